This is an optimization exercise on Yosys and OpenROAD, whose aim is small area and few clock cycles per item, not a production implementation.
Function was checked by simulation only, so behaviour that the tests miss may differ from the original.
Runs are listed by start time; runs that overlapped did not see each other's results, and the first one shown may already differ from the original design.
Not every run is shown, and edits may drop behaviour that the tests do not exercise.

`flow/run.sh`:
```
#!/bin/bash
# synth_recipe.tcl (not shown) runs the flow's synth.tcl, then flattens the netlist and writes it again
# the make line also repeats each setting of config.mk as NAME=value (left out here)
make -C /OpenROAD-flow-scripts/flow DESIGN_CONFIG=/design/flow/config.mk WORK_HOME=/design/flow/orfs CLKGATE_MAP_FILE= SYNTH_SCRIPT=/design/flow/synth_recipe.tcl finish
```
`flow/design.v`:
```
package cam_analyzer_pkg;
    typedef enum logic [1:0] {
        COL_NONE  = 2'd0,
        COL_RED   = 2'd1,
        COL_GREEN = 2'd2,
        COL_BLUE  = 2'd3
    } color_e;
    typedef enum logic [1:0] {
        FIG_NONE = 2'd0,
        FIG_TRI  = 2'd1,
        FIG_CIRC = 2'd2,
        FIG_SQR  = 2'd3
    } figure_e;
    typedef enum logic [2:0] {
        ST_IDLE   = 3'd0,
        ST_SCAN   = 3'd1,
        ST_DRAIN  = 3'd2,
        ST_AREA   = 3'd3,
        ST_DECIDE = 3'd4,
        ST_DONE   = 3'd5
    } state_e;
    localparam int unsigned FILL_DEN_SHIFT = 3;
    localparam int unsigned FILL_SQR_NUM   = 7;
    localparam int unsigned FILL_CIRC_NUM  = 5;
endpackage
module pixel_classifier
#(
    parameter int CH_BITS = 4,
    parameter int DW      = 12,
    parameter int MARGIN  = 3
) (
    input  logic          clk,
    input  logic          rst,
    input  logic [DW-1:0] pix,
    input  logic          valid,
    output logic [1:0]    cls,
    output logic          cls_valid
);
    localparam logic [CH_BITS:0] MARGIN_E = (CH_BITS+1)'(MARGIN);
    logic [CH_BITS:0] r_s, g_s, b_s;
    logic [CH_BITS:0] r_m_s, g_m_s, b_m_s;
    cam_analyzer_pkg::color_e           cls_s;
    assign r_s   = {1'b0, pix[3*CH_BITS-1 -: CH_BITS]};
    assign g_s   = {1'b0, pix[2*CH_BITS-1 -: CH_BITS]};
    assign b_s   = {1'b0, pix[CH_BITS-1:0]};
    assign r_m_s = r_s + MARGIN_E;
    assign g_m_s = g_s + MARGIN_E;
    assign b_m_s = b_s + MARGIN_E;
    always_comb begin
        cls_s = cam_analyzer_pkg::COL_NONE;
        if (r_s > g_m_s && r_s > b_m_s) begin
            cls_s = cam_analyzer_pkg::COL_RED;
        end else if (g_s > r_m_s && g_s > b_m_s) begin
            cls_s = cam_analyzer_pkg::COL_GREEN;
        end else if (b_s > r_m_s && b_s > g_m_s) begin
            cls_s = cam_analyzer_pkg::COL_BLUE;
        end else begin
            cls_s = cam_analyzer_pkg::COL_NONE;
        end
    end
    always_ff @(posedge clk or negedge rst) begin
        if (!rst) begin
            cls       <= 2'd0;
            cls_valid <= 1'b0;
        end else begin
            cls       <= cls_s;
            cls_valid <= valid;
        end
    end
endmodule
module cam_frame_analyzer
#(
    parameter int FRAME_W = 160,
    parameter int FRAME_H = 120,
    parameter int AW      = 15,
    parameter int CH_BITS = 4,
    parameter int DW      = 12,
    parameter int MARGIN  = 3,
    parameter int MIN_PIX = 64
) (
    input  logic          clk,
    input  logic          rst,
    input  logic          init,
    output logic [AW-1:0] mem_addr,
    input  logic [DW-1:0] mem_data,
    output logic          busy,
    output logic          done,
    output logic [1:0]    color,
    output logic [1:0]    figure,
    output logic [AW-1:0] pix_count
);
    localparam int              CW      = 2*AW + 3;
    localparam logic [AW-1:0]   ZERO_A  = {AW{1'b0}};
    localparam logic [AW-1:0]   ONE_A   = {{(AW-1){1'b0}}, 1'b1};
    localparam logic [AW-1:0]   CNT_MAX = {AW{1'b1}};
    localparam logic [AW-1:0]   FW_A    = AW'(FRAME_W);
    localparam logic [AW-1:0]   XMAX_A  = AW'(FRAME_W - 1);
    localparam logic [AW-1:0]   YMAX_A  = AW'(FRAME_H - 1);
    localparam logic [AW-1:0]   MIN_A   = AW'(MIN_PIX);
    localparam logic [CW-1:0]   SQR_K   = CW'(cam_analyzer_pkg::FILL_SQR_NUM);
    localparam logic [CW-1:0]   CIRC_K  = CW'(cam_analyzer_pkg::FILL_CIRC_NUM);
    cam_analyzer_pkg::state_e          state_r;
    logic            accept_s;
    logic            scan_last_s;
    logic [AW-1:0]   x_r, y_r, nx_s, ny_s;
    logic [AW-1:0]   x1_r, y1_r, x2_r, y2_r;
    logic            v1_r;
    logic [1:0]      cls_s;
    logic            cls_valid_s;
    logic [AW-1:0]   cnt_red_r, cnt_green_r, cnt_blue_r;
    logic [AW-1:0]   xmin_r, xmax_r, ymin_r, ymax_r;
    cam_analyzer_pkg::color_e          dom_col_s, dom_col_r;
    logic [AW-1:0]   dom_cnt_s, dom_cnt_r;
    logic [AW-1:0]   dx_s, dy_s;
    logic [2*AW-1:0] area_s, area_r;
    logic [CW-1:0]   fill_lhs_s, sqr_rhs_s, circ_rhs_s;
    cam_analyzer_pkg::figure_e         fig_s;
    logic [AW-1:0]   win_x0_s, win_x1_s, win_y0_s, win_y1_s;
    logic [AW-1:0]   start_x_s, start_y_s;
    logic            win_empty_s;
    assign start_x_s   = ZERO_A;
    assign start_y_s   = ZERO_A;
    assign win_empty_s = 1'b0;
    assign win_x0_s    = ZERO_A;
    assign win_x1_s    = XMAX_A;
    assign win_y0_s    = ZERO_A;
    assign win_y1_s    = YMAX_A;
    assign accept_s    = init && (state_r == cam_analyzer_pkg::ST_IDLE || state_r == cam_analyzer_pkg::ST_DONE);
    assign scan_last_s = (x_r == win_x1_s) && (y_r == win_y1_s);
    always_comb begin
        nx_s = x_r;
        ny_s = y_r;
        if (x_r == win_x1_s) begin
            nx_s = win_x0_s;
            ny_s = y_r + ONE_A;
        end else begin
            nx_s = x_r + ONE_A;
            ny_s = y_r;
        end
    end
    always_ff @(posedge clk or negedge rst) begin
        if (!rst) begin
            v1_r <= 1'b0;
            x1_r <= ZERO_A;
            y1_r <= ZERO_A;
            x2_r <= ZERO_A;
            y2_r <= ZERO_A;
        end else begin
            v1_r <= (state_r == cam_analyzer_pkg::ST_SCAN);
            x1_r <= x_r;
            y1_r <= y_r;
            x2_r <= x1_r;
            y2_r <= y1_r;
        end
    end
    pixel_classifier #(
        .CH_BITS (CH_BITS),
        .DW      (DW),
        .MARGIN  (MARGIN)
    ) u_classifier (
        .clk       (clk),
        .rst       (rst),
        .pix       (mem_data),
        .valid     (v1_r),
        .cls       (cls_s),
        .cls_valid (cls_valid_s)
    );
    always_ff @(posedge clk or negedge rst) begin
        if (!rst) begin
            cnt_red_r   <= ZERO_A;
            cnt_green_r <= ZERO_A;
            cnt_blue_r  <= ZERO_A;
            xmin_r      <= XMAX_A;
            ymin_r      <= YMAX_A;
            xmax_r      <= ZERO_A;
            ymax_r      <= ZERO_A;
        end else if (accept_s) begin
            cnt_red_r   <= ZERO_A;
            cnt_green_r <= ZERO_A;
            cnt_blue_r  <= ZERO_A;
            xmin_r      <= XMAX_A;
            ymin_r      <= YMAX_A;
            xmax_r      <= ZERO_A;
            ymax_r      <= ZERO_A;
        end else if (cls_valid_s && cls_s != cam_analyzer_pkg::COL_NONE) begin
            case (cls_s)
                cam_analyzer_pkg::COL_RED:   cnt_red_r   <= (cnt_red_r   == CNT_MAX) ? cnt_red_r   : cnt_red_r   + ONE_A;
                cam_analyzer_pkg::COL_GREEN: cnt_green_r <= (cnt_green_r == CNT_MAX) ? cnt_green_r : cnt_green_r + ONE_A;
                cam_analyzer_pkg::COL_BLUE:  cnt_blue_r  <= (cnt_blue_r  == CNT_MAX) ? cnt_blue_r  : cnt_blue_r  + ONE_A;
                default:   cnt_red_r   <= cnt_red_r;
            endcase
            if (x2_r < xmin_r) xmin_r <= x2_r;
            if (x2_r > xmax_r) xmax_r <= x2_r;
            if (y2_r < ymin_r) ymin_r <= y2_r;
            if (y2_r > ymax_r) ymax_r <= y2_r;
        end
    end
    always_comb begin
        dom_col_s = cam_analyzer_pkg::COL_RED;
        dom_cnt_s = cnt_red_r;
        if (cnt_red_r >= cnt_green_r && cnt_red_r >= cnt_blue_r) begin
            dom_col_s = cam_analyzer_pkg::COL_RED;
            dom_cnt_s = cnt_red_r;
        end else if (cnt_green_r >= cnt_blue_r) begin
            dom_col_s = cam_analyzer_pkg::COL_GREEN;
            dom_cnt_s = cnt_green_r;
        end else begin
            dom_col_s = cam_analyzer_pkg::COL_BLUE;
            dom_cnt_s = cnt_blue_r;
        end
        dx_s   = xmax_r - xmin_r + ONE_A;
        dy_s   = ymax_r - ymin_r + ONE_A;
        area_s = {{AW{1'b0}}, dx_s} * {{AW{1'b0}}, dy_s};
    end
    always_comb begin
        fill_lhs_s = CW'(dom_cnt_r) << cam_analyzer_pkg::FILL_DEN_SHIFT;
        sqr_rhs_s  = CW'(area_r) * SQR_K;
        circ_rhs_s = CW'(area_r) * CIRC_K;
        fig_s      = cam_analyzer_pkg::FIG_TRI;
        if (fill_lhs_s >= sqr_rhs_s) begin
            fig_s = cam_analyzer_pkg::FIG_SQR;
        end else if (fill_lhs_s >= circ_rhs_s) begin
            fig_s = cam_analyzer_pkg::FIG_CIRC;
        end else begin
            fig_s = cam_analyzer_pkg::FIG_TRI;
        end
    end
    always_ff @(posedge clk or negedge rst) begin
        if (!rst) begin
            state_r   <= cam_analyzer_pkg::ST_IDLE;
            x_r       <= ZERO_A;
            y_r       <= ZERO_A;
            mem_addr  <= ZERO_A;
            busy      <= 1'b0;
            done      <= 1'b0;
            color     <= 2'd0;
            figure    <= 2'd0;
            pix_count <= ZERO_A;
            dom_col_r <= cam_analyzer_pkg::COL_NONE;
            dom_cnt_r <= ZERO_A;
            area_r    <= {(2*AW){1'b0}};
        end else begin
            case (state_r)
                cam_analyzer_pkg::ST_IDLE, cam_analyzer_pkg::ST_DONE: begin
                    if (accept_s) begin
                        busy      <= 1'b1;
                        done      <= 1'b0;
                        dom_cnt_r <= ZERO_A;
                        x_r       <= start_x_s;
                        y_r       <= start_y_s;
                        if (win_empty_s) begin
                            state_r <= cam_analyzer_pkg::ST_DECIDE;
                        end else begin
                            mem_addr <= start_y_s * FW_A + start_x_s;
                            state_r  <= cam_analyzer_pkg::ST_SCAN;
                        end
                    end
                end
                cam_analyzer_pkg::ST_SCAN: begin
                    if (scan_last_s) begin
                        mem_addr <= ZERO_A;
                        state_r  <= cam_analyzer_pkg::ST_DRAIN;
                    end else begin
                        x_r      <= nx_s;
                        y_r      <= ny_s;
                        mem_addr <= ny_s * FW_A + nx_s;
                    end
                end
                cam_analyzer_pkg::ST_DRAIN: begin
                    if (!v1_r) state_r <= cam_analyzer_pkg::ST_AREA;
                end
                cam_analyzer_pkg::ST_AREA: begin
                    dom_col_r <= dom_col_s;
                    dom_cnt_r <= dom_cnt_s;
                    area_r    <= area_s;
                    state_r   <= cam_analyzer_pkg::ST_DECIDE;
                end
                cam_analyzer_pkg::ST_DECIDE: begin
                    pix_count <= dom_cnt_r;
                    if (dom_cnt_r < MIN_A) begin
                        color  <= cam_analyzer_pkg::COL_NONE;
                        figure <= cam_analyzer_pkg::FIG_NONE;
                    end else begin
                        color  <= dom_col_r;
                        figure <= fig_s;
                    end
                    busy    <= 1'b0;
                    done    <= 1'b1;
                    state_r <= cam_analyzer_pkg::ST_DONE;
                end
                default: begin
                    state_r  <= cam_analyzer_pkg::ST_IDLE;
                    mem_addr <= ZERO_A;
                    busy     <= 1'b0;
                end
            endcase
        end
    end
endmodule
```
`flow/constraint.sdc`:
```
create_clock -name core_clock -period 12.0 [get_ports {clk}]
set_input_delay 2.4000 -clock core_clock [delete_from_list [all_inputs] [get_ports {clk}]]
set_output_delay 2.4000 -clock core_clock [all_outputs]
set_load 0.01 [all_outputs]
```
`flow/config.mk`:
```
export PLATFORM = sky130hd
export DESIGN_NAME = cam_frame_analyzer
export DESIGN_NICKNAME = cam_frame_analyzer
export VERILOG_FILES = /design/flow/design.v
export SDC_FILE = /design/flow/constraint.sdc
export NUM_CORES = 4
export LEC_CHECK = 0
export CAP_MARGIN = 20
export CORE_MARGIN = 2
export CORE_UTILIZATION = 40
export SLEW_MARGIN = 20
```
==> metrics.json, run 1 <==
{
  "number_of_antenna_violations_at_the_first_check_in_global_routing": 0,
  "layout-drive-gt1-share_pct": 4.12,
  "reg2reg_depth": 34,
  "mappedNetlistArea_um2": 28500,
  "post_cts_resize_count": 0,
  "wl_um": 69000,
  "synth_nets": 3731,
  "crit_top_cell": "sky130_fd_sc_hd__fa_1",
  "ys_async_rst_share_pct": 100,
  "portion_of_synthesized_cell_area_occupied_by_the_leading_cell_type_pct": 24.0,
  "floorplan.die.width_um": 271,
  "fillers": 6821,
  "drtPass1Iterations": 5,
  "dpl_worst_slack_ns": 2.15,
  "fp.dieArea_um2": 73300,
  "worstMarginPinSlew_ns": 1.14,
  "whs_ns": 0.325,
  "cp_data_arrival_time_ns": 10.33,
  "initial_utilization_pct": 40.5,
  "registers.top_by_ff_count": "area_r",
  "finalNetCount": 3765,
  "floorplan.rows": 97,
  "slowest_delay_ns": 0.56,
  "cts_root_buffer": "sky130_fd_sc_hd__clkbuf_16",
  "finalHoldViolations": 0,
  "grt_setup_unrepaired": "no",
  "clock.fmax_ghz": 0.101,
  "area.growth.synth_to_final_pct": 10.1,
  "post_synth_inst_count": 3093,
  "first_global_vias": 21400,
  "yosysWarnings": 2,
  "clock_insertion_delay_worst_skew_ns": 0.55,
  "grt_pass1_wl_um": 114000,
  "final.period_utilization_pct": 82.8,
  "reg2reg_start": "ymin_r[2]",
  "grt.overflow.total": 0,
  "setup_violating_endpoint_count_in_the_final_report": 0,
  "cts-root-to-sink-buffers": 3,
  "core_region_area_um2": 70300,
  "postSynth.topFlopCell": "sky130_fd_sc_hd__dfrtp_1",
  "finalWeightedCongestion": 0.883,
  "cell_depth_of_the_worst_hold_path": 0,
  "postCtsHoldBufs": 0,
  "setup_slack_ns": 2.06,
  "sequential_fraction_of_the_synthesis_area_pct": 25.1,
  "hold_path_end": "y2_r[13]",
  "synthDominantAreaCellType": "sky130_fd_sc_hd__dfrtp_1",
  "slew_headroom_pct": 24.0,
  "number_of_levels_in_the_clock_h_tree": 2,
  "reg2reg_setup_slack_ns": 2.06,
  "detail_route.wl_per_cell_um": 16.9,
  "fin_tns_setup_ns": 0,
  "endpoint_kind": "register",
  "final.setup_skew_ns": 0.0293,
  "cts_tree": "done",
  "maximum_number_of_pins_on_one_net_before_global_route_repair": 167,
  "run_status": "finished clean",
  "critPathSlowestCell": "sky130_fd_sc_hd__fa_1",
  "slew_viol_final": 0,
  "ys_top_cells_by_area": "sky130_fd_sc_hd__dfrtp_1, sky130_fd_sc_hd__ha_1, sky130_fd_sc_hd__fa_1",
  "number_of_drc_violations_after_detailed_routing": 0,
  "rr_endpoint": "area_r[29]",
  "synth_enable_flop_cells": 0,
  "crit_path_max_fanout": 9,
  "library_cells_used_by_synthesis": 73,
  "critical_path.startpoint_type": "register",
  "detail_route.iter0.violations": 1278,
  "ys_seq_elements": 285,
  "finalCriticalPeriod_ns": 9.94,
  "required_ns": 12.39,
  "global_route.usage.total_pct": 19.0,
  "clk_pin_slew_worst_paths_ns": 0.06,
  "synth_area_per_cell_um2": 9.21,
  "port_buffers": 50,
  "clock-sinks": 285,
  "hpwlAfterDp_um": 52900,
  "cts-buffers-inserted": 35,
  "most-common-layout-cells": "sky130_fd_sc_hd__ha_1, sky130_fd_sc_hd__inv_1, sky130_fd_sc_hd__nand2_1",
  "cap_violations": 0,
  "via_per_inst": 5.25,
  "largest_reg_flops": 30,
  "mostFrequentLayoutCell": "sky130_fd_sc_hd__ha_1",
  "min-delay-path-class": "register to register",
  "chipHeight_um": 271,
  "via_count": 21500,
  "hold_path.startpoint": "y1_r[13]",
  "ios": 51,
  "critPathKind": "register to register",
  "cts_setup_buffers": 0,
  "drt.antenna.violating_nets": 0
}
## kinds of logic (layout without fill, tap and decap cells)
kind of cell | after synthesis | in the layout | synth area share (%)
AOI/OAI and AO/OA | 568 | 568 | 12.8
xor gates and xnor gates | 189 | 189 | 5.81
adders and majority gates | 623 | 623 | 32.7
buffers and inverters | 444 | 504 | 5.96
DFF | 285 | 285 | 25.1
muxes | 80 | 80 | 2.82
other | 0 | 1 | 0
and+or+nand+nor | 904 | 904 | 14.8
## synthesized netlist by cell type (17+ instances only)
library cell,instances
sky130_fd_sc_hd__o31ai_1,21
sky130_fd_sc_hd__o21bai_1,21
sky130_fd_sc_hd__a21o_1,82
sky130_fd_sc_hd__xor2_1,76
sky130_fd_sc_hd__o21a_1,17
sky130_fd_sc_hd__and2_1,81
sky130_fd_sc_hd__nand4_1,46
sky130_fd_sc_hd__nor2b_1,21
sky130_fd_sc_hd__mux2i_1,79
sky130_fd_sc_hd__dfrtp_1,273
sky130_fd_sc_hd__nand2b_1,30
sky130_fd_sc_hd__nand3_1,64
sky130_fd_sc_hd__nand2_1,320
sky130_fd_sc_hd__o21ai_0,151
sky130_fd_sc_hd__ha_1,421
sky130_fd_sc_hd__nor3_1,39
sky130_fd_sc_hd__xnor2_1,113
sky130_fd_sc_hd__o211ai_1,18
sky130_fd_sc_hd__a211oi_1,23
sky130_fd_sc_hd__fa_1,202
sky130_fd_sc_hd__nor2_1,223
sky130_fd_sc_hd__a21oi_1,125
sky130_fd_sc_hd__inv_1,362
sky130_fd_sc_hd__and3_1,24
sky130_fd_sc_hd__clkbuf_1,74
## metal layers
metal / GRT usage (%) / part of all wire (%) / up-vias
li1: - / - / 10600
met1: 27.3 / 48 / 10400
met2: 30.2 / 45 / 388
met3: 2.57 / 4.1 / 97
met4: 4.74 / 2.1 / 0
met5: 0 / 0 / -
## area by class of cell
class	count	area (um^2)	share of cell area (%)
Sequential cell	285	7150	22.8
Antenna cell	1	2.50	0.00798
Timing Repair Buffer	78	732	2.33
Clock buffer	47	992	3.16
Inverter	363	1360	4.35
Clock inverter	16	218	0.694
Multi-Input combinational cell	2364	19700	62.9
Tap cell	940	1180	3.75
## through the flow
stage	utilization [%]	cells	cell area [um^2]
after global placement	42.8	4029	30100
after CTS	44.6	4092	31300
after detailed placement	42.8	4029	30100
after floorplan	-	3093	28500
after global routing	44.6	4093	31400
final	44.6	4094	31400
## worst max path at each step
stage / slack, ns / end / depth (start not counted) / startpoint
after detailed placement: 2.15 / area_r[29] / 35 / ymin_r[0]
after floorplan: 2.99 / area_r[29] / 34 / ymin_r[2]
after global placement: 2.30 / area_r[29] / 35 / xmin_r[2]
after global routing: 1.44 / area_r[29] / 34 / ymin_r[2]
final: 2.06 / area_r[29] / 34 / ymin_r[2]
after CTS: 2.10 / area_r[29] / 35 / ymin_r[0]
## critical path: cells and delay by family, from the launching register on
family | cells | cell delay (ns)
and+or+nand+nor | 4 | 0.93
AOI/OAI and AO/OA | 15 | 3.26
DFF | 1 | 0.53
xor gates and xnor gates | 2 | 0.66
buffers and inverters | 4 | 0.19
adders and majority gates | 9 | 4.17
Testbench counts, summed over its fixed seeds: cycles 921,832, frames 48.
Power of run 1 is left out: the tool's default activity adds up to more than one toggle a clock period on the data nets, which glitch-free logic cannot reach.
==> inputs of run 2 (changes only) <==
==> flow/design.v (replaced) <==
package cam_analyzer_pkg;
    typedef enum logic [1:0] {
        COL_NONE  = 2'd0,
        COL_RED   = 2'd1,
        COL_GREEN = 2'd2,
        COL_BLUE  = 2'd3
    } color_e;
    typedef enum logic [1:0] {
        FIG_NONE = 2'd0,
        FIG_TRI  = 2'd1,
        FIG_CIRC = 2'd2,
        FIG_SQR  = 2'd3
    } figure_e;
    typedef enum logic [2:0] {
        ST_IDLE   = 3'd0,
        ST_SCAN   = 3'd1,
        ST_DRAIN  = 3'd2,
        ST_AREA   = 3'd3,
        ST_DECIDE = 3'd4,
        ST_DONE   = 3'd5
    } state_e;
    localparam int FILL_DEN_SHIFT = 3;
    localparam int FILL_SQR_NUM   = 7;
    localparam int FILL_CIRC_NUM  = 5;
endpackage
module pixel_classifier
#(
    parameter int CH_BITS = 4,
    parameter int DW      = 12,
    parameter int MARGIN  = 3
) (
    input  logic [DW-1:0] pix,
    output logic          is_r,
    output logic          is_g,
    output logic          is_b
);
    logic [CH_BITS:0] r_s, g_s, b_s;
    assign r_s = {1'b0, pix[3*CH_BITS-1 -: CH_BITS]};
    assign g_s = {1'b0, pix[2*CH_BITS-1 -: CH_BITS]};
    assign b_s = {1'b0, pix[CH_BITS-1:0]};
    assign is_r = (r_s > g_s + MARGIN) && (r_s > b_s + MARGIN);
    assign is_g = (g_s > r_s + MARGIN) && (g_s > b_s + MARGIN);
    assign is_b = (b_s > r_s + MARGIN) && (b_s > g_s + MARGIN);
endmodule
module cam_frame_analyzer
(
    input  logic        clk,
    input  logic        rst,
    input  logic        init,
    output logic [14:0] mem_addr,
    input  logic [11:0] mem_data,
    output logic        busy,
    output logic        done,
    output logic [1:0]  color,
    output logic [1:0]  figure,
    output logic [14:0] pix_count
);
    localparam logic [2:0] ST_IDLE = 3'b000;
    localparam logic [2:0] ST_DONE = 3'b001;
    localparam logic [2:0] ST_SCAN = 3'b100;
    localparam logic [2:0] ST_DOM1 = 3'b101;
    localparam logic [2:0] ST_DOM2 = 3'b110;
    localparam logic [2:0] ST_COL  = 3'b111;
    localparam logic [2:0] ST_MUL  = 3'b010;
    logic [2:0]  st;
    logic [7:0]  x;
    logic [9:0]  z;
    logic [14:0] red, grn, blu;
    logic [7:0]  xmin, xmax;
    logic [6:0]  h, dy;
    logic        seen;
    logic s_scan, s_dom1, s_dom2, s_col, s_mul;
    logic accept, xz, scan_end, x_end;
    logic is_r, is_g, is_b, col;
    logic [7:0] v;
    logic lt, gt, in_box;
    logic [14:0] other;
    logic gtr, big, cin_m;
    logic [2:0] k, s;
    assign s_scan = (st == ST_SCAN);
    assign s_dom1 = (st == ST_DOM1);
    assign s_dom2 = (st == ST_DOM2);
    assign s_col  = (st == ST_COL);
    assign s_mul  = (st == ST_MUL);
    assign busy      = st[2] | st[1];
    assign done      = (st == ST_DONE);
    assign pix_count = red;
    assign mem_addr  = {z, x[4:0]};
    assign accept = init & ~busy;
    assign xz     = (x == 8'd0);
    assign scan_end   = s_scan & xz & (z == 10'd0);
    assign x_end  = (x == 8'd159);
    assign v      = {x[7] | xz, x[6], x[5] | xz, x[4:0]};
    pixel_classifier u_cls (
        .pix  (mem_data),
        .is_r (is_r),
        .is_g (is_g),
        .is_b (is_b)
    );
    assign col    = is_r | is_g | is_b;
    assign lt     = v < xmin;
    assign gt     = v > xmax;
    assign in_box = ~lt & ~gt;
    assign other = s_dom1 ? grn : blu;
    assign gtr   = other > red;
    assign big   = |red[14:6];
    assign k = grn[2:0];
    assign s = h[2:0];
    always_comb begin
        case (s)
            3'd0: cin_m = (k != 3'd0);
            3'd1: cin_m = (k >= 3'd2);
            3'd2: cin_m = (k >= 3'd4);
            3'd3: cin_m = (k >= 3'd5);
            3'd4: cin_m = (k == 3'd7);
            3'd5: cin_m = (k >= 3'd3);
            3'd6: cin_m = (k >= 3'd6);
            default: cin_m = 1'b0;
        endcase
    end
    always_ff @(posedge clk or negedge rst) begin
        if (!rst) begin
            st     <= ST_IDLE;
            x      <= 8'd0;
            z      <= 10'd0;
            red    <= 15'd0;
            color  <= 2'd0;
            figure <= 2'd0;
        end else begin
            if (accept | (s_scan & ~scan_end) | s_col)
                x <= x_end ? 8'd0 : x + 8'd1;
            if (s_scan & (x[4:0] == 5'd31))
                z <= (z == 10'd599) ? 10'd0 : z + 10'd1;
            if (accept)
                red <= 15'd0;
            else if (s_scan)
                red <= red + {14'd0, is_r};
            else if ((s_dom1 | s_dom2) & gtr)
                red <= other;
            if (s_dom1)
                color <= gtr ? 2'd2 : 2'd1;
            else if (s_dom2 & gtr)
                color <= 2'd3;
            else if (s_mul & (s == 3'd7))
                color <= big ? color : 2'd0;
            if (s_mul & (s == 3'd5))
                figure <= {~gtr, 1'b0};
            else if (s_mul & (s == 3'd7))
                figure <= big ? {figure[1], ~gtr | ~figure[1]} : 2'd0;
            case (st)
                ST_IDLE, ST_DONE: if (accept) st <= ST_SCAN;
                ST_SCAN: if (scan_end) st <= ST_DOM1;
                ST_DOM1: st <= ST_DOM2;
                ST_DOM2: st <= ST_COL;
                ST_COL:  if (x_end) st <= ST_MUL;
                ST_MUL:  if (s == 3'd7) st <= ST_DONE;
                default: st <= ST_IDLE;
            endcase
        end
    end
    always_ff @(posedge clk) begin
        if (accept | s_dom2)
            grn <= 15'd0;
        else if (s_scan)
            grn <= grn + {14'd0, is_g};
        else if (s_col)
            grn <= grn + (in_box ? {8'd0, dy} : 15'd0);
        if (accept | s_col)
            blu <= 15'd0;
        else if (s_scan)
            blu <= blu + {14'd0, is_b};
        else if (s_mul)
            blu <= blu + {3'd0, grn[14:3]} + {14'd0, cin_m};
        if (accept)
            seen <= 1'b0;
        else if (s_scan & col)
            seen <= 1'b1;
        if (s_scan & col & (~seen | lt)) xmin <= v;
        if (s_scan & col & (~seen | gt)) xmax <= v;
        if (s_scan & col) dy <= h;
        if (accept)
            h <= 7'd1;
        else if (scan_end | s_col)
            h <= 7'd0;
        else if ((s_scan & xz & (seen | col)) | s_mul)
            h <= h + 7'd1;
    end
endmodule
==> metrics.json, run 2 <==
{
  "finalNetCount": {"value": 993, "change": "-74%"},
  "core_region_area": {"value": 18100, "unit": "um^2", "change": "-74%"},
  "via_count": {"value": 6218, "change": "-71%"},
  "finalCriticalPeriod": {"value": 5.90, "unit": "ns", "change": "-4.04 ns"},
  "slew_headroom": {"value": 36.3, "unit": "%", "change": "+12 points"},
  "floorplan.die.width": {"value": 141, "unit": "um", "change": "-48%"},
  "slew_viol_final": {"value": 0, "change": "unchanged"},
  "ys_async_rst_share": {"value": 39.6, "unit": "%", "change": "-60 points"},
  "post_cts_resize_count": {"value": 0, "change": "unchanged"},
  "ys_top_cells_by_area": "sky130_fd_sc_hd__ha_1, sky130_fd_sc_hd__dfrtp_1, sky130_fd_sc_hd__dfxtp_1",
  "cts_setup_buffers": {"value": 0, "change": "unchanged"},
  "registers_with_the_most_flip_flops": "blu x15, grn x15, red x15",
  "cts_tree": "done",
  "mappedNetlistArea": {"value": 7470, "unit": "um^2", "change": "-74%"},
  "grt.overflow.total": {"value": 0, "change": "unchanged"},
  "synth_enable_flop_cells": {"value": 23, "change": "+23"},
  "postSynth.topFlopCell": "sky130_fd_sc_hd__dfrtp_1",
  "drtPass1Iterations": {"value": 5, "change": "unchanged"},
  "finalWeightedCongestion": {"value": 0.850, "change": "-3.7%"},
  "layout-drive-gt1-share": {"value": 6.83, "unit": "%", "change": "+2.7 points"},
  "number_of_drc_violations_after_detailed_routing": {"value": 0, "change": "unchanged"},
  "post_synth_inst_count": {"value": 849, "change": "-73%"},
  "drt.antenna.violating_nets": {"value": 0, "change": "unchanged"},
  "critPathKind": "primary input to register",
  "sequential_fraction_of_the_synthesis_area": {"value": 32.8, "unit": "%", "change": "+7.8 points"},
  "grt_setup_unrepaired": "no",
  "cts-buffers-inserted": {"value": 9, "change": "-74%"},
  "cts-root-to-sink-buffers": {"value": 2, "change": "-1"},
  "number_of_antenna_violations_at_the_first_check_in_global_routing": {"value": 0, "change": "unchanged"},
  "synthDominantAreaCellType": "sky130_fd_sc_hd__ha_1",
  "fin_tns_setup": {"value": 0, "unit": "ns", "change": "unchanged"},
  "portion_of_synthesized_cell_area_occupied_by_the_leading_cell_type": {"value": 14.6, "unit": "%", "change": "-9.4 points"},
  "reg2reg_start": "x[0]",
  "via_per_inst": {"value": 5.54, "change": "+5.6%"},
  "cts_root_buffer": "sky130_fd_sc_hd__clkbuf_16",
  "most-common-layout-cells": "sky130_fd_sc_hd__ha_1, sky130_fd_sc_hd__nand2_1, sky130_fd_sc_hd__inv_1",
  "synth_area_per_cell": {"value": 8.79, "unit": "um^2", "change": "-4.5%"},
  "cap_violations": {"value": 0, "change": "unchanged"},
  "worst_setup_path_startpoint": "mem_data[1]",
  "ys_seq_elements": {"value": 101, "change": "-65%"},
  "cp_data_arrival_time": {"value": 6.15, "unit": "ns", "change": "-4.18 ns"},
  "ios": {"value": 51, "change": "unchanged"},
  "clock-sinks": {"value": 101, "change": "-65%"},
  "critical_path.startpoint_type": "primary input",
  "final.setup_skew": {"value": 0.00785, "unit": "ns", "change": "-0.0215 ns"},
  "port_buffers": {"value": 50, "change": "unchanged"},
  "floorplan.rows": {"value": 49, "change": "-49%"},
  "final_cell_count_no_fill": {"value": 1122, "change": "-73%"},
  "hold_path.startpoint": "h[6]",
  "clock_insertion_delay_worst_skew": {"value": 0.36, "unit": "ns", "change": "-0.19 ns"},
  "chipHeight": {"value": 141, "unit": "um", "change": "-48%"},
  "first_global_vias": {"value": 5893, "change": "-72%"},
  "required": {"value": 12.25, "unit": "ns", "change": "-0.14 ns"},
  "synth_most_common_cell": "sky130_fd_sc_hd__ha_1",
  "numPlacedInstances": {"value": 1106, "change": "-73%"},
  "fp.dieArea": {"value": 19800, "unit": "um^2", "change": "-73%"},
  "setup_violating_endpoint_count_in_the_final_report": {"value": 0, "change": "unchanged"},
  "global_route.usage.total": {"value": 19.8, "unit": "%", "change": "+0.75 points"},
  "antenna_cells": {"value": 0, "change": "-1"},
  "synth.top_cells.by_count": "sky130_fd_sc_hd__ha_1, sky130_fd_sc_hd__nand2_1, sky130_fd_sc_hd__inv_1",
  "final.period_utilization": {"value": 49.1, "unit": "%", "change": "-34 points"},
  "postCtsHoldBufs": {"value": 0, "change": "unchanged"},
  "min-delay-path-class": "register to register",
  "library_cells_used_by_synthesis": {"value": 79, "change": "+8.2%"},
  "worstMarginPinSlew": {"value": 0.956, "unit": "ns", "change": "-0.184 ns"},
  "initial_utilization": {"value": 41.1, "unit": "%", "change": "+0.62 points"},
  "run_status": "finished clean",
  "yosysWarnings": {"value": 1, "change": "-1"},
  "mostFrequentLayoutCell": "sky130_fd_sc_hd__ha_1",
  "synth_nets": {"value": 954, "change": "-74%"},
  "endpoint_kind": "register",
  "number_of_levels_in_the_clock_h_tree": {"value": 3, "change": "+1"},
  "crit_path_max_fanout": {"value": 4, "change": "-5"},
  "clock.fmax": {"value": 0.170, "unit": "GHz", "change": "+69%"},
  "finalHoldViolations": {"value": 0, "change": "unchanged"},
  "area.growth.synth_to_final_pct": 13.0,
  "maximum_number_of_pins_on_one_net_before_global_route_repair": {"value": 41, "change": "-75%"},
  "detail_route.iter0.violations": {"value": 465, "change": "-64%"},
  "grt_pass1_wl": {"value": 31300, "unit": "um", "change": "-72%"},
  "hpwlAfterDp": {"value": 14000, "unit": "um", "change": "-74%"},
  "wl": {"value": 18600, "unit": "um", "change": "-73%"},
  "detail_route.wl_per_cell": {"value": 16.6, "unit": "um", "change": "-1.6%"},
  "clk_pin_slew_worst_paths": {"value": 0.07, "unit": "ns", "change": "about the same"}
}
-- run 2: per-stage QoR --
step,hold slack (ns),utilization (%),worst slack (ns),instance area (um^2)
finish,0.435,46.5,6.10,8430
global route,0.464,46.5,5.76,8430
CTS,0.440,46.5,6.11,8430
detailed placement,0.422,44.9,5.75,8140
global placement,0.421,44.9,5.82,8140
floorplan,0.408,-,6.62,7470
-- run 2: cell type report --
cell class | instances | area (um^2)
repair buffers | 54 | 526
fillers | 1778 | 9710
clock buffers | 10 | 250
inverters | 65 | 244
multi-input cells | 657 | 4630
well taps | 229 | 287
flip-flops and latches | 101 | 2450
clock inverters | 6 | 42.5
-- run 2: cells by family (layout without fill, tap and decap cells) --
group           after synthesis  in the layout  share of synthesized area [%]
compound gates              203            203                           17.5
xor+xnor                     43             43                           5.14
fa+ha+maj                    90             90                           15.4
buf+inv                      91            135                           5.20
flops                       101            101                           32.8
mux                          20             20                           2.90
simple gates                301            301                           21.0
-- run 2: final timing paths --
| kind | to | slack [ns] | cells after the start |
|---|---|---|---|
| max | grn[12] | 6.10 | 19 |
| max reg2reg | grn[12] | 7.26 | 21 |
| min in group asynchronous | x[1] | 2.18 | 1 |
| min reg2reg | dy[6] | 0.44 | 0 |
| max in group asynchronous | red[4] | 9.22 | 1 |
| min | dy[6] | 0.44 | 0 |
-- run 2: per-layer routing --
metal | global-route usage [%] | up-vias | wire length [um]
met1 | 29.9 | 2927 | 9580
met4 | 4.79 | 0 | 193
li1 | - | 3160 | -
met3 | 2.68 | 18 | 701
met2 | 29.9 | 113 | 8140
met5 | 0 | - | 0
-- run 2: worst max-delay path: stages --
cell	delay [ns]
sky130_fd_sc_hd__clkdlybuf4s50_1	0.53
sky130_fd_sc_hd__inv_1	0.06
sky130_fd_sc_hd__ha_1	0.19
sky130_fd_sc_hd__xor2_1	0.17
sky130_fd_sc_hd__ha_1	0.31
sky130_fd_sc_hd__nand2_1	0.05
sky130_fd_sc_hd__o21ai_0	0.27
sky130_fd_sc_hd__nand3_1	0.16
sky130_fd_sc_hd__a2bb2o_1	0.27
sky130_fd_sc_hd__ha_1	0.16
sky130_fd_sc_hd__inv_1	0.05
sky130_fd_sc_hd__fa_1	0.38
sky130_fd_sc_hd__nor2b_1	0.16
sky130_fd_sc_hd__o21a_1	0.14
sky130_fd_sc_hd__o21ai_0	0.14
sky130_fd_sc_hd__a21oi_1	0.35
sky130_fd_sc_hd__nand3_1	0.14
sky130_fd_sc_hd__xor2_1	0.15
sky130_fd_sc_hd__nor2_1	0.05
Testbench counts for the RTL of run 2, summed over its fixed seeds: cycles 929,800, frames 48.
Power of run 2 is not shown: the default activity estimate is doubtful for this run.
==> inputs of run 3 (changes only) <==
--- a/flow/config.mk
+++ b/flow/config.mk
@@ -5,6 +5,7 @@
 export SDC_FILE = /design/flow/constraint.sdc
 export NUM_CORES = 4
 export LEC_CHECK = 0
+export ABC_AREA = 1
 export CAP_MARGIN = 20
 export CORE_MARGIN = 2
 export CORE_UTILIZATION = 40
==> metrics.json, run 3 <==
{
  "run_status": "finished clean",
  "postCtsHoldBufs": {"value": 0, "change": "unchanged"},
  "yosysWarnings": {"value": 1, "change": "unchanged"},
  "initial_utilization": {"value": 40.4, "unit": "%", "change": "-0.74 points"},
  "endpoint_kind": "register",
  "drtPass1Iterations": {"value": 5, "change": "unchanged"},
  "clk_pin_slew_worst_paths": {"value": 0.07, "unit": "ns", "change": "about the same"},
  "fillers": {"value": 1983, "change": "+12%"},
  "hpwlAfterDp": {"value": 15200, "unit": "um", "change": "+8.4%"},
  "postSynth.topFlopCell": "sky130_fd_sc_hd__dfrtp_1",
  "finalWeightedCongestion": {"value": 0.860, "change": "+1.1%"},
  "critPathSlowestCell": "sky130_fd_sc_hd__clkdlybuf4s50_1",
  "synth_nets": {"value": 1198, "change": "+26%"},
  "cts_root_buffer": "sky130_fd_sc_hd__clkbuf_16",
  "final.period_utilization": {"value": 48.3, "unit": "%", "change": "-0.86 points"},
  "fp.dieArea": {"value": 20700, "unit": "um^2", "change": "+4.5%"},
  "finalCriticalPeriod": {"value": 5.79, "unit": "ns", "change": "-0.103 ns"},
  "ios": {"value": 51, "change": "unchanged"},
  "cts_setup_buffers": {"value": 0, "change": "unchanged"},
  "critPathKind": "primary input to register",
  "global_route.usage.total": {"value": 19.9, "unit": "%", "change": "+0.092 points"},
  "synth_enable_flop_cells": {"value": 23, "change": "unchanged"},
  "layout-drive-gt1-share": {"value": 3.52, "unit": "%", "change": "-3.3 points"},
  "numPlacedInstances": {"value": 1384, "change": "+25%"},
  "post_cts_resize_count": {"value": 0, "change": "unchanged"},
  "setup_slack": {"value": 6.21, "unit": "ns", "change": "+0.103 ns"},
  "setup_violating_endpoint_count_in_the_final_report": {"value": 0, "change": "unchanged"},
  "via_count": {"value": 7133, "change": "+15%"},
  "floorplan.die.width": {"value": 144, "unit": "um", "change": "+2.2%"},
  "critical_path.startpoint_type": "primary input",
  "detail_route.iter0.violations": {"value": 367, "change": "-21%"},
  "finalNetCount": {"value": 1235, "change": "+24%"},
  "finalHoldViolations": {"value": 0, "change": "unchanged"},
  "crit_chain": "clkdlybuf4s50_1 > inv_1 > ha_1 > xor2_1 > ha_1 > nand4_1 > nand2_1 > nor2_1 > nand3_1 > o22ai_1 > ha_1 > inv_1 > fa_1 > o211ai_1 > nand2_1 > nand2_1 > nand3_1 > o21ai_0 > a21oi_1",
  "antenna_cells": {"value": 0, "change": "unchanged"},
  "first_global_vias": {"value": 6700, "change": "+14%"},
  "cp_data_arrival_time": {"value": 6.03, "unit": "ns", "change": "-0.12 ns"},
  "worstMarginPinSlew": {"value": 0.922, "unit": "ns", "change": "-0.0338 ns"},
  "grt.overflow.total": {"value": 0, "change": "unchanged"},
  "number_of_antenna_violations_at_the_first_check_in_global_routing": {"value": 0, "change": "unchanged"},
  "mappedNetlistArea": {"value": 7810, "unit": "um^2", "change": "+4.6%"},
  "sequential_fraction_of_the_synthesis_area": {"value": 31.4, "unit": "%", "change": "-1.5 points"},
  "detail_route.wl_per_cell": {"value": 14.1, "unit": "um", "change": "-15%"},
  "clock_insertion_delay_worst_skew": {"value": 0.35, "unit": "ns", "change": "about the same"},
  "slew_viol_final": {"value": 0, "change": "unchanged"},
  "clock-sinks": {"value": 101, "change": "unchanged"},
  "port_buffers": {"value": 50, "change": "unchanged"},
  "area.growth.synth_to_final": {"value": 13.0, "unit": "%", "change": "about the same"},
  "slowest_delay": {"value": 0.58, "unit": "ns", "change": "+0.05 ns"},
  "dpl_worst_slack": {"value": 5.83, "unit": "ns", "change": "+0.0745 ns"},
  "maximum_number_of_pins_on_one_net_before_global_route_repair": {"value": 41, "change": "unchanged"},
  "ys_async_rst_share": {"value": 39.6, "unit": "%", "change": "unchanged"},
  "cts_tree": "done",
  "slew_headroom": {"value": 38.5, "unit": "%", "change": "+2.3 points"},
  "synth_area_per_cell": {"value": 7.15, "unit": "um^2", "change": "-19%"},
  "ys_top_cells_by_area": "sky130_fd_sc_hd__ha_1, sky130_fd_sc_hd__dfrtp_1, sky130_fd_sc_hd__nand2_1",
  "synth_most_common_cell": "sky130_fd_sc_hd__nand2_1",
  "grt_setup_unrepaired": "no",
  "via_per_inst": {"value": 5.10, "change": "-8.1%"},
  "final_cell_count_no_fill": {"value": 1400, "change": "+25%"},
  "min-delay-path-class": "register to register",
  "mostFrequentLayoutCell": "sky130_fd_sc_hd__nand2_1",
  "registers_with_the_most_flip_flops": "blu x15, grn x15, red x15",
  "number_of_levels_in_the_clock_h_tree": {"value": 3, "change": "unchanged"},
  "wl": {"value": 19700, "unit": "um", "change": "+5.9%"},
  "final.setup_skew": {"value": 0.0105, "unit": "ns", "change": "+0.00262 ns"},
  "chipHeight": {"value": 144, "unit": "um", "change": "+2.2%"},
  "whs": {"value": 0.507, "unit": "ns", "change": "+0.0721 ns"},
  "core_region_area": {"value": 19300, "unit": "um^2", "change": "+6.5%"},
  "crit_path_max_fanout": {"value": 4, "change": "unchanged"},
  "synth.top_cells.by_count": "sky130_fd_sc_hd__nand2_1, sky130_fd_sc_hd__inv_1, sky130_fd_sc_hd__o21ai_0",
  "grt_pass1_wl": {"value": 32900, "unit": "um", "change": "+5.0%"},
  "fin_tns_setup": {"value": 0, "unit": "ns", "change": "unchanged"},
  "cp_top_family": "adder cells",
  "drt.antenna.violating_nets": {"value": 0, "change": "unchanged"},
  "post_synth_inst_count": {"value": 1093, "change": "+29%"},
  "most-common-layout-cells": "sky130_fd_sc_hd__nand2_1, sky130_fd_sc_hd__inv_1, sky130_fd_sc_hd__o21ai_0",
  "synthDominantAreaCellType": "sky130_fd_sc_hd__ha_1",
  "cap_violations": {"value": 0, "change": "unchanged"},
  "clock.fmax": {"value": 0.173, "unit": "GHz", "change": "+1.8%"},
  "cts-buffers-inserted": {"value": 9, "change": "unchanged"},
  "crit_buf_inv": {"value": 3, "change": "unchanged"},
  "floorplan.rows": {"value": 51, "change": "+4.1%"},
  "number_of_drc_violations_after_detailed_routing": {"value": 0, "change": "unchanged"},
  "cts-root-to-sink-buffers": {"value": 2, "change": "unchanged"},
  "ys_seq_elements": {"value": 101, "change": "unchanged"},
  "required": {"value": 12.24, "unit": "ns", "change": "about the same"},
  "library_cells_used_by_synthesis": {"value": 44, "change": "-44%"},
  "portion_of_synthesized_cell_area_occupied_by_the_leading_cell_type": {"value": 13.9, "unit": "%", "change": "-0.64 points"}
}
==> run 3: cell count changes in the layout (fill, tap and decap cells not counted), moves of 8 or more <==
| cell | delta |
|---|---|
| sky130_fd_sc_hd__xor2_1 | +10 |
| sky130_fd_sc_hd__and3_1 | -14 |
| sky130_fd_sc_hd__nor2b_1 | -8 |
| sky130_fd_sc_hd__nand3_1 | +34 |
| sky130_fd_sc_hd__inv_1 | +93 |
| sky130_fd_sc_hd__o21a_1 | -9 |
| sky130_fd_sc_hd__o21ai_0 | +44 |
| sky130_fd_sc_hd__nor2_1 | +15 |
| sky130_fd_sc_hd__and2_1 | -16 |
| sky130_fd_sc_hd__a21oi_1 | +23 |
| sky130_fd_sc_hd__xnor2_1 | -20 |
| sky130_fd_sc_hd__a21o_1 | -12 |
| sky130_fd_sc_hd__nand2_1 | +181 |
| sky130_fd_sc_hd__mux2_2 | -12 |
==> run 3: final timing paths <==
path                             startpoint       to  slack [ns]  depth (start not counted)
worst min register to register         h[6]    dy[6]        0.51                          0
worst min-delay path                   h[6]    dy[6]        0.51                          0
max in group asynchronous               rst   red[7]        9.24                          1
worst max register to register         x[0]  grn[14]        7.72                         20
min in group asynchronous               rst     z[4]        2.18                          1
worst max-delay path            mem_data[1]  grn[14]        6.21                         19
==> run 3: metrics by stage <==
stage               instance area (um^2)  utilization, %
global route                        8830            45.6
CTS                                 8820            45.6
global placement                    8520            44.1
detailed placement                  8520            44.1
floorplan                           7810               -
finish                              8830            45.6
==> run 3: routing by layer <==
| layer | track usage, % | up-vias | share of wire [%] |
|---|---|---|---|
| met1 | 27.1 | 3277 | 49 |
| met2 | 32.4 | 125 | 46 |
| li1 | - | 3708 | - |
| met4 | 5.78 | 0 | 1.9 |
| met5 | 0 | - | 0 |
| met3 | 3.40 | 23 | 3.4 |
==> run 3: logic make-up (layout without fill, tap and decap cells) <==
logic type / Yosys count / count (layout) / synth area share (%)
fa+ha+maj: 90 / 90 / 14.7
xor+xnor: 32 / 32 / 3.59
simple gates: 471 / 471 / 26.2
compound gates: 211 / 211 / 14.6
flops: 101 / 101 / 31.4
buf+inv: 188 / 230 / 9.43
==> run 3: area by class of cell <==
| type | instances | area [um^2] | share of cell area [%] |
|---|---|---|---|
| well taps | 265 | 332 | 3.76 |
| inverters | 163 | 612 | 6.93 |
| repair buffers | 51 | 503 | 5.70 |
| multi-input cells | 804 | 4630 | 52.4 |
| clock inverters | 5 | 57.6 | 0.652 |
| flip-flops and latches | 101 | 2450 | 27.8 |
| clock buffers | 11 | 243 | 2.75 |
Power of run 3 is not shown: the default activity estimate is doubtful for this run.
==> inputs of run 4 (changes only) <==
==> flow/design.v (replaced) <==
package cam_analyzer_pkg;
    typedef enum logic [1:0] {
        COL_NONE  = 2'd0,
        COL_RED   = 2'd1,
        COL_GREEN = 2'd2,
        COL_BLUE  = 2'd3
    } color_e;
    typedef enum logic [1:0] {
        FIG_NONE = 2'd0,
        FIG_TRI  = 2'd1,
        FIG_CIRC = 2'd2,
        FIG_SQR  = 2'd3
    } figure_e;
    typedef enum logic [2:0] {
        ST_IDLE   = 3'd0,
        ST_SCAN   = 3'd1,
        ST_DRAIN  = 3'd2,
        ST_AREA   = 3'd3,
        ST_DECIDE = 3'd4,
        ST_DONE   = 3'd5
    } state_e;
    localparam int FILL_DEN_SHIFT = 3;
    localparam int FILL_SQR_NUM   = 7;
    localparam int FILL_CIRC_NUM  = 5;
endpackage
module pixel_classifier
(
    input  logic [11:0] pix,
    output logic        is_r,
    output logic        is_g,
    output logic        is_b
);
    function automatic logic dom4(input logic [3:0] a, input logic [3:0] b);
        logic [4:0] t;
        logic       gg;
        t = {1'b0, b} + 5'd3;
        gg = 1'b0;
        for (int i = 0; i < 4; i++)
            gg = (a[i] ^ t[i]) ? a[i] : gg;
        dom4 = gg & ~t[4];
    endfunction
    logic [3:0] r, g, b;
    assign r = pix[11:8];
    assign g = pix[7:4];
    assign b = pix[3:0];
    assign is_r = dom4(r, g) & dom4(r, b);
    assign is_g = dom4(g, r) & dom4(g, b);
    assign is_b = dom4(b, r) & dom4(b, g);
endmodule
module cam_frame_analyzer
(
    input  logic        clk,
    input  logic        rst,
    input  logic        init,
    output logic [14:0] mem_addr,
    input  logic [11:0] mem_data,
    output logic        busy,
    output logic        done,
    output logic [1:0]  color,
    output logic [1:0]  figure,
    output logic [14:0] pix_count
);
    localparam logic [2:0] ST_IDLE = 3'b000;
    localparam logic [2:0] ST_DONE = 3'b001;
    localparam logic [2:0] ST_SCAN = 3'b100;
    localparam logic [2:0] ST_DOM1 = 3'b101;
    localparam logic [2:0] ST_DOM2 = 3'b110;
    localparam logic [2:0] ST_COL  = 3'b111;
    localparam logic [2:0] ST_MUL  = 3'b010;
    logic [2:0]  st;
    logic [7:0]  x;
    logic [9:0]  z;
    logic [14:0] red, grn, blu;
    logic [7:0]  xmin, xmax;
    logic [6:0]  h, dy;
    logic        seen;
    logic s_scan, s_dom1, s_dom2, s_col, s_mul, s_dom;
    logic accept, xz, scan_end, x_end, z_end, x_adv, z_adv;
    logic is_r, is_g, is_b, col, pix_c;
    logic [7:0] v;
    logic lt, gt, in_box;
    logic [14:0] other;
    logic gtr, big, cin_m, ld;
    logic [2:0] k, s;
    logic [14:0] red_inc, grn_sum, blu_sum, grn_op, blu_op;
    logic        red_ci, grn_ci, blu_ci, h_ci;
    logic [7:0]  x_inc;
    logic [9:0]  z_inc;
    logic [6:0]  h_inc;
    logic        c;
    assign s_scan = (st == ST_SCAN);
    assign s_dom1 = (st == ST_DOM1);
    assign s_dom2 = (st == ST_DOM2);
    assign s_col  = (st == ST_COL);
    assign s_mul  = (st == ST_MUL);
    assign s_dom  = s_dom1 | s_dom2;
    assign busy      = st[2] | st[1];
    assign done      = (st == ST_DONE);
    assign pix_count = red;
    assign mem_addr  = {z, x[4:0]};
    assign accept   = init & ~busy;
    assign xz       = (x == 8'd0);
    assign scan_end = s_scan & xz & (z == 10'd0);
    assign x_end    = x[7] & (&x[4:0]);
    assign z_end    = z[9] & z[6] & z[4] & z[2] & z[1] & z[0];
    assign v        = {x[7] | xz, x[6], x[5] | xz, x[4:0]};
    pixel_classifier u_cls (
        .pix  (mem_data),
        .is_r (is_r),
        .is_g (is_g),
        .is_b (is_b)
    );
    assign col   = is_r | is_g | is_b;
    assign pix_c = s_scan & col;
    always_comb begin
        lt = 1'b0;
        gt = 1'b0;
        for (int i = 0; i < 8; i++) begin
            lt = (v[i] ^ xmin[i]) ? xmin[i] : lt;
            gt = (v[i] ^ xmax[i]) ? v[i]    : gt;
        end
    end
    assign in_box = ~lt & ~gt;
    assign other = s_dom1 ? grn : blu;
    always_comb begin
        gtr = 1'b0;
        for (int i = 0; i < 15; i++)
            gtr = (other[i] ^ red[i]) ? other[i] : gtr;
    end
    assign big = |red[14:6];
    assign ld  = s_dom & gtr;
    assign k = grn[2:0];
    assign s = h[2:0];
    always_comb begin
        case (s)
            3'd0: cin_m = (k != 3'd0);
            3'd1: cin_m = (k >= 3'd2);
            3'd2: cin_m = (k >= 3'd4);
            3'd3: cin_m = (k >= 3'd5);
            3'd4: cin_m = (k == 3'd7);
            3'd5: cin_m = (k >= 3'd3);
            3'd6: cin_m = (k >= 3'd6);
            default: cin_m = 1'b0;
        endcase
    end
    assign x_adv  = accept | (s_scan & ~scan_end) | s_col;
    assign z_adv  = s_scan & (&x[4:0]);
    assign red_ci = s_scan & is_r;
    assign grn_ci = s_scan & is_g;
    assign grn_op = {8'd0, dy & {7{s_col & in_box}}};
    assign blu_ci = (s_scan & is_b) | (s_mul & cin_m);
    assign blu_op = {3'd0, grn[14:3] & {12{s_mul}}};
    assign h_ci   = (s_scan & xz & (seen | col)) | s_mul;
    always_comb begin
        c = red_ci;
        for (int i = 0; i < 15; i++) begin
            red_inc[i] = red[i] ^ c;
            c = red[i] & c;
        end
        c = grn_ci;
        for (int i = 0; i < 15; i++) begin
            grn_sum[i] = grn[i] ^ grn_op[i] ^ c;
            c = (grn[i] & grn_op[i]) | (grn[i] & c) | (grn_op[i] & c);
        end
        c = blu_ci;
        for (int i = 0; i < 15; i++) begin
            blu_sum[i] = blu[i] ^ blu_op[i] ^ c;
            c = (blu[i] & blu_op[i]) | (blu[i] & c) | (blu_op[i] & c);
        end
        c = x_adv;
        for (int i = 0; i < 8; i++) begin
            x_inc[i] = x[i] ^ c;
            c = x[i] & c;
        end
        c = z_adv;
        for (int i = 0; i < 10; i++) begin
            z_inc[i] = z[i] ^ c;
            c = z[i] & c;
        end
        c = h_ci;
        for (int i = 0; i < 7; i++) begin
            h_inc[i] = h[i] ^ c;
            c = h[i] & c;
        end
    end
    always_ff @(posedge clk or negedge rst) begin
        if (!rst) begin
            st     <= ST_IDLE;
            x      <= 8'd0;
            z      <= 10'd0;
            red    <= 15'd0;
            color  <= 2'd0;
            figure <= 2'd0;
        end else begin
            x <= {x_inc[7] & ~(x_end & x_adv), x_inc[6], x_inc[5] & ~(x_end & x_adv), x_inc[4:0]};
            z <= {z_inc[9] & ~(z_end & z_adv), z_inc[8:7], z_inc[6] & ~(z_end & z_adv), z_inc[5],
                  z_inc[4:3] & ~{2{z_end & z_adv}}, z_inc[2:0]};
            if (accept)
                red <= 15'd0;
            else if (ld)
                red <= other;
            else
                red <= red_inc;
            if (s_dom1)
                color <= gtr ? 2'd2 : 2'd1;
            else if (s_dom2 & gtr)
                color <= 2'd3;
            else if (s_mul & (s == 3'd7))
                color <= big ? color : 2'd0;
            if (s_mul & (s == 3'd5))
                figure <= {~gtr, 1'b0};
            else if (s_mul & (s == 3'd7))
                figure <= big ? {figure[1], ~gtr | ~figure[1]} : 2'd0;
            case (st)
                ST_IDLE, ST_DONE: if (accept) st <= ST_SCAN;
                ST_SCAN: if (scan_end) st <= ST_DOM1;
                ST_DOM1: st <= ST_DOM2;
                ST_DOM2: st <= ST_COL;
                ST_COL:  if (x_end) st <= ST_MUL;
                ST_MUL:  if (s == 3'd7) st <= ST_DONE;
                default: st <= ST_IDLE;
            endcase
        end
    end
    always_ff @(posedge clk) begin
        grn  <= (accept | s_dom2) ? 15'd0 : grn_sum;
        blu  <= (accept | s_col)  ? 15'd0 : blu_sum;
        seen <= ~accept & (seen | pix_c);
        if (pix_c & (~seen | lt)) xmin <= v;
        if (pix_c & (~seen | gt)) xmax <= v;
        if (pix_c) dy <= h;
        if (accept)
            h <= 7'd1;
        else if (scan_end | s_col)
            h <= 7'd0;
        else
            h <= h_inc;
    end
endmodule
--- a/flow/config.mk
+++ b/flow/config.mk
@@ -5,7 +5,6 @@
 export SDC_FILE = /design/flow/constraint.sdc
 export NUM_CORES = 4
 export LEC_CHECK = 0
-export ABC_AREA = 1
 export CAP_MARGIN = 20
 export CORE_MARGIN = 2
 export CORE_UTILIZATION = 40
==> metrics.json, run 4 <==
{
  "reg2reg_setup_slack": {"value": 5.22, "unit": "ns", "change": "-2.50 ns"},
  "critPathSlowestCell": "sky130_fd_sc_hd__clkdlybuf4s50_1",
  "wl": {"value": 12200, "unit": "um", "change": "-38%"},
  "yosysWarnings": {"value": 2, "change": "+1"},
  "postCtsHoldBufs": {"value": 0, "change": "unchanged"},
  "number_of_antenna_violations_at_the_first_check_in_global_routing": {"value": 0, "change": "unchanged"},
  "whs": {"value": 0.437, "unit": "ns", "change": "-0.0704 ns"},
  "detail_route.wl_per_cell": {"value": 15.6, "unit": "um", "change": "+11%"},
  "layout-drive-gt1-share": {"value": 5.16, "unit": "%", "change": "+1.6 points"},
  "number_of_drc_violations_after_detailed_routing": {"value": 0, "change": "unchanged"},
  "most-common-layout-cells": "sky130_fd_sc_hd__clkdlybuf4s50_1, sky130_fd_sc_hd__ha_1, sky130_fd_sc_hd__and2_1",
  "cap_violations": {"value": 0, "change": "unchanged"},
  "clk_pin_slew_worst_paths": {"value": 0.07, "unit": "ns", "change": "about the same"},
  "synth_area_per_cell": {"value": 10.7, "unit": "um^2", "change": "+50%"},
  "fp.dieArea": {"value": 15700, "unit": "um^2", "change": "-24%"},
  "detail_route.iter0.violations": {"value": 172, "change": "-53%"},
  "postSynth.topFlopCell": "sky130_fd_sc_hd__dfrtp_1",
  "first_global_vias": {"value": 4164, "change": "-38%"},
  "critical_path.startpoint_type": "primary input",
  "clock-sinks": {"value": 101, "change": "unchanged"},
  "dpl_worst_slack": {"value": 1.96, "unit": "ns", "change": "-3.86 ns"},
  "finalNetCount": {"value": 678, "change": "-45%"},
  "clock_insertion_delay_worst_skew": {"value": 0.34, "unit": "ns", "change": "about the same"},
  "reg2reg_start": "st[0]",
  "crit_top_cell": "sky130_fd_sc_hd__fa_1",
  "floorplan.die.width": {"value": 125, "unit": "um", "change": "-13%"},
  "mappedNetlistArea": {"value": 5900, "unit": "um^2", "change": "-24%"},
  "synth.top_cells.by_count": "sky130_fd_sc_hd__ha_1, sky130_fd_sc_hd__and2_1, sky130_fd_sc_hd__dfrtp_1, sky130_fd_sc_hd__nand2_1, sky130_fd_sc_hd__dfxtp_1",
  "port_buffers": {"value": 50, "change": "unchanged"},
  "sequential_fraction_of_the_synthesis_area": {"value": 41.5, "unit": "%", "change": "+10 points"},
  "post_cts_resize_count": {"value": 0, "change": "unchanged"},
  "drtPass1Iterations": {"value": 4, "change": "-1"},
  "synth_most_common_cell": "sky130_fd_sc_hd__ha_1",
  "worstMarginPinSlew": {"value": 0.882, "unit": "ns", "change": "-0.0396 ns"},
  "registers_with_the_most_flip_flops": "blu x15, grn x15, red x15",
  "final.setup_skew": {"value": 0.0112, "unit": "ns", "change": "+0.000707 ns"},
  "library_cells_used_by_synthesis": {"value": 61, "change": "+39%"},
  "cp_data_arrival_time": {"value": 9.98, "unit": "ns", "change": "+3.95 ns"},
  "slowest_delay": {"value": 0.54, "unit": "ns", "change": "-0.04 ns"},
  "core_region_area": {"value": 14500, "unit": "um^2", "change": "-25%"},
  "critPathKind": "primary input to register",
  "synthDominantAreaCellType": "sky130_fd_sc_hd__dfrtp_1",
  "synth_nets": {"value": 634, "change": "-47%"},
  "setup_violating_endpoint_count_in_the_final_report": {"value": 0, "change": "unchanged"},
  "global_route.usage.total": {"value": 16.3, "unit": "%", "change": "-3.5 points"},
  "floorplan.rows": {"value": 44, "change": "-14%"},
  "mostFrequentLayoutCell": "sky130_fd_sc_hd__clkdlybuf4s50_1",
  "chipHeight": {"value": 125, "unit": "um", "change": "-13%"},
  "synth_enable_flop_cells": {"value": 23, "change": "unchanged"},
  "slew_headroom": {"value": 41.1, "unit": "%", "change": "+2.5 points"},
  "initial_utilization": {"value": 40.8, "unit": "%", "change": "+0.38 points"},
  "grt_setup_unrepaired": "no",
  "min-delay-path-class": "register to register",
  "hpwlAfterDp": {"value": 9320, "unit": "um", "change": "-39%"},
  "grt_pass1_wl": {"value": 20800, "unit": "um", "change": "-37%"},
  "cts-buffers-inserted": {"value": 9, "change": "unchanged"},
  "cts_root_buffer": "sky130_fd_sc_hd__clkbuf_16",
  "endpoint_kind": "register",
  "cts-root-to-sink-buffers": {"value": 2, "change": "unchanged"},
  "portion_of_synthesized_cell_area_occupied_by_the_leading_cell_type": {"value": 17.0, "unit": "%", "change": "+3.0 points"},
  "worst_setup_path_startpoint": "mem_data[4]",
  "post_synth_inst_count": {"value": 552, "change": "-49%"},
  "ys_seq_elements": {"value": 101, "change": "unchanged"},
  "rr_endpoint": "blu[14]",
  "slew_viol_final": {"value": 0, "change": "unchanged"},
  "number_of_levels_in_the_clock_h_tree": {"value": 3, "change": "unchanged"},
  "via_count": {"value": 4123, "change": "-42%"},
  "via_per_inst": {"value": 5.25, "change": "+3.1%"},
  "clock.fmax": {"value": 0.103, "unit": "GHz", "change": "-41%"},
  "setup_slack": {"value": 2.26, "unit": "ns", "change": "-3.95 ns"},
  "setup.worst_path.end": "blu[14]",
  "finalWeightedCongestion": {"value": 0.826, "change": "-3.9%"},
  "cts_tree": "done",
  "required": {"value": 12.23, "unit": "ns", "change": "about the same"},
  "finalCriticalPeriod": {"value": 9.74, "unit": "ns", "change": "+3.95 ns"},
  "ios": {"value": 51, "change": "unchanged"},
  "antenna_cells": {"value": 0, "change": "unchanged"},
  "finalHoldViolations": {"value": 0, "change": "unchanged"},
  "ys_async_rst_share": {"value": 39.6, "unit": "%", "change": "unchanged"},
  "crit_path_max_fanout": {"value": 5, "change": "+1"},
  "cts_setup_buffers": {"value": 0, "change": "unchanged"},
  "maximum_number_of_pins_on_one_net_before_global_route_repair": {"value": 48, "change": "+17%"},
  "grt.overflow.total": {"value": 0, "change": "unchanged"},
  "area.growth.synth_to_final_pct": 15.9,
  "final.period_utilization": {"value": 81.2, "unit": "%", "change": "+33 points"},
  "ys_top_cells_by_area": "sky130_fd_sc_hd__dfrtp_1, sky130_fd_sc_hd__dfxtp_1, sky130_fd_sc_hd__edfxtp_1",
  "run_status": "finished clean",
  "drt.antenna.violating_nets": {"value": 0, "change": "unchanged"},
  "reg2reg_depth": {"value": 19, "change": "-5.0%"},
  "fin_tns_setup": {"value": 0, "unit": "ns", "change": "unchanged"}
}
run 4: cell types whose count changed after synthesis, moves of 21 or more:
cell	change
sky130_fd_sc_hd__inv_1	-124
sky130_fd_sc_hd__o21ai_0	-76
sky130_fd_sc_hd__nand3_1	-74
sky130_fd_sc_hd__nand2_1	-210
sky130_fd_sc_hd__and2_1	+41
sky130_fd_sc_hd__nand4_1	-21
sky130_fd_sc_hd__nor2_1	-44
sky130_fd_sc_hd__ha_1	-39
sky130_fd_sc_hd__a21oi_1	-78
sky130_fd_sc_hd__nand2b_1	+21
sky130_fd_sc_hd__mux2i_1	+31
run 4: critical path: cells and delay by family:
family | cells | cell delay, ns
compound gates | 4 | 0.69
xor+xnor | 1 | 0.13
fa+ha+maj | 16 | 5.91
buf+inv | 2 | 0.60
simple gates | 2 | 0.22
run 4: area by class of cell:
class                   count  area [um^2]
well taps                 184          230
flip-flops and latches    101         2450
clock inverters             3         43.8
repair buffers             54          528
clock buffers              13          264
fillers                  1335         7640
inverters                  34          128
multi-input cells         396         3200
run 4: worst min-delay path by stage:
| stage | startpoint | end | slack, ns | cells past startpoint |
|---|---|---|---|---|
| 6_report | h[4] | dy[4] | 0.44 | 0 |
| 5_1_grt | h[5] | dy[5] | 0.45 | 0 |
| 4_1_cts | h[4] | dy[4] | 0.44 | 0 |
| 3_5_place_dp | h[4] | dy[4] | 0.42 | 0 |
| 3_3_place_gp | h[5] | dy[5] | 0.42 | 0 |
| 2_1_floorplan | h[3] | dy[3] | 0.41 | 0 |
run 4: cell families (layout without fill, tap and decap cells):
family | count (synthesis) | in the layout | share of synthesized area, %
flip-flops | 101 | 101 | 41.5
AO/OA/AOI/OAI | 82 | 82 | 10.5
multiplexers | 31 | 31 | 5.26
buffers and inverters | 55 | 104 | 4.34
AND/OR/NAND/NOR | 194 | 194 | 18.3
XOR/XNOR | 13 | 13 | 1.93
adder cells (fa/ha/maj) | 76 | 76 | 18.1
run 4: metal layers:
metal | vias to the layer above | part of all wire [%] | track usage, %
li1 | 2049 | - | -
met1 | 1994 | 48 | 21.7
met2 | 69 | 47 | 26.7
met3 | 11 | 3.3 | 2.74
met4 | 0 | 1.6 | 6.54
met5 | - | 0 | 0
run 4: through the flow:
step / cells / utilization (%) / area [um^2]
after floorplan: 552 / - / 5900
after global placement: 769 / 45.1 / 6530
after detailed placement: 769 / 45.1 / 6530
after CTS: 785 / 47.2 / 6840
after global routing: 785 / 47.3 / 6840
final: 785 / 47.3 / 6840
Testbench counts for the RTL of run 4, summed over its fixed seeds: cycles 929,800, frames 48.
Power of run 4 is not shown: the default activity estimate is doubtful for this run.
==> inputs of run 5 (changes only) <==
--- a/flow/design.v
+++ b/flow/design.v
@@ -31,13 +31,12 @@
     output logic        is_b
 );
     function automatic logic dom4(input logic [3:0] a, input logic [3:0] b);
-        logic [4:0] t;
-        logic       gg;
-        t = {1'b0, b} + 5'd3;
-        gg = 1'b0;
-        for (int i = 0; i < 4; i++)
-            gg = (a[i] ^ t[i]) ? a[i] : gg;
-        dom4 = gg & ~t[4];
+        logic ge2, eq1, ge0;
+        ge2 = a[3] & ~b[3] & (a[2] | ~b[2]);
+        eq1 = (~a[3] & a[2] & ~b[3] & ~b[2]) | (a[3] & ~a[2] & ~b[3] & b[2]) |
+              (a[3] & a[2] & b[3] & ~b[2]);
+        ge0 = (a[1] & ~b[1]) | ((a[1] | ~b[1]) & (a[0] | ~b[0]));
+        dom4 = ge2 | (eq1 & ge0);
     endfunction
     logic [3:0] r, g, b;
     assign r = pix[11:8];
@@ -116,8 +115,8 @@
         lt = 1'b0;
         gt = 1'b0;
         for (int i = 0; i < 8; i++) begin
-            lt = (v[i] ^ xmin[i]) ? xmin[i] : lt;
-            gt = (v[i] ^ xmax[i]) ? v[i]    : gt;
+            lt = (xmin[i] & ~v[i]) | ((xmin[i] | ~v[i]) & lt);
+            gt = (v[i] & ~xmax[i]) | ((v[i] | ~xmax[i]) & gt);
         end
     end
     assign in_box = ~lt & ~gt;
@@ -125,7 +124,7 @@
     always_comb begin
         gtr = 1'b0;
         for (int i = 0; i < 15; i++)
-            gtr = (other[i] ^ red[i]) ? other[i] : gtr;
+            gtr = (other[i] & ~red[i]) | ((other[i] | ~red[i]) & gtr);
     end
     assign big = |red[14:6];
     assign ld  = s_dom & gtr;
==> flow/flow/run.sh (new file) <==
#!/bin/bash
set -euo pipefail
export BUFFER_PORTS_ARGS="-buffer_cell sky130_fd_sc_hd__buf_1"
bash standard.sh finish > standard.log 2>&1
==> flow/standard.sh (new file) <==
#!/bin/bash
# synth_recipe.tcl (not shown) runs the flow's synth.tcl, then flattens the netlist and writes it again
# the make line also repeats each setting of config.mk as NAME=value (left out here)
make -C /OpenROAD-flow-scripts/flow DESIGN_CONFIG=/design/flow/config.mk WORK_HOME=/design/flow/orfs CLKGATE_MAP_FILE= SYNTH_SCRIPT=/design/flow/synth_recipe.tcl "${@:-finish}"
--- a/flow/config.mk
+++ b/flow/config.mk
@@ -8,4 +8,5 @@
 export CAP_MARGIN = 20
 export CORE_MARGIN = 2
 export CORE_UTILIZATION = 40
+export CTS_BUF_LIST = sky130_fd_sc_hd__clkbuf_8
 export SLEW_MARGIN = 20
removed: flow/run.sh
==> metrics.json, run 5 <==
{
  "maximum_number_of_pins_on_one_net_before_global_route_repair": {"value": 45, "change": "-6.3%"},
  "port_buffers": {"value": 50, "change": "unchanged"},
  "fillers": {"value": 1318, "change": "-1.3%"},
  "cp_top_family": "adder cells",
  "synthDominantAreaCellType": "sky130_fd_sc_hd__dfrtp_1",
  "fp.dieArea": {"value": 15500, "unit": "um^2", "change": "-1.8%"},
  "synth_area_per_cell": {"value": 10.6, "unit": "um^2", "change": "-1.1%"},
  "synth_nets": {"value": 627, "change": "-1.1%"},
  "portion_of_synthesized_cell_area_occupied_by_the_leading_cell_type": {"value": 17.3, "unit": "%", "change": "+0.31 points"},
  "finalHoldViolations": {"value": 0, "change": "unchanged"},
  "core_region_area": {"value": 14000, "unit": "um^2", "change": "-3.0%"},
  "post_synth_inst_count": {"value": 548, "change": "-0.72%"},
  "setup_violating_endpoint_count_in_the_final_report": {"value": 0, "change": "unchanged"},
  "grt_setup_unrepaired": "no",
  "antenna_cells": {"value": 0, "change": "unchanged"},
  "slew_viol_final": {"value": 0, "change": "unchanged"},
  "clk_pin_slew_worst_paths": {"value": 0.10, "unit": "ns", "change": "+0.03 ns"},
  "floorplan.die.width": {"value": 124, "unit": "um", "change": "-0.89%"},
  "drt.antenna.violating_nets": {"value": 0, "change": "unchanged"},
  "min-delay-path-class": "register to register",
  "grt_pass1_wl": {"value": 20600, "unit": "um", "change": "-1.2%"},
  "sequential_fraction_of_the_synthesis_area": {"value": 42.3, "unit": "%", "change": "+0.77 points"},
  "synth_most_common_cell": "sky130_fd_sc_hd__ha_1",
  "library_cells_used_by_synthesis": {"value": 59, "change": "-3.3%"},
  "grt.overflow.total": {"value": 0, "change": "unchanged"},
  "final.setup_skew": {"value": 0.0100, "unit": "ns", "change": "-0.00114 ns"},
  "number_of_drc_violations_after_detailed_routing": {"value": 0, "change": "unchanged"},
  "postCtsHoldBufs": {"value": 0, "change": "unchanged"},
  "finalNetCount": {"value": 669, "change": "-1.3%"},
  "fin_tns_setup": {"value": 0, "unit": "ns", "change": "unchanged"},
  "wl": {"value": 12100, "unit": "um", "change": "-1.3%"},
  "detail_route.wl_per_cell": {"value": 15.6, "unit": "um", "change": "about the same"},
  "run_status": "finished clean",
  "initial_utilization": {"value": 41.3, "unit": "%", "change": "+0.50 points"},
  "cts-buffers-inserted": {"value": 9, "change": "unchanged"},
  "global_route.usage.total": {"value": 16.4, "unit": "%", "change": "+0.034 points"},
  "registers_with_the_most_flip_flops": "blu x15, grn x15, red x15",
  "cts_setup_buffers": {"value": 0, "change": "unchanged"},
  "clock-sinks": {"value": 101, "change": "unchanged"},
  "cts_tree": "done",
  "cp_data_arrival_time": {"value": 8.94, "unit": "ns", "change": "-1.04 ns"},
  "number_of_antenna_violations_at_the_first_check_in_global_routing": {"value": 0, "change": "unchanged"},
  "critPathSlowestCell": "sky130_fd_sc_hd__fa_1",
  "mostFrequentLayoutCell": "sky130_fd_sc_hd__buf_1",
  "yosysWarnings": {"value": 2, "change": "unchanged"},
  "crit_path_max_fanout": {"value": 5, "change": "unchanged"},
  "ys_seq_elements": {"value": 101, "change": "unchanged"},
  "synth_enable_flop_cells": {"value": 23, "change": "unchanged"},
  "first_global_vias": {"value": 4218, "change": "+1.3%"},
  "finalCriticalPeriod": {"value": 8.66, "unit": "ns", "change": "-1.08 ns"},
  "synth.top_cells.by_count": "sky130_fd_sc_hd__ha_1, sky130_fd_sc_hd__and2_1, sky130_fd_sc_hd__nand2_1",
  "ios": {"value": 51, "change": "unchanged"},
  "hpwlAfterDp": {"value": 9170, "unit": "um", "change": "-1.6%"},
  "layout-drive-gt1-share": {"value": 5.04, "unit": "%", "change": "-0.12 points"},
  "cts-root-to-sink-buffers": {"value": 2, "change": "unchanged"},
  "chipHeight": {"value": 124, "unit": "um", "change": "-0.89%"},
  "postSynth.topFlopCell": "sky130_fd_sc_hd__dfrtp_1",
  "final.period_utilization": {"value": 72.2, "unit": "%", "change": "-9.0 points"},
  "ys_top_cells_by_area": "sky130_fd_sc_hd__dfrtp_1, sky130_fd_sc_hd__dfxtp_1, sky130_fd_sc_hd__edfxtp_1",
  "cap_violations": {"value": 0, "change": "unchanged"},
  "most-common-layout-cells": "sky130_fd_sc_hd__buf_1, sky130_fd_sc_hd__ha_1, sky130_fd_sc_hd__and2_1",
  "crit_top_cell": "sky130_fd_sc_hd__fa_1",
  "area.growth.synth_to_final_pct": 8.12,
  "ys_async_rst_share": {"value": 39.6, "unit": "%", "change": "unchanged"},
  "crit_buf_inv": {"value": 1, "change": "-1"},
  "mappedNetlistArea": {"value": 5800, "unit": "um^2", "change": "-1.8%"},
  "crit_chain": "buf_1 > nand2b_1 > o211ai_1 > a21oi_1 > o21ai_0 > o21ai_0 > o21ai_0 > o22ai_1 > fa_1 > fa_1 > fa_1 > fa_1 > fa_1 > fa_1 > fa_1 > fa_1 > fa_1 > fa_1 > fa_1 > fa_1 > ha_1 > ha_1 > xor2_1 > and3_1",
  "slew_headroom": {"value": 39.6, "unit": "%", "change": "-1.4 points"},
  "worstMarginPinSlew": {"value": 0.905, "unit": "ns", "change": "+0.0232 ns"},
  "post_cts_resize_count": {"value": 0, "change": "unchanged"},
  "number_of_levels_in_the_clock_h_tree": {"value": 3, "change": "unchanged"},
  "via_count": {"value": 4118, "change": "-0.12%"},
  "cts_root_buffer": "sky130_fd_sc_hd__clkbuf_8",
  "critical_path.startpoint_type": "primary input",
  "endpoint_kind": "register",
  "drtPass1Iterations": {"value": 5, "change": "+1"},
  "via_per_inst": {"value": 5.31, "change": "+1.2%"},
  "clock_insertion_delay_worst_skew": {"value": 0.38, "unit": "ns", "change": "+0.04 ns"},
  "floorplan.rows": {"value": 43, "change": "-2.3%"},
  "clock.fmax": {"value": 0.115, "unit": "GHz", "change": "+13%"},
  "detail_route.iter0.violations": {"value": 178, "change": "+3.5%"},
  "slowest_delay": {"value": 0.41, "unit": "ns", "change": "-0.13 ns"},
  "critPathKind": "primary input to register",
  "finalWeightedCongestion": {"value": 0.796, "change": "-3.7%"},
  "required": {"value": 12.28, "unit": "ns", "change": "+0.05 ns"}
}
[run 5: logic make-up after synthesis]
kind of cell               count (synthesis)  share of synthesized area [%]
xor gates and xnor gates                   6                          0.907
DFF                                      101                           42.3
and+or+nand+nor                          193                           18.1
AOI/OAI and AO/OA                         92                           10.3
adders and majority gates                 76                           18.4
buffers and inverters                     48                           4.32
muxes                                     32                           5.61
[run 5: final timing paths]
kind | startpoint | endpoint | slack, ns | depth (start not counted)
hold / removal | h[5] | dy[5] | 0.44 | 0
max in group asynchronous | rst | red[14] | 9.53 | 2
setup / recovery | mem_data[0] | blu[14] | 3.34 | 24
hold reg to reg | h[5] | dy[5] | 0.44 | 0
min in group asynchronous | rst | z[9] | 2.08 | 2
setup reg to reg | x[0] | grn[14] | 4.79 | 25
[run 5: worst register-to-register path: stages (launching register included)]
cell and delay, ns:
sky130_fd_sc_hd__dfrtp_1 0.48, sky130_fd_sc_hd__nand2b_1 0.11, sky130_fd_sc_hd__maj3_1 0.36, sky130_fd_sc_hd__maj3_1 0.36, sky130_fd_sc_hd__maj3_1 0.35, sky130_fd_sc_hd__o2111ai_1 0.10
sky130_fd_sc_hd__o2111ai_1 0.26, sky130_fd_sc_hd__o2111ai_1 0.26, sky130_fd_sc_hd__a31oi_1 0.23, sky130_fd_sc_hd__and2_1 0.25, sky130_fd_sc_hd__fa_1 0.41, sky130_fd_sc_hd__fa_1 0.39
sky130_fd_sc_hd__fa_1 0.40, sky130_fd_sc_hd__fa_1 0.40, sky130_fd_sc_hd__fa_1 0.39, sky130_fd_sc_hd__fa_1 0.40, sky130_fd_sc_hd__fa_1 0.39, sky130_fd_sc_hd__ha_1 0.19
sky130_fd_sc_hd__ha_1 0.19, sky130_fd_sc_hd__ha_1 0.18, sky130_fd_sc_hd__ha_1 0.19, sky130_fd_sc_hd__ha_1 0.19, sky130_fd_sc_hd__ha_1 0.19, sky130_fd_sc_hd__ha_1 0.19
sky130_fd_sc_hd__xor2_1 0.13, sky130_fd_sc_hd__and2_1 0.15
[run 5: cell type report]
cell class                 count  area [um^2]  share of cell area, %
clock inverter                 7         55.1                  0.878
inverter                      24         90.1                   1.44
multi-input combinational    399         3090                   49.4
clock buffer                   9          124                   1.98
tap                          180          225                   3.59
sequential                   101         2450                   39.1
timing repair buffer          55          226                   3.61
[run 5: metal layers]
metal,wire [um],vias to the layer above,track usage [%]
li1,-,2027,-
met1,5500,1996,20.8
met2,5860,75,27.1
met3,479,20,4.64
met4,232,0,4.89
met5,0,-,0
[run 5: per-stage QoR]
stage	hold slack [ns]	worst slack, ns	cell area, um^2	cells	util, %
2_1_floorplan	0.415	3.47	5800	548	-
3_3_place_gp	0.428	3.08	6090	759	43.4
3_5_place_dp	0.436	2.98	6090	759	43.4
4_1_cts	0.452	3.39	6270	775	44.6
5_1_grt	0.467	3.03	6270	775	44.6
6_report	0.444	3.34	6270	775	44.6
Testbench counts for the RTL of run 5, summed over its fixed seeds: cycles 929,800, frames 48.
Power of run 5 is not shown: the default activity estimate is doubtful for this run.
==> inputs of run 6 (changes only) <==
==> flow/flow/run.sh (replaced) <==
#!/bin/bash
set -euo pipefail
bash standard.sh BUFFER_PORTS_ARGS="-buffer_cell sky130_fd_sc_hd__buf_1" finish > standard.log 2>&1
--- a/flow/config.mk
+++ b/flow/config.mk
@@ -5,6 +5,7 @@
 export SDC_FILE = /design/flow/constraint.sdc
 export NUM_CORES = 4
 export LEC_CHECK = 0
+export ABC_AREA = 1
 export CAP_MARGIN = 20
 export CORE_MARGIN = 2
 export CORE_UTILIZATION = 40
==> metrics.json, run 6 <==
{
  "cts-root-to-sink-buffers": {"value": 2, "change": "unchanged"},
  "finalNetCount": {"value": 808, "change": "+21%"},
  "clock_insertion_delay_worst_skew": {"value": 0.36, "unit": "ns", "change": "-0.02 ns"},
  "drtPass1Iterations": {"value": 7, "change": "+2"},
  "synth.top_cells.by_count": "sky130_fd_sc_hd__inv_1, sky130_fd_sc_hd__nor2_1, sky130_fd_sc_hd__nand2_1",
  "detail_route.iter0.violations": {"value": 268, "change": "+51%"},
  "most-common-layout-cells": "sky130_fd_sc_hd__inv_1, sky130_fd_sc_hd__nor2_1, sky130_fd_sc_hd__nand2_1",
  "clk_pin_slew_worst_paths": {"value": 0.09, "unit": "ns", "change": "about the same"},
  "required": {"value": 12.24, "unit": "ns", "change": "-0.04 ns"},
  "ys_seq_elements": {"value": 101, "change": "unchanged"},
  "reg2reg_start": "st[1]",
  "layout-drive-gt1-share": {"value": 3.68, "unit": "%", "change": "-1.4 points"},
  "ys_top_cells_by_area": "sky130_fd_sc_hd__dfrtp_1, sky130_fd_sc_hd__dfxtp_1, sky130_fd_sc_hd__edfxtp_1",
  "final.period_utilization": {"value": 70.5, "unit": "%", "change": "-1.7 points"},
  "synth_enable_flop_cells": {"value": 23, "change": "unchanged"},
  "worst_setup_path_startpoint": "mem_data[3]",
  "yosysWarnings": {"value": 2, "change": "unchanged"},
  "clock-sinks": {"value": 101, "change": "unchanged"},
  "via_count": {"value": 4476, "change": "+8.7%"},
  "ys_async_rst_share": {"value": 39.6, "unit": "%", "change": "unchanged"},
  "wl": {"value": 11800, "unit": "um", "change": "-2.3%"},
  "grt.overflow.total": {"value": 0, "change": "unchanged"},
  "hpwlAfterDp": {"value": 9040, "unit": "um", "change": "-1.4%"},
  "slew_headroom": {"value": 27.1, "unit": "%", "change": "-13 points"},
  "sequential_fraction_of_the_synthesis_area": {"value": 42.6, "unit": "%", "change": "+0.27 points"},
  "cts_tree": "done",
  "final.setup_skew": {"value": 0.0129, "unit": "ns", "change": "+0.00283 ns"},
  "worstMarginPinSlew": {"value": 1.09, "unit": "ns", "change": "+0.186 ns"},
  "hold_path.startpoint": "h[3]",
  "floorplan.die.width": {"value": 124, "unit": "um", "change": "-0.30%"},
  "cp_data_arrival_time": {"value": 8.70, "unit": "ns", "change": "-0.24 ns"},
  "global_route.usage.total": {"value": 16.6, "unit": "%", "change": "+0.26 points"},
  "number_of_drc_violations_after_detailed_routing": {"value": 0, "change": "unchanged"},
  "setup_violating_endpoint_count_in_the_final_report": {"value": 0, "change": "unchanged"},
  "chipHeight": {"value": 124, "unit": "um", "change": "-0.30%"},
  "clock.fmax": {"value": 0.118, "unit": "GHz", "change": "+2.4%"},
  "area.growth.synth_to_final_pct": 7.84,
  "crit_path_max_fanout": {"value": 5, "change": "unchanged"},
  "portion_of_synthesized_cell_area_occupied_by_the_leading_cell_type": {"value": 17.4, "unit": "%", "change": "+0.11 points"},
  "core_region_area": {"value": 14000, "unit": "um^2", "change": "-0.38%"},
  "synth_nets": {"value": 767, "change": "+22%"},
  "floorplan.rows": {"value": 43, "change": "unchanged"},
  "drt.antenna.violating_nets": {"value": 0, "change": "unchanged"},
  "fin_tns_setup": {"value": 0, "unit": "ns", "change": "unchanged"},
  "maximum_number_of_pins_on_one_net_before_global_route_repair": {"value": 41, "change": "-8.9%"},
  "synth_area_per_cell": {"value": 8.37, "unit": "um^2", "change": "-21%"},
  "registers_with_the_most_flip_flops": "blu x15, grn x15, red x15",
  "detail_route.wl_per_cell": {"value": 12.9, "unit": "um", "change": "-17%"},
  "synthDominantAreaCellType": "sky130_fd_sc_hd__dfrtp_1",
  "finalCriticalPeriod": {"value": 8.46, "unit": "ns", "change": "-0.200 ns"},
  "cap_violations": {"value": 0, "change": "unchanged"},
  "via_per_inst": {"value": 4.90, "change": "-7.8%"},
  "mostFrequentLayoutCell": "sky130_fd_sc_hd__inv_1",
  "mappedNetlistArea": {"value": 5760, "unit": "um^2", "change": "-0.63%"},
  "cts-buffers-inserted": {"value": 9, "change": "unchanged"},
  "postSynth.topFlopCell": "sky130_fd_sc_hd__dfrtp_1",
  "cts_root_buffer": "sky130_fd_sc_hd__clkbuf_8",
  "critPathKind": "primary input to register",
  "min-delay-path-class": "register to register",
  "endpoint_kind": "register",
  "grt_pass1_wl": {"value": 20100, "unit": "um", "change": "-2.2%"},
  "port_buffers": {"value": 50, "change": "unchanged"},
  "cts_setup_buffers": {"value": 0, "change": "unchanged"},
  "post_cts_resize_count": {"value": 0, "change": "unchanged"},
  "finalHoldViolations": {"value": 0, "change": "unchanged"},
  "fp.dieArea": {"value": 15400, "unit": "um^2", "change": "-0.60%"},
  "number_of_antenna_violations_at_the_first_check_in_global_routing": {"value": 0, "change": "unchanged"},
  "critical_path.startpoint_type": "primary input",
  "run_status": "finished clean",
  "post_synth_inst_count": {"value": 688, "change": "+26%"},
  "antenna_cells": {"value": 0, "change": "unchanged"},
  "ios": {"value": 51, "change": "unchanged"},
  "grt_setup_unrepaired": "no",
  "postCtsHoldBufs": {"value": 0, "change": "unchanged"},
  "synth_most_common_cell": "sky130_fd_sc_hd__inv_1",
  "slew_viol_final": {"value": 0, "change": "unchanged"},
  "library_cells_used_by_synthesis": {"value": 43, "change": "-27%"},
  "initial_utilization": {"value": 41.2, "unit": "%", "change": "-0.10 points"},
  "finalWeightedCongestion": {"value": 0.961, "change": "+21%"},
  "first_global_vias": {"value": 4313, "change": "+2.3%"},
  "number_of_levels_in_the_clock_h_tree": {"value": 3, "change": "unchanged"}
}
## run 6: path summary, 6_finish.rpt
kind | cells past startpoint | slack [ns] | to
hold / removal | 0 | 0.45 | dy[3]
min in group asynchronous | 1 | 2.15 | z[7]
max in group asynchronous | 1 | 9.26 | red[8]
hold reg to reg | 0 | 0.45 | dy[3]
setup / recovery | 22 | 3.54 | blu[14]
setup reg to reg | 24 | 5.07 | blu[14]
## run 6: cells by family after synthesis
| kind of cell | share of synthesized area (%) |
|---|---|
| AO/OA/AOI/OAI | 8.01 |
| flip-flops | 42.6 |
| XOR/XNOR | 0.912 |
| adder cells (fa/ha/maj) | 16.7 |
| AND/OR/NAND/NOR | 21.6 |
| buffers and inverters | 10.1 |
## run 6: cell type report
type / count / area, um^2
multi-input cells: 446 / 2720
well taps: 180 / 225
fillers: 1408 / 7780
inverters: 121 / 454
clock inverters: 7 / 43.8
clock buffers: 9 / 124
repair buffers: 50 / 189
flip-flops and latches: 101 / 2450
## run 6: routing by layer
| layer | GRT usage [%] | vias to the layer above | part of all wire (%) |
|---|---|---|---|
| li1 | - | 2280 | - |
| met1 | 22.5 | 2100 | 49 |
| met2 | 27.6 | 87 | 46 |
| met3 | 2.06 | 9 | 3.1 |
| met4 | 5.69 | 0 | 1.1 |
| met5 | 0 | - | 0 |
## run 6: critical path: stages
cell	delay [ns]
sky130_fd_sc_hd__buf_1	0.11
sky130_fd_sc_hd__inv_1	0.16
sky130_fd_sc_hd__nor2_1	0.08
sky130_fd_sc_hd__a221oi_1	0.31
sky130_fd_sc_hd__a211o_1	0.20
sky130_fd_sc_hd__o21ai_0	0.12
sky130_fd_sc_hd__fa_1	0.41
sky130_fd_sc_hd__fa_1	0.39
sky130_fd_sc_hd__fa_1	0.39
sky130_fd_sc_hd__fa_1	0.39
sky130_fd_sc_hd__fa_1	0.40
sky130_fd_sc_hd__fa_1	0.39
sky130_fd_sc_hd__fa_1	0.39
sky130_fd_sc_hd__fa_1	0.39
sky130_fd_sc_hd__fa_1	0.41
sky130_fd_sc_hd__fa_1	0.41
sky130_fd_sc_hd__fa_1	0.39
sky130_fd_sc_hd__fa_1	0.37
sky130_fd_sc_hd__ha_1	0.19
sky130_fd_sc_hd__ha_1	0.19
sky130_fd_sc_hd__xnor2_1	0.14
sky130_fd_sc_hd__nor2_1	0.06
## run 6: stage by stage
stage	area [um^2]	hold slack, ns	instances	setup slack, ns	util, %
5_1_grt	6210	0.463	914	3.22	44.4
4_1_cts	6210	0.452	914	3.56	44.4
6_report	6210	0.449	914	3.54	44.4
2_1_floorplan	5760	0.415	688	3.73	-
3_5_place_dp	6040	0.429	898	3.22	43.2
3_3_place_gp	6040	0.420	898	3.30	43.2
Power of run 6 is not shown: the default activity estimate is doubtful for this run.
==> inputs of run 7 (changes only) <==
--- a/flow/design.v
+++ b/flow/design.v
@@ -74,17 +74,16 @@
     logic [6:0]  h, dy;
     logic        seen;
     logic s_scan, s_dom1, s_dom2, s_col, s_mul, s_dom;
-    logic accept, xz, scan_end, x_end, z_end, x_adv, z_adv;
+    logic accept, x_end, z_end, scan_end, x_adv, z_adv, x_wrap, z_wrap, mul_end;
     logic is_r, is_g, is_b, col, pix_c;
-    logic [7:0] v;
     logic lt, gt, in_box;
     logic [14:0] other;
     logic gtr, big, cin_m, ld;
     logic [2:0] k, s;
     logic [14:0] red_inc, grn_sum, blu_sum, grn_op, blu_op;
     logic        red_ci, grn_ci, blu_ci, h_ci;
-    logic [7:0]  x_inc;
-    logic [9:0]  z_inc;
+    logic [7:0]  x_inc, x_nx;
+    logic [9:0]  z_inc, z_nx;
     logic [6:0]  h_inc;
     logic        c;
     assign s_scan = (st == ST_SCAN);
@@ -96,13 +95,10 @@
     assign busy      = st[2] | st[1];
     assign done      = (st == ST_DONE);
     assign pix_count = red;
-    assign mem_addr  = {z, x[4:0]};
     assign accept   = init & ~busy;
-    assign xz       = (x == 8'd0);
-    assign scan_end = s_scan & xz & (z == 10'd0);
     assign x_end    = x[7] & (&x[4:0]);
     assign z_end    = z[9] & z[6] & z[4] & z[2] & z[1] & z[0];
-    assign v        = {x[7] | xz, x[6], x[5] | xz, x[4:0]};
+    assign scan_end = s_scan & x_end & z_end;
     pixel_classifier u_cls (
         .pix  (mem_data),
         .is_r (is_r),
@@ -115,8 +111,8 @@
         lt = 1'b0;
         gt = 1'b0;
         for (int i = 0; i < 8; i++) begin
-            lt = (xmin[i] & ~v[i]) | ((xmin[i] | ~v[i]) & lt);
-            gt = (v[i] & ~xmax[i]) | ((v[i] | ~xmax[i]) & gt);
+            lt = (xmin[i] & ~x[i]) | ((xmin[i] | ~x[i]) & lt);
+            gt = (x[i] & ~xmax[i]) | ((x[i] | ~xmax[i]) & gt);
         end
     end
     assign in_box = ~lt & ~gt;
@@ -129,7 +125,7 @@
     assign big = |red[14:6];
     assign ld  = s_dom & gtr;
     assign k = grn[2:0];
-    assign s = h[2:0];
+    assign s = x[2:0];
     always_comb begin
         case (s)
             3'd0: cin_m = (k != 3'd0);
@@ -142,14 +138,15 @@
             default: cin_m = 1'b0;
         endcase
     end
-    assign x_adv  = accept | (s_scan & ~scan_end) | s_col;
+    assign mul_end = s_mul & (s == 3'd7);
+    assign x_adv  = s_scan | s_col | s_mul;
     assign z_adv  = s_scan & (&x[4:0]);
     assign red_ci = s_scan & is_r;
     assign grn_ci = s_scan & is_g;
     assign grn_op = {8'd0, dy & {7{s_col & in_box}}};
     assign blu_ci = (s_scan & is_b) | (s_mul & cin_m);
     assign blu_op = {3'd0, grn[14:3] & {12{s_mul}}};
-    assign h_ci   = (s_scan & xz & (seen | col)) | s_mul;
+    assign h_ci   = s_scan & x_end & (seen | col);
     always_comb begin
         c = red_ci;
         for (int i = 0; i < 15; i++) begin
@@ -182,6 +179,13 @@
             c = h[i] & c;
         end
     end
+    assign x_wrap = x_end & x_adv;
+    assign z_wrap = z_end & z_adv;
+    assign x_nx = {x_inc[7] & ~x_wrap, x_inc[6], x_inc[5] & ~x_wrap, x_inc[4],
+                   x_inc[3] & ~mul_end, x_inc[2:0]};
+    assign z_nx = {z_inc[9] & ~z_wrap, z_inc[8:7], z_inc[6] & ~z_wrap, z_inc[5],
+                   z_inc[4:3] & ~{2{z_wrap}}, z_inc[2:0]};
+    assign mem_addr = {z_nx, x_nx[4:0]};
     always_ff @(posedge clk or negedge rst) begin
         if (!rst) begin
             st     <= ST_IDLE;
@@ -191,9 +195,8 @@
             color  <= 2'd0;
             figure <= 2'd0;
         end else begin
-            x <= {x_inc[7] & ~(x_end & x_adv), x_inc[6], x_inc[5] & ~(x_end & x_adv), x_inc[4:0]};
-            z <= {z_inc[9] & ~(z_end & z_adv), z_inc[8:7], z_inc[6] & ~(z_end & z_adv), z_inc[5],
-                  z_inc[4:3] & ~{2{z_end & z_adv}}, z_inc[2:0]};
+            x <= x_nx;
+            z <= z_nx;
             if (accept)
                 red <= 15'd0;
             else if (ld)
@@ -204,11 +207,11 @@
                 color <= gtr ? 2'd2 : 2'd1;
             else if (s_dom2 & gtr)
                 color <= 2'd3;
-            else if (s_mul & (s == 3'd7))
+            else if (mul_end)
                 color <= big ? color : 2'd0;
             if (s_mul & (s == 3'd5))
                 figure <= {~gtr, 1'b0};
-            else if (s_mul & (s == 3'd7))
+            else if (mul_end)
                 figure <= big ? {figure[1], ~gtr | ~figure[1]} : 2'd0;
             case (st)
                 ST_IDLE, ST_DONE: if (accept) st <= ST_SCAN;
@@ -216,7 +219,7 @@
                 ST_DOM1: st <= ST_DOM2;
                 ST_DOM2: st <= ST_COL;
                 ST_COL:  if (x_end) st <= ST_MUL;
-                ST_MUL:  if (s == 3'd7) st <= ST_DONE;
+                ST_MUL:  if (mul_end) st <= ST_DONE;
                 default: st <= ST_IDLE;
             endcase
         end
@@ -225,14 +228,9 @@
         grn  <= (accept | s_dom2) ? 15'd0 : grn_sum;
         blu  <= (accept | s_col)  ? 15'd0 : blu_sum;
         seen <= ~accept & (seen | pix_c);
-        if (pix_c & (~seen | lt)) xmin <= v;
-        if (pix_c & (~seen | gt)) xmax <= v;
+        h    <= accept ? 7'd1 : h_inc;
+        if (pix_c & (~seen | lt)) xmin <= x;
+        if (pix_c & (~seen | gt)) xmax <= x;
         if (pix_c) dy <= h;
-        if (accept)
-            h <= 7'd1;
-        else if (scan_end | s_col)
-            h <= 7'd0;
-        else
-            h <= h_inc;
     end
 endmodule
==> flow/flow/run.sh (replaced) <==
#!/bin/bash
# The standard layout (standard.sh) with two changes:
#  - synthesis is synth_recipe.tcl with an area-only abc script (flow/synth.tcl);
#  - the port buffers use the smallest buffer cell (buf_1); every input and
#    output port still gets its own buffer.
# The full make output goes to standard.log; ORFS keeps each step's log
# under orfs/logs/.
set -euo pipefail
here=$(pwd)
bash standard.sh \
  SYNTH_SCRIPT="$here/flow/synth.tcl" \
  FLOW_SYNTH_TCL="$here/synth_recipe.tcl" \
  AREA_ABC_SCRIPT="$here/flow/area.abc" \
  BUFFER_PORTS_ARGS="-buffer_cell sky130_fd_sc_hd__buf_1" \
  finish > standard.log 2>&1
==> flow/flow/area.abc (new file) <==
strash
balance
 rewrite
 refactor
 balance
 rewrite
 rewrite -z
 balance
 refactor -z
 rewrite -z
 balance
balance
 rewrite
 refactor
 balance
 rewrite
 rewrite -z
 balance
 refactor -z
 rewrite -z
 balance
balance
 rewrite
 refactor
 balance
 rewrite
 rewrite -z
 balance
 refactor -z
 rewrite -z
 balance
dch -f
amap
topo
==> flow/flow/synth.tcl (new file) <==
# The standard synthesis (synth_recipe.tcl, run unchanged), except that
# abc maps the combinational logic with flow/area.abc, an area-only script
# (rewriting, then the amap standard-cell mapper), instead of ORFS's script.
# Flip-flops are mapped before abc and are left exactly as the standard
# synthesis makes them.
proc abc {args} {
  set i [lsearch -exact $args -script]
  if {$i >= 0} {
    set args [lreplace $args $i [expr {$i + 1}] -script $::env(AREA_ABC_SCRIPT)]
  }
  yosys abc {*}$args
}
source $::env(FLOW_SYNTH_TCL)
--- a/flow/config.mk
+++ b/flow/config.mk
@@ -5,7 +5,6 @@
 export SDC_FILE = /design/flow/constraint.sdc
 export NUM_CORES = 4
 export LEC_CHECK = 0
-export ABC_AREA = 1
 export CAP_MARGIN = 20
 export CORE_MARGIN = 2
 export CORE_UTILIZATION = 40
==> metrics.json, run 7 <==
{
  "run_status": "finished clean",
  "mappedNetlistArea": {"value": 5110, "unit": "um^2", "change": "-11%"},
  "hold_path_end": "dy[2]",
  "clock.fmax": {"value": 0.114, "unit": "GHz", "change": "-3.5%"},
  "finalNetCount": {"value": 625, "change": "-23%"},
  "multi_input_area": {"value": 2500, "unit": "um^2", "change": "-8.0%"},
  "synthDominantAreaCellType": "sky130_fd_sc_hd__dfrtp_1",
  "postSynth.topFlopCell": "sky130_fd_sc_hd__dfrtp_1",
  "cap_violations": {"value": 0, "change": "unchanged"},
  "layout-drive-gt1-share": {"value": 3.63, "unit": "%", "change": "-0.049 points"},
  "synth_most_common_cell": "sky130_fd_sc_hd__nor2_1",
  "reg2reg_setup_slack": {"value": 5.09, "unit": "ns", "change": "+0.02 ns"},
  "grt.overflow.total": {"value": 0, "change": "unchanged"},
  "reg2reg_depth": {"value": 24, "change": "unchanged"},
  "critPathKind": "primary input to register",
  "area.growth.synth_to_final_pct": 11.4,
  "post_synth_inst_count": {"value": 489, "change": "-29%"},
  "detail_route.wl_per_cell": {"value": 15.0, "unit": "um", "change": "+16%"},
  "cts_tree": "done",
  "fin_tns_setup": {"value": 0, "unit": "ns", "change": "unchanged"},
  "hpwlAfterDp": {"value": 8010, "unit": "um", "change": "-11%"},
  "endpoint_kind": "register",
  "synth.top_cells.by_count": "sky130_fd_sc_hd__nor2_1, sky130_fd_sc_hd__ha_1, sky130_fd_sc_hd__dfrtp_1",
  "drt.antenna.violating_nets": {"value": 0, "change": "unchanged"},
  "final.setup_skew": {"value": 0.00466, "unit": "ns", "change": "-0.00820 ns"},
  "ys_top_cells_by_area": "sky130_fd_sc_hd__dfrtp_1, sky130_fd_sc_hd__dfxtp_1, sky130_fd_sc_hd__edfxtp_1",
  "portion_of_synthesized_cell_area_occupied_by_the_leading_cell_type": {"value": 19.6, "unit": "%", "change": "+2.2 points"},
  "maximum_number_of_pins_on_one_net_before_global_route_repair": {"value": 42, "change": "+2.4%"},
  "via_count": {"value": 3800, "change": "-15%"},
  "cts_setup_buffers": {"value": 0, "change": "unchanged"},
  "cts-buffers-inserted": {"value": 9, "change": "unchanged"},
  "sequential_fraction_of_the_synthesis_area": {"value": 48.0, "unit": "%", "change": "+5.4 points"},
  "initial_utilization": {"value": 40.7, "unit": "%", "change": "-0.51 points"},
  "seqCellArea": {"value": 2450, "unit": "um^2", "change": "unchanged"},
  "global_route.usage.total": {"value": 17.1, "unit": "%", "change": "+0.47 points"},
  "fillers": {"value": 1188, "change": "-16%"},
  "mostFrequentLayoutCell": "sky130_fd_sc_hd__nor2_1",
  "worst_setup_path_startpoint": "mem_data[6]",
  "first_global_vias": {"value": 3810, "change": "-12%"},
  "synth_area_per_cell": {"value": 10.5, "unit": "um^2", "change": "+25%"},
  "slowest_delay": {"value": 0.51, "unit": "ns", "change": "+0.10 ns"},
  "cp_top_family": "adder cells",
  "floorplan.rows": {"value": 41, "change": "-4.7%"},
  "critPathSlowestCell": "sky130_fd_sc_hd__o311ai_0",
  "dpl_worst_slack": {"value": 2.82, "unit": "ns", "change": "-0.394 ns"},
  "grt_setup_unrepaired": "no",
  "ys_async_rst_share": {"value": 39.6, "unit": "%", "change": "unchanged"},
  "finalCriticalPeriod": {"value": 8.76, "unit": "ns", "change": "+0.302 ns"},
  "setup_violating_endpoint_count_in_the_final_report": {"value": 0, "change": "unchanged"},
  "ys_seq_elements": {"value": 101, "change": "unchanged"},
  "whs": {"value": 0.449, "unit": "ns", "change": "+0.000591 ns"},
  "synth_enable_flop_cells": {"value": 23, "change": "unchanged"},
  "drtPass1Iterations": {"value": 4, "change": "-3"},
  "yosysWarnings": {"value": 2, "change": "unchanged"},
  "worstMarginPinSlew": {"value": 0.970, "unit": "ns", "change": "-0.121 ns"},
  "critical_path.startpoint_type": "primary input",
  "floorplan.die.width": {"value": 117, "unit": "um", "change": "-5.6%"},
  "path_depth": {"value": 21, "change": "-4.5%"},
  "chipHeight": {"value": 117, "unit": "um", "change": "-5.6%"},
  "finalHoldViolations": {"value": 0, "change": "unchanged"},
  "detail_route.iter0.violations": {"value": 255, "change": "-4.9%"},
  "crit_chain": "buf_1 > clkinv_1 > nor2_1 > nor2_1 > o311ai_0 > o22ai_1 > fa_1 > fa_1 > fa_1 > fa_1 > fa_1 > fa_1 > fa_1 > fa_1 > fa_1 > fa_1 > fa_1 > fa_1 > ha_1 > ha_1 > a2111oi_0",
  "number_of_levels_in_the_clock_h_tree": {"value": 3, "change": "unchanged"},
  "postCtsHoldBufs": {"value": 0, "change": "unchanged"},
  "clock-sinks": {"value": 101, "change": "unchanged"},
  "clk_pin_slew_worst_paths": {"value": 0.10, "unit": "ns", "change": "about the same"},
  "cp_data_arrival_time": {"value": 9.00, "unit": "ns", "change": "+0.30 ns"},
  "cts_root_buffer": "sky130_fd_sc_hd__clkbuf_8",
  "slew_headroom": {"value": 35.3, "unit": "%", "change": "+8.2 points"},
  "reg2reg_start": "x[1]",
  "core_region_area": {"value": 12600, "unit": "um^2", "change": "-10%"},
  "port_buffers": {"value": 50, "change": "unchanged"},
  "clock_insertion_delay_worst_skew": {"value": 0.36, "unit": "ns", "change": "about the same"},
  "crit_top_cell": "sky130_fd_sc_hd__fa_1",
  "library_cells_used_by_synthesis": {"value": 37, "change": "-14%"},
  "via_per_inst": {"value": 5.26, "change": "+7.3%"},
  "post_cts_resize_count": {"value": 0, "change": "unchanged"},
  "final.period_utilization": {"value": 73.0, "unit": "%", "change": "+2.5 points"},
  "registers_with_the_most_flip_flops": "blu x15, grn x15, red x15",
  "min-delay-path-class": "register to register",
  "number_of_antenna_violations_at_the_first_check_in_global_routing": {"value": 0, "change": "unchanged"},
  "fp.dieArea": {"value": 13700, "unit": "um^2", "change": "-11%"},
  "cts-root-to-sink-buffers": {"value": 2, "change": "unchanged"},
  "ios": {"value": 51, "change": "unchanged"},
  "slew_viol_final": {"value": 0, "change": "unchanged"},
  "placed_cell_area": {"value": 5500, "unit": "um^2", "change": "-9.0%"},
  "crit_path_max_fanout": {"value": 5, "change": "unchanged"},
  "crit_buf_inv": {"value": 2, "change": "unchanged"},
  "number_of_drc_violations_after_detailed_routing": {"value": 0, "change": "unchanged"},
  "hold_path.startpoint": "h[2]",
  "cell_depth_of_the_worst_hold_path": {"value": 0, "change": "unchanged"},
  "most-common-layout-cells": "sky130_fd_sc_hd__nor2_1, sky130_fd_sc_hd__buf_1, sky130_fd_sc_hd__ha_1",
  "required": {"value": 12.24, "unit": "ns", "change": "about the same"},
  "grt_pass1_wl": {"value": 18300, "unit": "um", "change": "-9.0%"},
  "synth_nets": {"value": 568, "change": "-26%"},
  "antenna_cells": {"value": 0, "change": "unchanged"},
  "final_design_area_no_fill": {"value": 5690, "unit": "um^2", "change": "-8.4%"},
  "setup_slack": {"value": 3.24, "unit": "ns", "change": "-0.302 ns"},
  "rr_endpoint": "grn[14]",
  "finalWeightedCongestion": {"value": 0.739, "change": "-23%"},
  "wl": {"value": 10800, "unit": "um", "change": "-8.3%"}
}
## run 7: cell families after synthesis
logic type,share of synthesized area [%]
AND/OR/NAND/NOR,16.1
adder cells (fa/ha/maj),18.5
flip-flops,48.0
buffers and inverters,3.38
AO/OA/AOI/OAI,14.1
## run 7: worst max path at each step
stage                          to
after CTS                 blu[14]
after global placement    blu[14]
after global routing      blu[14]
after floorplan           blu[14]
final                     blu[14]
after detailed placement  blu[14]
## run 7: cell type report
type,count,area share (%)
clock buffers,9,2.18
clock inverters,7,1.14
inverters,36,2.37
multi-input cells,347,44.0
flip-flops and latches,101,43.1
well taps,172,3.78
repair buffers,51,3.45
## run 7: metrics by stage
| stage | util, % | cells |
|---|---|---|
| global route | 45.3 | 723 |
| finish | 45.3 | 723 |
| detailed placement | 43.8 | 707 |
| floorplan | - | 489 |
| CTS | 45.3 | 723 |
| global placement | 43.7 | 707 |
## run 7: routing by layer
layer	vias to the layer above	global-route usage, %	wire length (um)
li1	1874	-	-
met1	1830	23.5	5060
met2	80	27.6	5130
met3	16	2.83	458
met4	0	5.88	166
met5	-	0	0
Testbench counts for the RTL of run 7, summed over its fixed seeds: cycles 929,800, frames 48.
Power of run 7 is not shown: the default activity estimate is doubtful for this run.
==> inputs of run 8 (changes only) <==
==> flow/flow/area.abc (replaced) <==
strash
balance
rewrite
refactor
balance
rewrite
rewrite -z
balance
refactor -z
rewrite -z
balance
balance
rewrite
refactor
balance
rewrite
rewrite -z
balance
refactor -z
rewrite -z
balance
balance
rewrite
refactor
balance
rewrite
rewrite -z
balance
refactor -z
rewrite -z
balance
dch -f
amap
topo
==> metrics.json, run 8 <==
{
  "cap_violations": {"value": 0, "change": "unchanged"},
  "most-common-layout-cells": "sky130_fd_sc_hd__nor2_1, sky130_fd_sc_hd__buf_1, sky130_fd_sc_hd__ha_1",
  "finalCriticalPeriod": {"value": 8.76, "unit": "ns", "change": "unchanged"},
  "post_synth_inst_count": {"value": 489, "change": "unchanged"},
  "initial_utilization": {"value": 40.7, "unit": "%", "change": "unchanged"},
  "via_count": {"value": 3800, "change": "unchanged"},
  "drtPass1Iterations": {"value": 4, "change": "unchanged"},
  "drt.antenna.violating_nets": {"value": 0, "change": "unchanged"},
  "floorplan.rows": {"value": 41, "change": "unchanged"},
  "clock.fmax": {"value": 0.114, "unit": "GHz", "change": "unchanged"},
  "antenna_cells": {"value": 0, "change": "unchanged"},
  "final_cell_count_no_fill": {"value": 723, "change": "unchanged"},
  "portion_of_synthesized_cell_area_occupied_by_the_leading_cell_type": {"value": 19.6, "unit": "%", "change": "unchanged"},
  "numPlacedInstances": {"value": 707, "change": "unchanged"},
  "clock_insertion_delay_worst_skew": {"value": 0.36, "unit": "ns", "change": "about the same"},
  "critical_path.startpoint_type": "primary input",
  "cp_data_arrival_time": {"value": 9.00, "unit": "ns", "change": "about the same"},
  "slowest_delay": {"value": 0.51, "unit": "ns", "change": "about the same"},
  "path_depth": {"value": 21, "change": "unchanged"},
  "hold_path.startpoint": "h[2]",
  "synth_area_per_cell": {"value": 10.5, "unit": "um^2", "change": "unchanged"},
  "critPathKind": "primary input to register",
  "endpoint_kind": "register",
  "sequential_fraction_of_the_synthesis_area": {"value": 48.0, "unit": "%", "change": "unchanged"},
  "fin_tns_setup": {"value": 0, "unit": "ns", "change": "unchanged"},
  "ys_top_cells_by_area": "sky130_fd_sc_hd__dfrtp_1, sky130_fd_sc_hd__dfxtp_1, sky130_fd_sc_hd__edfxtp_1",
  "cts-root-to-sink-buffers": {"value": 2, "change": "unchanged"},
  "detail_route.iter0.violations": {"value": 255, "change": "unchanged"},
  "cts_setup_buffers": {"value": 0, "change": "unchanged"},
  "number_of_drc_violations_after_detailed_routing": {"value": 0, "change": "unchanged"},
  "run_status": "finished clean",
  "mappedNetlistArea": {"value": 5110, "unit": "um^2", "change": "unchanged"},
  "mostFrequentLayoutCell": "sky130_fd_sc_hd__nor2_1",
  "reg2reg_setup_slack": {"value": 5.09, "unit": "ns", "change": "about the same"},
  "maximum_number_of_pins_on_one_net_before_global_route_repair": {"value": 42, "change": "unchanged"},
  "setup_violating_endpoint_count_in_the_final_report": {"value": 0, "change": "unchanged"},
  "grt_setup_unrepaired": "no",
  "postSynth.topFlopCell": "sky130_fd_sc_hd__dfrtp_1",
  "global_route.usage.total": {"value": 17.1, "unit": "%", "change": "unchanged"},
  "grt.overflow.total": {"value": 0, "change": "unchanged"},
  "grt_pass1_wl": {"value": 18300, "unit": "um", "change": "unchanged"},
  "synthDominantAreaCellType": "sky130_fd_sc_hd__dfrtp_1",
  "post-route-util": {"value": 45.3, "unit": "%", "change": "unchanged"},
  "setup.worst_path.end": "blu[14]",
  "synth_most_common_cell": "sky130_fd_sc_hd__nor2_1",
  "clk_pin_slew_worst_paths": {"value": 0.10, "unit": "ns", "change": "about the same"},
  "yosysWarnings": {"value": 2, "change": "unchanged"},
  "crit_buf_inv": {"value": 2, "change": "unchanged"},
  "cts_tree": "done",
  "crit_path_max_fanout": {"value": 5, "change": "unchanged"},
  "crit_top_cell": "sky130_fd_sc_hd__fa_1",
  "ys_async_rst_share": {"value": 39.6, "unit": "%", "change": "unchanged"},
  "rr_endpoint": "grn[14]",
  "postCtsHoldBufs": {"value": 0, "change": "unchanged"},
  "area.growth.synth_to_final": {"value": 11.4, "unit": "%", "change": "unchanged"},
  "final.setup_skew": {"value": 0.00466, "unit": "ns", "change": "unchanged"},
  "layout-drive-gt1-share": {"value": 3.63, "unit": "%", "change": "unchanged"},
  "reg2reg_depth": {"value": 24, "change": "unchanged"},
  "synth_enable_flop_cells": {"value": 23, "change": "unchanged"},
  "registers_with_the_most_flip_flops": "blu x15, grn x15, red x15",
  "cp_top_family": "adder cells",
  "ys_seq_elements": {"value": 101, "change": "unchanged"},
  "cts-buffers-inserted": {"value": 9, "change": "unchanged"},
  "worstMarginPinSlew": {"value": 0.970, "unit": "ns", "change": "unchanged"},
  "first_global_vias": {"value": 3810, "change": "unchanged"},
  "critPathSlowestCell": "sky130_fd_sc_hd__o311ai_0",
  "detail_route.wl_per_cell": {"value": 15.0, "unit": "um", "change": "unchanged"},
  "final.period_utilization": {"value": 73.0, "unit": "%", "change": "unchanged"},
  "fp.dieArea": {"value": 13700, "unit": "um^2", "change": "unchanged"},
  "synth.top_cells.by_count": "sky130_fd_sc_hd__nor2_1, sky130_fd_sc_hd__ha_1, sky130_fd_sc_hd__dfrtp_1",
  "clock-sinks": {"value": 101, "change": "unchanged"},
  "setup_slack": {"value": 3.24, "unit": "ns", "change": "unchanged"},
  "required": {"value": 12.24, "unit": "ns", "change": "about the same"},
  "hpwlAfterDp": {"value": 8010, "unit": "um", "change": "unchanged"},
  "crit_chain": "buf_1 > clkinv_1 > nor2_1 > nor2_1 > o311ai_0 > o22ai_1 > fa_1 > fa_1 > fa_1 > fa_1 > fa_1 > fa_1 > fa_1 > fa_1 > fa_1 > fa_1 > fa_1 > fa_1 > ha_1 > ha_1 > a2111oi_0",
  "port_buffers": {"value": 50, "change": "unchanged"},
  "worst_setup_path_startpoint": "mem_data[6]",
  "cts_root_buffer": "sky130_fd_sc_hd__clkbuf_8",
  "min-delay-path-class": "register to register",
  "number_of_antenna_violations_at_the_first_check_in_global_routing": {"value": 0, "change": "unchanged"},
  "floorplan.die.width": {"value": 117, "unit": "um", "change": "unchanged"},
  "library_cells_used_by_synthesis": {"value": 37, "change": "unchanged"},
  "ios": {"value": 51, "change": "unchanged"},
  "via_per_inst": {"value": 5.26, "change": "unchanged"},
  "wl": {"value": 10800, "unit": "um", "change": "unchanged"},
  "synth_nets": {"value": 568, "change": "unchanged"},
  "slew_headroom": {"value": 35.3, "unit": "%", "change": "unchanged"},
  "post_cts_resize_count": {"value": 0, "change": "unchanged"},
  "chipHeight": {"value": 117, "unit": "um", "change": "unchanged"},
  "finalNetCount": {"value": 625, "change": "unchanged"},
  "dpl_worst_slack": {"value": 2.82, "unit": "ns", "change": "unchanged"},
  "core_region_area": {"value": 12600, "unit": "um^2", "change": "unchanged"},
  "slew_viol_final": {"value": 0, "change": "unchanged"},
  "number_of_levels_in_the_clock_h_tree": {"value": 3, "change": "unchanged"},
  "finalWeightedCongestion": {"value": 0.739, "change": "unchanged"},
  "reg2reg_start": "x[1]",
  "finalHoldViolations": {"value": 0, "change": "unchanged"}
}
[run 8: how the worst min path moves through the flow]
stage                 end  slack [ns]  cells after the start
finish              dy[2]        0.45                      0
global placement    dy[5]        0.42                      0
detailed placement  dy[2]        0.42                      0
global route        dy[0]        0.46                      0
floorplan           dy[0]        0.41                      0
CTS                 dy[2]        0.45                      0
[run 8: kinds of logic (layout without fill, tap and decap cells)]
group,count (synthesis),in the layout,synth area share [%]
DFF,101,101,48.0
adders and majority gates,64,64,18.5
buffers and inverters,41,103,3.38
and+or+nand+nor,168,168,16.1
AOI/OAI and AO/OA,115,115,14.1
[run 8: metal layers]
| metal | share of wire (%) | track usage, % |
|---|---|---|
| met5 | 0 | 0 |
| met4 | 1.5 | 5.88 |
| met3 | 4.2 | 2.83 |
| met2 | 47 | 27.6 |
| met1 | 47 | 23.5 |
[run 8: area by class of cell]
class                      count  area, um^2
tap                          172         215
inverter                      36         135
clock inverter                 7        65.1
multi-input combinational    347        2500
sequential                   101        2450
fill                        1188        6880
timing repair buffer          51         196
clock buffer                   9         124
[run 8: per-stage QoR]
step | instance area, um^2 | hold WS, ns
final | 5690 | 0.449
after global routing | 5690 | 0.463
after CTS | 5690 | 0.448
after detailed placement | 5500 | 0.425
after global placement | 5490 | 0.424
after floorplan | 5110 | 0.415
Power of run 8 is not shown: the default activity estimate is doubtful for this run.
==> inputs of run 9 (changes only) <==
--- a/flow/design.v
+++ b/flow/design.v
@@ -67,6 +67,8 @@
     localparam logic [2:0] ST_COL  = 3'b111;
     localparam logic [2:0] ST_MUL  = 3'b010;
     logic [2:0]  st;
+    logic [1:0]  dom;      
+    logic        ci;       
     logic [7:0]  x;
     logic [9:0]  z;
     logic [14:0] red, grn, blu;
@@ -95,6 +97,8 @@
     assign busy      = st[2] | st[1];
     assign done      = (st == ST_DONE);
     assign pix_count = red;
+    assign color     = dom & {2{big}};
+    assign figure    = {ci & big, big & (~gtr | ~ci)};
     assign accept   = init & ~busy;
     assign x_end    = x[7] & (&x[4:0]);
     assign z_end    = z[9] & z[6] & z[4] & z[2] & z[1] & z[0];
@@ -145,7 +149,7 @@
     assign grn_ci = s_scan & is_g;
     assign grn_op = {8'd0, dy & {7{s_col & in_box}}};
     assign blu_ci = (s_scan & is_b) | (s_mul & cin_m);
-    assign blu_op = {3'd0, grn[14:3] & {12{s_mul}}};
+    assign blu_op = {3'd0, grn[14:3] & {12{s_mul & ~mul_end}}};
     assign h_ci   = s_scan & x_end & (seen | col);
     always_comb begin
         c = red_ci;
@@ -192,8 +196,6 @@
             x      <= 8'd0;
             z      <= 10'd0;
             red    <= 15'd0;
-            color  <= 2'd0;
-            figure <= 2'd0;
         end else begin
             x <= x_nx;
             z <= z_nx;
@@ -203,16 +205,6 @@
                 red <= other;
             else
                 red <= red_inc;
-            if (s_dom1)
-                color <= gtr ? 2'd2 : 2'd1;
-            else if (s_dom2 & gtr)
-                color <= 2'd3;
-            else if (mul_end)
-                color <= big ? color : 2'd0;
-            if (s_mul & (s == 3'd5))
-                figure <= {~gtr, 1'b0};
-            else if (mul_end)
-                figure <= big ? {figure[1], ~gtr | ~figure[1]} : 2'd0;
             case (st)
                 ST_IDLE, ST_DONE: if (accept) st <= ST_SCAN;
                 ST_SCAN: if (scan_end) st <= ST_DOM1;
@@ -232,5 +224,11 @@
         if (pix_c & (~seen | lt)) xmin <= x;
         if (pix_c & (~seen | gt)) xmax <= x;
         if (pix_c) dy <= h;
+        if (s_dom1)
+            dom <= gtr ? 2'd2 : 2'd1;
+        else if (s_dom2 & gtr)
+            dom <= 2'd3;
+        if (s_mul & (s == 3'd5))
+            ci <= ~gtr;
     end
 endmodule
==> metrics.json, run 9 <==
{
  "finalWeightedCongestion": {"value": 0.847, "change": "+15%"},
  "combinational_family_with_the_most_area_after_synthesis": "adder cells",
  "postSynth.topFlopCell": "sky130_fd_sc_hd__dfxtp_1",
  "critPathSlowestCell": "sky130_fd_sc_hd__o311ai_0",
  "detail_route.iter0.violations": {"value": 204, "change": "-20%"},
  "finalHoldViolations": {"value": 0, "change": "unchanged"},
  "slew_viol_final": {"value": 0, "change": "unchanged"},
  "number_of_levels_in_the_clock_h_tree": {"value": 3, "change": "unchanged"},
  "run_status": "finished clean",
  "number_of_antenna_violations_at_the_first_check_in_global_routing": {"value": 0, "change": "unchanged"},
  "reg2reg_start": "x[1]",
  "critPathKind": "primary input to register",
  "portion_of_synthesized_cell_area_occupied_by_the_leading_cell_type": {"value": 17.7, "unit": "%", "change": "-1.8 points"},
  "fillers": {"value": 1213, "change": "+2.1%"},
  "synth_fa_ha_area_share": {"value": 18.6, "unit": "%", "change": "+0.13 points"},
  "synth_nets": {"value": 560, "change": "-1.4%"},
  "postCtsHoldBufs": {"value": 0, "change": "unchanged"},
  "clock_insertion_delay_worst_skew": {"value": 0.37, "unit": "ns", "change": "about the same"},
  "cts_setup_buffers": {"value": 0, "change": "unchanged"},
  "clock-sinks": {"value": 100, "change": "-0.99%"},
  "most-common-layout-cells": "sky130_fd_sc_hd__nor2_1, sky130_fd_sc_hd__buf_1, sky130_fd_sc_hd__nor2b_1",
  "synth_mux_area_share": {"value": 0, "unit": "%", "change": "unchanged"},
  "clock.fmax": {"value": 0.113, "unit": "GHz", "change": "-1.2%"},
  "area.growth.synth_to_final_pct": 10.5,
  "post_synth_inst_count": {"value": 481, "change": "-1.6%"},
  "ys_async_rst_share": {"value": 36.0, "unit": "%", "change": "-3.6 points"},
  "synth_most_common_cell": "sky130_fd_sc_hd__nor2_1",
  "yosysWarnings": {"value": 2, "change": "unchanged"},
  "crit_top_cell": "sky130_fd_sc_hd__fa_1",
  "floorplan.die.width": {"value": 117, "unit": "um", "change": "-0.33%"},
  "min-delay-path-class": "register to register",
  "whs": {"value": 0.450, "unit": "ns", "change": "+0.000494 ns"},
  "post_cts_resize_count": {"value": 0, "change": "unchanged"},
  "via_per_inst": {"value": 5.17, "change": "-1.6%"},
  "gr-usage-met1": {"value": 21.8, "unit": "%", "change": "-1.7 points"},
  "ys_seq_elements": {"value": 100, "change": "-0.99%"},
  "cts-root-to-sink-buffers": {"value": 2, "change": "unchanged"},
  "detail_route.wl_per_cell": {"value": 14.7, "unit": "um", "change": "-1.8%"},
  "grt_most_used_layer": "met2",
  "grt_util_met3": {"value": 3.17, "unit": "%", "change": "+0.33 points"},
  "fp.dieArea": {"value": 13600, "unit": "um^2", "change": "-0.67%"},
  "final.period_utilization": {"value": 73.9, "unit": "%", "change": "+0.90 points"},
  "clk_pin_slew_worst_paths": {"value": 0.09, "unit": "ns", "change": "about the same"},
  "setup_violating_endpoint_count_in_the_final_report": {"value": 0, "change": "unchanged"},
  "crit_chain": "buf_1 > clkinv_1 > nand2_1 > nor2_1 > o311ai_0 > o22ai_1 > fa_1 > fa_1 > fa_1 > fa_1 > fa_1 > fa_1 > fa_1 > fa_1 > fa_1 > fa_1 > fa_1 > fa_1 > ha_1 > ha_1 > a2111oi_0",
  "synthDominantAreaCellType": "sky130_fd_sc_hd__dfrtp_1",
  "port_buffers": {"value": 50, "change": "unchanged"},
  "cts_root_buffer": "sky130_fd_sc_hd__clkbuf_8",
  "cts_tree": "done",
  "required": {"value": 12.24, "unit": "ns", "change": "about the same"},
  "final.setup_skew": {"value": 0.0119, "unit": "ns", "change": "+0.00720 ns"},
  "antenna_cells": {"value": 0, "change": "unchanged"},
  "fin_tns_setup": {"value": 0, "unit": "ns", "change": "unchanged"},
  "grt_setup_unrepaired": "no",
  "slew_headroom": {"value": 38.6, "unit": "%", "change": "+3.3 points"},
  "cts-buffers-inserted": {"value": 9, "change": "unchanged"},
  "finalCriticalPeriod": {"value": 8.87, "unit": "ns", "change": "+0.107 ns"},
  "seqCellArea": {"value": 2440, "unit": "um^2", "change": "-0.41%"},
  "cap_violations": {"value": 0, "change": "unchanged"},
  "via_count": {"value": 3691, "change": "-2.9%"},
  "core_region_area": {"value": 12500, "unit": "um^2", "change": "-0.41%"},
  "number_of_drc_violations_after_detailed_routing": {"value": 0, "change": "unchanged"},
  "endpoint_kind": "register",
  "floorplan.rows": {"value": 41, "change": "unchanged"},
  "mappedNetlistArea": {"value": 5080, "unit": "um^2", "change": "-0.69%"},
  "mostFrequentLayoutCell": "sky130_fd_sc_hd__nor2_1",
  "sequential_fraction_of_the_synthesis_area": {"value": 48.1, "unit": "%", "change": "+0.13 points"},
  "worstMarginPinSlew": {"value": 0.921, "unit": "ns", "change": "-0.0492 ns"},
  "layout-drive-gt1-share": {"value": 2.40, "unit": "%", "change": "-1.2 points"},
  "registers_with_the_most_flip_flops": "blu x15, grn x15, red x15",
  "synth-xor-area-share": {"value": 0, "unit": "%", "change": "unchanged"},
  "chipHeight": {"value": 117, "unit": "um", "change": "-0.33%"},
  "ys_top_cells_by_area": "sky130_fd_sc_hd__dfrtp_1, sky130_fd_sc_hd__edfxtp_1, sky130_fd_sc_hd__dfxtp_1",
  "synth_compound_area_share": {"value": 13.9, "unit": "%", "change": "-0.22 points"},
  "library_cells_used_by_synthesis": {"value": 35, "change": "-5.4%"},
  "drtPass1Iterations": {"value": 4, "change": "unchanged"},
  "wl": {"value": 10500, "unit": "um", "change": "-3.1%"},
  "critical_path.startpoint_type": "primary input",
  "synth.top_cells.by_count": "sky130_fd_sc_hd__nor2_1, sky130_fd_sc_hd__nor2b_1, sky130_fd_sc_hd__ha_1",
  "maximum_number_of_pins_on_one_net_before_global_route_repair": {"value": 37, "change": "-12%"},
  "slowest_delay": {"value": 0.51, "unit": "ns", "change": "about the same"},
  "synth_area_per_cell": {"value": 10.6, "unit": "um^2", "change": "+0.97%"},
  "hold_path.startpoint": "h[5]",
  "initial_utilization": {"value": 40.6, "unit": "%", "change": "-0.11 points"},
  "global_route.usage.total": {"value": 16.3, "unit": "%", "change": "-0.81 points"},
  "crit_path_max_fanout": {"value": 7, "change": "+2"},
  "grt_pass1_wl": {"value": 17000, "unit": "um", "change": "-7.3%"},
  "cp_data_arrival_time": {"value": 9.11, "unit": "ns", "change": "+0.11 ns"},
  "worst_setup_path_startpoint": "mem_data[7]",
  "ios": {"value": 51, "change": "unchanged"},
  "globalRouteMet2Util": {"value": 26.2, "unit": "%", "change": "-1.4 points"},
  "multi_input_area": {"value": 2480, "unit": "um^2", "change": "-1.0%"},
  "hpwlAfterDp": {"value": 7790, "unit": "um", "change": "-2.7%"},
  "first_global_vias": {"value": 3521, "change": "-7.6%"},
  "simple_gate_area_share_of_the_yosys_netlist": {"value": 16.1, "unit": "%", "change": "+0.086 points"},
  "finalNetCount": {"value": 616, "change": "-1.4%"},
  "drt.antenna.violating_nets": {"value": 0, "change": "unchanged"},
  "synth_enable_flop_cells": {"value": 26, "change": "+13%"},
  "grt.overflow.total": {"value": 0, "change": "unchanged"}
}
==> run 9: changes by cell type in the layout (fill, tap and decap cells not counted), sizes merged, moves of 4 or more <==
cell	delta
dfrtp	-4
nor2	-4
nor2b	+16
and3	-14
inv	+4
clkinv	-5
==> run 9: critical path: cells and delay by family <==
kind,cells,cell delay [ns]
buf+inv,2,0.31
simple gates,2,0.18
fa+ha+maj,14,5.17
compound gates,3,1.06
==> run 9: routing by layer <==
layer  share of wire, %  vias to the layer above
met4                1.4                        0
li1                   -                     1841
met1                 47                     1750
met3                4.8                       12
met2                 47                       88
met5                  0                        -
==> run 9: logic make-up after synthesis <==
family                     Yosys count
and+or+nand+nor                    165
buffers and inverters               39
DFF                                100
adders and majority gates           64
AOI/OAI and AO/OA                  113
==> run 9: worst paths after layout <==
| kind | to | slack [ns] | cells past startpoint |
|---|---|---|---|
| min reg2reg | dy[5] | 0.45 | 0 |
| min in group asynchronous | red[12] | 2.16 | 1 |
| max reg2reg | blu[14] | 4.63 | 20 |
| max | blu[14] | 3.13 | 21 |
| max in group asynchronous | red[3] | 9.28 | 1 |
| min | dy[5] | 0.45 | 0 |
==> run 9: through the flow <==
step	instances	utilization (%)	worst slack (ns)	area, um^2
finish	714	44.8	3.13	5610
global route	714	44.8	2.72	5610
CTS	714	44.8	3.13	5600
detailed placement	698	43.5	2.77	5450
global placement	698	43.5	3.06	5450
floorplan	481	-	3.47	5080
==> run 9: final cells by class <==
class,instances,share of cell area (%)
sequential,100,43.5
clock inverter,7,0.558
clock buffer,9,2.21
timing repair buffer,50,3.37
inverter,34,2.28
multi-input combinational,342,44.2
tap,172,3.84
Testbench counts for the RTL of run 9, summed over its fixed seeds: cycles 929,800, frames 48.
Power of run 9 is not shown: the default activity estimate is doubtful for this run.
==> inputs of run 10 (changes only) <==
==> flow/flow/run.sh (replaced) <==
#!/bin/bash
# The standard layout (standard.sh) with three changes:
#  - synthesis is synth_recipe.tcl with an area-only abc script (flow/synth.tcl);
#  - the port buffers use the smallest buffer cell (buf_1); every input and
#    output port still gets its own buffer;
#  - clock tree synthesis adds no dummy loads (the tree's own buffers only).
# The full make output goes to standard.log; ORFS keeps each step's log
# under orfs/logs/.
set -euo pipefail
here=$(pwd)
bash standard.sh \
  SYNTH_SCRIPT="$here/flow/synth.tcl" \
  FLOW_SYNTH_TCL="$here/synth_recipe.tcl" \
  AREA_ABC_SCRIPT="$here/flow/area.abc" \
  BUFFER_PORTS_ARGS="-buffer_cell sky130_fd_sc_hd__buf_1" \
  CTS_ARGS="-sink_clustering_enable -repair_clock_nets -buf_list sky130_fd_sc_hd__clkbuf_8 -dont_use_dummy_load" \
  finish > standard.log 2>&1
==> metrics.json, run 10 <==
{
  "clock.fmax": {"value": 0.113, "unit": "GHz", "change": "+0.27%"},
  "yosysWarnings": {"value": 2, "change": "unchanged"},
  "mostFrequentLayoutCell": "sky130_fd_sc_hd__nor2_1",
  "layout-drive-gt1-share": {"value": 2.06, "unit": "%", "change": "-0.34 points"},
  "synth_most_common_cell": "sky130_fd_sc_hd__nor2_1",
  "setup_violating_endpoint_count_in_the_final_report": {"value": 0, "change": "unchanged"},
  "number_of_antenna_violations_at_the_first_check_in_global_routing": {"value": 0, "change": "unchanged"},
  "mappedNetlistArea": {"value": 5080, "unit": "um^2", "change": "unchanged"},
  "final.period_utilization": {"value": 73.7, "unit": "%", "change": "-0.20 points"},
  "finalHoldViolations": {"value": 0, "change": "unchanged"},
  "combinational_family_with_the_most_area_after_synthesis": "adder cells",
  "cts-root-to-sink-buffers": {"value": 2, "change": "unchanged"},
  "topRoutingLayerUsed": "met4",
  "detail_route.wl_per_cell": {"value": 14.6, "unit": "um", "change": "-0.28%"},
  "portion_of_synthesized_cell_area_occupied_by_the_leading_cell_type": {"value": 17.7, "unit": "%", "change": "unchanged"},
  "chipHeight": {"value": 117, "unit": "um", "change": "unchanged"},
  "clock-sinks": {"value": 100, "change": "unchanged"},
  "postCtsHoldBufs": {"value": 0, "change": "unchanged"},
  "ys_top_cells_by_area": "sky130_fd_sc_hd__dfrtp_1, sky130_fd_sc_hd__edfxtp_1, sky130_fd_sc_hd__dfxtp_1",
  "area.growth.synth_to_final_pct": 9.88,
  "cts_tree": "done",
  "cp_top_family": "adder cells",
  "initial_utilization": {"value": 40.6, "unit": "%", "change": "unchanged"},
  "port_buffers": {"value": 50, "change": "unchanged"},
  "floorplan.rows": {"value": 41, "change": "unchanged"},
  "grt_pass1_wl": {"value": 16900, "unit": "um", "change": "-0.24%"},
  "cts_setup_buffers": {"value": 0, "change": "unchanged"},
  "fin_tns_setup": {"value": 0, "unit": "ns", "change": "unchanged"},
  "sequential_fraction_of_the_synthesis_area": {"value": 48.1, "unit": "%", "change": "unchanged"},
  "synth_area_per_cell": {"value": 10.6, "unit": "um^2", "change": "unchanged"},
  "clk_pin_slew_worst_paths": {"value": 0.08, "unit": "ns", "change": "about the same"},
  "slowest_delay": {"value": 0.50, "unit": "ns", "change": "about the same"},
  "required": {"value": 12.23, "unit": "ns", "change": "about the same"},
  "wl": {"value": 10400, "unit": "um", "change": "-1.3%"},
  "ys_seq_elements": {"value": 100, "change": "unchanged"},
  "fillers": {"value": 1209, "change": "-0.33%"},
  "slew_viol_final": {"value": 0, "change": "unchanged"},
  "detail_route.iter0.violations": {"value": 270, "change": "+32%"},
  "synthDominantAreaCellType": "sky130_fd_sc_hd__dfrtp_1",
  "cap_violations": {"value": 0, "change": "unchanged"},
  "via_per_inst": {"value": 5.20, "change": "+0.58%"},
  "synth.top_cells.by_count": "sky130_fd_sc_hd__nor2_1, sky130_fd_sc_hd__nor2b_1, sky130_fd_sc_hd__ha_1",
  "post_synth_inst_count": {"value": 481, "change": "unchanged"},
  "post_cts_resize_count": {"value": 0, "change": "unchanged"},
  "antenna_cells": {"value": 0, "change": "unchanged"},
  "final.setup_skew": {"value": 0.0210, "unit": "ns", "change": "+0.00914 ns"},
  "cp_data_arrival_time": {"value": 9.07, "unit": "ns", "change": "-0.04 ns"},
  "drt.antenna.violating_nets": {"value": 0, "change": "unchanged"},
  "setup_slack": {"value": 3.15, "unit": "ns", "change": "+0.0237 ns"},
  "met1_length": {"value": 5050, "unit": "um", "change": "+2.0%"},
  "synth-xor-area-share": {"value": 0, "unit": "%", "change": "unchanged"},
  "postSynth.topFlopCell": "sky130_fd_sc_hd__dfxtp_1",
  "synth_mux_area_share": {"value": 0, "unit": "%", "change": "unchanged"},
  "crit_path_max_fanout": {"value": 7, "change": "unchanged"},
  "cts_root_buffer": "sky130_fd_sc_hd__clkbuf_8",
  "maximum_number_of_pins_on_one_net_before_global_route_repair": {"value": 37, "change": "unchanged"},
  "simple_gate_area_share_of_the_yosys_netlist": {"value": 16.1, "unit": "%", "change": "unchanged"},
  "critPathKind": "primary input to register",
  "crit_top_cell": "sky130_fd_sc_hd__fa_1",
  "drtPass1Iterations": {"value": 4, "change": "unchanged"},
  "global_route.usage.total": {"value": 16.3, "unit": "%", "change": "about the same"},
  "synth_compound_area_share": {"value": 13.9, "unit": "%", "change": "unchanged"},
  "routed-wl-met3": {"value": 328, "unit": "um", "change": "-35%"},
  "most-common-layout-cells": "sky130_fd_sc_hd__nor2_1, sky130_fd_sc_hd__buf_1, sky130_fd_sc_hd__nor2b_1",
  "critPathSlowestCell": "sky130_fd_sc_hd__o311ai_0",
  "run_status": "finished clean",
  "first_global_vias": {"value": 3510, "change": "-0.31%"},
  "finalWeightedCongestion": {"value": 0.847, "change": "unchanged"},
  "critical_path.startpoint_type": "primary input",
  "finalCriticalPeriod": {"value": 8.85, "unit": "ns", "change": "-0.0237 ns"},
  "ys_async_rst_share": {"value": 36.0, "unit": "%", "change": "unchanged"},
  "hpwlAfterDp": {"value": 7790, "unit": "um", "change": "unchanged"},
  "total_length_of_routed_met2_wires": {"value": 4860, "unit": "um", "change": "-0.57%"},
  "number_of_drc_violations_after_detailed_routing": {"value": 0, "change": "unchanged"},
  "grt_setup_unrepaired": "no",
  "finalNetCount": {"value": 616, "change": "unchanged"},
  "registers_with_the_most_flip_flops": "blu x15, grn x15, red x15",
  "library_cells_used_by_synthesis": {"value": 35, "change": "unchanged"},
  "number_of_levels_in_the_clock_h_tree": {"value": 3, "change": "unchanged"},
  "min-delay-path-class": "register to register",
  "endpoint_kind": "register",
  "fp.dieArea": {"value": 13600, "unit": "um^2", "change": "unchanged"},
  "crit_buf_inv": {"value": 2, "change": "unchanged"},
  "crit_chain": "buf_1 > clkinv_1 > nand2_1 > nor2_1 > o311ai_0 > o22ai_1 > fa_1 > fa_1 > fa_1 > fa_1 > fa_1 > fa_1 > fa_1 > fa_1 > fa_1 > fa_1 > fa_1 > fa_1 > ha_1 > ha_1 > a2111oi_0",
  "core_region_area": {"value": 12500, "unit": "um^2", "change": "unchanged"},
  "worstMarginPinSlew": {"value": 0.922, "unit": "ns", "change": "+0.000853 ns"},
  "dpl_worst_slack": {"value": 2.77, "unit": "ns", "change": "unchanged"},
  "cts-buffers-inserted": {"value": 9, "change": "unchanged"},
  "ios": {"value": 51, "change": "unchanged"},
  "synth_enable_flop_cells": {"value": 26, "change": "unchanged"},
  "grt.overflow.total": {"value": 0, "change": "unchanged"},
  "synth_nets": {"value": 560, "change": "unchanged"},
  "floorplan.die.width": {"value": 117, "unit": "um", "change": "unchanged"},
  "via_count": {"value": 3676, "change": "-0.41%"},
  "synth_fa_ha_area_share": {"value": 18.6, "unit": "%", "change": "unchanged"},
  "slew_headroom": {"value": 38.5, "unit": "%", "change": "-0.057 points"},
  "clock_insertion_delay_worst_skew": {"value": 0.37, "unit": "ns", "change": "about the same"}
}
==> run 10: changes by cell type in the layout (fill, tap and decap cells not counted), sizes merged <==
cell and change:
inv -5, clkinv -1, clkinvlp -1
==> run 10: final cells by class <==
class,instances,area [um^2],share of cell area [%]
flip-flops and latches,100,2440,43.8
multi-input cells,342,2480,44.5
well taps,172,215,3.86
repair buffers,50,189,3.39
clock buffers,9,124,2.22
inverters,34,128,2.29
==> run 10: metal layers <==
metal  track usage (%)  vias up
li1                  -     1830
met3              3.17        8
met5                 0        -
met4              6.90        0
met2              25.9       66
met1              21.9     1772
==> run 10: path summary, 6_finish.rpt <==
path,slack [ns],depth (start not counted),from,end
max in group asynchronous,9.26,1,rst,red[7]
setup / recovery,3.15,21,mem_data[7],blu[14]
setup reg to reg,4.68,20,x[1],blu[14]
min in group asynchronous,2.17,1,rst,z[1]
hold / removal,0.45,0,h[5],dy[5]
hold reg to reg,0.45,0,h[5],dy[5]
==> run 10: kinds of logic after synthesis <==
kind of cell    after synthesis
fa+ha+maj                    64
compound gates              113
simple gates                165
buf+inv                      39
flops                       100
==> run 10: through the flow <==
| step | utilization (%) | cell area [um^2] | hold WS, ns | std cells |
|---|---|---|---|---|
| 6_report | 44.6 | 5580 | 0.449 | 707 |
| 5_1_grt | 44.6 | 5580 | 0.463 | 707 |
| 4_1_cts | 44.5 | 5570 | 0.452 | 707 |
| 3_5_place_dp | 43.5 | 5450 | 0.430 | 698 |
| 3_3_place_gp | 43.5 | 5450 | 0.426 | 698 |
| 2_1_floorplan | - | 5080 | 0.415 | 481 |
Power of run 10 is not shown: the default activity estimate is doubtful for this run.
==> inputs of run 11 (changes only) <==
--- a/flow/design.v
+++ b/flow/design.v
@@ -69,6 +69,7 @@
     logic [2:0]  st;
     logic [1:0]  dom;      
     logic        ci;       
+    logic [6:0]  h_nx;
     logic [7:0]  x;
     logic [9:0]  z;
     logic [14:0] red, grn, blu;
@@ -152,6 +153,17 @@
     assign blu_op = {3'd0, grn[14:3] & {12{s_mul & ~mul_end}}};
     assign h_ci   = s_scan & x_end & (seen | col);
     always_comb begin
+        h_nx = h_inc;
+        if (s_dom1)
+            h_nx[1:0] = gtr ? 2'd2 : 2'd1;
+        else if (s_dom2 & gtr)
+            h_nx[1:0] = 2'd3;
+        if (s_mul & (s == 3'd5))
+            h_nx[2] = ~gtr;
+    end
+    assign dom = h[1:0];
+    assign ci  = h[2];
+    always_comb begin
         c = red_ci;
         for (int i = 0; i < 15; i++) begin
             red_inc[i] = red[i] ^ c;
@@ -220,15 +232,9 @@
         grn  <= (accept | s_dom2) ? 15'd0 : grn_sum;
         blu  <= (accept | s_col)  ? 15'd0 : blu_sum;
         seen <= ~accept & (seen | pix_c);
-        h    <= accept ? 7'd1 : h_inc;
+        h    <= accept ? 7'd1 : h_nx;
         if (pix_c & (~seen | lt)) xmin <= x;
         if (pix_c & (~seen | gt)) xmax <= x;
         if (pix_c) dy <= h;
-        if (s_dom1)
-            dom <= gtr ? 2'd2 : 2'd1;
-        else if (s_dom2 & gtr)
-            dom <= 2'd3;
-        if (s_mul & (s == 3'd5))
-            ci <= ~gtr;
     end
 endmodule
==> metrics.json, run 11 <==
{
  "hpwlAfterDp": {"value": 7710, "unit": "um", "change": "-1.1%"},
  "reg2reg_depth": {"value": 20, "change": "unchanged"},
  "port_buffers": {"value": 50, "change": "unchanged"},
  "crit_buf_inv": {"value": 2, "change": "unchanged"},
  "global_route.usage.total": {"value": 16.0, "unit": "%", "change": "-0.25 points"},
  "wl": {"value": 10000, "unit": "um", "change": "-3.0%"},
  "detail_route.iter0.violations": {"value": 194, "change": "-28%"},
  "maximum_number_of_pins_on_one_net_before_global_route_repair": {"value": 43, "change": "+16%"},
  "postSynth.topFlopCell": "sky130_fd_sc_hd__dfxtp_1",
  "cts_tree": "done",
  "number_of_drc_violations_after_detailed_routing": {"value": 0, "change": "unchanged"},
  "mostFrequentLayoutCell": "sky130_fd_sc_hd__nor2_1",
  "cts_root_buffer": "sky130_fd_sc_hd__clkbuf_8",
  "grt_setup_unrepaired": "no",
  "most-common-layout-cells": "sky130_fd_sc_hd__nor2_1, sky130_fd_sc_hd__buf_1, sky130_fd_sc_hd__ha_1",
  "synthDominantAreaCellType": "sky130_fd_sc_hd__dfrtp_1",
  "total_length_of_routed_met2_wires": {"value": 4730, "unit": "um", "change": "-2.8%"},
  "final.setup_skew": {"value": 0.0183, "unit": "ns", "change": "-0.00272 ns"},
  "clk_pin_slew_worst_paths": {"value": 0.08, "unit": "ns", "change": "about the same"},
  "reg2reg_start": "x[2]",
  "registers_with_the_most_flip_flops": "blu x15, grn x15, red x15",
  "critPathKind": "primary input to register",
  "cts-root-to-sink-buffers": {"value": 2, "change": "unchanged"},
  "setup_violating_endpoint_count_in_the_final_report": {"value": 0, "change": "unchanged"},
  "floorplan.rows": {"value": 40, "change": "-2.4%"},
  "library_cells_used_by_synthesis": {"value": 37, "change": "+5.7%"},
  "mappedNetlistArea": {"value": 4990, "unit": "um^2", "change": "-1.7%"},
  "ys_seq_elements": {"value": 97, "change": "-3.0%"},
  "final.period_utilization": {"value": 73.2, "unit": "%", "change": "-0.55 points"},
  "yosysWarnings": {"value": 2, "change": "unchanged"},
  "run_status": "finished clean",
  "synth_enable_flop_cells": {"value": 23, "change": "-12%"},
  "fillers": {"value": 1194, "change": "-1.2%"},
  "synth_fa_ha_area_share": {"value": 18.9, "unit": "%", "change": "+0.32 points"},
  "grt.overflow.total": {"value": 0, "change": "unchanged"},
  "topRoutingLayerUsed": "met4",
  "fp.dieArea": {"value": 13400, "unit": "um^2", "change": "-1.6%"},
  "endpoint_kind": "register",
  "antenna_cells": {"value": 0, "change": "unchanged"},
  "via_count": {"value": 3663, "change": "-0.35%"},
  "area.growth.synth_to_final_pct": 10.1,
  "number_of_antenna_violations_at_the_first_check_in_global_routing": {"value": 0, "change": "unchanged"},
  "slew_headroom": {"value": 36.2, "unit": "%", "change": "-2.4 points"},
  "initial_utilization": {"value": 41.2, "unit": "%", "change": "+0.65 points"},
  "synth_nets": {"value": 557, "change": "-0.54%"},
  "fin_tns_setup": {"value": 0, "unit": "ns", "change": "unchanged"},
  "met1_length": {"value": 4730, "unit": "um", "change": "-6.2%"},
  "setup.worst_path.end": "blu[14]",
  "number_of_levels_in_the_clock_h_tree": {"value": 3, "change": "unchanged"},
  "critPathSlowestCell": "sky130_fd_sc_hd__o311ai_0",
  "layout-drive-gt1-share": {"value": 2.43, "unit": "%", "change": "+0.38 points"},
  "synth.top_cells.by_count": "sky130_fd_sc_hd__nor2_1, sky130_fd_sc_hd__ha_1, sky130_fd_sc_hd__dfxtp_1",
  "chipHeight": {"value": 116, "unit": "um", "change": "-0.81%"},
  "cts_setup_buffers": {"value": 0, "change": "unchanged"},
  "clock_insertion_delay_worst_skew": {"value": 0.35, "unit": "ns", "change": "-0.02 ns"},
  "sequential_fraction_of_the_synthesis_area": {"value": 47.1, "unit": "%", "change": "-0.98 points"},
  "ys_top_cells_by_area": "sky130_fd_sc_hd__dfrtp_1, sky130_fd_sc_hd__dfxtp_1, sky130_fd_sc_hd__edfxtp_1",
  "ys_async_rst_share": {"value": 37.1, "unit": "%", "change": "+1.1 points"},
  "cts-buffers-inserted": {"value": 9, "change": "unchanged"},
  "finalWeightedCongestion": {"value": 0.876, "change": "+3.4%"},
  "cp_top_family": "adder cells",
  "post_cts_resize_count": {"value": 0, "change": "unchanged"},
  "post_synth_inst_count": {"value": 478, "change": "-0.62%"},
  "simple_gate_area_share_of_the_yosys_netlist": {"value": 15.9, "unit": "%", "change": "-0.23 points"},
  "ios": {"value": 51, "change": "unchanged"},
  "synth_compound_area_share": {"value": 14.7, "unit": "%", "change": "+0.84 points"},
  "crit_top_cell": "sky130_fd_sc_hd__fa_1",
  "path_depth": {"value": 21, "change": "unchanged"},
  "cap_violations": {"value": 0, "change": "unchanged"},
  "slowest_delay": {"value": 0.48, "unit": "ns", "change": "-0.02 ns"},
  "rr_endpoint": "blu[14]",
  "routed-wl-met3": {"value": 456, "unit": "um", "change": "+39%"},
  "finalCriticalPeriod": {"value": 8.78, "unit": "ns", "change": "-0.0659 ns"},
  "crit_chain": "buf_1 > clkinv_1 > nor2_1 > nor2_1 > o311ai_0 > o32ai_1 > fa_1 > fa_1 > fa_1 > fa_1 > fa_1 > fa_1 > fa_1 > fa_1 > fa_1 > fa_1 > fa_1 > fa_1 > ha_1 > ha_1 > a2111oi_0",
  "worstMarginPinSlew": {"value": 0.958, "unit": "ns", "change": "+0.0356 ns"},
  "combinational_family_with_the_most_area_after_synthesis": "adder cells",
  "portion_of_synthesized_cell_area_occupied_by_the_leading_cell_type": {"value": 18.0, "unit": "%", "change": "+0.30 points"},
  "via_per_inst": {"value": 5.22, "change": "+0.36%"},
  "first_global_vias": {"value": 3598, "change": "+2.5%"},
  "required": {"value": 12.23, "unit": "ns", "change": "about the same"},
  "drtPass1Iterations": {"value": 4, "change": "unchanged"},
  "reg2reg_setup_slack": {"value": 4.63, "unit": "ns", "change": "-0.05 ns"},
  "cp_data_arrival_time": {"value": 9.01, "unit": "ns", "change": "-0.06 ns"},
  "clock.fmax": {"value": 0.114, "unit": "GHz", "change": "+0.75%"},
  "synth_area_per_cell": {"value": 10.4, "unit": "um^2", "change": "-1.1%"},
  "grt_pass1_wl": {"value": 16900, "unit": "um", "change": "about the same"},
  "slew_viol_final": {"value": 0, "change": "unchanged"},
  "min-delay-path-class": "register to register",
  "critical_path.startpoint_type": "primary input",
  "finalHoldViolations": {"value": 0, "change": "unchanged"},
  "core_region_area": {"value": 12100, "unit": "um^2", "change": "-3.2%"},
  "synth_most_common_cell": "sky130_fd_sc_hd__nor2_1",
  "crit_path_max_fanout": {"value": 5, "change": "-2"},
  "clock-sinks": {"value": 97, "change": "-3.0%"},
  "worst_setup_path_startpoint": "mem_data[6]",
  "floorplan.die.width": {"value": 116, "unit": "um", "change": "-0.81%"},
  "synth-xor-area-share": {"value": 0, "unit": "%", "change": "unchanged"},
  "drt.antenna.violating_nets": {"value": 0, "change": "unchanged"},
  "detail_route.wl_per_cell": {"value": 14.3, "unit": "um", "change": "-2.3%"},
  "finalNetCount": {"value": 615, "change": "-0.16%"},
  "postCtsHoldBufs": {"value": 0, "change": "unchanged"},
  "synth_mux_area_share": {"value": 0, "unit": "%", "change": "unchanged"}
}
run 11: final cells by class:
class | instances | area [um^2] | area share (%)
Multi-Input combinational cell | 342 | 2480 | 45.1
Sequential cell | 97 | 2350 | 42.8
Tap cell | 168 | 210 | 3.82
Timing Repair Buffer | 52 | 204 | 3.71
Inverter | 34 | 128 | 2.32
Clock buffer | 9 | 124 | 2.25
run 11: through the flow:
step                cells  setup slack [ns]  hold WS [ns]  area, um^2  util [%]
finish                702              3.22         0.446        5500      45.4
global route          702              3.02         0.455        5500      45.4
CTS                   702              3.19         0.447        5500      45.4
detailed placement    693              2.81         0.426        5370      44.4
global placement      693              3.04         0.423        5370      44.4
floorplan             478              3.45         0.415        4990         -
run 11: kinds of logic after synthesis:
kind of cell               Yosys count
and+or+nand+nor                    161
AOI/OAI and AO/OA                  117
DFF                                 97
adders and majority gates           64
buffers and inverters               39
run 11: routing by layer:
| layer | vias up | global-route usage, % |
|---|---|---|
| li1 | 1842 | - |
| met3 | 10 | 2.67 |
| met2 | 91 | 25.9 |
| met5 | - | 0 |
| met1 | 1720 | 21.9 |
| met4 | 0 | 5.71 |
run 11: worst min path at each step:
stage,from,to,cells after the start
floorplan,h[3],dy[3],0
global placement,h[5],dy[5],0
detailed placement,h[3],dy[3],0
CTS,h[5],dy[5],0
global route,h[5],dy[5],0
finish,h[5],dy[5],0
Testbench counts for the RTL of run 11, summed over its fixed seeds: cycles 929,800, frames 48.
Power of run 11 is not shown: the default activity estimate is doubtful for this run.
==> inputs of run 12 (changes only) <==
==> flow/flow/area.abc (replaced) <==
strash
balance
 rewrite
 refactor
 balance
 rewrite
 rewrite -z
 balance
 refactor -z
 rewrite -z
 balance
balance
 rewrite
 refactor
 balance
 rewrite
 rewrite -z
 balance
 refactor -z
 rewrite -z
 balance
balance
 rewrite
 refactor
 balance
 rewrite
 rewrite -z
 balance
 refactor -z
 rewrite -z
 balance
&get -n
 &deepsyn -I 10 -J 200
 &put
dch -f
amap
topo
--- a/flow/flow/synth.tcl
+++ b/flow/flow/synth.tcl
@@ -1,6 +1,6 @@
 # The standard synthesis (synth_recipe.tcl, run unchanged), except that
 # abc maps the combinational logic with flow/area.abc, an area-only script
-# (rewriting, then the amap standard-cell mapper), instead of ORFS's script.
+# (rewriting, &deepsyn, then the amap standard-cell mapper), instead of ORFS's script.
 # Flip-flops are mapped before abc and are left exactly as the standard
 # synthesis makes them.
 proc abc {args} {
==> metrics.json, run 12 <==
{
  "run_status": "finished clean",
  "critical_path.startpoint_type": "primary input",
  "postSynth.topFlopCell": "sky130_fd_sc_hd__dfxtp_1",
  "finalNetCount": {"value": 601, "change": "-2.3%"},
  "grt.overflow.total": {"value": 0, "change": "unchanged"},
  "critPathSlowestCell": "sky130_fd_sc_hd__fa_1",
  "cts-buffers-inserted": {"value": 9, "change": "unchanged"},
  "synth_enable_flop_cells": {"value": 23, "change": "unchanged"},
  "hpwlAfterDp": {"value": 7760, "unit": "um", "change": "+0.68%"},
  "drt.antenna.violating_nets": {"value": 0, "change": "unchanged"},
  "finalWeightedCongestion": {"value": 0.816, "change": "-6.8%"},
  "post_synth_inst_count": {"value": 462, "change": "-3.3%"},
  "post-route-util": {"value": 45.3, "unit": "%", "change": "-0.092 points"},
  "slowest_delay": {"value": 0.40, "unit": "ns", "change": "-0.08 ns"},
  "maximum_number_of_pins_on_one_net_before_global_route_repair": {"value": 37, "change": "-14%"},
  "endpoint_kind": "register",
  "worstMarginPinSlew": {"value": 0.935, "unit": "ns", "change": "-0.0231 ns"},
  "grt_setup_unrepaired": "no",
  "cts_setup_buffers": {"value": 0, "change": "unchanged"},
  "setup_violating_endpoint_count_in_the_final_report": {"value": 0, "change": "unchanged"},
  "clk_pin_slew_worst_paths": {"value": 0.09, "unit": "ns", "change": "about the same"},
  "detail_route.wl_per_cell": {"value": 14.6, "unit": "um", "change": "+1.9%"},
  "yosysWarnings": {"value": 2, "change": "unchanged"},
  "library_cells_used_by_synthesis": {"value": 38, "change": "+2.7%"},
  "ys_seq_elements": {"value": 97, "change": "unchanged"},
  "synthDominantAreaCellType": "sky130_fd_sc_hd__dfrtp_1",
  "fp.dieArea": {"value": 13300, "unit": "um^2", "change": "-0.85%"},
  "chipHeight": {"value": 115, "unit": "um", "change": "-0.43%"},
  "floorplan.rows": {"value": 40, "change": "unchanged"},
  "synth.top_cells.by_count": "sky130_fd_sc_hd__nor2b_1, sky130_fd_sc_hd__clkinv_1, sky130_fd_sc_hd__ha_1",
  "via_count": {"value": 3517, "change": "-4.0%"},
  "synth_area_per_cell": {"value": 10.7, "unit": "um^2", "change": "+2.6%"},
  "wl": {"value": 10000, "unit": "um", "change": "-0.17%"},
  "synth_nets": {"value": 541, "change": "-2.9%"},
  "initial_utilization": {"value": 41.0, "unit": "%", "change": "-0.19 points"},
  "floorplan.die.width": {"value": 115, "unit": "um", "change": "-0.43%"},
  "mostFrequentLayoutCell": "sky130_fd_sc_hd__nor2b_1",
  "crit_path_max_fanout": {"value": 3, "change": "-2"},
  "slew_headroom": {"value": 37.7, "unit": "%", "change": "+1.5 points"},
  "slew_viol_final": {"value": 0, "change": "unchanged"},
  "area.growth.synth_to_final_pct": 10.4,
  "clock.fmax": {"value": 0.117, "unit": "GHz", "change": "+2.9%"},
  "grt_pass1_wl": {"value": 17100, "unit": "um", "change": "+0.86%"},
  "layout-drive-gt1-share": {"value": 2.69, "unit": "%", "change": "+0.26 points"},
  "cp_data_arrival_time": {"value": 8.80, "unit": "ns", "change": "-0.21 ns"},
  "final.setup_skew": {"value": 0.0211, "unit": "ns", "change": "+0.00281 ns"},
  "port_buffers": {"value": 50, "change": "unchanged"},
  "antenna_cells": {"value": 0, "change": "unchanged"},
  "min-delay-path-class": "register to register",
  "post_cts_resize_count": {"value": 0, "change": "unchanged"},
  "crit_chain": "buf_1 > clkinv_1 > o311ai_0 > o21a_1 > nor3_1 > a31o_1 > fa_1 > fa_1 > fa_1 > fa_1 > fa_1 > fa_1 > fa_1 > fa_1 > fa_1 > fa_1 > fa_1 > fa_1 > ha_1 > ha_1 > a211oi_1",
  "cts_tree": "done",
  "first_global_vias": {"value": 3467, "change": "-3.6%"},
  "postCtsHoldBufs": {"value": 0, "change": "unchanged"},
  "registers_with_the_most_flip_flops": "blu x15, grn x15, red x15",
  "cts-root-to-sink-buffers": {"value": 2, "change": "unchanged"},
  "final.period_utilization": {"value": 71.1, "unit": "%", "change": "-2.1 points"},
  "ys_async_rst_share": {"value": 37.1, "unit": "%", "change": "unchanged"},
  "critPathKind": "primary input to register",
  "fin_tns_setup": {"value": 0, "unit": "ns", "change": "unchanged"},
  "portion_of_synthesized_cell_area_occupied_by_the_leading_cell_type": {"value": 18.2, "unit": "%", "change": "+0.16 points"},
  "cts_root_buffer": "sky130_fd_sc_hd__clkbuf_8",
  "ios": {"value": 51, "change": "unchanged"},
  "via_per_inst": {"value": 5.11, "change": "-2.0%"},
  "number_of_antenna_violations_at_the_first_check_in_global_routing": {"value": 0, "change": "unchanged"},
  "drtPass1Iterations": {"value": 5, "change": "+1"},
  "number_of_drc_violations_after_detailed_routing": {"value": 0, "change": "unchanged"},
  "core_region_area": {"value": 12100, "unit": "um^2", "change": "-0.41%"},
  "synth_most_common_cell": "sky130_fd_sc_hd__nor2b_1",
  "clock_insertion_delay_worst_skew": {"value": 0.36, "unit": "ns", "change": "about the same"},
  "finalHoldViolations": {"value": 0, "change": "unchanged"},
  "crit_top_cell": "sky130_fd_sc_hd__fa_1",
  "finalCriticalPeriod": {"value": 8.53, "unit": "ns", "change": "-0.246 ns"},
  "detail_route.iter0.violations": {"value": 209, "change": "+7.7%"},
  "required": {"value": 12.26, "unit": "ns", "change": "+0.03 ns"},
  "sequential_fraction_of_the_synthesis_area": {"value": 47.5, "unit": "%", "change": "+0.42 points"},
  "clock-sinks": {"value": 97, "change": "unchanged"},
  "mappedNetlistArea": {"value": 4950, "unit": "um^2", "change": "-0.88%"},
  "number_of_levels_in_the_clock_h_tree": {"value": 3, "change": "unchanged"},
  "most-common-layout-cells": "sky130_fd_sc_hd__nor2b_1, sky130_fd_sc_hd__buf_1, sky130_fd_sc_hd__clkinv_1",
  "cap_violations": {"value": 0, "change": "unchanged"},
  "ys_top_cells_by_area": "sky130_fd_sc_hd__dfrtp_1, sky130_fd_sc_hd__dfxtp_1, sky130_fd_sc_hd__edfxtp_1",
  "reg2reg_setup_slack": {"value": 4.82, "unit": "ns", "change": "+0.19 ns"},
  "global_route.usage.total": {"value": 16.6, "unit": "%", "change": "+0.56 points"}
}
run 12: cell count changes after synthesis, moves of 5 or more:
cell	before	now
sky130_fd_sc_hd__a21oi_1	35	8
sky130_fd_sc_hd__a221oi_1	6	1
sky130_fd_sc_hd__and3_1	28	0
sky130_fd_sc_hd__clkinv_1	34	48
sky130_fd_sc_hd__nor2_1	56	41
sky130_fd_sc_hd__nor2b_1	30	57
sky130_fd_sc_hd__o21ai_0	23	16
sky130_fd_sc_hd__o22ai_1	20	36
run 12: final timing paths:
path / cells after the start / start / endpoint
min in group asynchronous: 1 / rst / x[0]
worst min register to register: 0 / h[3] / dy[3]
worst max-delay path: 21 / mem_data[4] / blu[14]
worst max register to register: 21 / x[1] / blu[14]
max in group asynchronous: 1 / rst / red[11]
worst min-delay path: 0 / h[3] / dy[3]
run 12: per-layer routing:
layer,share of wire [%],global-route usage [%],up-vias
li1,-,-,1758
met2,46,26.1,56
met4,1.5,5.78,0
met5,0,0,-
met3,2.6,2.95,9
met1,50,23.2,1694
run 12: cell families (layout without fill, tap and decap cells):
group	count (synthesis)	after routing	share of synthesized area [%]
AOI/OAI and AO/OA	101	101	13.8
adders and majority gates	64	64	19.1
buffers and inverters	53	111	4.40
DFF	97	97	47.5
and+or+nand+nor	147	147	15.1
run 12: cell type report:
type,instances,area (um^2)
clock buffers,9,124
fillers,1140,6600
inverters,48,180
multi-input cells,312,2380
flip-flops and latches,97,2350
well taps,168,210
repair buffers,54,219
run 12: through the flow:
step	hold slack, ns	setup WS (ns)	cell area [um^2]	instances
after floorplan	0.415	3.61	4950	462
final	0.450	3.47	5460	688
after global placement	0.423	3.28	5340	679
after detailed placement	0.430	3.11	5340	679
after global routing	0.467	3.19	5460	688
after CTS	0.452	3.48	5460	688
run 12: critical path, delay by kind of cell:
family	cells	cell delay, ns
AO/OA/AOI/OAI	4	1.02
adder cells (fa/ha/maj)	14	5.10
buffers and inverters	2	0.24
AND/OR/NAND/NOR	1	0.05
Power of run 12 is not shown: the default activity estimate is doubtful for this run.
==> inputs of run 13 (changes only) <==
--- a/flow/design.v
+++ b/flow/design.v
@@ -198,19 +198,15 @@
     assign x_wrap = x_end & x_adv;
     assign z_wrap = z_end & z_adv;
     assign x_nx = {x_inc[7] & ~x_wrap, x_inc[6], x_inc[5] & ~x_wrap, x_inc[4],
-                   x_inc[3] & ~mul_end, x_inc[2:0]};
+                   x_inc[3] & ~mul_end, x_inc[2:0]} & {8{busy}};
     assign z_nx = {z_inc[9] & ~z_wrap, z_inc[8:7], z_inc[6] & ~z_wrap, z_inc[5],
-                   z_inc[4:3] & ~{2{z_wrap}}, z_inc[2:0]};
+                   z_inc[4:3] & ~{2{z_wrap}}, z_inc[2:0]} & {10{busy}};
     assign mem_addr = {z_nx, x_nx[4:0]};
     always_ff @(posedge clk or negedge rst) begin
         if (!rst) begin
             st     <= ST_IDLE;
-            x      <= 8'd0;
-            z      <= 10'd0;
             red    <= 15'd0;
         end else begin
-            x <= x_nx;
-            z <= z_nx;
             if (accept)
                 red <= 15'd0;
             else if (ld)
@@ -233,6 +229,8 @@
         blu  <= (accept | s_col)  ? 15'd0 : blu_sum;
         seen <= ~accept & (seen | pix_c);
         h    <= accept ? 7'd1 : h_nx;
+        x    <= x_nx;
+        z    <= z_nx;
         if (pix_c & (~seen | lt)) xmin <= x;
         if (pix_c & (~seen | gt)) xmax <= x;
         if (pix_c) dy <= h;
==> metrics.json, run 13 <==
{
  "run_status": "finished clean",
  "critPathSlowestCell": "sky130_fd_sc_hd__fa_1",
  "ys_top_cells_by_area": "sky130_fd_sc_hd__dfxtp_1, sky130_fd_sc_hd__edfxtp_1, sky130_fd_sc_hd__ha_1",
  "final_design_area_no_fill": {"value": 5470, "unit": "um^2", "change": "about the same"},
  "slew_headroom": {"value": 35.2, "unit": "%", "change": "-2.4 points"},
  "post_synth_inst_count": {"value": 483, "change": "+4.5%"},
  "wl": {"value": 10100, "unit": "um", "change": "+0.94%"},
  "final_cell_count_no_fill": {"value": 707, "change": "+2.8%"},
  "cts-buffers-inserted": {"value": 9, "change": "unchanged"},
  "detail_route.wl_per_cell": {"value": 14.3, "unit": "um", "change": "-1.8%"},
  "portion_of_synthesized_cell_area_occupied_by_the_leading_cell_type": {"value": 22.6, "unit": "%", "change": "+4.4 points"},
  "synth_most_common_cell": "sky130_fd_sc_hd__nor2b_1",
  "layout-drive-gt1-share": {"value": 2.60, "unit": "%", "change": "-0.095 points"},
  "slowest_delay": {"value": 0.41, "unit": "ns", "change": "about the same"},
  "crit_top_cell": "sky130_fd_sc_hd__fa_1",
  "cts_root_buffer": "sky130_fd_sc_hd__clkbuf_8",
  "fp.dieArea": {"value": 13300, "unit": "um^2", "change": "+0.24%"},
  "cap_violations": {"value": 0, "change": "unchanged"},
  "grt.overflow.total": {"value": 0, "change": "unchanged"},
  "ys_async_rst_share": {"value": 18.6, "unit": "%", "change": "-19 points"},
  "grt_setup_unrepaired": "no",
  "registers_with_the_most_flip_flops": "blu x15, grn x15, red x15",
  "post_cts_resize_count": {"value": 0, "change": "unchanged"},
  "numPlacedInstances": {"value": 698, "change": "+2.8%"},
  "number_of_drc_violations_after_detailed_routing": {"value": 0, "change": "unchanged"},
  "clock_insertion_delay_worst_skew": {"value": 0.37, "unit": "ns", "change": "about the same"},
  "cts-root-to-sink-buffers": {"value": 2, "change": "unchanged"},
  "clock-sinks": {"value": 97, "change": "unchanged"},
  "final.setup_skew": {"value": 0.0203, "unit": "ns", "change": "-0.000837 ns"},
  "ys_seq_elements": {"value": 97, "change": "unchanged"},
  "floorplan.rows": {"value": 40, "change": "unchanged"},
  "post-route-util": {"value": 45.3, "unit": "%", "change": "about the same"},
  "postCtsHoldBufs": {"value": 0, "change": "unchanged"},
  "placed_cell_area": {"value": 5340, "unit": "um^2", "change": "about the same"},
  "postSynth.topFlopCell": "sky130_fd_sc_hd__dfxtp_1",
  "cp_data_arrival_time": {"value": 8.78, "unit": "ns", "change": "-0.02 ns"},
  "initial_utilization": {"value": 41.1, "unit": "%", "change": "+0.10 points"},
  "drt.antenna.violating_nets": {"value": 0, "change": "unchanged"},
  "drtPass1Iterations": {"value": 4, "change": "-1"},
  "port_buffers": {"value": 50, "change": "unchanged"},
  "slew_viol_final": {"value": 0, "change": "unchanged"},
  "mostFrequentLayoutCell": "sky130_fd_sc_hd__nor2b_1",
  "crit_chain": "buf_1 > clkinv_1 > or3_1 > a32oi_1 > nor4_1 > o21bai_1 > fa_1 > fa_1 > fa_1 > fa_1 > fa_1 > fa_1 > fa_1 > fa_1 > fa_1 > fa_1 > fa_1 > fa_1 > ha_1 > ha_1 > a211oi_1",
  "detail_route.iter0.violations": {"value": 129, "change": "-38%"},
  "core_region_area": {"value": 12100, "unit": "um^2", "change": "unchanged"},
  "hpwlAfterDp": {"value": 7810, "unit": "um", "change": "+0.64%"},
  "yosysWarnings": {"value": 2, "change": "unchanged"},
  "via_count": {"value": 3561, "change": "+1.3%"},
  "critPathKind": "primary input to register",
  "antenna_cells": {"value": 0, "change": "unchanged"},
  "finalHoldViolations": {"value": 0, "change": "unchanged"},
  "synth_nets": {"value": 562, "change": "+3.9%"},
  "min-delay-path-class": "register to register",
  "library_cells_used_by_synthesis": {"value": 36, "change": "-5.3%"},
  "fin_tns_setup": {"value": 0, "unit": "ns", "change": "unchanged"},
  "synthDominantAreaCellType": "sky130_fd_sc_hd__dfxtp_1",
  "crit_path_max_fanout": {"value": 3, "change": "unchanged"},
  "synth_enable_flop_cells": {"value": 23, "change": "unchanged"},
  "cts_setup_buffers": {"value": 0, "change": "unchanged"},
  "first_global_vias": {"value": 3581, "change": "+3.3%"},
  "synth.top_cells.by_count": "sky130_fd_sc_hd__nor2b_1, sky130_fd_sc_hd__dfxtp_1, sky130_fd_sc_hd__nor2_1",
  "global_route.usage.total": {"value": 16.6, "unit": "%", "change": "+0.052 points"},
  "finalWeightedCongestion": {"value": 0.903, "change": "+11%"},
  "via_per_inst": {"value": 5.04, "change": "-1.5%"},
  "required": {"value": 12.27, "unit": "ns", "change": "about the same"},
  "synth_area_per_cell": {"value": 10.3, "unit": "um^2", "change": "-4.1%"},
  "number_of_antenna_violations_at_the_first_check_in_global_routing": {"value": 0, "change": "unchanged"},
  "grt_pass1_wl": {"value": 17100, "unit": "um", "change": "+0.32%"},
  "ios": {"value": 51, "change": "unchanged"},
  "area.growth.synth_to_final_pct": 10.2,
  "sequential_fraction_of_the_synthesis_area": {"value": 45.6, "unit": "%", "change": "-1.9 points"},
  "maximum_number_of_pins_on_one_net_before_global_route_repair": {"value": 19, "change": "-49%"},
  "endpoint_kind": "register",
  "number_of_levels_in_the_clock_h_tree": {"value": 3, "change": "unchanged"},
  "finalCriticalPeriod": {"value": 8.51, "unit": "ns", "change": "-0.0264 ns"},
  "clk_pin_slew_worst_paths": {"value": 0.09, "unit": "ns", "change": "about the same"},
  "chipHeight": {"value": 115, "unit": "um", "change": "+0.12%"},
  "most-common-layout-cells": "sky130_fd_sc_hd__nor2b_1, sky130_fd_sc_hd__dfxtp_1, sky130_fd_sc_hd__buf_1",
  "cell_depth_of_the_worst_hold_path": {"value": 0, "change": "unchanged"},
  "final.period_utilization": {"value": 70.9, "unit": "%", "change": "-0.22 points"},
  "worstMarginPinSlew": {"value": 0.962, "unit": "ns", "change": "+0.0278 ns"},
  "critical_path.startpoint_type": "primary input",
  "cts_tree": "done",
  "setup_violating_endpoint_count_in_the_final_report": {"value": 0, "change": "unchanged"},
  "reg2reg_depth": {"value": 20, "change": "-4.8%"},
  "finalNetCount": {"value": 620, "change": "+3.2%"},
  "mappedNetlistArea": {"value": 4960, "unit": "um^2", "change": "+0.25%"},
  "clock.fmax": {"value": 0.118, "unit": "GHz", "change": "+0.31%"},
  "floorplan.die.width": {"value": 115, "unit": "um", "change": "+0.12%"}
}
[run 13: cell count changes in the layout (fill, tap and decap cells not counted), moves of 4 or more]
cell and delta:
sky130_fd_sc_hd__o22ai_1 -20, sky130_fd_sc_hd__dfrtp_1 -18, sky130_fd_sc_hd__dfxtp_1 +18, sky130_fd_sc_hd__nand2_1 +10
sky130_fd_sc_hd__a21oi_1 +9, sky130_fd_sc_hd__a22o_1 +6, sky130_fd_sc_hd__nor2b_1 +6, sky130_fd_sc_hd__clkinv_1 -5
sky130_fd_sc_hd__nor2_1 +5, sky130_fd_sc_hd__o22a_1 +5, sky130_fd_sc_hd__or3_1 +4
[run 13: worst paths after layout]
path                                  start      end  slack (ns)
worst max-delay path            mem_data[8]  blu[14]        3.49
worst min-delay path                   h[5]    dy[5]        0.46
worst max register to register         x[2]  blu[14]        4.89
worst min register to register         h[5]    dy[5]        0.46
max in group asynchronous               rst   red[3]        9.67
min in group asynchronous               rst    st[1]        1.98
[run 13: area by class of cell]
cell class,instances,area (um^2)
Tap cell,168,210
Inverter,43,161
Fill cell,1184,6600
Clock buffer,9,124
Timing Repair Buffer,52,204
Sequential cell,97,2260
Multi-Input combinational cell,338,2500
[run 13: cells by family after synthesis]
group	after synthesis	share of synthesized area (%)
fa+ha+maj	64	19.0
flops	97	45.6
compound gates	98	13.5
simple gates	176	17.8
buf+inv	48	4.01
[run 13: per-stage QoR]
| stage | hold WS [ns] | setup WS, ns |
|---|---|---|
| 2_1_floorplan | 0.415 | 3.55 |
| 3_3_place_gp | 0.426 | 3.23 |
| 3_5_place_dp | 0.432 | 3.07 |
| 4_1_cts | 0.460 | 3.47 |
| 5_1_grt | 0.481 | 3.26 |
| 6_report | 0.459 | 3.49 |
[run 13: metal layers]
layer / global-route usage (%) / part of all wire (%)
met5: 0 / 0
met2: 26.2 / 45
met3: 4.48 / 3.6
met4: 5.06 / 1.1
met1: 22.4 / 50
[run 13: critical path: cells and delay by family]
family	cells	cell delay, ns
adder cells (fa/ha/maj)	14	5.07
buffers and inverters	2	0.21
AO/OA/AOI/OAI	3	0.62
AND/OR/NAND/NOR	2	0.47
Testbench counts for the RTL of run 13, summed over its fixed seeds: cycles 929,800, frames 48.
Power of run 13 is not shown: the default activity estimate is doubtful for this run.

## afterwards: timing with drivers on the ports
The flow's constraints put no driver on any port. The routed layouts listed below were extracted and timed again, unchanged, in two steps. Step 1 sets driving cells, clkbuf_16 on the clock port and buf_2 on the other inputs (assumed; they add their load-dependent delay and slew). Step 2 times the ports against the registers' clock, not the clock port: input delays grow and output delays shrink by t, the midpoint of the rising clock arrivals with the driver on. Slacks: ideal / step 1 / step 2; pairs: ideal / step 1.
run	t (ns)	setup WS [ns]	hold WS [ns]	slew at the worst register clock pin (ns)	cell pins on the clock port's net
run 1	0.595	2.062 / 2.062 / 2.062	0.325 / 0.325 / 0.325	0.07 / 0.07	1
run 2	0.400	6.104 / 6.126 / 5.726	0.435 / 0.435 / 0.435	0.07 / 0.07	1
run 3	0.387	6.207 / 6.218 / 5.832	0.507 / 0.507 / 0.507	0.07 / 0.07	1
run 4	0.382	2.256 / 2.275 / 1.893	0.437 / 0.437 / 0.437	0.07 / 0.07	1
run 5	0.414	3.340 / 3.355 / 2.941	0.444 / 0.444 / 0.444	0.10 / 0.10	1
run 6	0.395	3.540 / 3.555 / 3.161	0.449 / 0.449 / 0.449	0.10 / 0.10	1
run 7	0.390	3.237 / 3.247 / 2.857	0.449 / 0.449 / 0.449	0.10 / 0.10	1
run 8	0.390	3.237 / 3.247 / 2.857	0.449 / 0.449 / 0.449	0.10 / 0.10	1
run 9	0.401	3.130 / 3.137 / 2.736	0.450 / 0.450 / 0.450	0.09 / 0.09	1
run 10	0.392	3.153 / 3.162 / 2.771	0.449 / 0.449 / 0.449	0.09 / 0.09	1
run 11	0.375	3.219 / 3.226 / 2.851	0.446 / 0.446 / 0.446	0.09 / 0.09	1
run 12	0.386	3.466 / 3.479 / 3.093	0.450 / 0.450 / 0.450	0.09 / 0.09	1
run 13	0.392	3.492 / 3.503 / 3.111	0.459 / 0.459 / 0.459	0.09 / 0.09	1
After both steps setup and hold are still met in every run listed. For run 5, which loses most, drivers alone change the setup slack by +0.015 ns; drivers and shift together by -0.399 ns.
